This is an optimization exercise on Yosys and OpenROAD, whose aim is small area and a short achievable clock period, not a production implementation. RTL that was checked went through simulation tests only; none was proved equivalent to the original. The runs stand in the order in which they began. Some may have run side by side, so a run need not build on the results above it, and the first need not be the original design. Not every run is shown, and edits may drop behaviour that the tests do not exercise. For runs 1 to 4 and 7, only the layout was checked, not whether the RTL still works. In runs 10 and 12 to 15 the design's own scripts or RTL, not TritonCTS, make the clock network. No driver is modelled on the clock port, so clock power and skew are understated where the tree is cut down; a real chip needs a root buffer or a tree. Power figures rest on the tool's default switching activity, not on a simulated workload.

<file path="flow/run.sh">
#!/bin/bash
# synth_recipe.tcl (not shown) runs the flow's synth.tcl, then flattens the netlist and writes it again
# the make line also repeats each setting of config.mk as NAME=value (left out here)
make -C /OpenROAD-flow-scripts/flow DESIGN_CONFIG=/design/flow/config.mk WORK_HOME=/design/flow/orfs CLKGATE_MAP_FILE= SYNTH_SCRIPT=/design/flow/synth_recipe.tcl finish
</file>
<file path="flow/config.mk">
export PLATFORM = sky130hd
export DESIGN_NAME = d5m_frame_axis_bridge
export DESIGN_NICKNAME = d5m_frame_axis_bridge
export VERILOG_FILES = /design/flow/design.v
export SDC_FILE = /design/flow/constraint.sdc
export NUM_CORES = 4
export LEC_CHECK = 0
export CAP_MARGIN = 20
export CORE_MARGIN = 2
export CORE_UTILIZATION = 50
export SLEW_MARGIN = 20
</file>
<file path="flow/constraint.sdc">
create_clock -name core_clock -period 5.0 [get_ports {ACLK}]
set_input_delay 1.0000 -clock core_clock [delete_from_list [all_inputs] [get_ports {ACLK}]]
set_output_delay 1.0000 -clock core_clock [all_outputs]
set_load 0.01 [all_outputs]
</file>
<file path="flow/design.v">
package d5m_axis_pkg;
  typedef enum logic [1:0] {
    WAIT_VB = 2'd0,
    ARMED   = 2'd1,
    ACTIVE  = 2'd2,
    DROP    = 2'd3
  } bridge_state_e;
  localparam logic [23:0] BAR_RGB = {
    3'b000, 3'b001, 3'b100, 3'b101, 3'b010, 3'b011, 3'b110, 3'b111
  };
  typedef struct packed {
    logic sof;
    logic eol;
  } entry_tag_t;
  localparam int TAG_W = 2;   
endpackage
module axis_sync_fifo_fwft #(
  parameter int WIDTH = 26,
  parameter int DEPTH = 64
) (
  input  logic                     clk,
  input  logic                     wr_en,
  input  logic [$clog2(DEPTH)-1:0] wr_ptr,
  input  logic [WIDTH-1:0]         wr_data,
  input  logic [$clog2(DEPTH)-1:0] rd_ptr,
  output logic [WIDTH-1:0]         rd_data
);
  logic [WIDTH-1:0] mem [DEPTH];
  always_ff @(posedge clk) begin
    for (int i = 0; i < DEPTH; i++) begin
      if (wr_en && wr_ptr == i) mem[i] <= wr_data;
    end
  end
  always_comb begin
    rd_data = '0;
    for (int i = 0; i < DEPTH; i++) begin
      rd_data = rd_data | (mem[i] & {WIDTH{rd_ptr == i}});
    end
  end
endmodule
module d5m_frame_axis_bridge #(
  parameter int DATA_WIDTH = 24,
  parameter int FIFO_DEPTH = 64,
  parameter int X_WIDTH    = 12,
  parameter int Y_WIDTH    = 12,
  parameter int BAR_SHIFT  = 5
) (
  input  logic                  ACLK,
  input  logic                  ARESETN,
  input  logic [DATA_WIDTH-1:0] idata,
  input  logic                  ifval,
  input  logic                  ilval,
  input  logic                  cfg_test_en,
  input  logic                  cfg_clr_ovf,
  input  logic                  m_axis_tready,
  output logic                  m_axis_tvalid,
  output logic [DATA_WIDTH-1:0] m_axis_tdata,
  output logic                  m_axis_tuser,
  output logic                  m_axis_tlast,
  output logic [X_WIDTH-1:0]    xCord,
  output logic [Y_WIDTH-1:0]    yCord,
  output logic [X_WIDTH-1:0]    frame_width,
  output logic [Y_WIDTH-1:0]    frame_height,
  output logic [15:0]           frame_count,
  output logic                  endOfFrame,
  output logic                  ovf_flag
);
  localparam int FW = DATA_WIDTH / 3;
  localparam int EW = DATA_WIDTH + d5m_axis_pkg::TAG_W;
  localparam int AW = $clog2(FIFO_DEPTH);
  logic                  act_q, arm_q;
  logic                  ifval_q, ilval_q;
  logic                  test_en_q, sof_pend_q;
  logic                  xz_q;
  logic [X_WIDTH-1:0]    xcord_q, last_len_q, frame_w_q;
  logic                  yz_q, yp_q;
  logic [Y_WIDTH-1:0]    ycord_q, frame_h_q;
  logic [15:0]           frame_cnt_q;
  logic                  eof_q, ovf_q;
  logic                  hv_q, hsof_q;
  logic [DATA_WIDTH-1:0] hdata_q;
  logic [AW-1:0]         wr_ptr_q, rd_ptr_q, cnt_q;
  logic                  ov_q;
  logic [EW-1:0]         out_q;
  logic                  pix_ok, fv_rise, fv_fall, acc, line_end, commit, ovf_evt;
  logic [X_WIDTH-1:0]    xcord_p1, x_cur;
  logic [Y_WIDTH-1:0]    ycord_p1, y_cur;
  logic [2:0]            bar_k, bar_rgb;
  logic [DATA_WIDTH-1:0] bar_data, pix_data;
  logic                  ae, full, load, mem_rd, bypass, inc;
  logic [EW-1:0]         wdata, rdata;
  assign xcord_p1 = xcord_q + X_WIDTH'(1);
  assign x_cur    = xz_q ? '0 : xcord_p1;
  assign ycord_p1 = ycord_q + Y_WIDTH'(1);
  assign y_cur    = yz_q ? '0 : (yp_q ? ycord_p1 : ycord_q);
  assign bar_k   = 3'(x_cur >> BAR_SHIFT);
  assign bar_rgb = d5m_axis_pkg::BAR_RGB[3*bar_k +: 3];
  for (genvar gi = 0; gi < 3; gi++) begin : g_bar
    assign bar_data[gi*FW +: FW] = {FW{bar_rgb[gi]}};
  end
  if (DATA_WIDTH > 3 * FW) begin : g_bar_pad
    assign bar_data[DATA_WIDTH-1:3*FW] = '0;
  end
  assign pix_data = test_en_q ? bar_data : idata;
  assign pix_ok   = ifval & ilval;
  assign fv_rise  = ifval & ~ifval_q;
  assign fv_fall  = ~ifval & ifval_q;
  assign acc      = act_q & pix_ok;
  assign line_end = hv_q & ~pix_ok;
  assign commit   = hv_q;
  assign ae      = (cnt_q == '0);
  assign full    = ov_q & (cnt_q == AW'(FIFO_DEPTH - 1));
  assign ovf_evt = commit & full & ~m_axis_tready;
  assign load    = ~ov_q | m_axis_tready;
  assign mem_rd  = load & ~ae;
  assign bypass  = load & ae & commit;
  assign inc     = commit & ~bypass & ~ovf_evt;
  assign wdata = {hsof_q, ~pix_ok, hdata_q};
  axis_sync_fifo_fwft #(
    .WIDTH (EW),
    .DEPTH (FIFO_DEPTH)
  ) u_mem (
    .clk     (ACLK),
    .wr_en   (hv_q),
    .wr_ptr  (wr_ptr_q),
    .wr_data (wdata),
    .rd_ptr  (rd_ptr_q),
    .rd_data (rdata)
  );
  always_ff @(posedge ACLK) begin
    if (mem_rd) out_q <= rdata;
    else if (bypass) out_q <= wdata;
  end
  always_ff @(posedge ACLK) begin
    if (acc) begin
      hdata_q <= pix_data;
      hsof_q  <= sof_pend_q;
    end
  end
  always_ff @(posedge ACLK) begin
    if (!ARESETN) begin
      act_q       <= 1'b0;
      arm_q       <= 1'b0;
      ifval_q     <= 1'b0;
      ilval_q     <= 1'b0;
      test_en_q   <= 1'b0;
      sof_pend_q  <= 1'b0;
      xz_q        <= 1'b1;
      xcord_q     <= '0;
      yz_q        <= 1'b1;
      yp_q        <= 1'b0;
      ycord_q     <= '0;
      last_len_q  <= '0;
      frame_w_q   <= '0;
      frame_h_q   <= '0;
      frame_cnt_q <= '0;
      eof_q       <= 1'b0;
      ovf_q       <= 1'b0;
      hv_q        <= 1'b0;
      wr_ptr_q    <= '0;
      rd_ptr_q    <= '0;
      cnt_q       <= '0;
      ov_q        <= 1'b0;
    end else begin
      ifval_q <= ifval;
      ilval_q <= ilval;
      eof_q   <= act_q & fv_fall & ~ovf_evt;
      ovf_q   <= ovf_evt | (ovf_q & ~cfg_clr_ovf);
      if (!act_q && !arm_q) begin
        if (!ifval) arm_q <= 1'b1;
      end
      if (arm_q && fv_rise) begin
        arm_q      <= 1'b0;
        act_q      <= 1'b1;
        test_en_q  <= cfg_test_en;
        sof_pend_q <= 1'b1;
        xz_q       <= 1'b1;
        yz_q       <= 1'b1;
      end
      if (acc) begin
        hv_q       <= 1'b1;
        sof_pend_q <= 1'b0;
        xz_q       <= 1'b0;
        xcord_q    <= x_cur;
        ycord_q    <= y_cur;
        yz_q       <= 1'b0;
        yp_q       <= 1'b0;
      end
      if (line_end) begin
        hv_q       <= 1'b0;
        xz_q       <= 1'b1;
        yz_q       <= 1'b0;
        yp_q       <= 1'b1;
        last_len_q <= x_cur;
      end
      if (ovf_evt) begin
        hv_q  <= 1'b0;
        act_q <= 1'b0;
      end else if (act_q && fv_fall) begin
        act_q       <= 1'b0;
        arm_q       <= 1'b1;
        frame_w_q   <= line_end ? x_cur : last_len_q;
        frame_h_q   <= line_end ? ycord_p1 : y_cur;
        frame_cnt_q <= frame_cnt_q + 16'd1;
      end
      if (inc) wr_ptr_q <= wr_ptr_q + AW'(1);
      if (mem_rd) rd_ptr_q <= rd_ptr_q + AW'(1);
      if (inc && !mem_rd) cnt_q <= cnt_q + AW'(1);
      else if (!inc && mem_rd) cnt_q <= cnt_q - AW'(1);
      if (load) ov_q <= mem_rd | bypass;
    end
  end
  assign m_axis_tvalid = ov_q;
  assign m_axis_tdata  = out_q[DATA_WIDTH-1:0];
  assign m_axis_tlast  = out_q[DATA_WIDTH];
  assign m_axis_tuser  = out_q[DATA_WIDTH+1];
  assign xCord         = xcord_q;
  assign yCord         = ycord_q;
  assign frame_width   = frame_w_q;
  assign frame_height  = frame_h_q;
  assign frame_count   = frame_cnt_q;
  assign endOfFrame    = eof_q;
  assign ovf_flag      = ovf_q;
endmodule
</file>
==> run summary, run 1 <==
Hold repair after CTS inserted 0 buffers. The number of cells upsized or downsized after cts is 0. The arrival time of the worst setup path came out at 4.70 ns.

The global-route usage over all layers came out at 40.9%. When the netlist entered floorplanning its net count stood at 4064. The synthesized design contains 1821 register bits. The number of violations of the max-capacitance limit is 0. The total standard cell area after synthesis came out at 67400 um2. Counting instances, the worst hold path has a depth of 0. The final RePlAce weighted congestion came out at 0.951.

The critical path goes through inv_1, ha_1, nand3b_1, nor2_4, buf_4, a221oi_1, and4_1, a41oi_1. The tightest min-delay check is of the reg2reg type. The via count of the first global-routing pass is 41800. The final-report hold violation count came out at 0. The library cell used most frequently in the layout, excluding fill and tap cells, is sky130_fd_sc_hd__edfxtp_1. Dividing the detail-routed wire length by the instance count gives 45.2 um. The cell depth of the worst setup path is 8. The family of cells with the greatest summed delay on the critical path is simple AND/OR/NAND/NOR gates. The critical path required time came out at 5.67 ns.

The layout overhead on the synthesized area is 16.9%. The number of placement rows came out at 134. Across the VDD grid, the largest voltage drop is 0.462 mV. Static timing analysis puts the maximum clock frequency at 249 MHz. In the post-route analysis, the smallest setup slack over all paths is 0.978 ns. The post-detailed-route DRC marker count came out at 0. STA classifies the critical path endpoint as a flip-flop.

STA classifies the critical path startpoint as a flip-flop. The number of buffers and inverters on the critical path is 2. The final total negative setup slack came out at 0 ns. The total number of yosys warnings is 3. The clock tree from TritonCTS is built. The tree is rooted in a sky130_fd_sc_hd__clkbuf_16. The CTS clock-pin slew for the worst setup and hold paths came out at 0.06 ns. The total overflow reported by the global router came out at 0. The final critical-path share of the clock period came out at 80.4%.

The top flip-flop cell by instance count after synthesis is sky130_fd_sc_hd__edfxtp_1. The average instance area after synthesis is 16.8 um2. The pre-antenna-repair detailed-routing pass consisted of 9 iterations.

The number of setup buffers added after CTS is 0. The final-stage net count came out at 4390. The initial detailed-routing violation count came out at 10400. The final design utilization came out at 58.9%. In this run the most critical hold path is launched from sof_pend_q. The via count is 45900.

After synthesis, flip-flops and latches occupy 79.5% of the total area. The total CTS buffers is 180. The initial antenna violation count was 16.

124 I/O pins were placed. On the critical path, the stage with the largest delay is an instance of sky130_fd_sc_hd__nor2_4. The static power due to leakage came out at 25.0 nW. The run finished with no timing, DRC or antenna violations. The maximum number of pins on one net before global-route repair is 67. The launching instance or port of the critical path is rd_ptr_q[0]. The number of buffers added on ports came out at 123.

The minimum setup slack after placement came out at 0.860 ns. For the pin with the worst max-slew slack, the measured transition is 1.28 ns. The proportion of synthesized flip-flops having asynchronous set or reset is 0%. The core footprint is 134000 um2. The aggregate routed wire length came out at 284 mm. Measured along the y axis, the die boundary spans 371 um. The areal power density over the cells came out at 418 nW/um2. The length in cells of the worst reg-to-reg path came out at 8. The critical path is of the reg2reg type.

The post-detailed-route count of antenna-violating nets is 0. The placed wire-length estimate after detailed placement came out at 167 mm. The largest stage delay on the critical path came out at 1.04 ns.

The maximum net fanout on the critical path is 16. Setup violations remaining at the end of the flow were counted as 0. The later pin in the worst-skew pair is clocked with a latency of 0.85 ns. For the finished layout, the period the worst path requires is 4.02 ns. The startpoint identified for the worst register-to-register timing path is rd_ptr_q[0]. In the layout the commonest cells are 1715 x sky130_fd_sc_hd__edfxtp_1, 624 x sky130_fd_sc_hd__a22oi_1, 215 x sky130_fd_sc_hd__buf_4.

The worst-case clock buffer depth is 3. For this configuration, the core starts out at a cell density of 50.4%. The ratio of routed vias to standard cells is 7.32. For this design, the sink count on the clock tree is 1821. Counting every instance in the synthesized netlist gives 4016. In this run the number of H-tree levels came out at 4.

Setup repair after global routing left no endpoint under its margin. The count of flip-flops with a built-in enable after synthesis is 1715. The headroom to the max-slew limit came out at 12.4%. The post-route netlist has 14.9% of its cells at a drive strength greater than 1. The first global-routing pass estimated 371 mm of wire. The die boundary width is 371 um. The area of the die is 138000 um2. The number of distinct library cell variants in the gate-level netlist after synthesis came out at 70. The final-report max-slew violation count came to 0. The final worst clock skew came out at 0.0411 ns.
==> final cells by class <==
cell class | instances | area (um2)
fillers | 9978 | 54900
flip-flops and latches | 1821 | 53600
multi-input cells | 1955 | 13700
clock buffers | 227 | 4790
repair buffers | 370 | 3550
well taps | 1768 | 2210
clock inverters | 103 | 798
inverters | 14 | 52.6
diodes | 16 | 40.0
==> routing by layer <==
metal  share of wire [%]  wire (um)  vias to the layer above  global-route usage, %
li1                    -          -                    17100                      -
met1                  34      95600                    23000                   53.6
met2                  43     121000                     4746                   58.1
met3                  17      47700                     1007                   15.5
met4                 6.7      19000                       10                   24.3
met5               0.056        160                        -                      0
==> where the power goes <==
part / switching, mW / internal [mW]
Combinational: 1.96 / 0.930
Clock: 6.00 / 7.13
Sequential: 0.161 / 16.7
Total: 8.12 / 24.8
==> worst register-to-register path: stages (launching register included) <==
cell	delay, ns
sky130_fd_sc_hd__dfxtp_1	0.36
sky130_fd_sc_hd__inv_1	0.11
sky130_fd_sc_hd__ha_1	0.67
sky130_fd_sc_hd__nand3b_1	0.55
sky130_fd_sc_hd__nor2_4	1.04
sky130_fd_sc_hd__buf_4	0.48
sky130_fd_sc_hd__a221oi_1	0.15
sky130_fd_sc_hd__and4_1	0.31
sky130_fd_sc_hd__a41oi_1	0.19
==> flip-flops by register name, indices dropped and copies added, names as in the netlist, 12 cells and up <==
name         count
frame_cnt_q     16
frame_h_q       12
frame_w_q       12
hdata_q         24
last_len_q      12
out_q           26
u_mem.mem     1664
xcord_q         12
ycord_q         12
==> logic make-up (layout without fill, tap and decap cells) <==
group,count (synthesis),count (layout),share of synthesized area (%)
buffers and inverters,240,714,1.63
AND/OR/NAND/NOR,899,899,6.67
adder cells (fa/ha/maj),17,17,0.327
AO/OA/AOI/OAI,966,966,10.8
flip-flops,1821,1821,79.5
other,0,16,0
XOR/XNOR,46,46,0.598
multiplexers,27,27,0.425
==> through the flow <==
step           instances  area (um2)  hold WS [ns]  power (mW)
4_1_cts             6254       78600         0.443        32.7
5_1_grt             6258       78700         0.463        33.4
3_3_place_gp        5913       72800         0.421        19.9
3_5_place_dp        5924       73000         0.429        19.9
6_report            6274       78800         0.439        32.9
2_1_floorplan       4016       67400         0.409        18.4
==> path summary, 6_finish.rpt <==
kind / end / slack [ns]
setup reg to reg: out_q[16] / 0.98
hold reg to reg: hsof_q / 0.44
hold / removal: hsof_q / 0.44
setup / recovery: out_q[16] / 0.98
==> cell usage after synthesis (17+ instances only) <==
library cell	number	area, um2
sky130_fd_sc_hd__and3_1	81	507
sky130_fd_sc_hd__a31oi_1	17	106
sky130_fd_sc_hd__a221oi_1	40	350
sky130_fd_sc_hd__a21oi_1	84	420
sky130_fd_sc_hd__clkbuf_1	124	465
sky130_fd_sc_hd__a22o_1	71	622
sky130_fd_sc_hd__nor3_1	41	205
sky130_fd_sc_hd__dfxtp_1	106	2120
sky130_fd_sc_hd__nor4_1	29	181
sky130_fd_sc_hd__xnor2_1	17	149
sky130_fd_sc_hd__o21ai_0	28	140
sky130_fd_sc_hd__a2111oi_0	18	158
sky130_fd_sc_hd__a22oi_1	624	4680
sky130_fd_sc_hd__a32oi_1	19	166
sky130_fd_sc_hd__nand2_1	143	537
sky130_fd_sc_hd__nor2_1	309	1160
sky130_fd_sc_hd__xor2_1	29	254
sky130_fd_sc_hd__nand4_1	133	832
sky130_fd_sc_hd__nand3_1	63	315
sky130_fd_sc_hd__buf_2	73	365
sky130_fd_sc_hd__edfxtp_1	1715	51500
sky130_fd_sc_hd__mux2i_1	17	170
==> run 2: changes to the inputs <==
--- a/flow/design.v
+++ b/flow/design.v
@@ -67,5 +67,4 @@
 );
   localparam int FW = DATA_WIDTH / 3;
-  localparam int EW = DATA_WIDTH + d5m_axis_pkg::TAG_W;
   localparam int AW = $clog2(FIFO_DEPTH);
   logic                  act_q, arm_q;
@@ -78,16 +77,17 @@
   logic [15:0]           frame_cnt_q;
   logic                  eof_q, ovf_q;
-  logic                  hv_q, hsof_q;
-  logic [DATA_WIDTH-1:0] hdata_q;
+  logic                  hv_q;
   logic [AW-1:0]         wr_ptr_q, rd_ptr_q, cnt_q;
   logic                  ov_q;
-  logic [EW-1:0]         out_q;
-  logic                  pix_ok, fv_rise, fv_fall, acc, line_end, commit, ovf_evt;
+  logic [DATA_WIDTH+1:0] out_q;
+  logic                  pix_ok, fv_rise, fv_fall, acc, line_end, ovf_evt;
   logic [X_WIDTH-1:0]    xcord_p1, x_cur;
   logic [Y_WIDTH-1:0]    ycord_p1, y_cur;
   logic [2:0]            bar_k, bar_rgb;
   logic [DATA_WIDTH-1:0] bar_data, pix_data;
-  logic                  ae, full, load, mem_rd, bypass, inc;
-  logic [EW-1:0]         wdata, rdata;
+  logic                  ae, full, load, rd, inc, we;
+  logic [AW-1:0]         ws;
+  logic [DATA_WIDTH:0]   rdata;
+  logic                  rd_eol;
   assign xcord_p1 = xcord_q + X_WIDTH'(1);
   assign x_cur    = xz_q ? '0 : xcord_p1;
@@ -108,33 +108,32 @@
   assign acc      = act_q & pix_ok;
   assign line_end = hv_q & ~pix_ok;
-  assign commit   = hv_q;
   assign ae      = (cnt_q == '0);
   assign full    = ov_q & (cnt_q == AW'(FIFO_DEPTH - 1));
-  assign ovf_evt = commit & full & ~m_axis_tready;
+  assign ovf_evt = hv_q & full & ~m_axis_tready;
   assign load    = ~ov_q | m_axis_tready;
-  assign mem_rd  = load & ~ae;
-  assign bypass  = load & ae & commit;
-  assign inc     = commit & ~bypass & ~ovf_evt;
-  assign wdata = {hsof_q, ~pix_ok, hdata_q};
+  assign rd      = load & (~ae | hv_q);
+  assign inc     = hv_q & ~ovf_evt;
+  assign ws      = wr_ptr_q + AW'(hv_q);
+  assign we      = acc & ~ovf_evt;
   axis_sync_fifo_fwft #(
-    .WIDTH (EW),
+    .WIDTH (DATA_WIDTH + 1),
     .DEPTH (FIFO_DEPTH)
   ) u_mem (
     .clk     (ACLK),
-    .wr_en   (hv_q),
-    .wr_ptr  (wr_ptr_q),
-    .wr_data (wdata),
+    .wr_en   (we),
+    .wr_ptr  (ws),
+    .wr_data ({sof_pend_q, pix_data}),
     .rd_ptr  (rd_ptr_q),
     .rd_data (rdata)
   );
+  logic [FIFO_DEPTH-1:0] eol_mem;
   always_ff @(posedge ACLK) begin
-    if (mem_rd) out_q <= rdata;
-    else if (bypass) out_q <= wdata;
-  end
+    for (int i = 0; i < FIFO_DEPTH; i++) begin
+      if (hv_q && wr_ptr_q == i) eol_mem[i] <= ~pix_ok;
+    end
+  end
+  assign rd_eol = ae ? ~pix_ok : eol_mem[rd_ptr_q];
   always_ff @(posedge ACLK) begin
-    if (acc) begin
-      hdata_q <= pix_data;
-      hsof_q  <= sof_pend_q;
-    end
+    if (rd) out_q <= {rdata[DATA_WIDTH], rd_eol, rdata[DATA_WIDTH-1:0]};
   end
   always_ff @(posedge ACLK) begin
@@ -205,8 +204,8 @@
       end
       if (inc) wr_ptr_q <= wr_ptr_q + AW'(1);
-      if (mem_rd) rd_ptr_q <= rd_ptr_q + AW'(1);
-      if (inc && !mem_rd) cnt_q <= cnt_q + AW'(1);
-      else if (!inc && mem_rd) cnt_q <= cnt_q - AW'(1);
-      if (load) ov_q <= mem_rd | bypass;
+      if (rd) rd_ptr_q <= rd_ptr_q + AW'(1);
+      if (inc && !rd) cnt_q <= cnt_q + AW'(1);
+      else if (!inc && rd) cnt_q <= cnt_q - AW'(1);
+      if (load) ov_q <= rd;
     end
   end
==> run 2 against run 1 <==
Compared with the run above:
- final cell count increased by 1.3%
- die area down 1.0%
- critical path type unchanged
- design area down 0.94%
- combinational power shrank 4%
- via count is 1.5% lower
- non-clock buffer count shrank 9
==> run summary, run 2 <==
The number of distinct library cell variants in the gate-level netlist after synthesis is 63 (was 70). The number of standard cells after synthesis came to 4106 (was 4016). The most frequent cell after synthesis was sky130_fd_sc_hd__edfxtp_1 (unchanged). The fraction of final layout cells sized beyond drive strength 1 is 14.5% (was 14.9%). The worst vdd rail ir drop is 0.382 mV (was 0.462 mV). The total clock sinks came out at 1796 (was 1821). Result of the run: finished clean (unchanged). The class of the most critical setup path was reg2reg (unchanged). The headroom to the max-slew limit is 16.1% (was 12.4%). The cell total after placement is 6014 (was 5924). The average instance area after synthesis is 16.2 um2 (was 16.8 um2).

The worst-case clock buffer depth is 3 (unchanged). The count of flip-flops with a built-in enable after synthesis is 1690 (was 1715). The buffers inserted during post-CTS setup optimization came to 0 (unchanged).

The length in cells of the worst reg-to-reg path came out at 9 (was 8). The final worst clock skew is 0.0523 ns (was 0.0411 ns). The final-stage net count came out at 4478 (was 4390). The minimum setup slack after placement is 0.877 ns (was 0.860 ns). The global-route usage over all layers is 39.4% (was 40.9%). The final-report hold violation count is 0 (unchanged). The critical path required time came to 5.46 ns (was 5.67 ns). The via count of the first global-routing pass is 41400 (was 41800). The final RePlAce weighted congestion came out at 0.924 (was 0.951). The number of flip-flops under the largest register name is 1600 (was 1664).

The final critical-path share of the clock period came out at 81.2% (was 80.4%). The source-to-sink clock delay at the later pin of the worst-skew pair is 0.85 ns (about the same). Largest cells by area after synthesis: sky130_fd_sc_hd__edfxtp_1 76%, sky130_fd_sc_hd__a22oi_1 8.3%, sky130_fd_sc_hd__dfxtp_1 3.2% (was sky130_fd_sc_hd__edfxtp_1 76%, sky130_fd_sc_hd__a22oi_1 6.9%, sky130_fd_sc_hd__dfxtp_1 3.1%). The hold path depth is 2 (was 0). The hold-fix buffer count after cts came out at 0 (unchanged).

The proportion of synthesized flip-flops having asynchronous set or reset came out at 0% (unchanged). Setup repair after global routing missed its margin: false (unchanged). The top flip-flop cell by instance count after synthesis is sky130_fd_sc_hd__edfxtp_1 (unchanged). The CTS clock-pin slew for the worst setup and hold paths came out at 0.06 ns (about the same). The sequential-to-total area share from yosys stat is 79.3% (was 79.5%). The CTS H-tree depth is 4 (unchanged). The static power due to leakage came to 24.8 nW (was 25.0 nW).

The total number of yosys warnings came out at 3 (unchanged). The nature of the critical path startpoint is a flip-flop (unchanged). The total overflow reported by the global router came out at 0 (unchanged). The wire length per cell came out at 42.7 um (was 45.2 um). The first-pass GRT wire length is 359 mm (was 371 mm). The via count came out at 45200 (was 45900).

The final-report max-slew violation count is 0 (unchanged). The clock period minus final worst setup slack is 4.06 ns (was 4.02 ns). The area of the die is 136000 um2 (was 138000 um2). The height of the die is 369 um (was 371 um). The most common library cell in the layout ignoring fill and taps is sky130_fd_sc_hd__edfxtp_1 (unchanged). The register name with the most flops is u_mem.mem (unchanged). The category of the worst setup path capture point is a flip-flop (unchanged).

The final total negative setup slack came to 0 ns (unchanged). The layout overhead on the synthesized area is 17.0% (was 16.9%). The count of non-filler cells in the finished layout was 6354 (was 6274).

The share of the synthesized area in the top cell type is 76.1% (was 76.4%). Commonest cells in the netlist: 1690 x sky130_fd_sc_hd__edfxtp_1, 741 x sky130_fd_sc_hd__a22oi_1, 363 x sky130_fd_sc_hd__nor2_1 (was 1715 x sky130_fd_sc_hd__edfxtp_1, 624 x sky130_fd_sc_hd__a22oi_1, 309 x sky130_fd_sc_hd__nor2_1). The initial core utilization came out at 50.2% (was 50.4%). The total standard cell area after synthesis is 66700 um2 (was 67400 um2).

The arrival time of the worst setup path was 4.52 ns (was 4.70 ns). The die boundary width is 369 um (was 371 um). The maximum clock frequency came out at 246 MHz (was 249 MHz). The count of state elements after synthesis is 1796 (was 1821). Top library cells by usage in the layout, fill and taps aside: 1690 x sky130_fd_sc_hd__edfxtp_1, 741 x sky130_fd_sc_hd__a22oi_1, 263 x sky130_fd_sc_hd__nand2_1 (was 1715 x sky130_fd_sc_hd__edfxtp_1, 624 x sky130_fd_sc_hd__a22oi_1, 215 x sky130_fd_sc_hd__buf_4).

The number of buffers added on ports is 123 (unchanged). The core footprint is 133000 um2 (was 134000 um2). The areal power density over the cells was 416 nW/um2 (was 418 nW/um2).

Top Registers: u_mem.mem x1600, eol_mem x64, out_q x26 (was u_mem.mem x1664, out_q x26, hdata_q x24). The total CTS buffers came out at 178 (was 180). The post-layout worst setup margin is 0.940 ns (was 0.978 ns). The initial detailed-routing violation count came to 9720 (was 10400). The buffer cell driving the clock tree root is sky130_fd_sc_hd__clkbuf_16 (unchanged). The number of placement rows came to 134 (unchanged).

The worst hold slack came out at 0.473 ns (was 0.439 ns). The first-pass iteration count of the detailed router came to 8 (was 9). The post-detailed-route count of antenna-violating nets is 0 (unchanged).

The class of the worst hold path is reg2reg (unchanged). The cell taking the most area after synthesis is sky130_fd_sc_hd__edfxtp_1 (unchanged). The post-detailed-route DRC marker count was 0 (unchanged). The net count after synthesis came out at 4156 (was 4064). The number of primary I/O pins came out at 124 (unchanged). The aggregate routed wire length was 271 mm (was 284 mm). The actual transition at the worst max-transition pin came out at 1.26 ns (was 1.28 ns). The number of violations of the max-capacitance limit came out at 0 (unchanged). The ratio of routed vias to standard cells came out at 7.11 (was 7.32). The placed wire-length estimate after detailed placement is 160 mm (was 167 mm).

The maximum number of pins on one net before global-route repair is 88 (was 67). The final design utilization came to 58.7% (was 58.9%). The initial antenna violation count is 14 (was 16). The maximum net fanout on the critical path is 14 (was 16).

The number of cells upsized or downsized after cts is 0 (unchanged). The final setup violation count was 0 (unchanged). The clock tree from TritonCTS is built (unchanged).
==> run 2: cell types whose count changed after synthesis, sizes merged, moves of 16 or more <==
| cell | change |
|---|---|
| nand2 | +121 |
| a22oi | +117 |
| buf | -82 |
| clkbuf | +75 |
| and3 | -56 |
| nor2 | +56 |
| a22o | -51 |
| a221oi | -32 |
| nor3 | +31 |
| edfxtp | -25 |
| a2111oi | -18 |
| a21oi | -16 |
==> run 2: logic make-up after synthesis <==
kind of cell,synth area share [%]
flops,79.3
simple gates,7.23
compound gates,10.1
buf+inv,1.41
xor+xnor,0.604
mux,0.974
fa+ha+maj,0.368
==> run 2: power breakdown <==
| part | switching [mW] | internal [mW] |
|---|---|---|
| sequential | 0.0966 | 16.7 |
| clock | 5.80 | 7.07 |
| combinational | 1.87 | 0.886 |
| total | 7.77 | 24.7 |
==> run 2: worst paths after layout <==
check	from	to	slack, ns
min reg2reg	sof_pend_q	sof_pend_q	0.47
min	sof_pend_q	sof_pend_q	0.47
max	hv_q	u_mem.mem[39][1]	0.94
max reg2reg	hv_q	u_mem.mem[39][1]	0.94
==> run 2: critical path: stages (launching register included) <==
cell and delay, ns:
sky130_fd_sc_hd__dfxtp_1 0.30, sky130_fd_sc_hd__buf_4 0.18, sky130_fd_sc_hd__ha_1 0.19, sky130_fd_sc_hd__ha_1 0.31, sky130_fd_sc_hd__nand2_1 0.12, sky130_fd_sc_hd__xor2_1 0.36
sky130_fd_sc_hd__nor2b_1 0.31, sky130_fd_sc_hd__nand3_1 0.38, sky130_fd_sc_hd__nor2_4 0.90, sky130_fd_sc_hd__buf_4 0.57
==> run 2: routing by layer <==
| metal | up-vias | share of wire, % | global-route usage (%) | wire, um |
|---|---|---|---|---|
| met5 | - | 0.020 | 0 | 54 |
| met4 | 8 | 7.3 | 23.4 | 19700 |
| met3 | 949 | 16 | 12.8 | 42100 |
| met2 | 4454 | 43 | 57.1 | 116000 |
| met1 | 22700 | 34 | 52.1 | 93100 |
| li1 | 17100 | - | - | - |
==> run 2: per-stage QoR <==
| stage | cell area (um2) | total power [mW] |
|---|---|---|
| finish | 78000 | 32.4 |
| detailed placement | 72500 | 19.8 |
| global placement | 72400 | 19.8 |
| CTS | 78000 | 32.3 |
| floorplan | 66700 | 18.4 |
| global route | 78000 | 33.0 |
==> run 2: cell type report <==
class	instances	area, um2
multi-input combinational	2070	14000
inverter	21	78.8
clock buffer	241	4820
clock inverter	87	631
fill	10100	54900
tap	1768	2210
timing repair buffer	361	3410
antenna	10	25.0
sequential	1796	52900
==> run 3: changes to the inputs <==
--- a/flow/design.v
+++ b/flow/design.v
@@ -23,5 +23,5 @@
   input  logic [$clog2(DEPTH)-1:0] wr_ptr,
   input  logic [WIDTH-1:0]         wr_data,
-  input  logic [$clog2(DEPTH)-1:0] rd_ptr,
+  input  logic [DEPTH-1:0]         rd_sel,
   output logic [WIDTH-1:0]         rd_data
 );
@@ -35,5 +35,5 @@
     rd_data = '0;
     for (int i = 0; i < DEPTH; i++) begin
-      rd_data = rd_data | (mem[i] & {WIDTH{rd_ptr == i}});
+      rd_data = rd_data | (mem[i] & {WIDTH{rd_sel[i]}});
     end
   end
@@ -78,5 +78,6 @@
   logic                  eof_q, ovf_q;
   logic                  hv_q;
-  logic [AW-1:0]         wr_ptr_q, rd_ptr_q, cnt_q;
+  logic [AW-1:0]         wr_ptr_q, ws_q, cnt_q;
+  logic [FIFO_DEPTH-1:0] rd_sel_q;   
   logic                  ov_q;
   logic [DATA_WIDTH+1:0] out_q;
@@ -87,5 +88,6 @@
   logic [DATA_WIDTH-1:0] bar_data, pix_data;
   logic                  ae, full, load, rd, inc, we;
-  logic [AW-1:0]         ws;
+  logic [AW-1:0]         wr_ptr_d, ws_p1, wr_ptr_p1;
+  logic                  hv_d;
   logic [DATA_WIDTH:0]   rdata;
   logic                  rd_eol;
@@ -114,6 +116,9 @@
   assign rd      = load & (~ae | hv_q);
   assign inc     = hv_q & ~ovf_evt;
-  assign ws      = wr_ptr_q + AW'(hv_q);
-  assign we      = acc & ~ovf_evt;
+  assign we      = hv_d;
+  assign hv_d      = acc & ~ovf_evt;
+  assign wr_ptr_d  = inc ? ws_q : wr_ptr_q;
+  assign wr_ptr_p1 = wr_ptr_q + AW'(1);
+  assign ws_p1     = ws_q + AW'(1);
   axis_sync_fifo_fwft #(
     .WIDTH (DATA_WIDTH + 1),
@@ -122,7 +127,7 @@
     .clk     (ACLK),
     .wr_en   (we),
-    .wr_ptr  (ws),
+    .wr_ptr  (ws_q),
     .wr_data ({sof_pend_q, pix_data}),
-    .rd_ptr  (rd_ptr_q),
+    .rd_sel  (rd_sel_q),
     .rd_data (rdata)
   );
@@ -130,8 +135,8 @@
   always_ff @(posedge ACLK) begin
     for (int i = 0; i < FIFO_DEPTH; i++) begin
-      if (hv_q && wr_ptr_q == i) eol_mem[i] <= ~pix_ok;
-    end
-  end
-  assign rd_eol = ae ? ~pix_ok : eol_mem[rd_ptr_q];
+      if (hv_q && ws_q == AW'(i + 1)) eol_mem[i] <= ~pix_ok;
+    end
+  end
+  assign rd_eol = ae ? ~pix_ok : |(eol_mem & rd_sel_q);
   always_ff @(posedge ACLK) begin
     if (rd) out_q <= {rdata[DATA_WIDTH], rd_eol, rdata[DATA_WIDTH-1:0]};
@@ -158,5 +163,6 @@
       hv_q        <= 1'b0;
       wr_ptr_q    <= '0;
-      rd_ptr_q    <= '0;
+      ws_q        <= '0;
+      rd_sel_q    <= FIFO_DEPTH'(1);
       cnt_q       <= '0;
       ov_q        <= 1'b0;
@@ -177,6 +183,6 @@
         yz_q       <= 1'b1;
       end
+      hv_q <= hv_d;
       if (acc) begin
-        hv_q       <= 1'b1;
         sof_pend_q <= 1'b0;
         xz_q       <= 1'b0;
@@ -187,5 +193,4 @@
       end
       if (line_end) begin
-        hv_q       <= 1'b0;
         xz_q       <= 1'b1;
         yz_q       <= 1'b0;
@@ -194,5 +199,4 @@
       end
       if (ovf_evt) begin
-        hv_q  <= 1'b0;
         act_q <= 1'b0;
       end else if (act_q && fv_fall) begin
@@ -203,6 +207,7 @@
         frame_cnt_q <= frame_cnt_q + 16'd1;
       end
-      if (inc) wr_ptr_q <= wr_ptr_q + AW'(1);
-      if (rd) rd_ptr_q <= rd_ptr_q + AW'(1);
+      wr_ptr_q <= wr_ptr_d;
+      ws_q     <= hv_d ? (inc ? ws_p1 : wr_ptr_p1) : wr_ptr_d;
+      if (rd) rd_sel_q <= {rd_sel_q[FIFO_DEPTH-2:0], rd_sel_q[FIFO_DEPTH-1]};
       if (inc && !rd) cnt_q <= cnt_q + AW'(1);
       else if (!inc && rd) cnt_q <= cnt_q - AW'(1);
--- a/flow/config.mk
+++ b/flow/config.mk
@@ -8,4 +8,6 @@
 export CAP_MARGIN = 20
 export CORE_MARGIN = 2
-export CORE_UTILIZATION = 50
+export CORE_UTILIZATION = 70
+export CTS_CLUSTER_DIAMETER = 100
+export CTS_CLUSTER_SIZE = 30
 export SLEW_MARGIN = 20
==> run 3 against run 2 <==
Compared with the run above:
- critical endpoint is now out_q[22]
- core utilization increased by 18 points
- still clean
- via count increased by 2.6%
- register-to-register slack gained 0.34 ns
- clock skew shrank 0.0048 ns
==> run summary, run 3 <==
Result of the run: finished clean (unchanged). The die boundary width is 316 um (was 369 um). The total overflow reported by the global router is 0 (unchanged). The most common library cell in the layout ignoring fill and taps is sky130_fd_sc_hd__edfxtp_1 (unchanged). The clock tree from TritonCTS is built (unchanged). The class of the worst hold path is reg2reg (unchanged).

The wire length per cell came out at 48.7 um (was 42.7 um). The post-detailed-route DRC marker count is 0 (unchanged). Largest cells by area after synthesis: sky130_fd_sc_hd__edfxtp_1 74%, sky130_fd_sc_hd__a22o_1 5.2%, sky130_fd_sc_hd__a221oi_1 5.1% (was sky130_fd_sc_hd__edfxtp_1 76%, sky130_fd_sc_hd__a22oi_1 8.3%, sky130_fd_sc_hd__dfxtp_1 3.2%). The number of primary I/O pins is 124 (unchanged). The multi-input combinational cell area was 13300 um2 (was 14000 um2). The instance area at placement came out at 72300 um2 (was 72500 um2). The area of the die is 100000 um2 (was 136000 um2). Top Registers: u_mem.mem x1600, eol_mem x64, rd_sel_q x64 (was u_mem.mem x1600, eol_mem x64, out_q x26). The via count of the first global-routing pass is 42800 (was 41400). The top flip-flop cell by instance count after synthesis is sky130_fd_sc_hd__edfxtp_1 (unchanged). The post-detailed-route count of antenna-violating nets is 0 (unchanged). The worst vdd rail ir drop is 0.358 mV (was 0.382 mV). The total clock sinks came out at 1860 (was 1796). The number of standard cells after synthesis came out at 3949 (was 4106). The total CTS buffers is 72 (was 178). The overall power after layout is 26.7 mW (was 32.4 mW). The height of the die is 316 um (was 369 um). The total standard cell area after synthesis is 68300 um2 (was 66700 um2). The arrival time of the worst setup path came to 4.10 ns (was 4.52 ns).

The total number of yosys warnings is 3 (unchanged). The headroom to the max-slew limit came out at 5.14% (was 16.1%). The CTS H-tree depth was 3 (was 4). The cell taking the most area after synthesis is sky130_fd_sc_hd__edfxtp_1 (unchanged). The end of the worst register-to-register path is out_q[22] (was u_mem.mem[39][1]). The summed area of non-filler cells in the final layout is 74500 um2 (was 78000 um2).

The worst reg-to-reg setup slack was 1.28 ns (was 0.94 ns). The maximum clock frequency is 269 MHz (was 246 MHz). The launching instance or port of the critical path is rd_sel_q[50] (was hv_q). The final RePlAce weighted congestion is 1.02 (was 0.924). The worst hold slack came out at 0.485 ns (was 0.473 ns). The final design utilization came to 77.0% (was 58.7%). The final worst clock skew came to 0.0474 ns (was 0.0523 ns). The actual transition at the worst max-transition pin came out at 1.42 ns (was 1.26 ns). The category of the worst setup path capture point is a flip-flop (unchanged). The worst-case clock buffer depth is 3 (unchanged). Top library cells by usage in the layout, fill and taps aside: 1690 x sky130_fd_sc_hd__edfxtp_1, 407 x sky130_fd_sc_hd__a22o_1, 394 x sky130_fd_sc_hd__a221oi_1 (was 1690 x sky130_fd_sc_hd__edfxtp_1, 741 x sky130_fd_sc_hd__a22oi_1, 263 x sky130_fd_sc_hd__nand2_1). The worst reg2reg path startpoint is rd_sel_q[50] (was hv_q). The count of state elements after synthesis is 1860 (was 1796). The CTS clock-pin slew for the worst setup and hold paths is 0.11 ns (was 0.06 ns). The register name with the most flops is u_mem.mem (unchanged).

The number of violations of the max-capacitance limit came to 0 (unchanged). The fraction of final layout cells sized beyond drive strength 1 came out at 11.2% (was 14.5%). The final critical-path share of the clock period is 74.3% (was 81.2%). The ratio of routed vias to standard cells came out at 8.61 (was 7.11). The net count after synthesis is 3990 (was 4156).

The final-report hold violation count came out at 0 (unchanged). Setup repair after global routing missed its margin: false (unchanged). The sequential cell area in the final layout came out at 54200 um2 (was 52900 um2). The source-to-sink clock delay at the later pin of the worst-skew pair is 0.74 ns (was 0.85 ns). The class of the most critical setup path was reg2reg (unchanged).

The cell total after placement came out at 5261 (was 6014). The buffer cell driving the clock tree root is sky130_fd_sc_hd__clkbuf_16 (unchanged). The first-pass iteration count of the detailed router was 8 (unchanged). The initial core utilization was 70.6% (was 50.2%).

The number of cells upsized or downsized after cts came out at 0 (unchanged). The aggregate routed wire length came out at 262 mm (was 271 mm). The final-report max-slew violation count is 0 (unchanged).

The initial antenna violation count is 23 (was 14). The via count is 46400 (was 45200). The number of distinct library cell variants in the gate-level netlist after synthesis is 78 (was 63). The number of buffers added on ports is 123 (unchanged). The count of flip-flops with a built-in enable after synthesis is 1690 (unchanged). The number of fillers in the final layout came out at 5350 (was 10100). The final total negative setup slack came out at 0 ns (unchanged).

The maximum number of pins on one net before global-route repair is 103 (was 88). The count of non-filler cells in the finished layout came to 5385 (was 6354). The average instance area after synthesis is 17.3 um2 (was 16.2 um2). The share of the synthesized area in the top cell type came out at 74.3% (was 76.1%).

The post-layout worst setup margin came to 1.28 ns (was 0.940 ns). The capture point of the worst path is out_q[22] (was u_mem.mem[39][1]). The maximum net fanout on the critical path was 23 (was 14). The length in cells of the worst reg-to-reg path is 5 (was 9). The placed wire-length estimate after detailed placement is 157 mm (was 160 mm). The number of placement rows is 114 (was 134). The minimum setup slack after placement is 0.979 ns (was 0.877 ns). The buffers inserted during post-CTS setup optimization is 0 (unchanged).

The clock period minus final worst setup slack was 3.72 ns (was 4.06 ns). The launch instance of the worst min-delay path is frame_h_q[9] (was sof_pend_q). The layout overhead on the synthesized area came out at 9.05% (was 17.0%). The global-route usage over all layers came out at 52.6% (was 39.4%). The final setup violation count is 0 (unchanged). The areal power density over the cells is 358 nW/um2 (was 416 nW/um2).

Commonest cells in the netlist: 1690 x sky130_fd_sc_hd__edfxtp_1, 407 x sky130_fd_sc_hd__a22o_1, 394 x sky130_fd_sc_hd__a221oi_1 (was 1690 x sky130_fd_sc_hd__edfxtp_1, 741 x sky130_fd_sc_hd__a22oi_1, 363 x sky130_fd_sc_hd__nor2_1). The core footprint is 96700 um2 (was 133000 um2). The number of flip-flops under the largest register name is 1600 (unchanged). The final-stage net count is 4101 (was 4478).

The sequential-to-total area share from yosys stat came out at 79.3% (about the same). The hold-fix buffer count after cts came out at 0 (unchanged). The initial detailed-routing violation count came out at 11800 (was 9720).

The first-pass GRT wire length came out at 349 mm (was 359 mm). The nature of the critical path startpoint is a flip-flop (unchanged). The critical path required time was 5.38 ns (was 5.46 ns). The proportion of synthesized flip-flops having asynchronous set or reset came out at 0% (unchanged). The most frequent cell after synthesis is sky130_fd_sc_hd__edfxtp_1 (unchanged).

The static power due to leakage was 22.9 nW (was 24.8 nW).
==> run 3: layout make-up <==
type	instances	area share, %
Sequential cell	1860	72.8
Inverter	18	0.104
Antenna cell	27	0.0907
Timing Repair Buffer	308	4.31
Clock buffer	91	2.63
Tap cell	1276	2.14
Clock inverter	5	0.0890
Multi-Input combinational cell	1800	17.8
==> run 3: how the worst min path moves through the flow <==
stage                          to  depth (start not counted)  slack [ns]
global placement     rd_sel_q[37]                          2        0.47
detailed placement  frame_h_q[11]                          2        0.46
CTS                  frame_h_q[9]                          2        0.49
global route         frame_h_q[9]                          2        0.51
finish               frame_h_q[9]                          2        0.48
floorplan           last_len_q[3]                          2        0.45
==> run 3: report_power, final <==
group | switching, mW | internal (mW) | total (mW)
Clock | 4.56 | 2.82 | 7.38
Combinational | 1.37 | 0.566 | 1.94
Sequential | 0.184 | 17.2 | 17.4
Total | 6.11 | 20.6 | 26.7
==> run 3: cell families (layout without fill, tap and decap cells) <==
family	Yosys count	after routing	synth area share, %
mux	16	16	0.258
xor+xnor	34	34	0.436
other cells	0	27	0
buf+inv	289	422	2.27
fa+ha+maj	10	10	0.194
simple gates	696	696	4.88
compound gates	1044	1044	12.7
flops	1860	1860	79.3
==> run 3: critical path: stages (launching register included) <==
cell and delay (ns):
sky130_fd_sc_hd__dfxtp_2 0.45, sky130_fd_sc_hd__buf_4 0.41, sky130_fd_sc_hd__a22o_1 0.29, sky130_fd_sc_hd__a221oi_1 0.97, sky130_fd_sc_hd__nand4_1 0.41, sky130_fd_sc_hd__or4_1 0.83
==> run 3: metal layers <==
layer | wire (um) | GRT usage, % | up-vias
li1 | - | - | 16400
met4 | 26700 | 37.5 | 24
met2 | 105000 | 71.1 | 6283
met1 | 76600 | 65.8 | 22000
met3 | 53700 | 26.8 | 1625
met5 | 231 | 1.04 | -
==> run 4: changes to the inputs <==
--- a/flow/design.v
+++ b/flow/design.v
@@ -26,4 +26,5 @@
   output logic [WIDTH-1:0]         rd_data
 );
+  localparam int LV = $clog2(DEPTH);
   logic [WIDTH-1:0] mem [DEPTH];
   always_ff @(posedge clk) begin
@@ -32,10 +33,17 @@
     end
   end
+  logic [WIDTH-1:0] or_t [LV+1][DEPTH];
   always_comb begin
-    rd_data = '0;
-    for (int i = 0; i < DEPTH; i++) begin
-      rd_data = rd_data | (mem[i] & {WIDTH{rd_sel[i]}});
-    end
-  end
+    for (int l = 0; l <= LV; l++) begin
+      for (int i = 0; i < DEPTH; i++) or_t[l][i] = '0;
+    end
+    for (int i = 0; i < DEPTH; i++) or_t[0][i] = mem[i] & {WIDTH{rd_sel[i]}};
+    for (int l = 1; l <= LV; l++) begin
+      for (int i = 0; i < (DEPTH >> l); i++) begin
+        or_t[l][i] = or_t[l-1][2*i] | or_t[l-1][2*i+1];
+      end
+    end
+  end
+  assign rd_data = or_t[LV][0];
 endmodule
 module d5m_frame_axis_bridge #(
@@ -72,4 +80,5 @@
   logic                  test_en_q, sof_pend_q;
   logic                  xz_q;
+  logic [2:0]            bk_q;
   logic [X_WIDTH-1:0]    xcord_q, last_len_q, frame_w_q;
   logic                  yz_q, yp_q;
@@ -81,4 +90,5 @@
   logic [FIFO_DEPTH-1:0] rd_sel_q;   
   logic                  ov_q;
+  logic                  ae_q, full_q;
   logic [DATA_WIDTH+1:0] out_q;
   logic                  pix_ok, fv_rise, fv_fall, acc, line_end, ovf_evt;
@@ -96,5 +106,5 @@
   assign ycord_p1 = ycord_q + Y_WIDTH'(1);
   assign y_cur    = yz_q ? '0 : (yp_q ? ycord_p1 : ycord_q);
-  assign bar_k   = 3'(x_cur >> BAR_SHIFT);
+  assign bar_k   = bk_q;
   assign bar_rgb = d5m_axis_pkg::BAR_RGB[3*bar_k +: 3];
   for (genvar gi = 0; gi < 3; gi++) begin : g_bar
@@ -110,6 +120,6 @@
   assign acc      = act_q & pix_ok;
   assign line_end = hv_q & ~pix_ok;
-  assign ae      = (cnt_q == '0);
-  assign full    = ov_q & (cnt_q == AW'(FIFO_DEPTH - 1));
+  assign ae      = ae_q;
+  assign full    = full_q;
   assign ovf_evt = hv_q & full & ~m_axis_tready;
   assign load    = ~ov_q | m_axis_tready;
@@ -151,4 +161,5 @@
       sof_pend_q  <= 1'b0;
       xz_q        <= 1'b1;
+      bk_q        <= '0;
       xcord_q     <= '0;
       yz_q        <= 1'b1;
@@ -166,4 +177,6 @@
       rd_sel_q    <= FIFO_DEPTH'(1);
       cnt_q       <= '0;
+      ae_q        <= 1'b1;
+      full_q      <= 1'b0;
       ov_q        <= 1'b0;
     end else begin
@@ -181,4 +194,5 @@
         sof_pend_q <= 1'b1;
         xz_q       <= 1'b1;
+        bk_q       <= '0;
         yz_q       <= 1'b1;
       end
@@ -187,4 +201,5 @@
         sof_pend_q <= 1'b0;
         xz_q       <= 1'b0;
+        if (!xz_q && xcord_q[BAR_SHIFT-1:0] == BAR_SHIFT'((1 << BAR_SHIFT) - 2)) bk_q <= bk_q + 3'd1;
         xcord_q    <= x_cur;
         ycord_q    <= y_cur;
@@ -194,4 +209,5 @@
       if (line_end) begin
         xz_q       <= 1'b1;
+        bk_q       <= '0;
         yz_q       <= 1'b0;
         yp_q       <= 1'b1;
@@ -212,4 +228,6 @@
       if (inc && !rd) cnt_q <= cnt_q + AW'(1);
       else if (!inc && rd) cnt_q <= cnt_q - AW'(1);
+      ae_q   <= (inc == rd) ? ae_q : (!inc && cnt_q == AW'(1));
+      full_q <= (inc == rd) ? full_q : (inc && cnt_q == AW'(FIFO_DEPTH - 2));
       if (load) ov_q <= rd;
     end
==> flow/flow/run.sh (new file) <==
#!/bin/bash
set -euo pipefail
export BUFFER_PORTS_ARGS="-buffer_cell sky130_fd_sc_hd__buf_4"
export CTS_ARGS="-sink_clustering_enable -repair_clock_nets -sink_clustering_size 30 -sink_clustering_max_diameter 100 -dont_use_dummy_load"
bash standard.sh > standard.log 2>&1
==> flow/standard.sh (new file) <==
#!/bin/bash
# synth_recipe.tcl (not shown) runs the flow's synth.tcl, then flattens the netlist and writes it again
# the make line also repeats each setting of config.mk as NAME=value (left out here)
make -C /OpenROAD-flow-scripts/flow DESIGN_CONFIG=/design/flow/config.mk WORK_HOME=/design/flow/orfs CLKGATE_MAP_FILE= SYNTH_SCRIPT=/design/flow/synth_recipe.tcl "${@:-finish}"
--- a/flow/config.mk
+++ b/flow/config.mk
@@ -9,5 +9,5 @@
 export CORE_MARGIN = 2
 export CORE_UTILIZATION = 70
-export CTS_CLUSTER_DIAMETER = 100
-export CTS_CLUSTER_SIZE = 30
+export SETUP_SLACK_MARGIN = 2.6
 export SLEW_MARGIN = 20
+export TNS_END_PERCENT = 10
removed: flow/run.sh
==> run 4 against run 3 <==
Compared with the run above:
- still clean
- clock power down 3.5%
- hold slack worse by 0.014 ns
- design area up 3.3%
- largest cell class unchanged
- highest routed layer unchanged
==> run summary, run 4 <==
Largest cells by area after synthesis: sky130_fd_sc_hd__edfxtp_1 74%, sky130_fd_sc_hd__a22o_1 5.2%, sky130_fd_sc_hd__dfxtp_1 5.1% (was sky130_fd_sc_hd__edfxtp_1 74%, sky130_fd_sc_hd__a22o_1 5.2%, sky130_fd_sc_hd__a221oi_1 5.1%). The class of the worst hold path is reg2reg (unchanged). The final-stage net count came to 4308 (was 4101). The maximum clock frequency came out at 353 MHz (was 269 MHz). The core footprint is 96900 um2 (was 96700 um2). The placed wire-length estimate after detailed placement is 157 mm (about the same). The maximum number of pins on one net before global-route repair came to 91 (was 103). The final-report hold violation count came out at 0 (unchanged). The class of the most critical setup path is reg2reg (unchanged).

The count of flip-flops with a built-in enable after synthesis is 1690 (unchanged). The wire length per cell is 48.6 um (was 48.7 um). The most common library cell in the layout ignoring fill and taps is sky130_fd_sc_hd__edfxtp_1 (unchanged). The CTS H-tree depth came out at 3 (unchanged).

The maximum net fanout on the critical path came out at 14 (was 23). The total overflow reported by the global router is 0 (unchanged). The area of the die was 100000 um2 (about the same). The first-pass iteration count of the detailed router came out at 12 (was 8). The cell total after placement is 5298 (was 5261). The height of the die came out at 317 um (was 316 um). The category of the worst setup path capture point is a flip-flop (unchanged).

Cell-by-cell trace of the critical path: nor2_1, nand3_2, nor2_4, buf_12 (was buf_4, a22o_1, a221oi_1, nand4_1, or4_1). The largest stage delay on the critical path is 0.69 ns (was 0.97 ns). The number of flip-flops under the largest register name is 1600 (unchanged). The cell taking the most area after synthesis is sky130_fd_sc_hd__edfxtp_1 (unchanged). The worst vdd rail ir drop was 0.300 mV (was 0.358 mV). The sequential-to-total area share from yosys stat is 79.2% (was 79.3%). The total clock sinks is 1865 (was 1860).

The net count after synthesis was 4019 (was 3990). The source-to-sink clock delay at the later pin of the worst-skew pair is 0.72 ns (was 0.74 ns). The number of primary I/O pins came out at 124 (unchanged). The count of non-filler cells in the finished layout came to 5559 (was 5385). The total number of yosys warnings is 4 (was 3).

The top flip-flop cell by instance count after synthesis is sky130_fd_sc_hd__edfxtp_1 (unchanged). The proportion of synthesized flip-flops having asynchronous set or reset came out at 0% (unchanged). The number of violations of the max-capacitance limit came out at 0 (unchanged). The clock period minus final worst setup slack is 2.83 ns (was 3.72 ns).

The final setup violation count was 0 (unchanged). The final-report max-slew violation count is 0 (unchanged). The initial antenna violation count is 18 (was 23).

The initial detailed-routing violation count is 11300 (was 11800). The post-detailed-route count of antenna-violating nets was 0 (unchanged). The total standard cell area after synthesis came out at 68500 um2 (was 68300 um2). The via count is 47400 (was 46400). The number of standard cells after synthesis is 3975 (was 3949).

The first-pass GRT wire length came out at 346 mm (was 349 mm). The die boundary width came out at 317 um (was 316 um). The final total negative setup slack came out at 0 ns (unchanged).

The final worst clock skew is 0.0719 ns (was 0.0474 ns). Commonest cells in the netlist: 1690 x sky130_fd_sc_hd__edfxtp_1, 408 x sky130_fd_sc_hd__a22o_1, 391 x sky130_fd_sc_hd__a221oi_1 (was 1690 x sky130_fd_sc_hd__edfxtp_1, 407 x sky130_fd_sc_hd__a22o_1, 394 x sky130_fd_sc_hd__a221oi_1). The sequential cell area in the final layout is 54400 um2 (was 54200 um2). The headroom to the max-slew limit came out at 12.4% (was 5.14%). The most frequent cell after synthesis was sky130_fd_sc_hd__edfxtp_1 (unchanged). The number of distinct library cell variants in the gate-level netlist after synthesis came out at 65 (was 78).

The number of fillers in the final layout is 5011 (was 5350). The final critical-path share of the clock period is 56.6% (was 74.3%). The overall power after layout came out at 25.3 mW (was 26.7 mW). The via count of the first global-routing pass is 41800 (was 42800). The static power due to leakage is 24.3 nW (was 22.9 nW). The arrival time of the worst setup path was 3.25 ns (was 4.10 ns). The layout overhead on the synthesized area was 12.3% (was 9.05%).

The number of placement rows came out at 114 (unchanged). Top Registers: u_mem.mem x1600, eol_mem x64, rd_sel_q x64 (unchanged). The worst-case clock buffer depth came to 3 (unchanged). The post-detailed-route DRC marker count came out at 0 (unchanged).

The clock tree from TritonCTS is built (unchanged). Top library cells by usage in the layout, fill and taps aside: 1690 x sky130_fd_sc_hd__edfxtp_1, 404 x sky130_fd_sc_hd__a22o_1, 344 x sky130_fd_sc_hd__buf_4 (was 1690 x sky130_fd_sc_hd__edfxtp_1, 407 x sky130_fd_sc_hd__a22o_1, 394 x sky130_fd_sc_hd__a221oi_1). The count of state elements after synthesis came out at 1865 (was 1860). The nature of the critical path startpoint was a flip-flop (unchanged). The standard cell with the maximum stage delay on the critical path is sky130_fd_sc_hd__nor2_4 (was sky130_fd_sc_hd__a221oi_1). The fraction of final layout cells sized beyond drive strength 1 came to 20.1% (was 11.2%).

The register name with the most flops is u_mem.mem (unchanged). The buffer cell driving the clock tree root is sky130_fd_sc_hd__clkbuf_16 (unchanged). The final RePlAce weighted congestion came out at 1.01 (was 1.02). The share of the synthesized area in the top cell type came out at 74.1% (was 74.3%).

The number of buffers added on ports came out at 123 (unchanged). The actual transition at the worst max-transition pin is 1.31 ns (was 1.42 ns). The areal power density over the cells was 329 nW/um2 (was 358 nW/um2). The average instance area after synthesis is 17.2 um2 (was 17.3 um2). The total CTS buffers is 72 (unchanged). Setup repair after global routing missed its margin: true (was false). The CTS clock-pin slew for the worst setup and hold paths is 0.11 ns (about the same). The aggregate routed wire length came out at 270 mm (was 262 mm). The initial core utilization is 70.7% (was 70.6%). Result of the run: finished clean (unchanged).

The critical path required time is 5.42 ns (was 5.38 ns). The ratio of routed vias to standard cells came out at 8.52 (was 8.61). The global-route usage over all layers came to 52.3% (was 52.6%).

The multi-input combinational cell area is 14100 um2 (was 13300 um2).
==> run 4: worst max-delay path: cells and delay by family (launching register included) <==
kind,cells,cell delay (ns)
buf+inv,1,0.28
flops,1,0.47
simple gates,3,1.74
==> run 4: kinds of logic (layout without fill, tap and decap cells) <==
logic type	Yosys count	after routing	share of synthesized area (%)
multiplexers	9	9	0.133
XOR/XNOR	34	34	0.435
buffers and inverters	296	582	2.54
other	0	21	0
adder cells (fa/ha/maj)	13	13	0.237
AND/OR/NAND/NOR	705	706	4.92
AO/OA/AOI/OAI	1053	1053	12.6
flip-flops	1865	1865	79.2
==> run 4: stage by stage <==
| stage | hold slack (ns) | setup WS [ns] | cell area [um2] | utilization, % |
|---|---|---|---|---|
| floorplan | 0.434 | 1.86 | 68700 | - |
| finish | 0.471 | 2.17 | 77000 | 79.5 |
| global placement | 0.442 | 0.703 | 72000 | 74.4 |
| CTS | 0.470 | 2.10 | 74400 | 76.9 |
| global route | 0.483 | 2.25 | 76900 | 79.4 |
| detailed placement | 0.448 | 0.621 | 72000 | 74.4 |
==> run 4: cell type report <==
class	count	share of cell area [%]
Sequential cell	1865	70.7
Tap cell	1276	2.07
Timing Repair Buffer	476	6.25
Antenna cell	21	0.0683
Multi-Input combinational cell	1815	18.4
Inverter	34	0.172
Clock buffer	72	2.34
==> run 4: repair_timing <==
item	CTS	global route
resized for setup	45	270
hold endpoints to repair	0	0
pin swaps	18	42
hold buffers	0	0
setup buffers	42	120
endpoints found under the setup margin	3126	2171
cloned	0	5
==> run 4: final timing paths <==
check / from / endpoint / slack, ns / depth (start not counted)
min: frame_h_q[11] / frame_h_q[11] / 0.47 / 2
max reg2reg: ws_q[2] / u_mem.mem[9][6] / 2.17 / 4
max: ws_q[2] / u_mem.mem[9][6] / 2.17 / 4
min reg2reg: frame_h_q[11] / frame_h_q[11] / 0.47 / 2
==> run 4: power breakdown <==
| group | internal, mW | switching, mW |
|---|---|---|
| Sequential | 17.1 | 0.0881 |
| Clock | 2.62 | 4.51 |
| Combinational | 0.204 | 0.782 |
| Total | 19.9 | 5.38 |
==> run 4: per-layer routing <==
metal	wire [um]	track usage, %
met4	27000	38.7
met2	110000	70.3
met5	159	0.663
met1	78700	65.4
met3	54400	26.2
==> run 5: changes to the inputs <==
--- a/flow/design.v
+++ b/flow/design.v
@@ -17,12 +17,14 @@
 module axis_sync_fifo_fwft #(
   parameter int WIDTH = 26,
-  parameter int DEPTH = 64
+  parameter int DEPTH = 64,
+  parameter int LO    = 8
 ) (
-  input  logic                     clk,
-  input  logic                     wr_en,
-  input  logic [$clog2(DEPTH)-1:0] wr_ptr,
-  input  logic [WIDTH-1:0]         wr_data,
-  input  logic [DEPTH-1:0]         rd_sel,
-  output logic [WIDTH-1:0]         rd_data
+  input  logic                  clk,
+  input  logic                  wr_en,
+  input  logic [LO-1:0]         wr_lo,
+  input  logic [DEPTH/LO-1:0]   wr_hi,
+  input  logic [WIDTH-1:0]      wr_data,
+  input  logic [DEPTH-1:0]      rd_sel,
+  output logic [WIDTH-1:0]      rd_data
 );
   localparam int LV = $clog2(DEPTH);
@@ -30,5 +32,5 @@
   always_ff @(posedge clk) begin
     for (int i = 0; i < DEPTH; i++) begin
-      if (wr_en && wr_ptr == i) mem[i] <= wr_data;
+      if (wr_en && wr_lo[i % LO] && wr_hi[i / LO]) mem[i] <= wr_data;
     end
   end
@@ -76,9 +78,11 @@
   localparam int FW = DATA_WIDTH / 3;
   localparam int AW = $clog2(FIFO_DEPTH);
+  localparam int LO = 8;
+  localparam int HI = FIFO_DEPTH / LO;
   logic                  act_q, arm_q;
   logic                  ifval_q, ilval_q;
   logic                  test_en_q, sof_pend_q;
   logic                  xz_q;
-  logic [2:0]            bk_q;
+  logic [2:0]            bk_q, bar_q;
   logic [X_WIDTH-1:0]    xcord_q, last_len_q, frame_w_q;
   logic                  yz_q, yp_q;
@@ -87,17 +91,19 @@
   logic                  eof_q, ovf_q;
   logic                  hv_q;
-  logic [AW-1:0]         wr_ptr_q, ws_q, cnt_q;
-  logic [FIFO_DEPTH-1:0] rd_sel_q;   
+  logic [LO-1:0]         ws_lo_q;
+  logic [HI-1:0]         ws_hi_q;
+  logic [FIFO_DEPTH-1:0] rd_sel_q;
+  logic [AW-1:0]         cnt_q;
   logic                  ov_q;
-  logic                  ae_q, full_q;
+  logic                  ae_q, full_q, blk_q;
   logic [DATA_WIDTH+1:0] out_q;
   logic                  pix_ok, fv_rise, fv_fall, acc, line_end, ovf_evt;
   logic [X_WIDTH-1:0]    xcord_p1, x_cur;
   logic [Y_WIDTH-1:0]    ycord_p1, y_cur;
-  logic [2:0]            bar_k, bar_rgb;
-  logic [DATA_WIDTH-1:0] bar_data, pix_data;
-  logic                  ae, full, load, rd, inc, we;
-  logic [AW-1:0]         wr_ptr_d, ws_p1, wr_ptr_p1;
-  logic                  hv_d;
+  logic                  bk_step, test_en_d;
+  logic [2:0]            bk_d;
+  logic [DATA_WIDTH-1:0] pix_data;
+  logic                  load, rd, inc, hv_d, full_d;
+  logic [FIFO_DEPTH-1:0] ws_sel;
   logic [DATA_WIDTH:0]   rdata;
   logic                  rd_eol;
@@ -106,13 +112,10 @@
   assign ycord_p1 = ycord_q + Y_WIDTH'(1);
   assign y_cur    = yz_q ? '0 : (yp_q ? ycord_p1 : ycord_q);
-  assign bar_k   = bk_q;
-  assign bar_rgb = d5m_axis_pkg::BAR_RGB[3*bar_k +: 3];
-  for (genvar gi = 0; gi < 3; gi++) begin : g_bar
-    assign bar_data[gi*FW +: FW] = {FW{bar_rgb[gi]}};
-  end
-  if (DATA_WIDTH > 3 * FW) begin : g_bar_pad
-    assign bar_data[DATA_WIDTH-1:3*FW] = '0;
-  end
-  assign pix_data = test_en_q ? bar_data : idata;
+  for (genvar gi = 0; gi < 3; gi++) begin : g_pix
+    assign pix_data[gi*FW +: FW] = test_en_q ? {FW{bar_q[gi]}} : idata[gi*FW +: FW];
+  end
+  if (DATA_WIDTH > 3 * FW) begin : g_pix_pad
+    assign pix_data[DATA_WIDTH-1:3*FW] = test_en_q ? '0 : idata[DATA_WIDTH-1:3*FW];
+  end
   assign pix_ok   = ifval & ilval;
   assign fv_rise  = ifval & ~ifval_q;
@@ -120,22 +123,29 @@
   assign acc      = act_q & pix_ok;
   assign line_end = hv_q & ~pix_ok;
-  assign ae      = ae_q;
-  assign full    = full_q;
-  assign ovf_evt = hv_q & full & ~m_axis_tready;
+  assign ovf_evt = blk_q & ~m_axis_tready;
   assign load    = ~ov_q | m_axis_tready;
-  assign rd      = load & (~ae | hv_q);
+  assign rd      = load & (~ae_q | hv_q);
   assign inc     = hv_q & ~ovf_evt;
-  assign we      = hv_d;
-  assign hv_d      = acc & ~ovf_evt;
-  assign wr_ptr_d  = inc ? ws_q : wr_ptr_q;
-  assign wr_ptr_p1 = wr_ptr_q + AW'(1);
-  assign ws_p1     = ws_q + AW'(1);
+  assign hv_d    = acc & ~ovf_evt;
+  assign full_d  = (inc == rd) ? full_q : (inc && cnt_q == AW'(FIFO_DEPTH - 2));
+  assign bk_step   = acc && !xz_q && xcord_q[BAR_SHIFT-1:0] == BAR_SHIFT'((1 << BAR_SHIFT) - 2);
+  assign test_en_d = (arm_q && fv_rise) ? cfg_test_en : test_en_q;
+  always_comb begin
+    bk_d = bk_q;
+    if ((arm_q && fv_rise) || line_end) bk_d = '0;
+    else if (bk_step) bk_d = bk_q + 3'd1;
+  end
+  for (genvar gs = 0; gs < FIFO_DEPTH; gs++) begin : g_ws
+    assign ws_sel[gs] = ws_lo_q[gs % LO] & ws_hi_q[gs / LO];
+  end
   axis_sync_fifo_fwft #(
     .WIDTH (DATA_WIDTH + 1),
-    .DEPTH (FIFO_DEPTH)
+    .DEPTH (FIFO_DEPTH),
+    .LO    (LO)
   ) u_mem (
     .clk     (ACLK),
-    .wr_en   (we),
-    .wr_ptr  (ws_q),
+    .wr_en   (~ovf_evt),
+    .wr_lo   (ws_lo_q),
+    .wr_hi   (ws_hi_q),
     .wr_data ({sof_pend_q, pix_data}),
     .rd_sel  (rd_sel_q),
@@ -145,8 +155,8 @@
   always_ff @(posedge ACLK) begin
     for (int i = 0; i < FIFO_DEPTH; i++) begin
-      if (hv_q && ws_q == AW'(i + 1)) eol_mem[i] <= ~pix_ok;
-    end
-  end
-  assign rd_eol = ae ? ~pix_ok : |(eol_mem & rd_sel_q);
+      if (hv_q && ws_sel[(i + 1) % FIFO_DEPTH]) eol_mem[i] <= ~pix_ok;
+    end
+  end
+  assign rd_eol = ae_q ? ~pix_ok : |(eol_mem & rd_sel_q);
   always_ff @(posedge ACLK) begin
     if (rd) out_q <= {rdata[DATA_WIDTH], rd_eol, rdata[DATA_WIDTH-1:0]};
@@ -162,4 +172,5 @@
       xz_q        <= 1'b1;
       bk_q        <= '0;
+      bar_q       <= d5m_axis_pkg::BAR_RGB[2:0];
       xcord_q     <= '0;
       yz_q        <= 1'b1;
@@ -173,16 +184,21 @@
       ovf_q       <= 1'b0;
       hv_q        <= 1'b0;
-      wr_ptr_q    <= '0;
-      ws_q        <= '0;
+      ws_lo_q     <= LO'(1);
+      ws_hi_q     <= HI'(1);
       rd_sel_q    <= FIFO_DEPTH'(1);
       cnt_q       <= '0;
+      ov_q        <= 1'b0;
       ae_q        <= 1'b1;
       full_q      <= 1'b0;
-      ov_q        <= 1'b0;
+      blk_q       <= 1'b0;
     end else begin
-      ifval_q <= ifval;
-      ilval_q <= ilval;
-      eof_q   <= act_q & fv_fall & ~ovf_evt;
-      ovf_q   <= ovf_evt | (ovf_q & ~cfg_clr_ovf);
+      ifval_q   <= ifval;
+      ilval_q   <= ilval;
+      eof_q     <= act_q & fv_fall & ~ovf_evt;
+      ovf_q     <= ovf_evt | (ovf_q & ~cfg_clr_ovf);
+      hv_q      <= hv_d;
+      test_en_q <= test_en_d;
+      bk_q      <= bk_d;
+      bar_q     <= d5m_axis_pkg::BAR_RGB[3*bk_d +: 3];
       if (!act_q && !arm_q) begin
         if (!ifval) arm_q <= 1'b1;
@@ -191,15 +207,11 @@
         arm_q      <= 1'b0;
         act_q      <= 1'b1;
-        test_en_q  <= cfg_test_en;
         sof_pend_q <= 1'b1;
         xz_q       <= 1'b1;
-        bk_q       <= '0;
         yz_q       <= 1'b1;
       end
-      hv_q <= hv_d;
       if (acc) begin
         sof_pend_q <= 1'b0;
         xz_q       <= 1'b0;
-        if (!xz_q && xcord_q[BAR_SHIFT-1:0] == BAR_SHIFT'((1 << BAR_SHIFT) - 2)) bk_q <= bk_q + 3'd1;
         xcord_q    <= x_cur;
         ycord_q    <= y_cur;
@@ -209,5 +221,4 @@
       if (line_end) begin
         xz_q       <= 1'b1;
-        bk_q       <= '0;
         yz_q       <= 1'b0;
         yp_q       <= 1'b1;
@@ -223,12 +234,18 @@
         frame_cnt_q <= frame_cnt_q + 16'd1;
       end
-      wr_ptr_q <= wr_ptr_d;
-      ws_q     <= hv_d ? (inc ? ws_p1 : wr_ptr_p1) : wr_ptr_d;
+      if (ovf_evt) begin
+        ws_lo_q <= {ws_lo_q[0], ws_lo_q[LO-1:1]};
+        if (ws_lo_q[0]) ws_hi_q <= {ws_hi_q[0], ws_hi_q[HI-1:1]};
+      end else if (hv_d) begin
+        ws_lo_q <= {ws_lo_q[LO-2:0], ws_lo_q[LO-1]};
+        if (ws_lo_q[LO-1]) ws_hi_q <= {ws_hi_q[HI-2:0], ws_hi_q[HI-1]};
+      end
       if (rd) rd_sel_q <= {rd_sel_q[FIFO_DEPTH-2:0], rd_sel_q[FIFO_DEPTH-1]};
       if (inc && !rd) cnt_q <= cnt_q + AW'(1);
       else if (!inc && rd) cnt_q <= cnt_q - AW'(1);
+      if (load) ov_q <= rd;
       ae_q   <= (inc == rd) ? ae_q : (!inc && cnt_q == AW'(1));
-      full_q <= (inc == rd) ? full_q : (inc && cnt_q == AW'(FIFO_DEPTH - 2));
-      if (load) ov_q <= rd;
+      full_q <= full_d;
+      blk_q  <= hv_d & full_d;
     end
   end
==> run 5 against run 4 <==
Compared with the run above:
- setup slack improved by 0.026 ns
- die area about the same
- power rose by 1.0%
- global-route usage rose by 0.85 points
- still clean
==> run summary, run 5 <==
The ratio of routed vias to standard cells is 8.70 (was 8.52). The initial detailed-routing violation count came out at 12100 (was 11300). The final-stage net count is 4204 (was 4308). The initial antenna violation count came out at 22 (was 18). The count of state elements after synthesis came out at 1873 (was 1865). The layout overhead on the synthesized area came out at 10.5% (was 12.3%). The total standard cell area after synthesis came out at 68600 um2 (was 68500 um2).

The total clock sinks came out at 1873 (was 1865). The class of the most critical setup path is reg2reg (unchanged). The share of the synthesized area in the top cell type came out at 74.0% (was 74.1%). The net count after synthesis came out at 4060 (was 4019). The clock period minus final worst setup slack came out at 2.80 ns (was 2.83 ns). The final-report max-slew violation count is 0 (unchanged). Cell-by-cell trace of the critical path: and3_2 (was nor2_1, nand3_2, nor2_4, buf_12).

The areal power density over the cells is 338 nW/um2 (was 329 nW/um2). The total overflow reported by the global router is 0 (unchanged). The category of the worst setup path capture point is a flip-flop (unchanged). The final setup violation count is 0 (unchanged). The class of the worst hold path is reg2reg (unchanged).

The final RePlAce weighted congestion came out at 0.993 (was 1.01). The count of flip-flops with a built-in enable after synthesis is 1690 (unchanged). The worst-case clock buffer depth came out at 3 (unchanged).

The post-detailed-route count of antenna-violating nets is 0 (unchanged). The static power due to leakage is 24.4 nW (was 24.3 nW). The first-pass iteration count of the detailed router came out at 9 (was 12). The top layer used by detailed routing is met5 (unchanged). The post-detailed-route DRC marker count is 0 (unchanged).

The via count came out at 47400 (about the same). The arrival time of the worst setup path is 3.13 ns (was 3.25 ns). The maximum clock frequency is 357 MHz (was 353 MHz). The area of the die was 100000 um2 (about the same). The sequential-to-total area share from yosys stat came out at 79.4% (was 79.2%).

The headroom to the max-slew limit is 12.1% (was 12.4%). The largest stage delay on the critical path came out at 1.21 ns (was 0.69 ns). The initial core utilization came out at 70.8% (was 70.7%).

The clock tree from TritonCTS is built (unchanged). The sum of buffers and inverters on the critical path came out at 0 (was 1). The final total negative setup slack is 0 ns (unchanged). The total CTS buffers was 72 (unchanged).

The standard cell with the maximum stage delay on the critical path is sky130_fd_sc_hd__dfxtp_1 (was sky130_fd_sc_hd__nor2_4). The height of the die came to 317 um (about the same). The met3 wire length is 59.1 mm (was 54.4 mm).

The wire length per cell came out at 49.9 um (was 48.6 um). The register name with the most flops is u_mem.mem (unchanged). The total number of yosys warnings came out at 4 (unchanged). The family of cells with the greatest summed delay on the critical path is flip-flops (was simple AND/OR/NAND/NOR gates). The number of distinct library cell variants in the gate-level netlist after synthesis came to 57 (was 65).

The number of fillers in the final layout came out at 5158 (was 5011). Top library cells by usage in the layout, fill and taps aside: 1690 x sky130_fd_sc_hd__edfxtp_1, 405 x sky130_fd_sc_hd__a22o_1, 316 x sky130_fd_sc_hd__a221oi_1 (was 1690 x sky130_fd_sc_hd__edfxtp_1, 404 x sky130_fd_sc_hd__a22o_1, 344 x sky130_fd_sc_hd__buf_4). Setup repair after global routing missed its margin: true (unchanged). The worst hold slack was 0.478 ns (was 0.471 ns). The proportion of synthesized flip-flops having asynchronous set or reset came out at 0% (unchanged). The number of standard cells after synthesis is 4019 (was 3975).

The die boundary width came to 317 um (about the same). The CTS clock-pin slew for the worst setup and hold paths came to 0.11 ns (about the same). The met1 routed wirelength after detailed routing was 80.1 mm (was 78.7 mm). Result of the run: finished clean (unchanged).

Commonest cells in the netlist: 1690 x sky130_fd_sc_hd__edfxtp_1, 407 x sky130_fd_sc_hd__a22o_1, 406 x sky130_fd_sc_hd__a221oi_1 (was 1690 x sky130_fd_sc_hd__edfxtp_1, 408 x sky130_fd_sc_hd__a22o_1, 391 x sky130_fd_sc_hd__a221oi_1). The actual transition at the worst max-transition pin is 1.32 ns (was 1.31 ns). The final worst clock skew was 0.0751 ns (was 0.0719 ns).

The first-pass GRT wire length is 352 mm (was 346 mm). The core footprint came out at 96900 um2 (unchanged). Top Registers: u_mem.mem x1600, eol_mem x64, rd_sel_q x64 (unchanged). The maximum net fanout on the critical path was 25 (was 14). The via count of the first global-routing pass is 42700 (was 41800). Largest cells by area after synthesis: sky130_fd_sc_hd__edfxtp_1 74%, sky130_fd_sc_hd__dfxtp_1 5.3%, sky130_fd_sc_hd__a22o_1 5.2% (was sky130_fd_sc_hd__edfxtp_1 74%, sky130_fd_sc_hd__a22o_1 5.2%, sky130_fd_sc_hd__dfxtp_1 5.1%). The number of flip-flops under the largest register name was 1600 (unchanged). The source-to-sink clock delay at the later pin of the worst-skew pair came out at 0.72 ns (about the same). The buffer cell driving the clock tree root is sky130_fd_sc_hd__clkbuf_16 (unchanged). The aggregate routed wire length came out at 272 mm (was 270 mm). The top flip-flop cell by instance count after synthesis is sky130_fd_sc_hd__edfxtp_1 (unchanged). The critical path required time is 5.32 ns (was 5.42 ns). The final-report hold violation count is 0 (unchanged). The fraction of final layout cells sized beyond drive strength 1 is 17.4% (was 20.1%). The global-route usage over all layers came out at 53.1% (was 52.3%). The cell taking the most area after synthesis is sky130_fd_sc_hd__edfxtp_1 (unchanged).

The length of routed met2 wiring was 107 mm (was 110 mm). The worst vdd rail ir drop is 0.418 mV (was 0.300 mV). The final critical-path share of the clock period was 56.1% (was 56.6%). The placed wire-length estimate after detailed placement came out at 152 mm (was 157 mm). The most frequent cell after synthesis is sky130_fd_sc_hd__edfxtp_1 (unchanged). The CTS H-tree depth came out at 3 (unchanged). The average instance area after synthesis is 17.1 um2 (was 17.2 um2). The maximum number of pins on one net before global-route repair came out at 93 (was 91). The most common library cell in the layout ignoring fill and taps was sky130_fd_sc_hd__edfxtp_1 (unchanged). The nature of the critical path startpoint was a flip-flop (unchanged). The number of violations of the max-capacitance limit is 0 (unchanged).

The number of buffers added on ports is 123 (unchanged). The number of primary I/O pins came out at 124 (unchanged). The number of placement rows is 114 (unchanged).
run 5: metrics by stage:
| step | power (mW) | worst slack, ns | std cells | utilization [%] | instance area (um2) |
|---|---|---|---|---|---|
| after floorplan | 18.1 | 2.17 | 4019 | - | 68700 |
| after global placement | 18.6 | 1.45 | 5262 | 73.7 | 71300 |
| after detailed placement | 18.7 | 1.40 | 5268 | 73.8 | 71500 |
| after CTS | 25.3 | 2.31 | 5377 | 76.6 | 74200 |
| after global routing | 25.8 | 2.32 | 5440 | 78.2 | 75700 |
| final | 25.6 | 2.20 | 5447 | 78.2 | 75700 |
run 5: metal layers:
layer | global-route usage [%] | up-vias
li1 | - | 16700
met4 | 36.6 | 33
met2 | 70.9 | 6327
met3 | 28.6 | 1465
met1 | 66.8 | 22900
met5 | 0 | -
run 5: layout make-up:
cell class | count | area (um2) | share of cell area, %
Sequential cell | 1873 | 54600 | 72.1
Inverter | 37 | 158 | 0.208
Clock buffer | 72 | 1800 | 2.38
Antenna cell | 10 | 25.0 | 0.0330
Timing Repair Buffer | 375 | 3700 | 4.89
Multi-Input combinational cell | 1804 | 13800 | 18.3
Tap cell | 1276 | 1600 | 2.11
run 5: logic make-up after synthesis:
family | after synthesis | synth area share [%]
muxes | 9 | 0.131
DFF | 1873 | 79.4
and+or+nand+nor | 684 | 5.17
AOI/OAI and AO/OA | 1063 | 12.5
buffers and inverters | 344 | 2.21
xor gates and xnor gates | 36 | 0.460
adders and majority gates | 10 | 0.182
run 5: repair_timing:
item	CTS	global route
resized for setup	134	204
setup buffers	35	54
gates cloned	2	5
endpoints found under the setup margin	2937	1248
hold endpoints to repair	0	0
pin swaps	21	31
hold buffers	0	0
run 5: path summary, 6_finish.rpt:
kind                  from           endpoint  slack (ns)  cells after the start
max             ws_hi_q[4]  u_mem.mem[35][11]        2.20                      1
min          last_len_q[5]      last_len_q[5]        0.48                      2
max reg2reg     ws_hi_q[4]  u_mem.mem[35][11]        2.20                      1
min reg2reg  last_len_q[5]      last_len_q[5]        0.48                      2
run 5: report_power, final:
group          internal, mW  switching, mW  leakage, nW  total (mW)
clock                  2.62           4.54        0.887        7.15
combinational         0.263          0.866         6.77        1.13
sequential             17.2         0.0791         16.8        17.3
total                  20.1           5.48         24.4        25.6
==> run 6: changes to the inputs <==
--- a/flow/config.mk
+++ b/flow/config.mk
@@ -9,5 +9,5 @@
 export CORE_MARGIN = 2
 export CORE_UTILIZATION = 70
-export SETUP_SLACK_MARGIN = 2.6
+export SETUP_SLACK_MARGIN = 2.8
 export SLEW_MARGIN = 20
-export TNS_END_PERCENT = 10
+export TNS_END_PERCENT = 100
==> run 6 against run 5 <==
Compared with the run above:
- still clean
- final cell count increased by 1.1%
- setup slack improved by 0.23 ns
- hold slack got worse by 0.013 ns
- core utilization increased by 1.5 points
- clock power about the same
- first-iteration DRC count decreased by 2.0%
- critical path type unchanged
- largest cell class unchanged
==> run summary, run 6 <==
Result of the run: finished clean (unchanged). The proportion of synthesized flip-flops having asynchronous set or reset came to 0% (unchanged). The nature of the critical path startpoint is a flip-flop (unchanged). Commonest cells in the netlist: 1690 x sky130_fd_sc_hd__edfxtp_1, 407 x sky130_fd_sc_hd__a22o_1, 406 x sky130_fd_sc_hd__a221oi_1 (unchanged). The final setup violation count is 0 (unchanged). The post-detailed-route count of antenna-violating nets came to 0 (unchanged). The placed wire-length estimate after detailed placement came out at 129 mm (was 152 mm). The cell total after placement came to 5207 (was 5268).

The CTS clock-pin slew for the worst setup and hold paths was 0.12 ns (was 0.11 ns). The initial core utilization was 70.8% (unchanged). The final total negative setup slack came out at 0 ns (unchanged). The standard cell with the maximum stage delay on the critical path is sky130_fd_sc_hd__dfxtp_1 (unchanged). The maximum clock frequency came out at 389 MHz (was 357 MHz). The number of fillers in the final layout came to 4957 (was 5158). The first-pass GRT wire length is 349 mm (was 352 mm).

The total overflow reported by the global router was 0 (unchanged). The number of violations of the max-capacitance limit is 0 (unchanged). The post-layout worst setup margin is 2.43 ns (was 2.20 ns). The most frequent cell after synthesis is sky130_fd_sc_hd__edfxtp_1 (unchanged). The class of the most critical setup path is reg2reg (unchanged). Top Registers: u_mem.mem x1600, eol_mem x64, rd_sel_q x64 (unchanged).

The final critical-path share of the clock period is 51.4% (was 56.1%). The clock tree from TritonCTS is built (unchanged). The share of the synthesized area in the top cell type is 74.0% (unchanged). The overall power after layout is 25.4 mW (was 25.6 mW). The family of cells with the greatest summed delay on the critical path is flip-flops (unchanged). The count of non-filler cells in the finished layout is 5506 (was 5447). The count of flip-flops with a built-in enable after synthesis came out at 1690 (unchanged). The via count of the first global-routing pass is 42800 (was 42700). The core footprint is 96900 um2 (unchanged).

The final-report max-slew violation count was 0 (unchanged). The die boundary width was 317 um (unchanged). The areal power density over the cells is 330 nW/um2 (was 338 nW/um2).

The height of the die came out at 317 um (unchanged). The initial detailed-routing violation count is 11900 (was 12100). The total clock sinks came out at 1873 (unchanged). The source-to-sink clock delay at the later pin of the worst-skew pair came out at 0.75 ns (was 0.72 ns). The final RePlAce weighted congestion is 0.907 (was 0.993). The maximum number of pins on one net before global-route repair is 79 (was 93).

The arrival time of the worst setup path came out at 2.90 ns (was 3.13 ns). The sum of buffers and inverters on the critical path is 0 (unchanged). The number of primary I/O pins is 124 (unchanged). The worst-case clock buffer depth came out at 3 (unchanged). The via count is 47400 (about the same). The fraction of final layout cells sized beyond drive strength 1 was 20.7% (was 17.4%). The number of distinct library cell variants in the gate-level netlist after synthesis is 57 (unchanged). The largest stage delay on the critical path is 1.14 ns (was 1.21 ns). The initial antenna violation count came out at 12 (was 22). The ratio of routed vias to standard cells is 8.61 (was 8.70). The layout overhead on the synthesized area came to 12.6% (was 10.5%).

The register name with the most flops is u_mem.mem (unchanged). The area of the die came out at 100000 um2 (unchanged). The number of flip-flops under the largest register name came out at 1600 (unchanged). The global-route usage over all layers came out at 52.5% (was 53.1%). The maximum net fanout on the critical path is 25 (unchanged). Setup repair after global routing missed its margin: true (unchanged). The aggregate routed wire length is 269 mm (was 272 mm). Top library cells by usage in the layout, fill and taps aside: 1690 x sky130_fd_sc_hd__edfxtp_1, 405 x sky130_fd_sc_hd__a22o_1, 282 x sky130_fd_sc_hd__a221oi_1 (was 1690 x sky130_fd_sc_hd__edfxtp_1, 405 x sky130_fd_sc_hd__a22o_1, 316 x sky130_fd_sc_hd__a221oi_1). The post-detailed-route DRC marker count is 0 (unchanged). The first-pass iteration count of the detailed router is 9 (unchanged). The count of state elements after synthesis came out at 1873 (unchanged).

The total CTS buffers came out at 72 (unchanged). The critical path required time was 5.33 ns (was 5.32 ns). The hold-fix buffer count after cts came out at 0 (unchanged). The buffer cell driving the clock tree root is sky130_fd_sc_hd__clkbuf_16 (unchanged). The CTS H-tree depth came out at 3 (unchanged). The most common library cell in the layout ignoring fill and taps is sky130_fd_sc_hd__edfxtp_1 (unchanged). The worst vdd rail ir drop came out at 0.286 mV (was 0.418 mV). The clock period minus final worst setup slack came out at 2.57 ns (was 2.80 ns). The minimum setup slack after placement was 1.67 ns (was 1.40 ns). The static power due to leakage came to 24.8 nW (was 24.4 nW). The final-report hold violation count came out at 0 (unchanged). The actual transition at the worst max-transition pin came out at 1.22 ns (was 1.32 ns).

The number of standard cells after synthesis is 4019 (unchanged). The number of buffers added on ports is 123 (unchanged). The wire length per cell is 48.9 um (was 49.9 um).

The sequential-to-total area share from yosys stat is 79.4% (unchanged). The total standard cell area after synthesis is 68600 um2 (unchanged). Cell-by-cell trace of the critical path: and3_4 (was and3_2). The average instance area after synthesis is 17.1 um2 (unchanged).

Largest cells by area after synthesis: sky130_fd_sc_hd__edfxtp_1 74%, sky130_fd_sc_hd__dfxtp_1 5.3%, sky130_fd_sc_hd__a22o_1 5.2% (unchanged). The headroom to the max-slew limit came out at 18.7% (was 12.1%). The number of placement rows came to 114 (unchanged). The final design utilization came to 79.7% (was 78.2%). The cell taking the most area after synthesis is sky130_fd_sc_hd__edfxtp_1 (unchanged). The final worst clock skew is 0.0837 ns (was 0.0751 ns). The category of the worst setup path capture point is a flip-flop (unchanged).

The net count after synthesis came to 4060 (unchanged). The class of the worst hold path is reg2reg (unchanged). The total number of yosys warnings was 4 (unchanged). The final-stage net count is 4249 (was 4204). The top flip-flop cell by instance count after synthesis is sky130_fd_sc_hd__edfxtp_1 (unchanged).
run 6: cell counts after synthesis:
Identical to the previous run, type by type.
run 6: worst paths after layout:
path | startpoint | to | slack [ns] | depth (start not counted)
setup / recovery | ws_lo_q[3] | u_mem.mem[59][4] | 2.43 | 1
hold / removal | sof_pend_q | sof_pend_q | 0.47 | 2
setup reg to reg | ws_lo_q[3] | u_mem.mem[59][4] | 2.43 | 1
hold reg to reg | sof_pend_q | sof_pend_q | 0.47 | 2
run 6: power by group:
| part | internal, mW | total (mW) | switching [mW] |
|---|---|---|---|
| Clock | 2.62 | 7.13 | 4.51 |
| Sequential | 17.2 | 17.2 | 0.0564 |
| Combinational | 0.297 | 1.08 | 0.785 |
| Total | 20.1 | 25.4 | 5.35 |
run 6: kinds of logic (layout without fill, tap and decap cells):
group                      count (synthesis)  after routing  synth area share [%]
and+or+nand+nor                          684            699                  5.17
muxes                                      9              9                 0.131
adders and majority gates                 10             10                 0.182
buffers and inverters                    344            503                  2.21
other                                      0             24                     0
DFF                                     1873           1873                  79.4
xor gates and xnor gates                  36             36                 0.460
AOI/OAI and AO/OA                       1063           1076                  12.5
run 6: per-layer routing:
metal	vias to the layer above	track usage, %	part of all wire [%]
met1	22600	65.5	29
met3	1623	22.5	20
met5	-	2.37	0.24
met4	22	40.6	10
li1	16900	-	-
met2	6287	72.7	41
run 6: cell type report:
| cell class | instances | area, um2 | share of cell area [%] |
|---|---|---|---|
| Antenna cell | 24 | 60.1 | 0.0778 |
| Clock buffer | 72 | 1800 | 2.33 |
| Inverter | 37 | 146 | 0.190 |
| Multi-Input combinational cell | 1830 | 14500 | 18.8 |
| Sequential cell | 1873 | 54800 | 71.0 |
| Tap cell | 1276 | 1600 | 2.07 |
| Timing Repair Buffer | 394 | 4270 | 5.54 |
run 6: repair_timing:
action                      CTS  global route
setup endpoints to repair  2363           673
gates cloned                 20            12
hold endpoints to repair      0             0
gates resized for setup     352           149
pin swaps                    37            42
setup buffers               131            37
run 6: stage by stage:
| stage | hold WS, ns | area [um2] |
|---|---|---|
| 5_1_grt | 0.484 | 77100 |
| 4_1_cts | 0.465 | 75800 |
| 6_report | 0.465 | 77200 |
| 3_3_place_gp | 0.445 | 71200 |
| 3_5_place_dp | 0.448 | 71300 |
| 2_1_floorplan | 0.440 | 69300 |
==> run 7: changes to the inputs <==
--- a/flow/design.v
+++ b/flow/design.v
@@ -17,11 +17,9 @@
 module axis_sync_fifo_fwft #(
   parameter int WIDTH = 26,
-  parameter int DEPTH = 64,
-  parameter int LO    = 8
+  parameter int DEPTH = 64
 ) (
   input  logic                  clk,
   input  logic                  wr_en,
-  input  logic [LO-1:0]         wr_lo,
-  input  logic [DEPTH/LO-1:0]   wr_hi,
+  input  logic [DEPTH-1:0]      wr_sel,
   input  logic [WIDTH-1:0]      wr_data,
   input  logic [DEPTH-1:0]      rd_sel,
@@ -32,5 +30,5 @@
   always_ff @(posedge clk) begin
     for (int i = 0; i < DEPTH; i++) begin
-      if (wr_en && wr_lo[i % LO] && wr_hi[i / LO]) mem[i] <= wr_data;
+      if (wr_en && wr_sel[i]) mem[i] <= wr_data;
     end
   end
@@ -78,6 +76,4 @@
   localparam int FW = DATA_WIDTH / 3;
   localparam int AW = $clog2(FIFO_DEPTH);
-  localparam int LO = 8;
-  localparam int HI = FIFO_DEPTH / LO;
   logic                  act_q, arm_q;
   logic                  ifval_q, ilval_q;
@@ -91,7 +87,5 @@
   logic                  eof_q, ovf_q;
   logic                  hv_q;
-  logic [LO-1:0]         ws_lo_q;
-  logic [HI-1:0]         ws_hi_q;
-  logic [FIFO_DEPTH-1:0] rd_sel_q;
+  logic [FIFO_DEPTH-1:0] ws_sel_q, rd_sel_q;
   logic [AW-1:0]         cnt_q;
   logic                  ov_q;
@@ -105,5 +99,4 @@
   logic [DATA_WIDTH-1:0] pix_data;
   logic                  load, rd, inc, hv_d, full_d;
-  logic [FIFO_DEPTH-1:0] ws_sel;
   logic [DATA_WIDTH:0]   rdata;
   logic                  rd_eol;
@@ -136,16 +129,11 @@
     else if (bk_step) bk_d = bk_q + 3'd1;
   end
-  for (genvar gs = 0; gs < FIFO_DEPTH; gs++) begin : g_ws
-    assign ws_sel[gs] = ws_lo_q[gs % LO] & ws_hi_q[gs / LO];
-  end
   axis_sync_fifo_fwft #(
     .WIDTH (DATA_WIDTH + 1),
-    .DEPTH (FIFO_DEPTH),
-    .LO    (LO)
+    .DEPTH (FIFO_DEPTH)
   ) u_mem (
     .clk     (ACLK),
     .wr_en   (~ovf_evt),
-    .wr_lo   (ws_lo_q),
-    .wr_hi   (ws_hi_q),
+    .wr_sel  (ws_sel_q),
     .wr_data ({sof_pend_q, pix_data}),
     .rd_sel  (rd_sel_q),
@@ -155,5 +143,5 @@
   always_ff @(posedge ACLK) begin
     for (int i = 0; i < FIFO_DEPTH; i++) begin
-      if (hv_q && ws_sel[(i + 1) % FIFO_DEPTH]) eol_mem[i] <= ~pix_ok;
+      if (hv_q && ws_sel_q[(i + 1) % FIFO_DEPTH]) eol_mem[i] <= ~pix_ok;
     end
   end
@@ -184,6 +172,5 @@
       ovf_q       <= 1'b0;
       hv_q        <= 1'b0;
-      ws_lo_q     <= LO'(1);
-      ws_hi_q     <= HI'(1);
+      ws_sel_q    <= FIFO_DEPTH'(1);
       rd_sel_q    <= FIFO_DEPTH'(1);
       cnt_q       <= '0;
@@ -234,11 +221,6 @@
         frame_cnt_q <= frame_cnt_q + 16'd1;
       end
-      if (ovf_evt) begin
-        ws_lo_q <= {ws_lo_q[0], ws_lo_q[LO-1:1]};
-        if (ws_lo_q[0]) ws_hi_q <= {ws_hi_q[0], ws_hi_q[HI-1:1]};
-      end else if (hv_d) begin
-        ws_lo_q <= {ws_lo_q[LO-2:0], ws_lo_q[LO-1]};
-        if (ws_lo_q[LO-1]) ws_hi_q <= {ws_hi_q[HI-2:0], ws_hi_q[HI-1]};
-      end
+      if (ovf_evt) ws_sel_q <= {ws_sel_q[0], ws_sel_q[FIFO_DEPTH-1:1]};
+      else if (hv_d) ws_sel_q <= {ws_sel_q[FIFO_DEPTH-2:0], ws_sel_q[FIFO_DEPTH-1]};
       if (rd) rd_sel_q <= {rd_sel_q[FIFO_DEPTH-2:0], rd_sel_q[FIFO_DEPTH-1]};
       if (inc && !rd) cnt_q <= cnt_q + AW'(1);
--- a/flow/config.mk
+++ b/flow/config.mk
@@ -8,5 +8,5 @@
 export CAP_MARGIN = 20
 export CORE_MARGIN = 2
-export CORE_UTILIZATION = 70
+export CORE_UTILIZATION = 65
 export SETUP_SLACK_MARGIN = 2.8
 export SLEW_MARGIN = 20
==> run 7 against run 6 <==
Compared with the run above:
- still clean
- sequential power rose by 2%
- power rose by 3.0%
- global-route usage rose by 1.4 points
- register-to-register slack improved by 0.05 ns
- wire length rose by 14%
- die area rose by 11%
- area after synthesis rose by 3.4%
- design area rose by 6.2%
- clock power rose by 4.1%
- hold slack got worse by 0.0038 ns
- clock skew fell by 0.011 ns
- final cell count rose by 9.8%
- critical endpoint is now out_q[13]
==> run summary, run 7 <==
The arrival time of the worst setup path is 2.99 ns (was 2.90 ns). The final RePlAce weighted congestion was 0.921 (was 0.907). The CTS H-tree depth came out at 3 (unchanged).

The sum of buffers and inverters on the critical path came out at 2 (was 0). The fraction of final layout cells sized beyond drive strength 1 is 24.5% (was 20.7%). The initial core utilization is 65.3% (was 70.8%). The proportion of synthesized flip-flops having asynchronous set or reset came out at 0% (unchanged).

The critical path required time is 5.47 ns (was 5.33 ns). The share of the synthesized area in the top cell type came out at 71.6% (was 74.0%). The worst-case clock buffer depth is 3 (unchanged). The worst reg2reg path startpoint is rd_sel_q[12] (was ws_lo_q[3]). The core footprint came to 109000 um2 (was 96900 um2). The final worst clock skew was 0.0724 ns (was 0.0837 ns).

The count of state elements after synthesis came out at 1921 (was 1873). Result of the run: finished clean (unchanged). Commonest cells in the netlist: 1690 x sky130_fd_sc_hd__edfxtp_1, 407 x sky130_fd_sc_hd__a22o_1, 383 x sky130_fd_sc_hd__a221oi_1 (was 1690 x sky130_fd_sc_hd__edfxtp_1, 407 x sky130_fd_sc_hd__a22o_1, 406 x sky130_fd_sc_hd__a221oi_1).

The initial detailed-routing violation count was 11400 (was 11900). The final setup violation count came out at 0 (unchanged). Setup repair after global routing missed its margin: true (unchanged). The maximum net fanout on the critical path came out at 6 (was 25). The combinational cell fraction of total power came to 4.4% (was 4.2%). The clock tree from TritonCTS was built (unchanged). The largest stage delay on the critical path came out at 0.66 ns (was 1.14 ns).

The launch instance of the worst min-delay path is last_len_q[10] (was sof_pend_q). The length in cells of the worst reg-to-reg path was 6 (was 1). The layout overhead on the synthesized area is 15.7% (was 12.6%). The areal power density over the cells came out at 320 nW/um2 (was 330 nW/um2). The switching power total is 5.65 mW (was 5.35 mW). The final-stage net count came out at 4644 (was 4249). The category of the worst setup path capture point is a flip-flop (unchanged). The total standard cell area after synthesis was 70900 um2 (was 68600 um2). The number of flip-flops under the largest register name is 1600 (unchanged). The family of cells with the greatest summed delay on the critical path was simple AND/OR/NAND/NOR gates (was flip-flops). The number of violations of the max-capacitance limit is 0 (unchanged). The first-pass iteration count of the detailed router came out at 14 (was 9). The number of standard cells after synthesis is 4253 (was 4019). The total clock sinks is 1921 (was 1873). The total internal power is 20.6 mW (was 20.1 mW). The final critical-path share of the clock period came to 50.3% (was 51.4%).

The total overflow reported by the global router is 0 (unchanged). The register name with the most flops is u_mem.mem (unchanged). The maximum number of pins on one net before global-route repair came out at 113 (was 79). The maximum clock frequency is 397 MHz (was 389 MHz). The hold-critical path endpoint is last_len_q[10] (was sof_pend_q).

The class of the most critical setup path is reg2reg (unchanged). The average instance area after synthesis is 16.7 um2 (was 17.1 um2). The post-detailed-route DRC marker count is 0 (unchanged). The end of the worst register-to-register path is out_q[13] (was u_mem.mem[59][4]). The most common library cell in the layout ignoring fill and taps is sky130_fd_sc_hd__edfxtp_1 (unchanged).

The standard cell with the maximum stage delay on the critical path is sky130_fd_sc_hd__or4_4 (was sky130_fd_sc_hd__dfxtp_1). The total number of yosys warnings is 4 (unchanged). The die boundary width was 334 um (was 317 um). Top library cells by usage in the layout, fill and taps aside: 1690 x sky130_fd_sc_hd__edfxtp_1, 392 x sky130_fd_sc_hd__a22o_1, 316 x sky130_fd_sc_hd__nand2_1 (was 1690 x sky130_fd_sc_hd__edfxtp_1, 405 x sky130_fd_sc_hd__a22o_1, 282 x sky130_fd_sc_hd__a221oi_1). The cell taking the most area after synthesis was sky130_fd_sc_hd__edfxtp_1 (unchanged). The actual transition at the worst max-transition pin came out at 1.23 ns (was 1.22 ns). The worst reg-to-reg setup slack is 2.48 ns (was 2.43 ns). The final-report hold violation count came out at 0 (unchanged). The buffer cell driving the clock tree root was sky130_fd_sc_hd__clkbuf_16 (unchanged). The first-pass GRT wire length was 393 mm (was 349 mm). The post-detailed-route count of antenna-violating nets is 0 (unchanged). The hold path depth came out at 2 (unchanged).

The ratio of routed vias to standard cells is 8.38 (was 8.61). The global-route usage over all layers came to 53.9% (was 52.5%). The number of distinct library cell variants in the gate-level netlist after synthesis came to 59 (was 57). The area of the die came out at 112000 um2 (was 100000 um2).

The static power due to leakage came out at 26.6 nW (was 24.8 nW). The number of primary I/O pins is 124 (unchanged). The height of the die is 334 um (was 317 um). The total CTS buffers is 74 (was 72). The sequential share of power came out at 67.3% (was 67.7%). The most frequent cell after synthesis is sky130_fd_sc_hd__edfxtp_1 (unchanged). The clock period minus final worst setup slack came out at 2.52 ns (was 2.57 ns).

Cell-by-cell trace of the critical path: buf_16, buf_4, a22o_1, a221oi_2, nand4_1, or4_4 (was and3_4). Largest cells by area after synthesis: sky130_fd_sc_hd__edfxtp_1 72%, sky130_fd_sc_hd__dfxtp_1 6.5%, sky130_fd_sc_hd__a22o_1 5.0% (was sky130_fd_sc_hd__edfxtp_1 74%, sky130_fd_sc_hd__dfxtp_1 5.3%, sky130_fd_sc_hd__a22o_1 5.2%). The placed wire-length estimate after detailed placement came out at 147 mm (was 129 mm). The worst vdd rail ir drop came out at 0.374 mV (was 0.286 mV).

The class of the worst hold path is reg2reg (unchanged). The number of placement rows was 121 (was 114). The number of buffers added on ports was 123 (unchanged).

The headroom to the max-slew limit is 17.5% (was 18.7%). The relative contribution of the clock network to total power is 28.3% (was 28.0%). The switching share of total power came out at 21.6% (was 21.0%).

The wire length per cell came out at 50.7 um (was 48.9 um). The via count of the first global-routing pass is 44300 (was 42800). The initial antenna violation count is 28 (was 12). The nature of the critical path startpoint is a flip-flop (unchanged).

The top flip-flop cell by instance count after synthesis is sky130_fd_sc_hd__edfxtp_1 (unchanged). The overall power after layout is 26.2 mW (was 25.4 mW). The aggregate routed wire length was 306 mm (was 269 mm). The final-report max-slew violation count came out at 0 (unchanged).

The via count came out at 50600 (was 47400). The count of flip-flops with a built-in enable after synthesis came out at 1690 (unchanged). The net count after synthesis came out at 4294 (was 4060). The sequential-to-total area share from yosys stat is 78.1% (was 79.4%).

The CTS clock-pin slew for the worst setup and hold paths came to 0.12 ns (about the same). The source-to-sink clock delay at the later pin of the worst-skew pair is 0.73 ns (was 0.75 ns). The final total negative setup slack was 0 ns (unchanged).
run 7: timing repair:
item,CTS,global route
hold buffers,0,0
pin swaps,114,61
setup buffers,231,41
cloned,60,7
setup endpoints to repair,3314,529
endpoints found under the hold margin,0,0
gates resized for setup,534,123
run 7: logic make-up (layout without fill, tap and decap cells):
group                      Yosys count  after routing  synth area share [%]
AOI/OAI and AO/OA                 1114           1119                  12.9
adders and majority gates           10             10                 0.177
xor gates and xnor gates            35             35                 0.432
other                                0             30                     0
DFF                               1921           1921                  78.1
muxes                                5              5                0.0706
buffers and inverters              342            635                  2.53
and+or+nand+nor                    826            876                  5.73
run 7: final cells by class:
| cell class | count | area [um2] |
|---|---|---|
| sequential | 1921 | 55700 |
| fill | 6350 | 26600 |
| multi-input combinational | 2045 | 16400 |
| timing repair buffer | 520 | 5970 |
| clock buffer | 74 | 1850 |
| tap | 1414 | 1770 |
| inverter | 41 | 161 |
| antenna | 30 | 75.1 |
run 7: worst reg2reg max path, cell delays in order (launching register included):
cell and delay (ns):
sky130_fd_sc_hd__dfxtp_4 0.40, sky130_fd_sc_hd__buf_16 0.16, sky130_fd_sc_hd__buf_4 0.17, sky130_fd_sc_hd__a22o_1 0.23, sky130_fd_sc_hd__a221oi_2 0.26, sky130_fd_sc_hd__nand4_1 0.40, sky130_fd_sc_hd__or4_4 0.66
run 7: per-layer routing:
metal | global-route usage, % | share of wire, % | routed length, um
met1 | 65.9 | 30 | 91700
met2 | 71.3 | 39 | 121000
met3 | 28.0 | 20 | 60400
met4 | 43.0 | 11 | 33100
met5 | 2.13 | 0.24 | 721
run 7: stage by stage:
stage	setup WS [ns]	instances	instance area [um2]	utilization, %	hold WS (ns)
2_1_floorplan	2.43	4253	71500	-	0.435
3_3_place_gp	1.69	5602	73400	67.6	0.446
3_5_place_dp	1.65	5602	73400	67.6	0.452
4_1_cts	2.53	5967	80700	74.4	0.462
5_1_grt	2.54	6023	81900	75.5	0.480
6_report	2.48	6045	82000	75.5	0.462
run 7: power groups by stage:
stage	Sequential (mW)	Combinational, mW	Clock (mW)
after floorplan	18.0	0.494	0
after global placement	18.0	0.942	0
after detailed placement	18.0	0.959	0
after CTS	17.6	1.07	7.25
after global routing	17.6	1.17	7.73
final	17.6	1.17	7.42
run 7: worst max path at each step:
stage                   from                to  slack (ns)  depth (start not counted)
2_1_floorplan  m_axis_tready          cnt_q[5]        2.43                         11
5_1_grt            out_q[25]      m_axis_tuser        2.54                          1
4_1_cts            out_q[25]      m_axis_tuser        2.53                          1
3_5_place_dp   m_axis_tready  u_mem.mem[45][0]        1.65                          4
3_3_place_gp   m_axis_tready  u_mem.mem[19][0]        1.69                          4
6_report        rd_sel_q[12]         out_q[13]        2.48                          6
==> run 8: changes to the inputs <==
--- a/flow/design.v
+++ b/flow/design.v
@@ -17,9 +17,11 @@
 module axis_sync_fifo_fwft #(
   parameter int WIDTH = 26,
-  parameter int DEPTH = 64
+  parameter int DEPTH = 64,
+  parameter int LO    = 8
 ) (
   input  logic                  clk,
   input  logic                  wr_en,
-  input  logic [DEPTH-1:0]      wr_sel,
+  input  logic [LO-1:0]         wr_lo,
+  input  logic [DEPTH/LO-1:0]   wr_hi,
   input  logic [WIDTH-1:0]      wr_data,
   input  logic [DEPTH-1:0]      rd_sel,
@@ -30,5 +32,5 @@
   always_ff @(posedge clk) begin
     for (int i = 0; i < DEPTH; i++) begin
-      if (wr_en && wr_sel[i]) mem[i] <= wr_data;
+      if (wr_en && wr_lo[i % LO] && wr_hi[i / LO]) mem[i] <= wr_data;
     end
   end
@@ -76,4 +78,6 @@
   localparam int FW = DATA_WIDTH / 3;
   localparam int AW = $clog2(FIFO_DEPTH);
+  localparam int LO = 8;
+  localparam int HI = FIFO_DEPTH / LO;
   logic                  act_q, arm_q;
   logic                  ifval_q, ilval_q;
@@ -87,5 +91,7 @@
   logic                  eof_q, ovf_q;
   logic                  hv_q;
-  logic [FIFO_DEPTH-1:0] ws_sel_q, rd_sel_q;
+  logic [LO-1:0]         ws_lo_q;
+  logic [HI-1:0]         ws_hi_q;
+  logic [FIFO_DEPTH-1:0] rd_sel_q;
   logic [AW-1:0]         cnt_q;
   logic                  ov_q;
@@ -99,4 +105,5 @@
   logic [DATA_WIDTH-1:0] pix_data;
   logic                  load, rd, inc, hv_d, full_d;
+  logic [FIFO_DEPTH-1:0] ws_sel;
   logic [DATA_WIDTH:0]   rdata;
   logic                  rd_eol;
@@ -129,11 +136,16 @@
     else if (bk_step) bk_d = bk_q + 3'd1;
   end
+  for (genvar gs = 0; gs < FIFO_DEPTH; gs++) begin : g_ws
+    assign ws_sel[gs] = ws_lo_q[gs % LO] & ws_hi_q[gs / LO];
+  end
   axis_sync_fifo_fwft #(
     .WIDTH (DATA_WIDTH + 1),
-    .DEPTH (FIFO_DEPTH)
+    .DEPTH (FIFO_DEPTH),
+    .LO    (LO)
   ) u_mem (
     .clk     (ACLK),
     .wr_en   (~ovf_evt),
-    .wr_sel  (ws_sel_q),
+    .wr_lo   (ws_lo_q),
+    .wr_hi   (ws_hi_q),
     .wr_data ({sof_pend_q, pix_data}),
     .rd_sel  (rd_sel_q),
@@ -143,10 +155,11 @@
   always_ff @(posedge ACLK) begin
     for (int i = 0; i < FIFO_DEPTH; i++) begin
-      if (hv_q && ws_sel_q[(i + 1) % FIFO_DEPTH]) eol_mem[i] <= ~pix_ok;
+      if (hv_q && ws_sel[(i + 1) % FIFO_DEPTH]) eol_mem[i] <= ~pix_ok;
     end
   end
   assign rd_eol = ae_q ? ~pix_ok : |(eol_mem & rd_sel_q);
   always_ff @(posedge ACLK) begin
-    if (rd) out_q <= {rdata[DATA_WIDTH], rd_eol, rdata[DATA_WIDTH-1:0]};
+    if (!ARESETN) out_q <= '0;
+    else if (rd) out_q <= {rdata[DATA_WIDTH], rd_eol, rdata[DATA_WIDTH-1:0]};
   end
   always_ff @(posedge ACLK) begin
@@ -172,5 +185,6 @@
       ovf_q       <= 1'b0;
       hv_q        <= 1'b0;
-      ws_sel_q    <= FIFO_DEPTH'(1);
+      ws_lo_q     <= LO'(1);
+      ws_hi_q     <= HI'(1);
       rd_sel_q    <= FIFO_DEPTH'(1);
       cnt_q       <= '0;
@@ -221,6 +235,11 @@
         frame_cnt_q <= frame_cnt_q + 16'd1;
       end
-      if (ovf_evt) ws_sel_q <= {ws_sel_q[0], ws_sel_q[FIFO_DEPTH-1:1]};
-      else if (hv_d) ws_sel_q <= {ws_sel_q[FIFO_DEPTH-2:0], ws_sel_q[FIFO_DEPTH-1]};
+      if (ovf_evt) begin
+        ws_lo_q <= {ws_lo_q[0], ws_lo_q[LO-1:1]};
+        if (ws_lo_q[0]) ws_hi_q <= {ws_hi_q[0], ws_hi_q[HI-1:1]};
+      end else if (hv_d) begin
+        ws_lo_q <= {ws_lo_q[LO-2:0], ws_lo_q[LO-1]};
+        if (ws_lo_q[LO-1]) ws_hi_q <= {ws_hi_q[HI-2:0], ws_hi_q[HI-1]};
+      end
       if (rd) rd_sel_q <= {rd_sel_q[FIFO_DEPTH-2:0], rd_sel_q[FIFO_DEPTH-1]};
       if (inc && !rd) cnt_q <= cnt_q + AW'(1);
==> flow/flow/run.sh (replaced) <==
#!/bin/bash
set -euo pipefail
export BUFFER_PORTS_ARGS="-buffer_cell sky130_fd_sc_hd__buf_4"
export CTS_ARGS="-sink_clustering_enable -repair_clock_nets -sink_clustering_size 30 -sink_clustering_max_diameter 100 -dont_use_dummy_load"
PLATFORM_DONT_USE="sky130_fd_sc_hd__probe_p_8 sky130_fd_sc_hd__probec_p_8 sky130_fd_sc_hd__lpflow_bleeder_1 sky130_fd_sc_hd__lpflow_clkbufkapwr_1 sky130_fd_sc_hd__lpflow_clkbufkapwr_16 sky130_fd_sc_hd__lpflow_clkbufkapwr_2 sky130_fd_sc_hd__lpflow_clkbufkapwr_4 sky130_fd_sc_hd__lpflow_clkbufkapwr_8 sky130_fd_sc_hd__lpflow_clkinvkapwr_1 sky130_fd_sc_hd__lpflow_clkinvkapwr_16 sky130_fd_sc_hd__lpflow_clkinvkapwr_2 sky130_fd_sc_hd__lpflow_clkinvkapwr_4 sky130_fd_sc_hd__lpflow_clkinvkapwr_8 sky130_fd_sc_hd__lpflow_decapkapwr_12 sky130_fd_sc_hd__lpflow_decapkapwr_3 sky130_fd_sc_hd__lpflow_decapkapwr_4 sky130_fd_sc_hd__lpflow_decapkapwr_6 sky130_fd_sc_hd__lpflow_decapkapwr_8 sky130_fd_sc_hd__lpflow_inputiso0n_1 sky130_fd_sc_hd__lpflow_inputiso0p_1 sky130_fd_sc_hd__lpflow_inputiso1n_1 sky130_fd_sc_hd__lpflow_inputiso1p_1 sky130_fd_sc_hd__lpflow_inputisolatch_1 sky130_fd_sc_hd__lpflow_isobufsrc_1 sky130_fd_sc_hd__lpflow_isobufsrc_16 sky130_fd_sc_hd__lpflow_isobufsrc_2 sky130_fd_sc_hd__lpflow_isobufsrc_4 sky130_fd_sc_hd__lpflow_isobufsrc_8 sky130_fd_sc_hd__lpflow_isobufsrckapwr_16 sky130_fd_sc_hd__lpflow_lsbuf_lh_hl_isowell_tap_1 sky130_fd_sc_hd__lpflow_lsbuf_lh_hl_isowell_tap_2 sky130_fd_sc_hd__lpflow_lsbuf_lh_hl_isowell_tap_4 sky130_fd_sc_hd__lpflow_lsbuf_lh_isowell_4 sky130_fd_sc_hd__lpflow_lsbuf_lh_isowell_tap_1 sky130_fd_sc_hd__lpflow_lsbuf_lh_isowell_tap_2 sky130_fd_sc_hd__lpflow_lsbuf_lh_isowell_tap_4 sky130_fd_sc_hd__fill_1 sky130_fd_sc_hd__fill_2 sky130_fd_sc_hd__fill_4 sky130_fd_sc_hd__fill_8 "
EXTRA_DONT_USE="sky130_fd_sc_hd__or4_1 sky130_fd_sc_hd__or4_2 sky130_fd_sc_hd__or4_4 sky130_fd_sc_hd__or4b_1 sky130_fd_sc_hd__or4b_2 sky130_fd_sc_hd__or4b_4 sky130_fd_sc_hd__a22o_1 sky130_fd_sc_hd__a22o_2 sky130_fd_sc_hd__a22o_4 sky130_fd_sc_hd__a221oi_1 sky130_fd_sc_hd__a221oi_2 sky130_fd_sc_hd__a221oi_4 sky130_fd_sc_hd__a221o_1 sky130_fd_sc_hd__a221o_2 sky130_fd_sc_hd__a221o_4"
bash standard.sh "DONT_USE_CELLS=$PLATFORM_DONT_USE $EXTRA_DONT_USE" finish > standard.log 2>&1
--- a/flow/config.mk
+++ b/flow/config.mk
@@ -8,5 +8,5 @@
 export CAP_MARGIN = 20
 export CORE_MARGIN = 2
-export CORE_UTILIZATION = 65
+export CORE_UTILIZATION = 70
 export SETUP_SLACK_MARGIN = 2.8
 export SLEW_MARGIN = 20
==> run 8 against run 7 <==
Compared with the run above:
- hold slack improved by 0.0077 ns
- area after synthesis decreased by 3.1%
- wire length decreased by 14%
- first-iteration DRC count decreased by 2.9%
- synthesized cell count increased by 2.7%
- register-to-register slack improved by 0.19 ns
- critical path depth decreased by 3
- sequential share of layout area increased by 5.0 points
- clock power decreased by 4.2%
- critical endpoint is now u_mem.mem[14][5]
- final cell count decreased by 5.4%
- design area decreased by 8.9%
- sequential power about the same
==> run summary, run 8 <==
The number of standard cells after synthesis is 4369 (was 4253). The number of flip-flops under the largest register name is 1600 (unchanged). The share of the synthesized area in the top cell type came to 72.7% (was 71.6%). The final-report hold violation count came out at 0 (unchanged).

The buffer cell driving the clock tree root is sky130_fd_sc_hd__clkbuf_16 (unchanged). The post-detailed-route DRC marker count came out at 0 (unchanged). The worst reg-to-reg setup slack is 2.67 ns (was 2.48 ns). The ratio of routed vias to standard cells came out at 8.23 (was 8.38). The final critical-path share of the clock period is 47.1% (was 50.3%).

The wire length per cell came out at 46.0 um (was 50.7 um). The top flip-flop cell by instance count after synthesis is sky130_fd_sc_hd__edfxtp_1 (unchanged). The final-report max-slew violation count is 0 (unchanged).

The number of placement rows is 114 (was 121). The total standard cell area after synthesis came out at 68700 um2 (was 70900 um2). The class of the worst hold path is reg2reg (unchanged).

The areal power density over the cells is 342 nW/um2 (was 320 nW/um2). The final setup violation count came out at 0 (unchanged). The initial core utilization is 70.8% (was 65.3%). The fraction of final layout cells sized beyond drive strength 1 came out at 15.3% (was 24.5%). The standard cell with the maximum stage delay on the critical path is sky130_fd_sc_hd__and3_2 (was sky130_fd_sc_hd__or4_4).

The static power due to leakage is 23.7 nW (was 26.6 nW). The headroom to the max-slew limit is 23.4% (was 17.5%). The first-pass GRT wire length is 345 mm (was 393 mm). The final total negative setup slack came out at 0 ns (unchanged).

The final worst clock skew is 0.0714 ns (was 0.0724 ns). The family of cells with the greatest summed delay on the critical path is simple AND/OR/NAND/NOR gates (unchanged). The via count of the first global-routing pass came out at 43100 (was 44300).

The maximum clock frequency came to 425 MHz (was 397 MHz). The proportion of synthesized flip-flops having asynchronous set or reset came to 0% (unchanged). The total overflow reported by the global router was 0 (unchanged). The critical path required time came out at 5.32 ns (was 5.47 ns). Top library cells by usage in the layout, fill and taps aside: 1664 x sky130_fd_sc_hd__edfxtp_1, 811 x sky130_fd_sc_hd__a22oi_1, 404 x sky130_fd_sc_hd__nand2_1 (was 1690 x sky130_fd_sc_hd__edfxtp_1, 392 x sky130_fd_sc_hd__a22o_1, 316 x sky130_fd_sc_hd__nand2_1). The final RePlAce weighted congestion came out at 0.913 (was 0.921).

The net count after synthesis came out at 4410 (was 4294). Commonest cells in the netlist: 1664 x sky130_fd_sc_hd__edfxtp_1, 812 x sky130_fd_sc_hd__a22oi_1, 407 x sky130_fd_sc_hd__nand2_1 (was 1690 x sky130_fd_sc_hd__edfxtp_1, 407 x sky130_fd_sc_hd__a22o_1, 383 x sky130_fd_sc_hd__a221oi_1). The average instance area after synthesis came out at 15.7 um2 (was 16.7 um2). The total number of yosys warnings was 4 (unchanged).

The length in cells of the worst reg-to-reg path came to 1 (was 6). The height of the die came out at 317 um (was 334 um). The CTS H-tree depth came out at 3 (unchanged). The overall power after layout was 25.5 mW (was 26.2 mW).

The placed wire-length estimate after detailed placement is 139 mm (was 147 mm). The number of distinct library cell variants in the gate-level netlist after synthesis came out at 60 (was 59). The die boundary width is 317 um (was 334 um).

The number of violations of the max-capacitance limit was 0 (unchanged). The register name with the most flops is u_mem.mem (unchanged). The worst reg2reg path startpoint was ws_hi_q[3] (was rd_sel_q[12]). The worst-case clock buffer depth came out at 3 (unchanged). The most common library cell in the layout ignoring fill and taps was sky130_fd_sc_hd__edfxtp_1 (unchanged). The actual transition at the worst max-transition pin is 1.15 ns (was 1.23 ns).

The number of primary I/O pins was 124 (unchanged). The cell taking the most area after synthesis is sky130_fd_sc_hd__edfxtp_1 (unchanged). The arrival time of the worst setup path is 2.67 ns (was 2.99 ns). The category of the worst setup path capture point is a flip-flop (unchanged).

The total CTS buffers is 72 (was 74). The initial detailed-routing violation count came out at 11100 (was 11400). The end of the worst register-to-register path was u_mem.mem[28][15] (was out_q[13]). The post-detailed-route count of antenna-violating nets came to 0 (unchanged). The final-stage net count came out at 4471 (was 4644). The count of state elements after synthesis came out at 1873 (was 1921). Setup repair after global routing missed its margin: true (unchanged). The most frequent cell after synthesis is sky130_fd_sc_hd__edfxtp_1 (unchanged). The first-pass iteration count of the detailed router came out at 8 (was 14). Result of the run: finished clean (unchanged).

The via count came out at 47000 (was 50600). The source-to-sink clock delay at the later pin of the worst-skew pair was 0.71 ns (was 0.73 ns). The largest stage delay on the critical path is 1.00 ns (was 0.66 ns). The hold path depth came out at 2 (unchanged). The aggregate routed wire length came out at 263 mm (was 306 mm). The worst hold slack is 0.469 ns (was 0.462 ns). The count of flip-flops with a built-in enable after synthesis is 1664 (was 1690). The sum of buffers and inverters on the critical path was 1 (was 2). The CTS clock-pin slew for the worst setup and hold paths is 0.11 ns (was 0.12 ns). Largest cells by area after synthesis: sky130_fd_sc_hd__edfxtp_1 73%, sky130_fd_sc_hd__a22oi_1 8.9%, sky130_fd_sc_hd__dfxtp_1 6.1% (was sky130_fd_sc_hd__edfxtp_1 72%, sky130_fd_sc_hd__dfxtp_1 6.5%, sky130_fd_sc_hd__a22o_1 5.0%).

The sequential-to-total area share from yosys stat is 78.8% (was 78.1%). The number of buffers added on ports came to 123 (unchanged). The core footprint came out at 97000 um2 (was 109000 um2). The total clock sinks came out at 1873 (was 1921). The launch instance of the worst min-delay path is frame_h_q[7] (was last_len_q[10]). The hold-critical path endpoint is frame_h_q[7] (was last_len_q[10]).

The area of the die is 101000 um2 (was 112000 um2). The class of the most critical setup path is in2reg (was reg2reg). The clock period minus final worst setup slack is 2.35 ns (was 2.52 ns). The initial antenna violation count came out at 14 (was 28).

In the final layout, the registers with the most flip-flops are u_mem.mem x1600, eol_mem x64, rd_sel_q x64. The maximum number of pins on one net before global-route repair is 66 (was 113). The nature of the critical path startpoint was a primary input (was flip-flop). Cell-by-cell trace of the critical path: buf_4, nand2b_2, and3_2 (was buf_16, buf_4, a22o_1, a221oi_2, nand4_1, or4_4). The layout overhead on the synthesized area is 8.71% (was 15.7%). The maximum net fanout on the critical path came out at 13 (was 6). The worst vdd rail ir drop came out at 0.284 mV (was 0.374 mV). The global-route usage over all layers is 51.8% (was 53.9%).

The clock tree from TritonCTS is built (unchanged).
run 8: cell count changes in the layout (fill, tap and decap cells not counted), moves of 66 or more:
cell                       change
sky130_fd_sc_hd__a221oi_1    -195
sky130_fd_sc_hd__buf_4        -86
sky130_fd_sc_hd__dfxtp_2      +76
sky130_fd_sc_hd__nand2_1      +88
sky130_fd_sc_hd__dfxtp_1      -71
sky130_fd_sc_hd__and3_4       +66
sky130_fd_sc_hd__a22oi_1     +788
sky130_fd_sc_hd__a221oi_2    -184
sky130_fd_sc_hd__and2_4      -110
sky130_fd_sc_hd__and3_1       +87
sky130_fd_sc_hd__buf_12       -90
sky130_fd_sc_hd__a22o_1      -392
run 8: metal layers:
metal,global-route usage [%],share of wire (%),vias to the layer above,wire [um]
li1,-,-,17300,-
met1,66.9,30,22600,78800
met2,71.1,40,5736,106000
met3,21.9,20,1405,52500
met4,36.4,9.5,15,24900
met5,1.89,0.14,-,363
run 8: how the worst max path moves through the flow:
stage | startpoint | endpoint | slack (ns) | cells past startpoint
finish | m_axis_tready | u_mem.mem[14][5] | 2.65 | 3
global route | hv_q | cnt_q[5] | 2.69 | 9
CTS | hv_q | cnt_q[5] | 2.70 | 9
detailed placement | m_axis_tready | cnt_q[5] | 1.78 | 9
global placement | m_axis_tready | cnt_q[5] | 1.81 | 9
floorplan | m_axis_tready | cnt_q[5] | 2.35 | 11
run 8: cell families (layout without fill, tap and decap cells):
kind of cell / Yosys count / count (layout) / share of synthesized area (%)
AO/OA/AOI/OAI: 1084 / 1085 / 11.1
XOR/XNOR: 37 / 37 / 0.472
buffers and inverters: 360 / 407 / 2.05
flip-flops: 1873 / 1873 / 78.8
adder cells (fa/ha/maj): 10 / 10 / 0.182
AND/OR/NAND/NOR: 993 / 1004 / 7.13
multiplexers: 12 / 12 / 0.175
other: 0 / 12 / 0
run 8: layout make-up:
type / count / area, um2
well taps: 1276 / 1600
fillers: 5621 / 22300
multi-input cells: 2148 / 14000
clock buffers: 72 / 1800
flip-flops and latches: 1873 / 54500
repair buffers: 292 / 2560
diodes: 12 / 30.0
inverters: 43 / 171
run 8: metrics by stage:
| step | instances | setup slack [ns] | instance area [um2] | utilization (%) |
|---|---|---|---|---|
| after detailed placement | 5568 | 1.78 | 71600 | 73.8 |
| after global routing | 5707 | 2.69 | 74600 | 77.0 |
| final | 5716 | 2.65 | 74700 | 77.0 |
| after CTS | 5693 | 2.70 | 74400 | 76.7 |
| after floorplan | 4369 | 2.35 | 69400 | - |
| after global placement | 5566 | 1.81 | 71500 | 73.8 |
run 8: repair_timing:
item	CTS	global route
setup endpoints to repair	2330	459
hold buffers	0	0
gates resized for setup	213	39
pin swaps	11	15
cloned	8	6
setup buffers	45	5
run 8: power by group:
part           internal, mW  switching, mW  leakage, nW
combinational         0.318          0.783         6.05
sequential             17.2          0.148         16.8
clock                  2.62           4.49        0.887
total                  20.1           5.42         23.7
==> run 9: changes to the inputs <==
--- a/flow/config.mk
+++ b/flow/config.mk
@@ -10,4 +10,4 @@
 export CORE_UTILIZATION = 70
 export SETUP_SLACK_MARGIN = 2.8
-export SLEW_MARGIN = 20
+export SLEW_MARGIN = 60
 export TNS_END_PERCENT = 100
==> run 9 against run 8 <==
Compared with the run above:
- power hardly changed
- still clean on timing, DRC and antenna
- sequential share of layout area fell by 2.7 points
- area after synthesis stayed put
- hold slack gained 0.0045 ns
- largest power group unchanged
- critical endpoint is now m_axis_tuser
- global-route usage up 0.18 points
- sequential power about the same
- wire length fell by 0.88%
==> run summary, run 9 <==
Result of the run: finished clean (unchanged). The first-pass iteration count of the detailed router was 10 (was 8). The met2 track utilization from global routing came out at 71.2% (was 71.1%).

The via count is 47200 (was 47000). The total CTS buffers was 72 (unchanged). The aggregate routed wire length is 261 mm (was 263 mm). The net count after synthesis is 4410 (unchanged). The CTS clock-pin slew for the worst setup and hold paths came out at 0.12 ns (was 0.11 ns).

The areal power density over the cells is 329 nW/um2 (was 342 nW/um2). The class of the most critical setup path is reg2out (was in2reg). The cell taking the most area after synthesis is sky130_fd_sc_hd__edfxtp_1 (unchanged). The sequential-to-total area share from yosys stat came out at 78.8% (unchanged). The final setup violation count is 0 (unchanged). The average instance area after synthesis was 15.7 um2 (unchanged). The final-stage net count is 4590 (was 4471). The initial antenna violation count came out at 7 (was 14). The number of fillers in the final layout was 5037 (was 5621).

The final-report hold violation count came out at 0 (unchanged). The nature of the critical path startpoint is a flip-flop (was primary input). The largest stage delay on the critical path is 0.45 ns (was 1.00 ns). The met3 capacity usage during global routing is 22.7% (was 21.9%). The met1 global-route usage is 66.5% (was 66.9%).

The critical path required time came out at 4.00 ns (was 5.32 ns). The final critical-path share of the clock period came out at 46.6% (was 47.1%). The initial core utilization is 70.8% (unchanged). The maximum net fanout on the critical path is 2 (was 13). The top flip-flop cell by instance count after synthesis is sky130_fd_sc_hd__edfxtp_1 (unchanged). Largest cells by area after synthesis: sky130_fd_sc_hd__edfxtp_1 73%, sky130_fd_sc_hd__a22oi_1 8.9%, sky130_fd_sc_hd__dfxtp_1 6.1% (unchanged).

The total standard cell area after synthesis is 68700 um2 (unchanged). The worst hold slack came out at 0.474 ns (was 0.469 ns). The layout overhead on the synthesized area came out at 13.1% (was 8.71%). The height of the die is 317 um (unchanged). The final-report max-slew violation count came out at 0 (unchanged).

The via count of the first global-routing pass is 43700 (was 43100). The final design utilization came out at 80.1% (was 77.0%). The count of flip-flops with a built-in enable after synthesis came out at 1664 (unchanged). The share of the synthesized area in the top cell type is 72.7% (unchanged). The number of placement rows came out at 114 (unchanged). The number of standard cells after synthesis came to 4369 (unchanged). The worst vdd rail ir drop came out at 0.282 mV (was 0.284 mV). The first-pass GRT wire length is 347 mm (was 345 mm).

Top library cells by usage in the layout, fill and taps aside: 1664 x sky130_fd_sc_hd__edfxtp_1, 810 x sky130_fd_sc_hd__a22oi_1, 403 x sky130_fd_sc_hd__nand2_1 (was 1664 x sky130_fd_sc_hd__edfxtp_1, 811 x sky130_fd_sc_hd__a22oi_1, 404 x sky130_fd_sc_hd__nand2_1). The initial detailed-routing violation count came out at 11300 (was 11100). Setup repair after global routing missed its margin: true (unchanged). The number of distinct library cell variants in the gate-level netlist after synthesis came to 60 (unchanged). The placed wire-length estimate after detailed placement is 164 mm (was 139 mm). Top Registers: u_mem.mem x1600, eol_mem x64, rd_sel_q x64 (unchanged). The overall power after layout is 25.6 mW (was 25.5 mW).

Commonest cells in the netlist: 1664 x sky130_fd_sc_hd__edfxtp_1, 812 x sky130_fd_sc_hd__a22oi_1, 407 x sky130_fd_sc_hd__nand2_1 (unchanged). The core footprint is 97000 um2 (unchanged). The standard cell with the maximum stage delay on the critical path is sky130_fd_sc_hd__dfxtp_4 (was sky130_fd_sc_hd__and3_2).

The family of cells with the greatest summed delay on the critical path was flip-flops (was simple AND/OR/NAND/NOR gates). The maximum clock frequency is 429 MHz (was 425 MHz). The wire length per cell is 44.7 um (was 46.0 um).

The total clock sinks came out at 1873 (unchanged). The final worst clock skew came to 0.0717 ns (was 0.0714 ns). The die boundary width was 317 um (unchanged). The buffer cell driving the clock tree root is sky130_fd_sc_hd__clkbuf_16 (unchanged). The busiest layer in global routing is met2 (unchanged). Cell-by-cell trace of the critical path: buf_6 (was buf_4, nand2b_2, and3_2). The clock tree from TritonCTS is built (unchanged).

The post-layout worst setup margin is 2.67 ns (was 2.65 ns). The post-detailed-route DRC marker count is 0 (unchanged). The count of state elements after synthesis is 1873 (unchanged).

The area of the die was 101000 um2 (unchanged). The total overflow reported by the global router came out at 0 (unchanged). The most frequent cell after synthesis is sky130_fd_sc_hd__edfxtp_1 (unchanged).

The global-route usage over all layers came out at 52.0% (was 51.8%). The final RePlAce weighted congestion is 0.913 (unchanged). The number of flip-flops under the largest register name came to 1600 (unchanged).

The arrival time of the worst setup path is 1.33 ns (was 2.67 ns). The most common library cell in the layout ignoring fill and taps is sky130_fd_sc_hd__edfxtp_1 (unchanged). The class of the worst hold path is reg2reg (unchanged). The minimum setup slack after placement is 1.87 ns (was 1.78 ns). The register name with the most flops was u_mem.mem (unchanged). The CTS H-tree depth came to 3 (unchanged). The proportion of synthesized flip-flops having asynchronous set or reset came out at 0% (unchanged).

The maximum number of pins on one net before global-route repair came out at 65 (was 66). The worst-case clock buffer depth came to 3 (unchanged). The headroom to the max-slew limit is 52.9% (was 23.4%). The fraction of final layout cells sized beyond drive strength 1 came out at 17.7% (was 15.3%). The number of violations of the max-capacitance limit is 0 (unchanged). The static power due to leakage is 24.9 nW (was 23.7 nW). The sum of buffers and inverters on the critical path came to 1 (unchanged). The number of buffers added on ports came to 123 (unchanged).

The clock period minus final worst setup slack came to 2.33 ns (was 2.35 ns). The final total negative setup slack is 0 ns (unchanged). The ratio of routed vias to standard cells is 8.08 (was 8.23).

The category of the worst setup path capture point is an output port (was flip-flop). The number of primary I/O pins is 124 (unchanged). The source-to-sink clock delay at the later pin of the worst-skew pair was 0.75 ns (was 0.71 ns). The post-detailed-route count of antenna-violating nets was 0 (unchanged). The total number of yosys warnings is 4 (unchanged). The actual transition at the worst max-transition pin is 0.707 ns (was 1.15 ns).
run 9: cell types whose count changed in the layout (fill, tap and decap cells not counted), sizes merged:
cell | previous run | this run
and3 | 164 | 157
buf | 290 | 418
clkbuf | 73 | 75
nand2b | 11 | 8
o21ai | 98 | 97
run 9: path summary, 6_finish.rpt:
path | start | end | slack (ns) | cells past startpoint
worst max-delay path | out_q[25] | m_axis_tuser | 2.67 | 1
worst min-delay path | frame_h_q[2] | frame_h_q[2] | 0.47 | 2
worst max register to register | rd_sel_q[22] | out_q[21] | 2.71 | 5
worst min register to register | frame_h_q[2] | frame_h_q[2] | 0.47 | 2
run 9: cell families (layout without fill, tap and decap cells):
group | count (synthesis) | in the layout | share of synthesized area [%]
flip-flops | 1873 | 1873 | 78.8
XOR/XNOR | 37 | 37 | 0.472
other | 0 | 12 | 0
AO/OA/AOI/OAI | 1084 | 1084 | 11.1
multiplexers | 12 | 12 | 0.175
adder cells (fa/ha/maj) | 10 | 10 | 0.182
buffers and inverters | 360 | 537 | 2.05
AND/OR/NAND/NOR | 993 | 994 | 7.13
run 9: repair_timing:
action	4_1_cts	5_1_grt
hold buffers	0	0
pin swaps	1	2
cloned	2	1
gates resized for setup	194	67
setup buffers	44	16
hold endpoints to repair	0	0
setup endpoints to repair	461	147
run 9: layer usage:
metal,share of wire (%),vias up
li1,-,17600
met1,30,22500
met2,41,5711
met3,20,1443
met4,9.5,2
met5,0.0054,-
run 9: power by group:
group | switching (mW) | internal [mW] | leakage, nW
registers | 0.143 | 17.2 | 16.8
logic | 0.779 | 0.340 | 7.25
clock network | 4.51 | 2.62 | 0.887
total | 5.44 | 20.1 | 24.9
run 9: final cells by class:
class                      instances  area, um2  area share [%]
sequential                      1873      54600            70.3
multi-input combinational       2137      13900            17.9
timing repair buffer             422       5590            7.20
clock buffer                      72       1800            2.32
tap                             1276       1600            2.06
inverter                          43        174           0.224
antenna                           12       30.0          0.0387
run 9: through the flow:
stage               instances  cell area, um2
finish                   5835           77700
global route             5823           77600
CTS                      5801           77100
detailed placement       5683           74500
global placement         5566           71500
floorplan                4369           69400
==> run 10: changes to the inputs <==
==> flow/flow/run.sh (replaced) <==
#!/bin/bash
set -euo pipefail
export BUFFER_PORTS_ARGS="-buffer_cell sky130_fd_sc_hd__buf_4"
export PRE_CTS_TCL="$(pwd)/flow/cts_manual.tcl"
PLATFORM_DONT_USE="sky130_fd_sc_hd__probe_p_8 sky130_fd_sc_hd__probec_p_8 sky130_fd_sc_hd__lpflow_bleeder_1 sky130_fd_sc_hd__lpflow_clkbufkapwr_1 sky130_fd_sc_hd__lpflow_clkbufkapwr_16 sky130_fd_sc_hd__lpflow_clkbufkapwr_2 sky130_fd_sc_hd__lpflow_clkbufkapwr_4 sky130_fd_sc_hd__lpflow_clkbufkapwr_8 sky130_fd_sc_hd__lpflow_clkinvkapwr_1 sky130_fd_sc_hd__lpflow_clkinvkapwr_16 sky130_fd_sc_hd__lpflow_clkinvkapwr_2 sky130_fd_sc_hd__lpflow_clkinvkapwr_4 sky130_fd_sc_hd__lpflow_clkinvkapwr_8 sky130_fd_sc_hd__lpflow_decapkapwr_12 sky130_fd_sc_hd__lpflow_decapkapwr_3 sky130_fd_sc_hd__lpflow_decapkapwr_4 sky130_fd_sc_hd__lpflow_decapkapwr_6 sky130_fd_sc_hd__lpflow_decapkapwr_8 sky130_fd_sc_hd__lpflow_inputiso0n_1 sky130_fd_sc_hd__lpflow_inputiso0p_1 sky130_fd_sc_hd__lpflow_inputiso1n_1 sky130_fd_sc_hd__lpflow_inputiso1p_1 sky130_fd_sc_hd__lpflow_inputisolatch_1 sky130_fd_sc_hd__lpflow_isobufsrc_1 sky130_fd_sc_hd__lpflow_isobufsrc_16 sky130_fd_sc_hd__lpflow_isobufsrc_2 sky130_fd_sc_hd__lpflow_isobufsrc_4 sky130_fd_sc_hd__lpflow_isobufsrc_8 sky130_fd_sc_hd__lpflow_isobufsrckapwr_16 sky130_fd_sc_hd__lpflow_lsbuf_lh_hl_isowell_tap_1 sky130_fd_sc_hd__lpflow_lsbuf_lh_hl_isowell_tap_2 sky130_fd_sc_hd__lpflow_lsbuf_lh_hl_isowell_tap_4 sky130_fd_sc_hd__lpflow_lsbuf_lh_isowell_4 sky130_fd_sc_hd__lpflow_lsbuf_lh_isowell_tap_1 sky130_fd_sc_hd__lpflow_lsbuf_lh_isowell_tap_2 sky130_fd_sc_hd__lpflow_lsbuf_lh_isowell_tap_4 sky130_fd_sc_hd__fill_1 sky130_fd_sc_hd__fill_2 sky130_fd_sc_hd__fill_4 sky130_fd_sc_hd__fill_8 "
EXTRA_DONT_USE="sky130_fd_sc_hd__or4_1 sky130_fd_sc_hd__or4_2 sky130_fd_sc_hd__or4_4 sky130_fd_sc_hd__or4b_1 sky130_fd_sc_hd__or4b_2 sky130_fd_sc_hd__or4b_4 sky130_fd_sc_hd__a22o_1 sky130_fd_sc_hd__a22o_2 sky130_fd_sc_hd__a22o_4 sky130_fd_sc_hd__a221oi_1 sky130_fd_sc_hd__a221oi_2 sky130_fd_sc_hd__a221oi_4 sky130_fd_sc_hd__a221o_1 sky130_fd_sc_hd__a221o_2 sky130_fd_sc_hd__a221o_4"
bash standard.sh "DONT_USE_CELLS=$PLATFORM_DONT_USE $EXTRA_DONT_USE" finish > standard.log 2>&1
==> flow/flow/cts_manual.tcl (new file) <==
# Sourced by ORFS's cts.tcl (PRE_CTS_TCL) before it calls clock_tree_synthesis.
# Replaces that command with a two-level clock tree built here: the clock's
# flip-flops are split by recursive bisection of their placement into groups
# of at most LEAF_MAX, each driven by a clkbuf_16 at the group's centre; the
# leaf buffers are split into ROOTS groups the same way, each driven by a
# clkbuf_16 at its centre, and the clock port drives those ROOTS buffers.
# Every flip-flop goes through exactly two buffers, so all registers see the
# same tree depth. cts.tcl then legalizes, repairs and writes the result as
# it does after its own clock_tree_synthesis.

set ::mcts_leaf_max 30
set ::mcts_roots 4
set ::mcts_buf sky130_fd_sc_hd__clkbuf_16

# Split items ({name x y} lists) into groups of at most max by halving along
# the wider side, or into exactly n groups (n a power of 2) when n > 0.
proc mcts_bisect { items max n } {
  if { ($n > 0 && $n == 1) || ($n == 0 && [llength $items] <= $max) } {
    return [list $items]
  }
  set xs [lmap it $items { lindex $it 1 }]
  set ys [lmap it $items { lindex $it 2 }]
  set w [expr { [tcl::mathfunc::max {*}$xs] - [tcl::mathfunc::min {*}$xs] }]
  set h [expr { [tcl::mathfunc::max {*}$ys] - [tcl::mathfunc::min {*}$ys] }]
  set k [expr { $w >= $h ? 1 : 2 }]
  set sorted [lsort -integer -index $k $items]
  set half [expr { [llength $sorted] / 2 }]
  set sub [expr { $n > 0 ? $n / 2 : 0 }]
  return [concat [mcts_bisect [lrange $sorted 0 [expr { $half - 1 }]] $max $sub] \
    [mcts_bisect [lrange $sorted $half end] $max $sub]]
}

proc mcts_center { group } {
  set sx 0
  set sy 0
  foreach it $group {
    set sx [expr { $sx + [lindex $it 1] }]
    set sy [expr { $sy + [lindex $it 2] }]
  }
  set n [llength $group]
  return [list [expr { $sx / $n }] [expr { $sy / $n }]]
}

proc mcts_buffer { block master name x y in_net out_name } {
  set inst [odb::dbInst_create $block $master $name]
  $inst setLocation $x $y
  $inst setPlacementStatus PLACED
  [$inst findITerm A] connect $in_net
  set out [odb::dbNet_create $block $out_name]
  $out setSigType CLOCK
  [$inst findITerm X] connect $out
  return $out
}

rename clock_tree_synthesis mcts_orig_clock_tree_synthesis
proc clock_tree_synthesis { args } {
  set block [ord::get_db_block]
  set master [[ord::get_db] findMaster $::mcts_buf]
  set clk [$block findNet ACLK]
  $clk setSigType CLOCK
  # Sinks: every instance pin on the clock net
  set sinks {}
  foreach it [$clk getITerms] {
    set box [[$it getInst] getBBox]
    lappend sinks [list $it [expr { ([$box xMin] + [$box xMax]) / 2 }] \
      [expr { ([$box yMin] + [$box yMax]) / 2 }]]
  }
  set leaves [mcts_bisect $sinks $::mcts_leaf_max 0]
  puts "manual cts: [llength $sinks] sinks in [llength $leaves] leaf groups"
  foreach it $sinks { [lindex $it 0] disconnect }
  # Leaf centres, then root groups of leaves
  set litems {}
  set i 0
  foreach g $leaves {
    lassign [mcts_center $g] x y
    lappend litems [list $i $x $y]
    incr i
  }
  set roots [mcts_bisect $litems 0 $::mcts_roots]
  set r 0
  foreach rg $roots {
    lassign [mcts_center $rg] rx ry
    set rnet [mcts_buffer $block $master mcts_root_$r $rx $ry $clk mcts_root_net_$r]
    foreach li $rg {
      lassign $li idx x y
      set lnet [mcts_buffer $block $master mcts_leaf_$idx $x $y $rnet mcts_leaf_net_$idx]
      foreach it [lindex $leaves $idx] { [lindex $it 0] connect $lnet }
    }
    incr r
  }
  set_propagated_clock [all_clocks]
  puts "manual cts: [llength $roots] root buffers, [llength $leaves] leaf buffers"
}
--- a/flow/config.mk
+++ b/flow/config.mk
@@ -10,4 +10,4 @@
 export CORE_UTILIZATION = 70
 export SETUP_SLACK_MARGIN = 2.8
-export SLEW_MARGIN = 60
+export SLEW_MARGIN = 20
 export TNS_END_PERCENT = 100
==> run 10 against run 9 <==
Compared with the run above:
- largest cell class unchanged
- hold slack worse by 0.0056 ns
- highest routed layer unchanged
- largest power group unchanged
- wire length up 0.73%
- sequential power is essentially flat
- die area unchanged
==> run summary, run 10 <==
The source-to-sink clock delay at the later pin of the worst-skew pair came out at 0.55 ns (was 0.75 ns). The most frequent cell after synthesis is sky130_fd_sc_hd__edfxtp_1 (unchanged). The aggregate routed wire length is 263 mm (was 261 mm).

The net count after synthesis is 4410 (unchanged). The via count of the first global-routing pass came out at 42700 (was 43700). The layout overhead on the synthesized area came to 7.99% (was 13.1%). The post-detailed-route count of antenna-violating nets is 0 (unchanged). The post-detailed-route DRC marker count came to 0 (unchanged).

The worst reg-to-reg setup slack is 2.53 ns (was 2.71 ns). The share of the synthesized area in the top cell type came out at 72.7% (unchanged). The initial antenna violation count came out at 15 (was 7). The total standard cell area after synthesis came out at 68700 um2 (unchanged). The initial detailed-routing violation count is 10900 (was 11300). The maximum number of pins on one net before global-route repair is 66 (was 65).

The count of state elements after synthesis is 1873 (unchanged). Largest cells by area after synthesis: sky130_fd_sc_hd__edfxtp_1 73%, sky130_fd_sc_hd__a22oi_1 8.9%, sky130_fd_sc_hd__dfxtp_1 6.1% (unchanged). The number of primary I/O pins is 124 (unchanged). The number of standard cells after synthesis is 4369 (unchanged). The fraction of final layout cells sized beyond drive strength 1 is 13.5% (was 17.7%). The final-report hold violation count is 0 (unchanged). The final critical-path share of the clock period came out at 49.6% (was 46.6%). The end of the worst register-to-register path is u_mem.mem[18][9] (was out_q[21]). Top library cells by usage in the layout, fill and taps aside: 1664 x sky130_fd_sc_hd__edfxtp_1, 811 x sky130_fd_sc_hd__a22oi_1, 404 x sky130_fd_sc_hd__nand2_1 (was 1664 x sky130_fd_sc_hd__edfxtp_1, 810 x sky130_fd_sc_hd__a22oi_1, 403 x sky130_fd_sc_hd__nand2_1). The number of distinct library cell variants in the gate-level netlist after synthesis came out at 60 (unchanged). The maximum clock frequency came out at 404 MHz (was 429 MHz). The nature of the critical path startpoint is a primary input (was flip-flop). The first-pass iteration count of the detailed router was 9 (was 10). The number of flip-flops under the largest register name came to 1600 (unchanged).

Top Registers: u_mem.mem x1600, eol_mem x64, rd_sel_q x64 (unchanged). The most common library cell in the layout ignoring fill and taps is sky130_fd_sc_hd__edfxtp_1 (unchanged). The cell taking the most area after synthesis is sky130_fd_sc_hd__edfxtp_1 (unchanged). The headroom to the max-slew limit is 25.2% (was 52.9%).

Result of the run: finished clean (unchanged). The sequential-to-total area share from yosys stat came out at 78.8% (unchanged). The final setup violation count is 0 (unchanged). The number of buffers added on ports came to 123 (unchanged).

The height of the die was 317 um (unchanged). The final-stage net count came out at 4446 (was 4590). The first-pass GRT wire length came out at 343 mm (was 347 mm). The die boundary width is 317 um (unchanged). The average instance area after synthesis came out at 15.7 um2 (unchanged). The worst reg2reg path startpoint is ws_hi_q[2] (was rd_sel_q[22]). Setup repair after global routing missed its margin: true (unchanged).

The final design utilization came to 76.5% (was 80.1%). The final RePlAce weighted congestion came to 0.913 (unchanged). The number of placement rows was 114 (unchanged). The length in cells of the worst reg-to-reg path is 1 (was 5). The proportion of synthesized flip-flops having asynchronous set or reset came to 0% (unchanged). The maximum net fanout on the critical path is 41 (was 2). The area of the die came out at 101000 um2 (unchanged).

The register name with the most flops is u_mem.mem (unchanged). The class of the worst hold path is reg2reg (unchanged). The final-report max-slew violation count came out at 0 (unchanged). The category of the worst setup path capture point was a flip-flop (was output port).

The class of the most critical setup path is in2reg (was reg2out). The CTS clock-pin slew for the worst setup and hold paths was 0.11 ns (was 0.12 ns). The final worst clock skew came out at 0.0432 ns (was 0.0717 ns). The hold-critical path endpoint is last_len_q[5] (was frame_h_q[2]).

The overall power after layout is 25.2 mW (was 25.6 mW). The top flip-flop cell by instance count after synthesis is sky130_fd_sc_hd__edfxtp_1 (unchanged). The clock period minus final worst setup slack came out at 2.48 ns (was 2.33 ns). The final total negative setup slack is 0 ns (unchanged). The hold-fix buffer count after cts is 0 (unchanged).

The total number of yosys warnings came out at 4 (unchanged). The hold path depth came out at 2 (unchanged). The placed wire-length estimate after detailed placement came out at 139 mm (was 164 mm). The arrival time of the worst setup path is 2.64 ns (was 1.33 ns). The instance area at placement was 71600 um2 (was 74500 um2). The global-route usage over all layers is 51.0% (was 52.0%). The actual transition at the worst max-transition pin is 1.12 ns (was 0.707 ns). The initial core utilization came out at 70.8% (unchanged).

The wire length per cell came out at 46.1 um (was 44.7 um). The number of violations of the max-capacitance limit came out at 0 (unchanged). Commonest cells in the netlist: 1664 x sky130_fd_sc_hd__edfxtp_1, 812 x sky130_fd_sc_hd__a22oi_1, 407 x sky130_fd_sc_hd__nand2_1 (unchanged).

The total overflow reported by the global router is 0 (unchanged). The launch instance of the worst min-delay path is last_len_q[5] (was frame_h_q[2]). The worst vdd rail ir drop came out at 0.339 mV (was 0.282 mV). The summed area of non-filler cells in the final layout was 74200 um2 (was 77700 um2).

The count of flip-flops with a built-in enable after synthesis is 1664 (unchanged). The via count came out at 46800 (was 47200). The ratio of routed vias to standard cells is 8.22 (was 8.08). The critical path required time is 5.16 ns (was 4.00 ns). The static power due to leakage came out at 23.5 nW (was 24.9 nW). The core footprint is 97000 um2 (unchanged). The areal power density over the cells is 340 nW/um2 (was 329 nW/um2).
run 10: repair_timing:
item                        CTS  global route
cloned                       11            10
setup buffers                 9            13
pin swaps                    15            17
setup endpoints to repair  2338          1456
resized for setup            60            45
run 10: logic make-up (layout without fill, tap and decap cells):
| group | count (synthesis) | after routing | synth area share (%) |
|---|---|---|---|
| AOI/OAI and AO/OA | 1084 | 1085 | 11.1 |
| xor gates and xnor gates | 37 | 37 | 0.472 |
| adders and majority gates | 10 | 10 | 0.182 |
| buffers and inverters | 360 | 376 | 2.05 |
| DFF | 1873 | 1873 | 78.8 |
| muxes | 12 | 12 | 0.175 |
| other | 0 | 16 | 0 |
| and+or+nand+nor | 993 | 1010 | 7.13 |
run 10: power breakdown:
group          switching, mW  leakage (nW)  internal, mW  total (mW)
Combinational          0.788          5.92         0.317        1.11
Sequential             0.144          16.8          17.2        17.3
Clock                   4.37         0.838          2.43        6.80
Total                   5.30          23.5          19.9        25.2
run 10: layer usage:
layer	up-vias	routed length (um)	global-route usage, %
met4	18	25100	34.2
met2	5700	107000	70.6
li1	17300	-	-
met5	-	313	0.947
met3	1459	52900	21.2
met1	22400	77700	66.6
run 10: cell type report:
class | count | area [um2]
diodes | 16 | 40.0
plain buffers | 68 | 1700
fillers | 5683 | 22800
inverters | 43 | 179
multi-input cells | 2154 | 14100
flip-flops and latches | 1873 | 54300
well taps | 1276 | 1600
repair buffers | 264 | 2240
repair inverters | 1 | 8.76
run 10: worst max-delay path by stage:
| stage | start | slack, ns | end |
|---|---|---|---|
| 3_5_place_dp | m_axis_tready | 1.78 | cnt_q[5] |
| 5_1_grt | m_axis_tready | 2.62 | u_mem.mem[29][8] |
| 3_3_place_gp | m_axis_tready | 1.81 | cnt_q[5] |
| 4_1_cts | m_axis_tready | 2.69 | u_mem.mem[1][22] |
| 2_1_floorplan | m_axis_tready | 2.35 | cnt_q[5] |
| 6_report | m_axis_tready | 2.52 | u_mem.mem[29][8] |
run 10: worst max-delay path: stages:
cell and delay (ns):
sky130_fd_sc_hd__buf_6 0.11, sky130_fd_sc_hd__nand2b_4 0.61, sky130_fd_sc_hd__and3_4 0.83
run 10: metrics by stage:
| stage | cells | setup WS, ns | hold WS [ns] |
|---|---|---|---|
| final | 5695 | 2.52 | 0.468 |
| after global routing | 5682 | 2.62 | 0.496 |
| after CTS | 5656 | 2.69 | 0.472 |
| after detailed placement | 5568 | 1.78 | 0.453 |
| after global placement | 5566 | 1.81 | 0.446 |
| after floorplan | 4369 | 2.35 | 0.440 |
==> run 11: changes to the inputs <==
==> flow/flow/run.sh (replaced) <==
#!/bin/bash
set -euo pipefail
export LAYER_PARASITICS_FILE="$(pwd)/flow/rc_pessimistic.tcl"
export BUFFER_PORTS_ARGS="-buffer_cell sky130_fd_sc_hd__buf_4"
export CTS_ARGS="-sink_clustering_enable -repair_clock_nets -sink_clustering_size 30 -sink_clustering_max_diameter 100 -dont_use_dummy_load"
PLATFORM_DONT_USE="sky130_fd_sc_hd__probe_p_8 sky130_fd_sc_hd__probec_p_8 sky130_fd_sc_hd__lpflow_bleeder_1 sky130_fd_sc_hd__lpflow_clkbufkapwr_1 sky130_fd_sc_hd__lpflow_clkbufkapwr_16 sky130_fd_sc_hd__lpflow_clkbufkapwr_2 sky130_fd_sc_hd__lpflow_clkbufkapwr_4 sky130_fd_sc_hd__lpflow_clkbufkapwr_8 sky130_fd_sc_hd__lpflow_clkinvkapwr_1 sky130_fd_sc_hd__lpflow_clkinvkapwr_16 sky130_fd_sc_hd__lpflow_clkinvkapwr_2 sky130_fd_sc_hd__lpflow_clkinvkapwr_4 sky130_fd_sc_hd__lpflow_clkinvkapwr_8 sky130_fd_sc_hd__lpflow_decapkapwr_12 sky130_fd_sc_hd__lpflow_decapkapwr_3 sky130_fd_sc_hd__lpflow_decapkapwr_4 sky130_fd_sc_hd__lpflow_decapkapwr_6 sky130_fd_sc_hd__lpflow_decapkapwr_8 sky130_fd_sc_hd__lpflow_inputiso0n_1 sky130_fd_sc_hd__lpflow_inputiso0p_1 sky130_fd_sc_hd__lpflow_inputiso1n_1 sky130_fd_sc_hd__lpflow_inputiso1p_1 sky130_fd_sc_hd__lpflow_inputisolatch_1 sky130_fd_sc_hd__lpflow_isobufsrc_1 sky130_fd_sc_hd__lpflow_isobufsrc_16 sky130_fd_sc_hd__lpflow_isobufsrc_2 sky130_fd_sc_hd__lpflow_isobufsrc_4 sky130_fd_sc_hd__lpflow_isobufsrc_8 sky130_fd_sc_hd__lpflow_isobufsrckapwr_16 sky130_fd_sc_hd__lpflow_lsbuf_lh_hl_isowell_tap_1 sky130_fd_sc_hd__lpflow_lsbuf_lh_hl_isowell_tap_2 sky130_fd_sc_hd__lpflow_lsbuf_lh_hl_isowell_tap_4 sky130_fd_sc_hd__lpflow_lsbuf_lh_isowell_4 sky130_fd_sc_hd__lpflow_lsbuf_lh_isowell_tap_1 sky130_fd_sc_hd__lpflow_lsbuf_lh_isowell_tap_2 sky130_fd_sc_hd__lpflow_lsbuf_lh_isowell_tap_4 sky130_fd_sc_hd__fill_1 sky130_fd_sc_hd__fill_2 sky130_fd_sc_hd__fill_4 sky130_fd_sc_hd__fill_8 "
EXTRA_DONT_USE="sky130_fd_sc_hd__or4_1 sky130_fd_sc_hd__or4_2 sky130_fd_sc_hd__or4_4 sky130_fd_sc_hd__or4b_1 sky130_fd_sc_hd__or4b_2 sky130_fd_sc_hd__or4b_4 sky130_fd_sc_hd__a22o_1 sky130_fd_sc_hd__a22o_2 sky130_fd_sc_hd__a22o_4 sky130_fd_sc_hd__a221oi_1 sky130_fd_sc_hd__a221oi_2 sky130_fd_sc_hd__a221oi_4 sky130_fd_sc_hd__a221o_1 sky130_fd_sc_hd__a221o_2 sky130_fd_sc_hd__a221o_4"
bash standard.sh "DONT_USE_CELLS=$PLATFORM_DONT_USE $EXTRA_DONT_USE" finish > standard.log 2>&1
==> flow/flow/rc_pessimistic.tcl (new file) <==
set_layer_rc -layer li1 -capacitance [expr {1.25 * 1.499e-04}] -resistance [expr {1.25 * 7.176e-02}]
set_layer_rc -layer met1 -capacitance [expr {1.25 * 1.72375E-04}] -resistance [expr {1.25 * 8.929e-04}]
set_layer_rc -layer met2 -capacitance [expr {1.25 * 1.36233E-04}] -resistance [expr {1.25 * 8.929e-04}]
set_layer_rc -layer met3 -capacitance [expr {1.25 * 2.14962E-04}] -resistance [expr {1.25 * 1.567e-04}]
set_layer_rc -layer met4 -capacitance [expr {1.25 * 1.48128E-04}] -resistance [expr {1.25 * 1.567e-04}]
set_layer_rc -layer met5 -capacitance [expr {1.25 * 1.54087E-04}] -resistance [expr {1.25 * 1.781e-05}]

set_layer_rc -via mcon -resistance 9.249146E-3
set_layer_rc -via via -resistance 4.5E-3
set_layer_rc -via via2 -resistance 3.368786E-3
set_layer_rc -via via3 -resistance 0.376635E-3
set_layer_rc -via via4 -resistance 0.00580E-3

set_wire_rc -signal -layer met1
set_wire_rc -clock -layer met3
removed: flow/flow/cts_manual.tcl
==> run 11 against run 10 <==
Compared with the run above:
- setup slack better by 0.0055 ns
- critical path depth unchanged
- area after synthesis is the same
- sequential power about the same
- first-iteration DRC count is 22% higher
- clock power increased by 4.9%
- register-to-register slack better by 0.02 ns
- sequential share of layout area decreased by 2.0 points
- largest power group unchanged
==> run summary, run 11 <==
Result of the run: finished clean (unchanged). The final-report max-slew violation count came to 0 (unchanged). The number of violations of the max-capacitance limit is 0 (unchanged). The worst reg2reg path startpoint is ws_hi_q[6] (was ws_hi_q[2]). The count of state elements after synthesis is 1873 (unchanged). The static power due to leakage is 24.6 nW (was 23.5 nW). The sequential share of power is 67.3% (was 68.7%). The maximum net fanout on the critical path is 14 (was 41). The relative contribution of the clock network to total power came out at 27.8% (was 27.0%). The hold-critical path endpoint was frame_h_q[9] (was last_len_q[5]). The worst vdd rail ir drop is 0.307 mV (was 0.339 mV). The height of the die came out at 317 um (unchanged). The areal power density over the cells came out at 335 nW/um2 (was 340 nW/um2). The total number of yosys warnings came out at 4 (unchanged). The arrival time of the worst setup path is 2.80 ns (was 2.64 ns). The sequential-to-total area share from yosys stat came out at 78.8% (unchanged). The first-pass iteration count of the detailed router came out at 17 (was 9). The clock period minus final worst setup slack is 2.47 ns (was 2.48 ns). Setup repair after global routing missed its margin: true (unchanged). The area of the die is 101000 um2 (unchanged). The first-pass GRT wire length came to 361 mm (was 343 mm). The switching share of total power is 21.5% (was 21.0%). The layout overhead on the synthesized area came out at 11.5% (was 7.99%). The source-to-sink clock delay at the later pin of the worst-skew pair came out at 0.72 ns (was 0.55 ns). The headroom to the max-slew limit came out at 27.5% (was 25.2%). The post-detailed-route DRC marker count is 0 (unchanged). The fraction of final layout cells sized beyond drive strength 1 came out at 18.6% (was 13.5%). The final total negative setup slack is 0 ns (unchanged). The CTS H-tree depth is 3. The number of flip-flops under the largest register name is 1600 (unchanged). The number of buffers added on ports was 123 (unchanged). The length in cells of the worst reg-to-reg path is 2 (was 1). The global-route usage over all layers came out at 54.8% (was 51.0%). The via count of the first global-routing pass is 43700 (was 42700). The final critical-path share of the clock period came out at 49.5% (was 49.6%). The final setup violation count came out at 0 (unchanged). The share of the synthesized area in the top cell type is 72.7% (unchanged). The launch instance of the worst min-delay path was frame_h_q[9] (was last_len_q[5]). The hold-fix buffer count after cts is 0 (unchanged). The sequential cell area in the final layout is 54600 um2 (was 54300 um2). The proportion of synthesized flip-flops having asynchronous set or reset is 0% (unchanged). The nature of the critical path startpoint is a primary input (unchanged). The number of fillers in the final layout came out at 5354 (was 5683). The buffer cell driving the clock tree root is sky130_fd_sc_hd__clkbuf_16. The total overflow reported by the global router is 0 (unchanged). The total clock sinks is 1873.

The CTS clock-pin slew for the worst setup and hold paths is 0.11 ns (about the same). The initial core utilization is 70.8% (unchanged). Largest cells by area after synthesis: sky130_fd_sc_hd__edfxtp_1 73%, sky130_fd_sc_hd__a22oi_1 8.9%, sky130_fd_sc_hd__dfxtp_1 6.1% (unchanged).

The final worst clock skew was 0.0514 ns (was 0.0432 ns). The maximum number of pins on one net before global-route repair came out at 73 (was 66). The die boundary width is 317 um (unchanged). The core footprint came out at 97000 um2 (unchanged). The maximum clock frequency is 404 MHz (about the same). The post-detailed-route count of antenna-violating nets came out at 0 (unchanged). The worst reg-to-reg setup slack is 2.55 ns (was 2.53 ns).

The average instance area after synthesis came out at 15.7 um2 (unchanged). The category of the worst setup path capture point is a flip-flop (unchanged). The class of the most critical setup path was in2reg (unchanged). The total internal power came out at 20.1 mW (was 19.9 mW). The most frequent cell after synthesis is sky130_fd_sc_hd__edfxtp_1 (unchanged).

The combinational cell fraction of total power came to 4.9% (was 4.4%). The class of the worst hold path is reg2reg (unchanged). The cell taking the most area after synthesis was sky130_fd_sc_hd__edfxtp_1 (unchanged). The register name with the most flops is u_mem.mem (unchanged). The critical path required time came out at 5.33 ns (was 5.16 ns). The overall power after layout is 25.6 mW (was 25.2 mW). The multi-input combinational cell area came out at 14600 um2 (was 14100 um2). The worst hold slack came out at 0.479 ns (was 0.468 ns). The number of placement rows is 114 (unchanged). The via count came out at 49800 (was 46800).

The total CTS buffers came out at 72. The count of flip-flops with a built-in enable after synthesis came out at 1664 (unchanged). The end of the worst register-to-register path is u_mem.mem[53][10] (was u_mem.mem[18][9]). Commonest cells in the netlist: 1664 x sky130_fd_sc_hd__edfxtp_1, 812 x sky130_fd_sc_hd__a22oi_1, 407 x sky130_fd_sc_hd__nand2_1 (unchanged). The number of distinct library cell variants in the gate-level netlist after synthesis came out at 60 (unchanged). The number of primary I/O pins came out at 124 (unchanged). The placed wire-length estimate after detailed placement came out at 147 mm (was 139 mm).

The hold path depth is 2 (unchanged). The net count after synthesis is 4410 (unchanged). The top flip-flop cell by instance count after synthesis was sky130_fd_sc_hd__edfxtp_1 (unchanged).

The number of standard cells after synthesis is 4369 (unchanged). The initial detailed-routing violation count was 13300 (was 10900). Top library cells by usage in the layout, fill and taps aside: 1664 x sky130_fd_sc_hd__edfxtp_1, 800 x sky130_fd_sc_hd__a22oi_1, 405 x sky130_fd_sc_hd__nand2_1 (was 1664 x sky130_fd_sc_hd__edfxtp_1, 811 x sky130_fd_sc_hd__a22oi_1, 404 x sky130_fd_sc_hd__nand2_1).

The actual transition at the worst max-transition pin came to 1.09 ns (was 1.12 ns). The clock tree from TritonCTS is built. The wire length per cell is 48.7 um (was 46.1 um).

The final-report hold violation count came out at 0 (unchanged). The most common library cell in the layout ignoring fill and taps is sky130_fd_sc_hd__edfxtp_1 (unchanged). Top Registers: u_mem.mem x1600, eol_mem x64, rd_sel_q x64 (unchanged).

The ratio of routed vias to standard cells came out at 8.48 (was 8.22). The final-stage net count is 4608 (was 4446). The total standard cell area after synthesis was 68700 um2 (unchanged). The switching power total is 5.51 mW (was 5.30 mW). The worst-case clock buffer depth came out at 3. The initial antenna violation count came out at 21 (was 15). The final RePlAce weighted congestion is 0.919 (was 0.913).

The aggregate routed wire length came out at 286 mm (was 263 mm).
## run 11: logic make-up after synthesis
logic type | count (synthesis) | synth area share [%]
adders and majority gates | 10 | 0.182
and+or+nand+nor | 993 | 7.13
DFF | 1873 | 78.8
buffers and inverters | 360 | 2.05
muxes | 12 | 0.175
xor gates and xnor gates | 37 | 0.472
AOI/OAI and AO/OA | 1084 | 11.1
## run 11: worst max-delay path by stage
stage               depth (start not counted)  slack, ns                to     startpoint
floorplan                                  11       2.35          cnt_q[5]  m_axis_tready
global placement                            9       1.66          cnt_q[5]  m_axis_tready
global route                                5       2.53         out_q[21]    rd_sel_q[9]
detailed placement                          9       1.75          cnt_q[5]  m_axis_tready
finish                                      3       2.53  u_mem.mem[54][7]  m_axis_tready
CTS                                         2       2.59  u_mem.mem[52][4]     ws_lo_q[4]
## run 11: critical path, cell delays in order
cell	delay, ns
sky130_fd_sc_hd__buf_6	0.14
sky130_fd_sc_hd__nand2b_2	0.59
sky130_fd_sc_hd__and3_2	1.01
## run 11: metrics by stage
step | setup WS (ns) | util (%) | cells | cell area, um2
after floorplan | 2.35 | - | 4369 | 69400
after global placement | 1.66 | 74.2 | 5609 | 71900
after detailed placement | 1.75 | 74.2 | 5610 | 71900
after CTS | 2.59 | 77.9 | 5784 | 75600
after global routing | 2.53 | 78.9 | 5842 | 76500
final | 2.53 | 78.9 | 5868 | 76600
## run 11: power by group through the flow
stage          Sequential [mW]  Clock [mW]  Combinational, mW
2_1_floorplan             17.6           0              0.537
3_3_place_gp              17.6           0               1.09
3_5_place_dp              17.6           0               1.02
4_1_cts                   17.3        7.37               1.24
5_1_grt                   17.3        7.96               1.40
6_report                  17.3        7.13               1.25
## run 11: per-layer routing
metal	track usage, %	up-vias	part of all wire, %
li1	-	17700	-
met1	67.6	23700	28
met2	72.6	6566	39
met3	29.6	1815	22
met4	40.5	26	11
met5	1.94	-	0.28
## run 11: repair_timing
| item | in CTS | in global routing |
|---|---|---|
| gates cloned | 32 | 20 |
| setup buffers | 70 | 36 |
| setup endpoints to repair | 2985 | 784 |
| gates resized for setup | 319 | 84 |
| pin swaps | 23 | 26 |
## run 11: layout make-up
| type | instances | area share [%] |
|---|---|---|
| inverter | 43 | 0.221 |
| antenna | 27 | 0.0883 |
| tap | 1276 | 2.09 |
| clock buffer | 72 | 2.35 |
| sequential | 1873 | 71.3 |
| timing repair buffer | 389 | 4.86 |
| multi-input combinational | 2188 | 19.1 |
==> run 12: changes to the inputs <==
--- a/flow/design.v
+++ b/flow/design.v
@@ -17,14 +17,13 @@
 module axis_sync_fifo_fwft #(
   parameter int WIDTH = 26,
-  parameter int DEPTH = 64,
-  parameter int LO    = 8
+  parameter int DEPTH = 65,
+  parameter int LO    = 5
 ) (
-  input  logic                  clk,
-  input  logic                  wr_en,
-  input  logic [LO-1:0]         wr_lo,
-  input  logic [DEPTH/LO-1:0]   wr_hi,
-  input  logic [WIDTH-1:0]      wr_data,
-  input  logic [DEPTH-1:0]      rd_sel,
-  output logic [WIDTH-1:0]      rd_data
+  input  logic                         clk,
+  input  logic [LO-1:0]                wr_lo,
+  input  logic [(DEPTH+LO-1)/LO-1:0]   wr_hi,
+  input  logic [WIDTH-1:0]             wr_data,
+  input  logic [DEPTH-1:0]             rd_sel,
+  output logic [WIDTH-1:0]             rd_data
 );
   localparam int LV = $clog2(DEPTH);
@@ -32,17 +31,21 @@
   always_ff @(posedge clk) begin
     for (int i = 0; i < DEPTH; i++) begin
-      if (wr_en && wr_lo[i % LO] && wr_hi[i / LO]) mem[i] <= wr_data;
+      if (wr_lo[i % LO] && wr_hi[i / LO]) mem[i] <= wr_data;
     end
   end
   logic [WIDTH-1:0] or_t [LV+1][DEPTH];
   always_comb begin
+    int n;
     for (int l = 0; l <= LV; l++) begin
       for (int i = 0; i < DEPTH; i++) or_t[l][i] = '0;
     end
     for (int i = 0; i < DEPTH; i++) or_t[0][i] = mem[i] & {WIDTH{rd_sel[i]}};
+    n = DEPTH;
     for (int l = 1; l <= LV; l++) begin
-      for (int i = 0; i < (DEPTH >> l); i++) begin
-        or_t[l][i] = or_t[l-1][2*i] | or_t[l-1][2*i+1];
-      end
+      for (int i = 0; i < DEPTH; i++) begin
+        if (2 * i + 1 < n) or_t[l][i] = or_t[l-1][2*i] | or_t[l-1][2*i+1];
+        else if (2 * i < n) or_t[l][i] = or_t[l-1][2*i];
+      end
+      n = (n + 1) / 2;
     end
   end
@@ -78,6 +81,7 @@
   localparam int FW = DATA_WIDTH / 3;
   localparam int AW = $clog2(FIFO_DEPTH);
-  localparam int LO = 8;
-  localparam int HI = FIFO_DEPTH / LO;
+  localparam int NS = FIFO_DEPTH + 1;
+  localparam int LO = 5;   
+  localparam int HI = (NS + LO - 1) / LO;
   logic                  act_q, arm_q;
   logic                  ifval_q, ilval_q;
@@ -93,5 +97,5 @@
   logic [LO-1:0]         ws_lo_q;
   logic [HI-1:0]         ws_hi_q;
-  logic [FIFO_DEPTH-1:0] rd_sel_q;
+  logic [NS-1:0]         rd_sel_q;
   logic [AW-1:0]         cnt_q;
   logic                  ov_q;
@@ -105,5 +109,5 @@
   logic [DATA_WIDTH-1:0] pix_data;
   logic                  load, rd, inc, hv_d, full_d;
-  logic [FIFO_DEPTH-1:0] ws_sel;
+  logic [NS-1:0]         ws_sel;
   logic [DATA_WIDTH:0]   rdata;
   logic                  rd_eol;
@@ -136,14 +140,13 @@
     else if (bk_step) bk_d = bk_q + 3'd1;
   end
-  for (genvar gs = 0; gs < FIFO_DEPTH; gs++) begin : g_ws
+  for (genvar gs = 0; gs < NS; gs++) begin : g_ws
     assign ws_sel[gs] = ws_lo_q[gs % LO] & ws_hi_q[gs / LO];
   end
   axis_sync_fifo_fwft #(
     .WIDTH (DATA_WIDTH + 1),
-    .DEPTH (FIFO_DEPTH),
+    .DEPTH (NS),
     .LO    (LO)
   ) u_mem (
     .clk     (ACLK),
-    .wr_en   (~ovf_evt),
     .wr_lo   (ws_lo_q),
     .wr_hi   (ws_hi_q),
@@ -152,8 +155,8 @@
     .rd_data (rdata)
   );
-  logic [FIFO_DEPTH-1:0] eol_mem;
+  logic [NS-1:0]         eol_mem;
   always_ff @(posedge ACLK) begin
-    for (int i = 0; i < FIFO_DEPTH; i++) begin
-      if (hv_q && ws_sel[(i + 1) % FIFO_DEPTH]) eol_mem[i] <= ~pix_ok;
+    for (int i = 0; i < NS; i++) begin
+      if (hv_q && ws_sel[(i + 1) % NS]) eol_mem[i] <= ~pix_ok;
     end
   end
@@ -187,5 +190,5 @@
       ws_lo_q     <= LO'(1);
       ws_hi_q     <= HI'(1);
-      rd_sel_q    <= FIFO_DEPTH'(1);
+      rd_sel_q    <= NS'(1);
       cnt_q       <= '0;
       ov_q        <= 1'b0;
@@ -242,5 +245,5 @@
         if (ws_lo_q[LO-1]) ws_hi_q <= {ws_hi_q[HI-2:0], ws_hi_q[HI-1]};
       end
-      if (rd) rd_sel_q <= {rd_sel_q[FIFO_DEPTH-2:0], rd_sel_q[FIFO_DEPTH-1]};
+      if (rd) rd_sel_q <= {rd_sel_q[NS-2:0], rd_sel_q[NS-1]};
       if (inc && !rd) cnt_q <= cnt_q + AW'(1);
       else if (!inc && rd) cnt_q <= cnt_q - AW'(1);
==> flow/flow/run.sh (replaced) <==
#!/bin/bash
set -euo pipefail
export BUFFER_PORTS_ARGS="-buffer_cell sky130_fd_sc_hd__buf_4"
export PRE_CTS_TCL="$(pwd)/flow/cts_manual.tcl"
PLATFORM_DONT_USE="sky130_fd_sc_hd__probe_p_8 sky130_fd_sc_hd__probec_p_8 sky130_fd_sc_hd__lpflow_bleeder_1 sky130_fd_sc_hd__lpflow_clkbufkapwr_1 sky130_fd_sc_hd__lpflow_clkbufkapwr_16 sky130_fd_sc_hd__lpflow_clkbufkapwr_2 sky130_fd_sc_hd__lpflow_clkbufkapwr_4 sky130_fd_sc_hd__lpflow_clkbufkapwr_8 sky130_fd_sc_hd__lpflow_clkinvkapwr_1 sky130_fd_sc_hd__lpflow_clkinvkapwr_16 sky130_fd_sc_hd__lpflow_clkinvkapwr_2 sky130_fd_sc_hd__lpflow_clkinvkapwr_4 sky130_fd_sc_hd__lpflow_clkinvkapwr_8 sky130_fd_sc_hd__lpflow_decapkapwr_12 sky130_fd_sc_hd__lpflow_decapkapwr_3 sky130_fd_sc_hd__lpflow_decapkapwr_4 sky130_fd_sc_hd__lpflow_decapkapwr_6 sky130_fd_sc_hd__lpflow_decapkapwr_8 sky130_fd_sc_hd__lpflow_inputiso0n_1 sky130_fd_sc_hd__lpflow_inputiso0p_1 sky130_fd_sc_hd__lpflow_inputiso1n_1 sky130_fd_sc_hd__lpflow_inputiso1p_1 sky130_fd_sc_hd__lpflow_inputisolatch_1 sky130_fd_sc_hd__lpflow_isobufsrc_1 sky130_fd_sc_hd__lpflow_isobufsrc_16 sky130_fd_sc_hd__lpflow_isobufsrc_2 sky130_fd_sc_hd__lpflow_isobufsrc_4 sky130_fd_sc_hd__lpflow_isobufsrc_8 sky130_fd_sc_hd__lpflow_isobufsrckapwr_16 sky130_fd_sc_hd__lpflow_lsbuf_lh_hl_isowell_tap_1 sky130_fd_sc_hd__lpflow_lsbuf_lh_hl_isowell_tap_2 sky130_fd_sc_hd__lpflow_lsbuf_lh_hl_isowell_tap_4 sky130_fd_sc_hd__lpflow_lsbuf_lh_isowell_4 sky130_fd_sc_hd__lpflow_lsbuf_lh_isowell_tap_1 sky130_fd_sc_hd__lpflow_lsbuf_lh_isowell_tap_2 sky130_fd_sc_hd__lpflow_lsbuf_lh_isowell_tap_4 sky130_fd_sc_hd__fill_1 sky130_fd_sc_hd__fill_2 sky130_fd_sc_hd__fill_4 sky130_fd_sc_hd__fill_8 "
EXTRA_DONT_USE="sky130_fd_sc_hd__or4_1 sky130_fd_sc_hd__or4_2 sky130_fd_sc_hd__or4_4 sky130_fd_sc_hd__or4b_1 sky130_fd_sc_hd__or4b_2 sky130_fd_sc_hd__or4b_4 sky130_fd_sc_hd__a22o_1 sky130_fd_sc_hd__a22o_2 sky130_fd_sc_hd__a22o_4 sky130_fd_sc_hd__a221oi_1 sky130_fd_sc_hd__a221oi_2 sky130_fd_sc_hd__a221oi_4 sky130_fd_sc_hd__a221o_1 sky130_fd_sc_hd__a221o_2 sky130_fd_sc_hd__a221o_4"
bash standard.sh "DONT_USE_CELLS=$PLATFORM_DONT_USE $EXTRA_DONT_USE" finish > standard.log 2>&1
==> flow/flow/cts_manual.tcl: back to that of run 10 <==
removed: flow/flow/rc_pessimistic.tcl
==> run 12 against run 11 <==
Compared with the run above:
- still clean
- combinational power decreased by 16%
- power is 0.68% lower
- first-iteration DRC count is 14% lower
- sequential share of layout area up 2.0 points
- design area fell by 1.7%
- final cell count is 0.84% lower
- fmax increased by 4.0%
- clock skew fell by 0.023 ns
- area after synthesis increased by 1.8%
- setup slack better by 0.094 ns
- via count is 4.2% lower
- critical path depth fell by 1
- highest routed layer unchanged
==> run summary, run 12 <==
The worst hold slack was 0.467 ns (was 0.479 ns). The final total negative setup slack came out at 0 ns (unchanged). The final worst clock skew came to 0.0285 ns (was 0.0514 ns).

The hold-fix buffer count after cts came to 0 (unchanged). Cell-by-cell trace of the critical path: and2_4, buf_4 (was buf_6, nand2b_2, and3_2). The height of the die is 320 um (was 317 um). The met1 global-route usage was 69.0% (was 67.6%).

The actual transition at the worst max-transition pin came to 1.18 ns (was 1.09 ns). The global-route usage over all layers is 51.8% (was 54.8%). The post-layout worst setup margin came to 2.62 ns (was 2.53 ns).

The headroom to the max-slew limit is 21.5% (was 27.5%). The CTS clock-pin slew for the worst setup and hold paths came out at 0.11 ns (about the same). The first-pass GRT wire length is 354 mm (was 361 mm). The length in cells of the worst reg-to-reg path came out at 2 (unchanged). The number of distinct library cell variants in the gate-level netlist after synthesis came out at 61 (was 60). The final setup violation count is 0 (unchanged). The hold path depth came out at 2 (unchanged). The sequential cell area in the final layout is 55200 um2 (was 54600 um2).

The number of primary I/O pins came out at 124 (unchanged). The layout overhead on the synthesized area is 7.72% (was 11.5%). The area of the die came to 102000 um2 (was 101000 um2).

The cell taking the most area after synthesis is sky130_fd_sc_hd__edfxtp_1 (unchanged). The maximum number of pins on one net before global-route repair was 96 (was 73). The top flip-flop cell by instance count after synthesis is sky130_fd_sc_hd__edfxtp_1 (unchanged). The post-detailed-route DRC marker count came out at 0 (unchanged). The minimum setup slack after placement came to 2.07 ns (was 1.75 ns). Commonest cells in the netlist: 1690 x sky130_fd_sc_hd__edfxtp_1, 771 x sky130_fd_sc_hd__a22oi_1, 517 x sky130_fd_sc_hd__nand2_1 (was 1664 x sky130_fd_sc_hd__edfxtp_1, 812 x sky130_fd_sc_hd__a22oi_1, 407 x sky130_fd_sc_hd__nand2_1).

The number of violations of the max-capacitance limit is 0 (unchanged). The areal power density over the cells is 338 nW/um2 (was 335 nW/um2). The net count after synthesis is 4511 (was 4410). Top library cells by usage in the layout, fill and taps aside: 1690 x sky130_fd_sc_hd__edfxtp_1, 770 x sky130_fd_sc_hd__a22oi_1, 512 x sky130_fd_sc_hd__nand2_1 (was 1664 x sky130_fd_sc_hd__edfxtp_1, 800 x sky130_fd_sc_hd__a22oi_1, 405 x sky130_fd_sc_hd__nand2_1). The cell total after placement came to 5720 (was 5610). The number of standard cells after synthesis is 4470 (was 4369).

The initial core utilization came out at 70.8% (about the same). The via count is 47700 (was 49800). The core footprint is 98700 um2 (was 97000 um2). The class of the worst hold path was reg2reg (unchanged). The count of state elements after synthesis came out at 1902 (was 1873). The via count of the first global-routing pass is 42900 (was 43700). The register name with the most flops was u_mem.mem (unchanged). The class of the most critical setup path is reg2reg (was in2reg). The count of flip-flops with a built-in enable after synthesis is 1690 (was 1664).

The nature of the critical path startpoint is a flip-flop (was primary input). The multi-input combinational cell area is 14100 um2 (was 14600 um2). The source-to-sink clock delay at the later pin of the worst-skew pair is 0.55 ns (was 0.72 ns). The maximum net fanout on the critical path is 15 (was 14). The aggregate routed wire length is 269 mm (was 286 mm).

The fraction of final layout cells sized beyond drive strength 1 is 13.4% (was 18.6%). The most frequent cell after synthesis is sky130_fd_sc_hd__edfxtp_1 (unchanged). The die boundary width came out at 320 um (was 317 um).

The arrival time of the worst setup path is 2.55 ns (was 2.80 ns). The largest stage delay on the critical path came out at 0.85 ns (was 1.01 ns). Top Registers: u_mem.mem x1625, eol_mem x65, rd_sel_q x65 (was u_mem.mem x1600, eol_mem x64, rd_sel_q x64).

The total number of yosys warnings came to 4 (unchanged). The met3 capacity usage during global routing was 21.6% (was 29.6%). The count of non-filler cells in the finished layout is 5819 (was 5868). The final-report max-slew violation count is 0 (unchanged). The busiest layer in global routing was met2 (unchanged). The total standard cell area after synthesis came to 69900 um2 (was 68700 um2). The placed wire-length estimate after detailed placement is 144 mm (was 147 mm).

The initial antenna violation count came out at 10 (was 21). The final-report hold violation count came to 0 (unchanged). The maximum clock frequency is 420 MHz (was 404 MHz).

The critical path required time came out at 5.17 ns (was 5.33 ns). Largest cells by area after synthesis: sky130_fd_sc_hd__edfxtp_1 73%, sky130_fd_sc_hd__a22oi_1 8.3%, sky130_fd_sc_hd__dfxtp_1 6.1% (was sky130_fd_sc_hd__edfxtp_1 73%, sky130_fd_sc_hd__a22oi_1 8.9%, sky130_fd_sc_hd__dfxtp_1 6.1%). The worst vdd rail ir drop is 0.320 mV (was 0.307 mV). The final RePlAce weighted congestion came out at 0.908 (was 0.919). The initial detailed-routing violation count came out at 11500 (was 13300). The most common library cell in the layout ignoring fill and taps is sky130_fd_sc_hd__edfxtp_1 (unchanged). The number of placement rows is 115 (was 114). The number of fillers in the final layout is 5807 (was 5354). The final-stage net count is 4565 (was 4608). The summed area of non-filler cells in the final layout came out at 75300 um2 (was 76600 um2). The final critical-path share of the clock period came to 47.6% (was 49.5%). Setup repair after global routing missed its margin: true (unchanged). The average instance area after synthesis came out at 15.6 um2 (was 15.7 um2). The ratio of routed vias to standard cells was 8.20 (was 8.48).

The worst reg2reg path startpoint is ws_hi_q[11] (was ws_hi_q[6]). The met2 track utilization from global routing came to 70.9% (was 72.6%). The category of the worst setup path capture point is a flip-flop (unchanged). The post-detailed-route count of antenna-violating nets is 0 (unchanged). The instance area at placement came out at 72900 um2 (was 71900 um2). The total overflow reported by the global router is 0 (unchanged). The static power due to leakage was 24.1 nW (was 24.6 nW). The launching instance or port of the critical path was ws_hi_q[11] (was m_axis_tready).

The share of the synthesized area in the top cell type came out at 72.6% (was 72.7%). The first-pass iteration count of the detailed router was 8 (was 17). The standard cell with the maximum stage delay on the critical path is sky130_fd_sc_hd__dfxtp_1 (was sky130_fd_sc_hd__and3_2). The wire length per cell is 46.2 um (was 48.7 um). The clock period minus final worst setup slack is 2.38 ns (was 2.47 ns).

The number of buffers added on ports is 123 (unchanged). The number of flip-flops under the largest register name came out at 1625 (was 1600). The sequential-to-total area share from yosys stat came out at 78.7% (was 78.8%).

Result of the run: finished clean (unchanged). The proportion of synthesized flip-flops having asynchronous set or reset is 0% (unchanged). The launch instance of the worst min-delay path is rd_sel_q[35] (was frame_h_q[9]).
[run 12: cell count changes after synthesis, sizes merged, moves of 3 or more]
| cell | delta |
|---|---|
| buf | +33 |
| clkbuf | -38 |
| a222oi | +24 |
| nand2 | +109 |
| and2 | +64 |
| edfxtp | +26 |
| or3 | +3 |
| nand3 | -31 |
| nand4 | -22 |
| a22oi | -41 |
| dfxtp | +3 |
| mux2i | -3 |
| and4b | +16 |
| and3 | -46 |
[run 12: power breakdown]
group	leakage (nW)	switching (mW)	internal, mW
logic	6.31	0.755	0.293
clock network	0.838	4.41	2.44
registers	17.0	0.146	17.4
[run 12: through the flow]
step	power, mW	util, %
after floorplan	18.4	-
after global placement	18.8	73.8
after detailed placement	18.9	73.8
after CTS	25.3	75.9
after global routing	25.8	76.3
final	25.5	76.3
[run 12: final cells by class]
| class | count | share of cell area [%] |
|---|---|---|
| diodes | 10 | 0.0332 |
| repair buffers | 294 | 3.31 |
| plain buffers | 68 | 2.26 |
| flip-flops and latches | 1902 | 73.3 |
| multi-input cells | 2217 | 18.8 |
| inverters | 41 | 0.211 |
| well taps | 1287 | 2.14 |
[run 12: cell families (layout without fill, tap and decap cells)]
kind of cell             after synthesis  count (layout)  synth area share (%)
AO/OA/AOI/OAI                       1073            1074                  10.9
buffers and inverters                353             403                  2.03
other                                  0              10                     0
XOR/XNOR                              36              36                 0.451
multiplexers                          10              10                 0.145
adder cells (fa/ha/maj)               10              10                 0.179
flip-flops                          1902            1902                  78.7
AND/OR/NAND/NOR                     1086            1087                  7.58
[run 12: repair_timing]
item,in CTS,in global routing
pin swaps,2,4
setup endpoints to repair,2507,1036
setup buffers,1,14
cloned,3,3
resized for setup,123,37
[run 12: critical path, delay by kind of cell, from the launching register on]
| family | cells | cell delay, ns |
|---|---|---|
| flops | 1 | 0.85 |
| buf+inv | 1 | 0.55 |
| simple gates | 1 | 0.57 |
[run 12: final timing paths]
check                endpoint  slack [ns]
max          u_mem.mem[57][8]        2.62
min              rd_sel_q[35]        0.47
max reg2reg  u_mem.mem[57][8]        2.62
min reg2reg      rd_sel_q[35]        0.47
[run 12: per-layer routing]
layer | vias to the layer above | part of all wire (%) | wire length (um)
met3 | 1422 | 21 | 57100
li1 | 17600 | - | -
met1 | 23100 | 30 | 79900
met5 | - | 0.019 | 52
met2 | 5635 | 40 | 108000
met4 | 8 | 8.8 | 23800
==> run 13: changes to the inputs <==
--- a/flow/flow/run.sh
+++ b/flow/flow/run.sh
@@ -1,4 +1,5 @@
 #!/bin/bash
 set -euo pipefail
+export LAYER_PARASITICS_FILE="$(pwd)/flow/rc_pessimistic.tcl"
 export BUFFER_PORTS_ARGS="-buffer_cell sky130_fd_sc_hd__buf_4"
 export PRE_CTS_TCL="$(pwd)/flow/cts_manual.tcl"
==> flow/flow/rc_pessimistic.tcl (new file) <==
set_layer_rc -layer li1 -capacitance [expr {1.25 * 1.499e-04}] -resistance [expr {1.25 * 7.176e-02}]
set_layer_rc -layer met1 -capacitance [expr {1.25 * 1.72375E-04}] -resistance [expr {1.25 * 8.929e-04}]
set_layer_rc -layer met2 -capacitance [expr {1.25 * 1.36233E-04}] -resistance [expr {1.25 * 8.929e-04}]
set_layer_rc -layer met3 -capacitance [expr {1.25 * 2.14962E-04}] -resistance [expr {1.25 * 1.567e-04}]
set_layer_rc -layer met4 -capacitance [expr {1.25 * 1.48128E-04}] -resistance [expr {1.25 * 1.567e-04}]
set_layer_rc -layer met5 -capacitance [expr {1.25 * 1.54087E-04}] -resistance [expr {1.25 * 1.781e-05}]

set_layer_rc -via mcon -resistance 9.249146E-3
set_layer_rc -via via -resistance 4.5E-3
set_layer_rc -via via2 -resistance 3.368786E-3
set_layer_rc -via via3 -resistance 0.376635E-3
set_layer_rc -via via4 -resistance 0.00580E-3

set_wire_rc -signal -layer met1
set_wire_rc -clock -layer met3
==> run 13 against run 12 <==
Compared with the run above:
- still clean
- combinational power rose by 12%
- sequential power barely moved
- flip-flop and latch count did not move
- critical endpoint is now u_mem.mem[32][12]
- largest cell class unchanged
==> run summary, run 13 <==
The maximum net fanout on the critical path is 25 (was 15). Setup repair after global routing missed its margin: true (unchanged). The top flip-flop cell by instance count after synthesis is sky130_fd_sc_hd__edfxtp_1 (unchanged). The length in cells of the worst reg-to-reg path is 2 (unchanged). The hold path depth is 2 (unchanged). The total overflow reported by the global router is 0 (unchanged). The net count after synthesis came out at 4511 (unchanged). The global-route usage over all layers was 55.3% (was 51.8%). The register name with the most flops was u_mem.mem (unchanged). The launching instance or port of the critical path is ws_lo_q[2] (was ws_hi_q[11]). The height of the die is 320 um (unchanged). The final-stage net count came out at 4742 (was 4565). The via count is 50200 (was 47700).

The worst vdd rail ir drop came out at 0.394 mV (was 0.320 mV). The areal power density over the cells is 330 nW/um2 (was 338 nW/um2). The wire length per cell came to 47.7 um (was 46.2 um).

The first-pass GRT wire length is 375 mm (was 354 mm). The summed area of non-filler cells in the final layout is 77600 um2 (was 75300 um2). The ratio of routed vias to standard cells was 8.35 (was 8.20). The most common library cell in the layout ignoring fill and taps is sky130_fd_sc_hd__edfxtp_1 (unchanged). Cell-by-cell trace of the critical path: buf_4, and2_4 (was and2_4, buf_4). The family of cells with the greatest summed delay on the critical path is simple AND/OR/NAND/NOR gates (was flip-flops). The worst hold slack came out at 0.471 ns (was 0.467 ns). The capture point of the worst path was u_mem.mem[32][12] (was u_mem.mem[57][8]). The placed wire-length estimate after detailed placement is 161 mm (was 144 mm).

The count of state elements after synthesis is 1902 (unchanged). The final critical-path share of the clock period is 43.5% (was 47.6%). The most frequent cell after synthesis is sky130_fd_sc_hd__edfxtp_1 (unchanged). The number of violations of the max-capacitance limit is 0 (unchanged). The final worst clock skew came out at 0.0473 ns (was 0.0285 ns). The maximum number of pins on one net before global-route repair is 73 (was 96). The total standard cell area after synthesis came to 69900 um2 (unchanged). The headroom to the max-slew limit came out at 29.5% (was 21.5%). The standard cell with the maximum stage delay on the critical path is sky130_fd_sc_hd__and2_4 (was sky130_fd_sc_hd__dfxtp_1).

The number of distinct library cell variants in the gate-level netlist after synthesis came out at 61 (unchanged). The initial detailed-routing violation count came out at 13000 (was 11500). The post-detailed-route DRC marker count came out at 0 (unchanged). The clock period minus final worst setup slack is 2.17 ns (was 2.38 ns). The cell depth of the worst setup path came out at 2 (unchanged).

The fraction of final layout cells sized beyond drive strength 1 was 17.3% (was 13.4%). The maximum clock frequency came to 460 MHz (was 420 MHz). The total number of yosys warnings is 4 (unchanged). The share of the synthesized area in the top cell type came out at 72.6% (unchanged). The instance area at placement came out at 73700 um2 (was 72900 um2).

The number of buffers added on ports is 123 (unchanged). The worst reg2reg path startpoint was ws_lo_q[2] (was ws_hi_q[11]). The worst reg-to-reg setup slack was 2.83 ns (was 2.62 ns). Largest cells by area after synthesis: sky130_fd_sc_hd__edfxtp_1 73%, sky130_fd_sc_hd__a22oi_1 8.3%, sky130_fd_sc_hd__dfxtp_1 6.1% (unchanged).

The actual transition at the worst max-transition pin is 1.06 ns (was 1.18 ns). The aggregate routed wire length came out at 287 mm (was 269 mm). The class of the most critical setup path is reg2reg (unchanged). The via count of the first global-routing pass came out at 44500 (was 42900). The final RePlAce weighted congestion came out at 0.952 (was 0.908). The category of the worst setup path capture point is a flip-flop (unchanged).

The critical path required time came out at 5.17 ns (about the same). The count of flip-flops with a built-in enable after synthesis is 1690 (unchanged). The number of flip-flops under the largest register name is 1625 (unchanged). The number of primary I/O pins came out at 124 (unchanged). Result of the run: finished clean (unchanged). The number of standard cells after synthesis is 4470 (unchanged). The final-report hold violation count is 0 (unchanged). The sequential-to-total area share from yosys stat came to 78.7% (unchanged). The average instance area after synthesis is 15.6 um2 (unchanged).

The number of placement rows came out at 115 (unchanged). The final total negative setup slack came to 0 ns (unchanged). The source-to-sink clock delay at the later pin of the worst-skew pair came to 0.57 ns (was 0.55 ns). Top Registers: u_mem.mem x1625, eol_mem x65, rd_sel_q x65 (unchanged).

Commonest cells in the netlist: 1690 x sky130_fd_sc_hd__edfxtp_1, 771 x sky130_fd_sc_hd__a22oi_1, 517 x sky130_fd_sc_hd__nand2_1 (unchanged). The end of the worst register-to-register path is u_mem.mem[32][12] (was u_mem.mem[57][8]). The initial core utilization was 70.8% (unchanged).

The area of the die came to 102000 um2 (unchanged). The core footprint is 98700 um2 (unchanged). The static power due to leakage is 25.3 nW (was 24.1 nW).

The cell taking the most area after synthesis is sky130_fd_sc_hd__edfxtp_1 (unchanged). The first-pass iteration count of the detailed router came out at 10 (was 8). The final setup violation count is 0 (unchanged). The largest stage delay on the critical path came out at 0.89 ns (was 0.85 ns). The post-detailed-route count of antenna-violating nets is 0 (unchanged). The final-report max-slew violation count is 0 (unchanged). The class of the worst hold path is reg2reg (unchanged). The arrival time of the worst setup path came out at 2.34 ns (was 2.55 ns). Top library cells by usage in the layout, fill and taps aside: 1690 x sky130_fd_sc_hd__edfxtp_1, 767 x sky130_fd_sc_hd__a22oi_1, 514 x sky130_fd_sc_hd__nand2_1 (was 1690 x sky130_fd_sc_hd__edfxtp_1, 770 x sky130_fd_sc_hd__a22oi_1, 512 x sky130_fd_sc_hd__nand2_1).

The nature of the critical path startpoint is a flip-flop (unchanged). The overall power after layout is 25.6 mW (was 25.5 mW). The initial antenna violation count was 24 (was 10).

The die boundary width came out at 320 um (unchanged). The sum of buffers and inverters on the critical path is 1 (unchanged). The layout overhead on the synthesized area is 11.0% (was 7.72%). The proportion of synthesized flip-flops having asynchronous set or reset came out at 0% (unchanged). The CTS clock-pin slew for the worst setup and hold paths is 0.11 ns (about the same).
==> run 13: power by group <==
group	switching (mW)	internal (mW)	leakage [nW]	total (mW)
sequential	0.142	17.4	17.0	17.6
clock	4.43	2.44	0.838	6.86
combinational	0.848	0.332	7.45	1.18
total	5.42	20.2	25.3	25.6
==> run 13: final cells by class <==
| type | instances | area (um2) |
|---|---|---|
| antenna | 32 | 80.1 |
| buffer | 68 | 1700 |
| fill | 5585 | 21100 |
| inverter | 41 | 159 |
| multi-input combinational | 2233 | 14400 |
| sequential | 1902 | 55300 |
| tap | 1287 | 1610 |
| timing repair buffer | 455 | 4290 |
==> run 13: worst min-delay path by stage <==
stage / from / end / slack (ns)
detailed placement: rd_sel_q[15] / rd_sel_q[15] / 0.45
global placement: rd_sel_q[15] / rd_sel_q[15] / 0.45
floorplan: last_len_q[5] / last_len_q[5] / 0.44
finish: last_len_q[5] / last_len_q[5] / 0.47
CTS: rd_sel_q[15] / rd_sel_q[15] / 0.47
global route: rd_sel_q[15] / rd_sel_q[15] / 0.50
==> run 13: cells by family after synthesis <==
logic type | synth area share [%]
xor+xnor | 0.451
compound gates | 10.9
fa+ha+maj | 0.179
buf+inv | 2.03
flops | 78.7
simple gates | 7.58
mux | 0.145
==> run 13: repair_timing <==
| item | in CTS | in global routing |
|---|---|---|
| gates resized for setup | 181 | 104 |
| cloned | 20 | 3 |
| hold buffers | 0 | 0 |
| setup endpoints to repair | 1740 | 688 |
| setup buffers | 21 | 62 |
| pin swaps | 23 | 18 |
==> run 13: per-layer routing <==
layer / vias to the layer above / global-route usage, % / routed length (um)
li1: 18000 / - / -
met1: 23900 / 69.2 / 83300
met2: 6624 / 71.7 / 111000
met4: 26 / 38.9 / 28400
met3: 1744 / 32.3 / 64200
met5: - / 1.42 / 415
==> run 13: through the flow <==
step	utilization [%]	std cells	setup WS (ns)
after floorplan	-	4470	2.30
after global placement	74.6	5806	1.98
after detailed placement	74.7	5809	2.04
after CTS	77.4	5918	2.51
after global routing	78.5	5989	2.72
final	78.6	6018	2.83
==> run 13: tightest hold or removal path, stage by stage (launching register included) <==
cell,delay (ns)
sky130_fd_sc_hd__dfxtp_1,0.32
sky130_fd_sc_hd__nand2_1,0.06
sky130_fd_sc_hd__a21oi_1,0.06
==> run 14: changes to the inputs <==
--- a/flow/config.mk
+++ b/flow/config.mk
@@ -9,5 +9,5 @@
 export CORE_MARGIN = 2
 export CORE_UTILIZATION = 70
-export SETUP_SLACK_MARGIN = 2.8
+export SETUP_SLACK_MARGIN = 2.9
 export SLEW_MARGIN = 20
 export TNS_END_PERCENT = 100
==> run 14 against run 13 <==
Compared with the run above:
- die area stayed put
- core utilization up 0.73 points
- largest cell class unchanged
- clock power hardly changed
- sequential power is essentially flat
==> run summary, run 14 <==
The overall power after layout is 25.6 mW (about the same). Cell-by-cell trace of the critical path: buf_6 (was buf_4, and2_4). The largest stage delay on the critical path is 0.46 ns (was 0.89 ns). The maximum net fanout on the critical path is 2 (was 25). The post-layout worst setup margin is 2.84 ns (was 2.83 ns).

The static power due to leakage is 25.6 nW (was 25.3 nW). The aggregate routed wire length is 282 mm (was 287 mm). The areal power density over the cells came to 327 nW/um2 (was 330 nW/um2).

The clock period minus final worst setup slack is 2.16 ns (was 2.17 ns). The final RePlAce weighted congestion came to 0.935 (was 0.952). The fraction of final layout cells sized beyond drive strength 1 came out at 19.4% (was 17.3%). The post-detailed-route count of antenna-violating nets came out at 0 (unchanged). The class of the worst hold path is reg2reg (unchanged). The total overflow reported by the global router came out at 0 (unchanged).

The worst vdd rail ir drop came out at 0.404 mV (was 0.394 mV). The total standard cell area after synthesis came to 69900 um2 (unchanged). The top flip-flop cell by instance count after synthesis is sky130_fd_sc_hd__edfxtp_1 (unchanged).

The most common library cell in the layout ignoring fill and taps is sky130_fd_sc_hd__edfxtp_1 (unchanged). The share of the synthesized area in the top cell type is 72.6% (unchanged). The global-route usage over all layers is 53.9% (was 55.3%).

The wire length per cell is 46.6 um (was 47.7 um). The final total negative setup slack was 0 ns (unchanged). The final-report hold violation count is 0 (unchanged). The initial core utilization came out at 70.8% (unchanged).

The met3 capacity usage during global routing is 27.2% (was 32.3%). The standard cell with the maximum stage delay on the critical path is sky130_fd_sc_hd__dfxtp_4 (was sky130_fd_sc_hd__and2_4). The number of placement rows came out at 115 (unchanged).

Commonest cells in the netlist: 1690 x sky130_fd_sc_hd__edfxtp_1, 771 x sky130_fd_sc_hd__a22oi_1, 517 x sky130_fd_sc_hd__nand2_1 (unchanged). The sum of buffers and inverters on the critical path came to 1 (unchanged). The post-detailed-route DRC marker count was 0 (unchanged). Top Registers: u_mem.mem x1625, eol_mem x65, rd_sel_q x65 (unchanged). The number of flip-flops under the largest register name is 1625 (unchanged). The category of the worst setup path capture point is an output port (was flip-flop). The final-stage net count is 4772 (was 4742).

The nature of the critical path startpoint is a flip-flop (unchanged). The instance area at placement is 73500 um2 (was 73700 um2). The number of standard cells after synthesis came out at 4470 (unchanged). The class of the most critical setup path is reg2out (was reg2reg). The count of flip-flops with a built-in enable after synthesis is 1690 (unchanged). The cell total after placement came out at 5799 (was 5809).

The layout overhead on the synthesized area came out at 12.0% (was 11.0%). The count of state elements after synthesis came out at 1902 (unchanged). The average instance area after synthesis came to 15.6 um2 (unchanged). The family of cells with the greatest summed delay on the critical path was flip-flops (was simple AND/OR/NAND/NOR gates). The total number of yosys warnings was 4 (unchanged). The ratio of routed vias to standard cells is 8.28 (was 8.35).

The headroom to the max-slew limit came out at 31.4% (was 29.5%). The number of distinct library cell variants in the gate-level netlist after synthesis is 61 (unchanged). The number of violations of the max-capacitance limit came out at 0 (unchanged).

The maximum clock frequency came out at 462 MHz (was 460 MHz). The arrival time of the worst setup path is 1.16 ns (was 2.34 ns). The first-pass GRT wire length came out at 367 mm (was 375 mm). The count of non-filler cells in the finished layout was 6039 (was 6018). The final critical-path share of the clock period came out at 43.2% (was 43.5%). The met2 track utilization from global routing was 72.2% (was 71.7%). The height of the die was 320 um (unchanged). The number of primary I/O pins is 124 (unchanged). The source-to-sink clock delay at the later pin of the worst-skew pair is 0.57 ns (about the same). The final design utilization came out at 79.3% (was 78.6%). The actual transition at the worst max-transition pin is 1.03 ns (was 1.06 ns). The final setup violation count came to 0 (unchanged).

The maximum number of pins on one net before global-route repair was 67 (was 73). The die boundary width came to 320 um (unchanged). The busiest layer in global routing is met2 (unchanged).

The via count of the first global-routing pass is 44300 (was 44500). The summed area of non-filler cells in the final layout was 78300 um2 (was 77600 um2). The number of fillers in the final layout was 5432 (was 5585). Top library cells by usage in the layout, fill and taps aside: 1690 x sky130_fd_sc_hd__edfxtp_1, 758 x sky130_fd_sc_hd__a22oi_1, 510 x sky130_fd_sc_hd__nand2_1 (was 1690 x sky130_fd_sc_hd__edfxtp_1, 767 x sky130_fd_sc_hd__a22oi_1, 514 x sky130_fd_sc_hd__nand2_1). The minimum setup slack after placement is 2.05 ns (was 2.04 ns). The met1 global-route usage came out at 68.0% (was 69.2%). The critical path required time was 4.00 ns (was 5.17 ns). Result of the run: finished clean (unchanged).

The register name with the most flops is u_mem.mem (unchanged). The CTS clock-pin slew for the worst setup and hold paths is 0.11 ns (about the same). Setup repair after global routing missed its margin: true (unchanged).

The core footprint is 98700 um2 (unchanged). The initial antenna violation count came out at 22 (was 24). The final worst clock skew is 0.0471 ns (was 0.0473 ns). The net count after synthesis came to 4511 (unchanged).

The final-report max-slew violation count is 0 (unchanged). The proportion of synthesized flip-flops having asynchronous set or reset was 0% (unchanged). Largest cells by area after synthesis: sky130_fd_sc_hd__edfxtp_1 73%, sky130_fd_sc_hd__a22oi_1 8.3%, sky130_fd_sc_hd__dfxtp_1 6.1% (unchanged). The worst hold slack is 0.483 ns (was 0.471 ns). The number of buffers added on ports came out at 123 (unchanged). The via count came out at 50000 (was 50200).

The first-pass iteration count of the detailed router came out at 20 (was 10). The area of the die is 102000 um2 (unchanged). The initial detailed-routing violation count is 12000 (was 13000). The sequential-to-total area share from yosys stat is 78.7% (unchanged). The most frequent cell after synthesis is sky130_fd_sc_hd__edfxtp_1 (unchanged). The placed wire-length estimate after detailed placement is 156 mm (was 161 mm). The cell taking the most area after synthesis is sky130_fd_sc_hd__edfxtp_1 (unchanged).
## run 14: cell families after synthesis
kind of cell    after synthesis  synth area share (%)
compound gates             1073                  10.9
xor+xnor                     36                 0.451
fa+ha+maj                    10                 0.179
buf+inv                     353                  2.03
flops                      1902                  78.7
mux                          10                 0.145
simple gates               1086                  7.58
## run 14: final timing paths
kind | start | end | slack [ns] | cells after the start
worst max-delay path | out_q[1] | m_axis_tdata[1] | 2.84 | 1
worst min-delay path | last_len_q[6] | last_len_q[6] | 0.48 | 2
worst max register to register | ws_hi_q[3] | u_mem.mem[19][17] | 2.91 | 2
worst min register to register | last_len_q[6] | last_len_q[6] | 0.48 | 2
## run 14: power by group
part	total [mW]	internal [mW]	switching, mW
sequential	17.6	17.4	0.144
combinational	1.18	0.337	0.843
clock	6.86	2.43	4.42
## run 14: per-layer routing
layer,share of wire [%],up-vias
met2,40,6414
met4,9.8,35
met3,21,1743
met5,0.16,-
li1,-,18000
met1,29,23800
## run 14: repair_timing
action / in CTS / in global routing
setup buffers: 80 / 59
cloned: 6 / 4
hold buffers: 0 / 0
endpoints found under the setup margin: 3077 / 1413
resized for setup: 374 / 124
pin swaps: 18 / 21
## run 14: final cells by class
cell class | count | area (um2) | area share, %
well taps | 1287 | 1610 | 2.06
diodes | 23 | 57.6 | 0.0735
flip-flops and latches | 1902 | 55500 | 70.8
plain buffers | 68 | 1700 | 2.17
repair buffers | 498 | 4820 | 6.16
multi-input cells | 2220 | 14500 | 18.5
inverters | 41 | 159 | 0.203
==> run 15: changes to the inputs <==
--- a/flow/config.mk
+++ b/flow/config.mk
@@ -9,5 +9,5 @@
 export CORE_MARGIN = 2
 export CORE_UTILIZATION = 70
-export SETUP_SLACK_MARGIN = 2.9
+export SETUP_SLACK_MARGIN = 3.0
 export SLEW_MARGIN = 20
 export TNS_END_PERCENT = 100
==> run 15 against run 14 <==
Compared with the run above:
- hold slack got worse by 0.013 ns
- first-iteration DRC count increased by 4.8%
- via count increased by 3.4%
- global-route usage increased by 1.1 points
- wire length increased by 3.1%
- critical path type unchanged
- critical endpoint is now m_axis_tdata[22]
==> run summary, run 15 <==
The maximum clock frequency is 461 MHz (was 462 MHz). The sum of buffers and inverters on the critical path came out at 1 (unchanged). The layout overhead on the synthesized area came out at 15.6% (was 12.0%). The critical path required time is 4.00 ns (about the same).

The number of standard cells after synthesis is 4470 (unchanged). The final-report max-slew violation count came out at 0 (unchanged). Top library cells by usage in the layout, fill and taps aside: 1690 x sky130_fd_sc_hd__edfxtp_1, 746 x sky130_fd_sc_hd__a22oi_1, 508 x sky130_fd_sc_hd__nand2_1 (was 1690 x sky130_fd_sc_hd__edfxtp_1, 758 x sky130_fd_sc_hd__a22oi_1, 510 x sky130_fd_sc_hd__nand2_1). The final RePlAce weighted congestion came out at 0.947 (was 0.935). The total overflow reported by the global router is 0 (unchanged). The worst reg-to-reg setup slack came out at 3.01 ns (was 2.91 ns). The initial core utilization is 70.8% (unchanged). The class of the most critical setup path was reg2out (unchanged). The total internal power is 20.3 mW (was 20.2 mW). The final design utilization was 81.8% (was 79.3%). The number of buffers added on ports came out at 123 (unchanged). The final worst clock skew is 0.0407 ns (was 0.0471 ns).

The length in cells of the worst reg-to-reg path is 6 (was 2). The number of primary I/O pins is 124 (unchanged). The end of the worst register-to-register path is out_q[9] (was u_mem.mem[19][17]). The overall power after layout came out at 25.7 mW (was 25.6 mW).

The cell taking the most area after synthesis is sky130_fd_sc_hd__edfxtp_1 (unchanged). The register name with the most flops is u_mem.mem (unchanged). The placed wire-length estimate after detailed placement came out at 156 mm (about the same). The post-detailed-route count of antenna-violating nets is 0 (unchanged).

The average instance area after synthesis came out at 15.6 um2 (unchanged). The number of placement rows was 115 (unchanged). The wire length per cell came out at 46.7 um (was 46.6 um). The worst vdd rail ir drop is 0.424 mV (was 0.404 mV). The combinational cell fraction of total power is 5.2% (was 4.6%). The category of the worst setup path capture point is an output port (unchanged). Commonest cells in the netlist: 1690 x sky130_fd_sc_hd__edfxtp_1, 771 x sky130_fd_sc_hd__a22oi_1, 517 x sky130_fd_sc_hd__nand2_1 (unchanged). The ratio of routed vias to standard cells was 8.32 (was 8.28). The cell depth of the worst setup path came out at 1 (unchanged).

The static power due to leakage is 26.7 nW (was 25.6 nW). The post-detailed-route DRC marker count is 0 (unchanged). The final total negative setup slack came to 0 ns (unchanged). The launching instance or port of the critical path was out_q[22] (was out_q[1]). The switching share of total power came out at 21.2% (was 21.1%).

The clock period minus final worst setup slack came out at 2.17 ns (was 2.16 ns). The maximum number of pins on one net before global-route repair came out at 69 (was 67). The sequential-to-total area share from yosys stat came out at 78.7% (unchanged). The final-report hold violation count is 0 (unchanged). The fraction of final layout cells sized beyond drive strength 1 came out at 23.6% (was 19.4%).

The first-pass iteration count of the detailed router came to 17 (was 20). The proportion of synthesized flip-flops having asynchronous set or reset came out at 0% (unchanged). The height of the die is 320 um (unchanged). The number of distinct library cell variants in the gate-level netlist after synthesis is 61 (unchanged). The nature of the critical path startpoint was a flip-flop (unchanged).

The initial detailed-routing violation count is 12600 (was 12000). The via count of the first global-routing pass came out at 45600 (was 44300). The total standard cell area after synthesis came to 69900 um2 (unchanged). The source-to-sink clock delay at the later pin of the worst-skew pair came out at 0.56 ns (was 0.57 ns).

Result of the run: finished clean (unchanged). The total number of yosys warnings came out at 4 (unchanged). The switching power total came out at 5.46 mW (was 5.41 mW). The final critical-path share of the clock period is 43.4% (was 43.2%). The net count after synthesis is 4511 (unchanged). The sequential share of power was 68.3% (was 68.6%).

The standard cell with the maximum stage delay on the critical path is sky130_fd_sc_hd__dfxtp_4 (unchanged). The core footprint came out at 98700 um2 (unchanged). The count of flip-flops with a built-in enable after synthesis is 1690 (unchanged).

The CTS clock-pin slew for the worst setup and hold paths is 0.11 ns (about the same). The class of the worst hold path is reg2reg (unchanged). The first-pass GRT wire length was 374 mm (was 367 mm).

The die boundary width is 320 um (unchanged). The most common library cell in the layout ignoring fill and taps is sky130_fd_sc_hd__edfxtp_1 (unchanged). The maximum net fanout on the critical path is 2 (unchanged). The worst reg2reg path startpoint was rd_sel_q[52] (was ws_hi_q[3]).

The largest stage delay on the critical path came out at 0.49 ns (was 0.46 ns). The number of flip-flops under the largest register name came out at 1625 (unchanged). The capture point of the worst path is m_axis_tdata[22] (was m_axis_tdata[1]). The areal power density over the cells is 318 nW/um2 (was 327 nW/um2). Cell-by-cell trace of the critical path: buf_6 (unchanged). The final-stage net count came out at 4928 (was 4772).

The actual transition at the worst max-transition pin is 0.966 ns (was 1.03 ns). Largest cells by area after synthesis: sky130_fd_sc_hd__edfxtp_1 73%, sky130_fd_sc_hd__a22oi_1 8.3%, sky130_fd_sc_hd__dfxtp_1 6.1% (unchanged). The worst hold slack was 0.470 ns (was 0.483 ns). The aggregate routed wire length is 291 mm (was 282 mm).

The number of violations of the max-capacitance limit is 0 (unchanged). The area of the die was 102000 um2 (unchanged). The share of the synthesized area in the top cell type came to 72.6% (unchanged).

Top Registers: u_mem.mem x1625, eol_mem x65, rd_sel_q x65 (unchanged). The global-route usage over all layers is 54.9% (was 53.9%). The family of cells with the greatest summed delay on the critical path is flip-flops (unchanged). The count of state elements after synthesis came to 1902 (unchanged). The count of non-filler cells in the finished layout came out at 6221 (was 6039).

The headroom to the max-slew limit was 35.6% (was 31.4%). The arrival time of the worst setup path is 1.17 ns (was 1.16 ns). The final setup violation count came out at 0 (unchanged). The initial antenna violation count came to 26 (was 22). The via count is 51700 (was 50000). The top flip-flop cell by instance count after synthesis is sky130_fd_sc_hd__edfxtp_1 (unchanged). The relative contribution of the clock network to total power is 26.6% (was 26.8%).

The cell total after placement came to 5796 (was 5799). Setup repair after global routing missed its margin: true (unchanged). The most frequent cell after synthesis was sky130_fd_sc_hd__edfxtp_1 (unchanged).
[run 15: cell counts after synthesis]
Identical to the previous run, type by type.
[run 15: timing repair]
| item | 4_1_cts | 5_1_grt |
|---|---|---|
| pin swaps | 36 | 50 |
| cloned | 10 | 7 |
| endpoints found under the setup margin | 3233 | 1193 |
| hold buffers | 0 | 0 |
| setup buffers | 199 | 92 |
| gates resized for setup | 536 | 135 |
[run 15: how the worst min path moves through the flow]
stage	startpoint	to	slack, ns	depth (start not counted)
finish	last_len_q[5]	last_len_q[5]	0.47	2
floorplan	last_len_q[5]	last_len_q[5]	0.44	2
global placement	last_len_q[6]	last_len_q[6]	0.46	2
CTS	frame_h_q[9]	frame_h_q[9]	0.48	2
detailed placement	frame_h_q[9]	frame_h_q[9]	0.45	2
global route	last_len_q[5]	frame_w_q[5]	0.50	2
[run 15: kinds of logic after synthesis]
family | synth area share, %
flip-flops | 78.7
AND/OR/NAND/NOR | 7.58
AO/OA/AOI/OAI | 10.9
buffers and inverters | 2.03
XOR/XNOR | 0.451
multiplexers | 0.145
adder cells (fa/ha/maj) | 0.179
[run 15: worst reg2reg max path: stages (launching register included)]
cell and delay, ns:
sky130_fd_sc_hd__dfxtp_4 0.47, sky130_fd_sc_hd__buf_12 0.22, sky130_fd_sc_hd__buf_4 0.18, sky130_fd_sc_hd__a22oi_1 0.16, sky130_fd_sc_hd__nand4_1 0.25, sky130_fd_sc_hd__nor4_4 0.40, sky130_fd_sc_hd__a31oi_2 0.15
[run 15: cell type report]
type                            count  area [um2]
Fill cell                        5066       17900
Tap cell                         1287        1610
Multi-Input combinational cell   2222       14700
Sequential cell                  1902       55500
Antenna cell                       49         123
Buffer                             68        1700
Inverter                           41         221
Timing Repair Buffer              652        6900
[run 15: metrics by stage]
step,area [um2],worst slack [ns]
after floorplan,70400,2.30
after global placement,73700,1.89
after detailed placement,73700,1.95
after CTS,79100,2.80
after global routing,80700,2.76
final,80800,2.83
[run 15: power groups by stage]
stage | Clock (mW) | Sequential [mW] | Combinational, mW
4_1_cts | 7.08 | 17.6 | 1.27
3_3_place_gp | 0 | 18.0 | 1.02
5_1_grt | 7.66 | 17.6 | 1.48
3_5_place_dp | 0 | 17.9 | 0.967
6_report | 6.83 | 17.6 | 1.33
2_1_floorplan | 0 | 17.9 | 0.542
[run 15: routing by layer]
layer / GRT usage (%) / share of wire, % / routed length (um)
met1: 67.2 / 29 / 83000
met2: 73.1 / 39 / 113000
met3: 31.9 / 22 / 64000
met4: 37.2 / 9.9 / 28800
met5: 4.68 / 0.53 / 1530

port drivers added, routing unchanged:
The results above use ideal ports. As a check the final layouts listed here were re-extracted and re-timed, cells and wires unchanged.
Step 1 sets driving cells, clkbuf_16 on the clock port and buf_2 on the other inputs (assumed; they add their load-dependent delay and slew).
Step 2 adds t to the input delays and takes it off the output delays; t is the mean of the earliest and latest rising clock arrival at the registers after step 1. Input paths then give back, and output paths get back, about the clock's delay inside the block.
Three values: no drivers, after step 1, after step 2; two values: the first two.
run | shift t [ns] | slack for setup (ns) | latest minus earliest clock arrival (ns) | cell pins on the clock port's net
run 1 | 0.916 | 0.978 / 0.978 / 0.827 | 0.047 / 0.047 | 1
run 2 | 0.914 | 0.940 / 0.940 / 0.795 | 0.056 / 0.055 | 1
run 3 | 0.778 | 1.283 / 1.283 / 0.754 | 0.058 / 0.057 | 1
run 4 | 0.762 | 2.171 / 2.171 / 1.626 | 0.080 / 0.080 | 1
run 5 | 0.758 | 2.197 / 2.197 / 1.815 | 0.075 / 0.075 | 1
run 6 | 0.769 | 2.431 / 2.431 / 1.962 | 0.113 / 0.113 | 1
run 7 | 0.773 | 2.483 / 2.429 / 2.072 | 0.076 / 0.076 | 1
run 8 | 0.756 | 2.645 / 2.625 / 1.943 | 0.077 / 0.077 | 1
run 9 | 0.783 | 2.671 / 2.597 / 2.043 | 0.075 / 0.075 | 1
run 10 | 0.716 | 2.522 / 2.531 / 1.950 | 0.047 / 0.047 | 4
run 11 | 0.774 | 2.527 / 2.552 / 1.796 | 0.052 / 0.051 | 1
run 12 | 0.720 | 2.621 / 2.575 / 2.270 | 0.029 / 0.027 | 4
run 13 | 0.739 | 2.827 / 2.649 / 2.279 | 0.048 / 0.048 | 4
run 14 | 0.732 | 2.838 / 2.654 / 2.410 | 0.051 / 0.052 | 4
run 15 | 0.733 | 2.830 / 2.639 / 2.369 | 0.047 / 0.046 | 4
After both steps every run listed still meets setup and hold. For run 11, which loses most, drivers alone change the setup slack by +0.025 ns; drivers and shift together by -0.731 ns.
